From an optimization exercise on the open Yosys and OpenROAD flow, aimed at small area, a short achievable clock period and few clock cycles; shortcuts taken in it are not production practice.
RTL that was checked went through simulation tests only; none was proved equivalent to the original.
The runs stand in the order in which they began. Some may have run side by side, so a run need not build on the results above it, and the first need not be the original design.
Not every run is shown, and edits may drop behaviour that the tests do not exercise.
No functional check of the RTL was part of runs 2 to 5 and 9 to 12.
Power is estimated from default activity; no workload was simulated.

`run.sh`:
```
#!/bin/bash
# synth_recipe.tcl (not shown) runs the flow's synth.tcl, then flattens the netlist and writes it again
# the make line also repeats each setting of config.mk as NAME=value (left out here)
make -C /OpenROAD-flow-scripts/flow DESIGN_CONFIG=/design/flow/config.mk WORK_HOME=/design/flow/orfs CLKGATE_MAP_FILE= SYNTH_SCRIPT=/design/flow/synth_recipe.tcl finish
```
`config.mk`:
```
export PLATFORM = sky130hd
export DESIGN_NAME = page_replacement_victim_select_top
export DESIGN_NICKNAME = page_replacement_victim_select_top
export VERILOG_FILES = /design/flow/design.v
export SDC_FILE = /design/flow/constraint.sdc
export NUM_CORES = 4
export LEC_CHECK = 0
export CAP_MARGIN = 20
export CORE_MARGIN = 2
export CORE_UTILIZATION = 40
export SLEW_MARGIN = 20
```
`constraint.sdc`:
```
create_clock -name core_clock -period 10.0 [get_ports {clk}]
set_input_delay 2.0000 -clock core_clock [delete_from_list [all_inputs] [get_ports {clk}]]
set_output_delay 2.0000 -clock core_clock [all_outputs]
set_load 0.01 [all_outputs]
```
`design.v`:
```
package prvs_pkg;
  localparam int SLOTS        = 16;
  localparam int SLOT_W       = 4;
  localparam int AGE_W        = 32;
  localparam int ONES_W       = 6;
  localparam int CMD_W        = 3;
  localparam int POLICY_W     = 2;
  localparam int IN_TDATA_W   = 40;
  localparam int OUT_TDATA_W  = 8;
  localparam logic [CMD_W-1:0] CMD_INSTALL = 3'd0;
  localparam logic [CMD_W-1:0] CMD_REMOVE  = 3'd1;
  localparam logic [CMD_W-1:0] CMD_AGE     = 3'd2;
  localparam logic [CMD_W-1:0] CMD_MARK    = 3'd3;
  localparam logic [CMD_W-1:0] CMD_SELECT  = 3'd4;
  localparam logic [POLICY_W-1:0] POL_AGE  = 2'd0;
  localparam logic [POLICY_W-1:0] POL_ONES = 2'd1;
  localparam logic [POLICY_W-1:0] POL_FIFO = 2'd2;
endpackage
import prvs_pkg::*;
module prvs_ctrl (
  input  logic       clk,
  input  logic       rst_n,
  input  logic       in_tvalid,
  input  logic [2:0] in_tuser,
  output logic       in_tready,
  input  logic       res_v,       
  input  logic [4:0] res_d,       
  output logic       out_tvalid,
  input  logic       out_tready,
  output logic [4:0] out_d
);
  localparam int QD = 4;          
  logic [2:0] cnt_r;              
  logic       rdy_r;
  logic       ov_r;
  logic [4:0] od_r;
  logic [4:0] q_r [QD];
  logic [1:0] wp_r, rp_r;
  logic [2:0] qn_r;
  logic take, out_free, qempty, push, pop, acc_sel;
  assign take     = ov_r && out_tready;
  assign out_free = !ov_r || out_tready;
  assign qempty   = (qn_r == 3'd0);
  assign pop      = out_free && !qempty;
  assign push     = res_v && !(out_free && qempty);
  assign acc_sel  = in_tvalid && rdy_r && (in_tuser == CMD_SELECT);
  always_ff @(posedge clk) begin
    if (!rst_n) begin
      cnt_r <= '0;
      rdy_r <= 1'b1;
      ov_r  <= 1'b0;
      wp_r  <= '0;
      rp_r  <= '0;
      qn_r  <= '0;
    end else begin
      cnt_r <= cnt_r + 3'(acc_sel) - 3'(take);
      rdy_r <= (cnt_r <= 3'(QD - 1));
      if (out_free) ov_r <= !qempty || res_v;
      if (push) wp_r <= wp_r + 1'b1;
      if (pop)  rp_r <= rp_r + 1'b1;
      qn_r <= qn_r + 3'(push) - 3'(pop);
    end
  end
  always_ff @(posedge clk) begin
    if (out_free) od_r <= qempty ? res_d : q_r[rp_r];
    if (push) q_r[wp_r] <= res_d;
  end
  assign in_tready  = rdy_r;
  assign out_tvalid = ov_r;
  assign out_d      = od_r;
endmodule
import prvs_pkg::*;
module prvs_datapath (
  input  logic              clk,
  input  logic              rst_n,
  input  logic              b_inst,      
  input  logic              b_rem,
  input  logic              b_wr,        
  input  logic              b_mark,
  input  logic              b_sel,
  input  logic              b_ones,      
  input  logic              b_fifo,      
  input  logic [SLOT_W-1:0] b_slot,
  input  logic [AGE_W-1:0]  b_key,       
  input  logic [ONES_W-1:0] b_pc,        
  output logic              res_v,
  output logic [4:0]        res_d
);
  logic [AGE_W-1:0]  age_r  [SLOTS];
  logic [ONES_W-1:0] ones_r [SLOTS];
  logic [SLOTS-1:0]  present_r;
  logic [SLOTS-1:0]  acc_r;
  logic [SLOTS-1:0] slot_oh;
  logic [SLOTS-1:0] wr_oh, inst_oh, rem_oh, mark_oh;
  always_comb begin
    slot_oh = '0;
    slot_oh[b_slot] = 1'b1;
  end
  assign wr_oh   = b_wr   ? slot_oh : '0;
  assign inst_oh = b_inst ? slot_oh : '0;
  assign rem_oh  = b_rem  ? slot_oh : '0;
  assign mark_oh = b_mark ? slot_oh : '0;
  logic [SLOTS-1:0] lt0, le0, lt1, le1;
  for (genvar j = 0; j < SLOTS; j++) begin : g_cmp
    logic alt, aeq, plt, peq;
    assign alt = b_key < age_r[j];
    assign aeq = b_key == age_r[j];
    assign plt = b_pc < ones_r[j];
    assign peq = b_pc == ones_r[j];
    assign lt0[j] = alt;
    assign le0[j] = alt | aeq;
    assign lt1[j] = plt | (peq & alt);
    assign le1[j] = plt | (peq & (alt | aeq));
  end
  for (genvar s = 0; s < SLOTS; s++) begin : g_tab
    always_ff @(posedge clk) begin
      if (wr_oh[s]) begin
        age_r[s]  <= b_key;
        ones_r[s] <= b_pc;
      end
    end
  end
  wire [SLOTS-1:0] p0 [SLOTS];        
  wire [SLOTS-1:0] p1 [SLOTS];        
  wire [SLOTS-1:0] pf [SLOTS];        
  logic [SLOTS-1:0] mv;               
  for (genvar i = 0; i < SLOTS; i++) begin : g_row
    for (genvar j = 0; j < SLOTS; j++) begin : g_col
      if (i < j) begin : g_pair
        logic o0_r, o1_r, of_r;
        always_ff @(posedge clk) begin
          if (wr_oh[i])      o0_r <= le0[j];
          else if (wr_oh[j]) o0_r <= !lt0[i];
          if (wr_oh[i])      o1_r <= le1[j];
          else if (wr_oh[j]) o1_r <= !lt1[i];
          if (inst_oh[i])          of_r <= 1'b0;
          else if (inst_oh[j])     of_r <= 1'b1;
          else if (mv[i] != mv[j]) of_r <= mv[j];
        end
        assign p0[i][j] = o0_r;
        assign p1[i][j] = o1_r;
        assign pf[i][j] = of_r;
      end else if (i > j) begin : g_mirror
        assign p0[i][j] = !p0[j][i];
        assign p1[i][j] = !p1[j][i];
        assign pf[i][j] = !pf[j][i];
      end else begin : g_diag
        assign p0[i][j] = 1'b1;
        assign p1[i][j] = 1'b1;
        assign pf[i][j] = 1'b1;
      end
    end
  end
  logic [SLOTS-1:0] cand, mask, win, red;
  logic             any_cand, fifo_sel;
  assign cand     = present_r & ~acc_r;
  assign any_cand = |cand;
  assign mask     = (b_fifo && any_cand) ? cand : present_r;
  assign fifo_sel = b_sel && b_fifo;
  for (genvar i = 0; i < SLOTS; i++) begin : g_red
    logic [SLOTS-1:0] beats;
    for (genvar j = 0; j < SLOTS; j++) begin : g_b
      assign beats[j] = b_fifo ? pf[i][j] : b_ones ? p1[i][j] : p0[i][j];
    end
    assign red[i] = &(~mask | beats);
    assign win[i] = mask[i] & red[i];
    assign mv[i]  = fifo_sel & present_r[i] & acc_r[i] & (!any_cand | red[i]);
  end
  always_ff @(posedge clk) begin
    if (!rst_n) begin
      present_r <= '0;
      acc_r     <= '0;
    end else begin
      present_r <= (present_r | inst_oh) & ~rem_oh;
      acc_r     <= (acc_r | mark_oh) & ~inst_oh & ~rem_oh & ~mv;
    end
  end
  logic [SLOT_W-1:0] win_idx;
  always_comb begin
    win_idx = '0;
    for (int k = 0; k < SLOTS; k++) begin
      if (win[k]) win_idx = win_idx | SLOT_W'(k);
    end
  end
  assign res_v = b_sel;
  assign res_d = {|present_r, win_idx};
endmodule
import prvs_pkg::*;
module page_replacement_victim_select_top (
  input  logic                   clk,
  input  logic                   rst_n,
  input  logic                   cfg_we,
  input  logic [POLICY_W-1:0]    cfg_wdata,
  input  logic                   in_tvalid,
  output logic                   in_tready,
  input  logic [IN_TDATA_W-1:0]  in_tdata,    
  input  logic [CMD_W-1:0]       in_tuser,    
  output logic                   out_tvalid,
  input  logic                   out_tready,
  output logic [OUT_TDATA_W-1:0] out_tdata,   
  output logic                   out_tuser    
);
  logic [POLICY_W-1:0] policy_r;
  always_ff @(posedge clk) begin
    if (!rst_n) begin
      policy_r <= POL_AGE;
    end else if (cfg_we) begin
      policy_r <= cfg_wdata;
    end
  end
  logic              a_v;
  logic [CMD_W-1:0]  a_cmd;
  logic [SLOT_W-1:0] a_slot;
  logic [AGE_W-1:0]  a_age;
  logic              a_ones, a_fifo;
  always_ff @(posedge clk) begin
    a_v    <= rst_n && in_tvalid && in_tready;
    a_cmd  <= in_tuser;
    a_slot <= in_tdata[SLOT_W-1:0];
    a_age  <= in_tdata[SLOT_W +: AGE_W];
    a_ones <= (policy_r == POL_ONES);
    a_fifo <= (policy_r == POL_FIFO);
  end
  function automatic logic [ONES_W-1:0] count_ones(input logic [AGE_W-1:0] v);
    logic [ONES_W-1:0] sum;
    sum = '0;
    for (int i = 0; i < AGE_W; i++) begin
      sum = sum + ONES_W'(v[i]);
    end
    count_ones = sum;
  endfunction
  logic              a_inst;
  logic [AGE_W-1:0]  a_key;
  logic [ONES_W-1:0] a_pc;
  assign a_inst = (a_cmd == CMD_INSTALL);
  assign a_key  = a_inst ? {AGE_W{a_ones}} : a_age;
  assign a_pc   = a_inst ? (a_ones ? ONES_W'(AGE_W) : '0) : count_ones(a_age);
  logic              b_inst, b_rem, b_wr, b_mark, b_sel, b_ones, b_fifo;
  logic [SLOT_W-1:0] b_slot;
  logic [AGE_W-1:0]  b_key;
  logic [ONES_W-1:0] b_pc;
  always_ff @(posedge clk) begin
    b_inst <= rst_n && a_v && (a_cmd == CMD_INSTALL);
    b_rem  <= rst_n && a_v && (a_cmd == CMD_REMOVE);
    b_wr   <= rst_n && a_v && ((a_cmd == CMD_INSTALL) || (a_cmd == CMD_AGE));
    b_mark <= rst_n && a_v && (a_cmd == CMD_MARK);
    b_sel  <= rst_n && a_v && (a_cmd == CMD_SELECT);
    b_ones <= a_ones;
    b_fifo <= a_fifo;
    b_slot <= a_slot;
    b_key  <= a_key;
    b_pc   <= a_pc;
  end
  logic       res_v;
  logic [4:0] res_d;
  logic [4:0] out_d;
  prvs_datapath u_datapath (
    .clk    (clk),
    .rst_n  (rst_n),
    .b_inst (b_inst),
    .b_rem  (b_rem),
    .b_wr   (b_wr),
    .b_mark (b_mark),
    .b_sel  (b_sel),
    .b_ones (b_ones),
    .b_fifo (b_fifo),
    .b_slot (b_slot),
    .b_key  (b_key),
    .b_pc   (b_pc),
    .res_v  (res_v),
    .res_d  (res_d)
  );
  prvs_ctrl u_ctrl (
    .clk        (clk),
    .rst_n      (rst_n),
    .in_tvalid  (in_tvalid),
    .in_tuser   (in_tuser),
    .in_tready  (in_tready),
    .res_v      (res_v),
    .res_d      (res_d),
    .out_tvalid (out_tvalid),
    .out_tready (out_tready),
    .out_d      (out_d)
  );
  assign out_tdata = OUT_TDATA_W'(out_d[3:0]);
  assign out_tuser = out_d[4];
endmodule
```
==> run notes, run 1 <==
Post-synth ARST share=0%; met2 wire len=86570 µm; Critical Path Most Common Cell=nand4_1; largest family of logic cells by synthesized area=adder cells; top routing layer used=met5; final hold vios=0; number of synthesized flops with an enable pin=873; clk slew on worst S/H paths=0.06 ns; Total Wirelength=188900 µm; die area=152400 µm²; clock latency on the worst-skew pair=0.77 ns; r2r worst-path depth=11; post-synthesis adder-cell area fraction=15.21%; FF+latch count, synth=1132; fin nets=6157; Area growth, synth to finish=11.45%; Post-CTS Resized=0; total CTS buffers=130; Placer Congestion=1.023; Avg Inst Size Synth=11.09 µm²; pwr dens=182.4 nW/µm²; status=no timing/DRC/antenna violations; RSZ-0062 raised after global routing=no; post-CTS setup buffers=0; first-pass GRT wire length=276200 µm; Pwr Total=0.01214 W; CTS Hold Bufs=0; P_int=0.008730 W; Tot GR Track Use=24.62%; WP depth=11; Top Family by Delay on Critical Path=compound AO/OA/AOI/OAI gates; Simple-Gate Fraction of Synth Area=8.899%; max frequency=0.1741 GHz; final slew viol count=0; CP required=10.65 ns; max incr delay on CP=0.77 ns; number of I/O pins=61; Initial Util=40.34%; Switching Share=28.08%; Post-Synthesis Cells=5387; cell area after synthesis=59720 µm²; max_cap viols=0; worst min path class=reg -> reg; Vias=42074; Leak=28.35 nW; ys flop type=edfxtp_1; VDD IR max=0.1534 mV; Via density=5.622; Synthesis Warnings=5; largest net degree at the start of global routing=126; Critical Path End=u_datapath.g_row[6].g_col[14].g_pair.of_r; reg2reg start=u_datapath.present_r[10]; commonest non-fill, non-tap cell in the layout=edfxtp_1; Slew @ Worst Pin=1.240 ns; vias in the first global route=41315; Post-DP HPWL=128100 µm; Crit path arrival time=6.39 ns; Netlist cell types=86; clock skew=0.04920 ns; Port Buffers=52; Remaining Overflow, GRT=0; DRT met1 WL=83090 µm; CTS tree=done; CP cell instances=inv_1, o2111a_1, nand4_4, buf_4, a21oi_2, a2111oi_0, nand4_1, o21ai_1, nand4_1, maj3_1, o21a_1; XOR/XNOR share of the synthesized area=0.1760%; initial antenna violation count=8; drt first pass iters=6; register area share after synthesis=52.58%; drt initial violations=3589; Filler cells=13698; most frequent cells in the layout=edfxtp_1 (873), inv_1 (692), ha_1 (627); Max FO, Critical Path=70; CP bufs+invs=2; switching power total=0.003409 W; Crit. End Element=register; setup TNS=0 ns; Clock Root Buffer=clkbuf_16; clock tree buffer depth=3; Cell Rows=141; r2r setup slk=4.26 ns; Final Setup Violations=0; Compound-Gate Fraction of Synth Area=14.17%; register area=31410 µm²; Core Region=148000 µm²; crit path from=u_datapath.present_r[10]; wire per inst=25.24 µm; post-route minimum period=5.743 ns; multiplexer share of the synthesized area=2.439%; hold slack=0.3137 ns; clock power share=38.7%; area occupied by multi-input gates=24470 µm²; Detail Route Antenna Nets=0; type of the worst setup path=reg -> reg; die span in x=390.4 µm; Slew HR=17.21%; DIE HEIGHT=390.4 µm; crit share post-route=57.43%; post-layout util=44.97%; Critical R2R Capture=u_datapath.g_row[6].g_col[14].g_pair.of_r; CTS sink count=1132; slowest stage cell, crit path=nand4_1; DRC Markers=0; CP startpoint kind=register; Sequential Power Share=44.2%; fraction of final layout cells with drive strength greater than 1=6.987%; wire length on met3=11480 µm; H-tree levels=4; share of total power in combinational logic=17.1%
==> worst min-delay path by stage <==
stage	from	cells past startpoint	endpoint	slack, ns
after floorplan	a_fifo	0	b_fifo	0.31
after global placement	a_fifo	0	b_fifo	0.32
after detailed placement	a_slot[3]	0	b_slot[3]	0.31
after CTS	a_slot[1]	0	b_slot[1]	0.32
after global routing	a_slot[1]	0	b_slot[1]	0.32
final	a_slot[1]	0	b_slot[1]	0.31
==> metrics by stage <==
step | cell area [µm²] | cells | worst slack, ns
2_1_floorplan | 59730 | 5390 | 5.449
3_3_place_gp | 62340 | 7249 | 4.203
3_5_place_dp | 62380 | 7252 | 4.457
4_1_cts | 66550 | 7483 | 4.500
5_1_grt | 66550 | 7483 | 4.258
6_report | 66560 | 7484 | 4.257
==> state kept, by name (all words and copies together) (netlist names), 2 cells and up, named ones only <==
register and flops:
b_slot 4, u_ctrl.qn_r 3, u_ctrl.q_r 20, b_key 32
b_pc 6, u_datapath.acc_r 16, u_datapath.g_row.g_col.g_pair.o1_r 120, a_slot 4
u_ctrl.rp_r 2, u_datapath.ones_r 96, u_ctrl.od_r 5, u_ctrl.wp_r 2
a_age 32, policy_r 2, u_datapath.age_r 512, u_datapath.g_row.g_col.g_pair.of_r 120
u_ctrl.cnt_r 3, a_cmd 3, u_datapath.g_row.g_col.g_pair.o0_r 120, u_datapath.present_r 16
==> cells by family after synthesis <==
group,after synthesis
other,1
adder cells (fa/ha/maj),722
AO/OA/AOI/OAI,1345
XOR/XNOR,12
flip-flops,1132
multiplexers,138
AND/OR/NAND/NOR,1090
buffers and inverters,947
==> synthesized netlist by cell type (all sizes together) (6+ instances only) <==
master   instances  share of area, %
nand3           69              0.58
clkinv           6             0.038
nand2          411               2.6
nand4          133               1.5
o2111a           6              0.11
a21o           177               2.2
ha             627                13
a211oi         148               1.9
a31oi           23              0.24
nor2b           58              0.61
or3              9             0.094
clkbuf         141              0.89
a2111oi         25              0.39
dfxtp          259               8.7
o21a           110               1.4
a221oi          18              0.26
a21oi          387               3.3
o31a             6             0.088
a211o            6             0.088
nor3            40              0.34
buf             93               1.2
and4            17              0.25
nor4            43              0.45
edfxtp         873                44
maj3            69               1.2
nor2           190               1.2
mux2            10              0.19
and2            45              0.47
o21ai          337               2.8
o211ai          39              0.49
xnor2            6             0.088
a2bb2oi          6             0.088
o2111ai         10              0.15
mux2i          123               2.1
nand2b          25              0.26
xor2             6             0.088
and3            26              0.27
or2             10              0.10
a22oi           10              0.13
fa              26              0.87
inv            707               4.4
==> power groups by stage <==
stage	registers [W]	logic (W)	clock network (W)
global route	0.00538	0.00234	0.00496
floorplan	0.00555	0.00122	0
finish	0.00537	0.00207	0.00469
CTS	0.00537	0.00209	0.00478
detailed placement	0.00547	0.00208	0
global placement	0.00547	0.00202	0
==> area by class of cell <==
type                       count  area share [%]
antenna                        1        0.003760
clock buffer                 163           5.121
clock inverter                68           1.137
inverter                     713           4.023
multi-input combinational   3311           36.77
sequential                  1132           47.19
tap                         1930           3.628
timing repair buffer         166           2.128
==> metal layers <==
metal	GRT usage, %	vias to the layer above
li1	-	19638
met1	33.07	20684
met2	39.79	1382
met3	3.870	366
met4	9.737	4
met5	0	-
Testbench counts, summed over its fixed seeds: cycles 12,052.
==> inputs of run 2 (changes only) <==
--- a/design.v
+++ b/design.v
@@ -100,17 +100,38 @@
   assign inst_oh = b_inst ? slot_oh : '0;
   assign rem_oh  = b_rem  ? slot_oh : '0;
   assign mark_oh = b_mark ? slot_oh : '0;
-  logic [SLOTS-1:0] lt0, le0, lt1, le1;
+  function automatic logic [1:0] gp_tree32(input logic [AGE_W-1:0] g, input logic [AGE_W-1:0] p);
+    logic [AGE_W-1:0] gg, pp;
+    gg = g;
+    pp = p;
+    for (int w = 1; w < AGE_W; w = w * 2) begin
+      for (int i = 0; i < AGE_W; i = i + 2 * w) begin
+        gg[i] = gg[i + w] | (pp[i + w] & gg[i]);
+        pp[i] = pp[i + w] & pp[i];
+      end
+    end
+    gp_tree32 = {gg[0], pp[0]};
+  endfunction
+  function automatic logic [1:0] gp_tree6(input logic [ONES_W-1:0] g, input logic [ONES_W-1:0] p);
+    logic gh, ph, gl, pl, gm, pm;
+    gl = g[1] | (p[1] & g[0]);
+    pl = p[1] & p[0];
+    gm = g[3] | (p[3] & g[2]);
+    pm = p[3] & p[2];
+    gh = g[5] | (p[5] & g[4]);
+    ph = p[5] & p[4];
+    gm = gm | (pm & gl);
+    pm = pm & pl;
+    gp_tree6 = {gh | (ph & gm), ph & pm};
+  endfunction
+  logic [SLOTS-1:0] cin, c0, c1;
   for (genvar j = 0; j < SLOTS; j++) begin : g_cmp
-    logic alt, aeq, plt, peq;
-    assign alt = b_key < age_r[j];
-    assign aeq = b_key == age_r[j];
-    assign plt = b_pc < ones_r[j];
-    assign peq = b_pc == ones_r[j];
-    assign lt0[j] = alt;
-    assign le0[j] = alt | aeq;
-    assign lt1[j] = plt | (peq & alt);
-    assign le1[j] = plt | (peq & (alt | aeq));
+    logic [1:0] ta, to;
+    assign cin[j] = (b_slot < SLOT_W'(j));
+    assign ta = gp_tree32(~b_key & age_r[j], ~b_key | age_r[j]);
+    assign to = gp_tree6(~b_pc & ones_r[j], ~b_pc | ones_r[j]);
+    assign c0[j] = ta[1] | (ta[0] & cin[j]);
+    assign c1[j] = to[1] | (to[0] & c0[j]);
   end
   for (genvar s = 0; s < SLOTS; s++) begin : g_tab
     always_ff @(posedge clk) begin
@@ -129,10 +150,10 @@
       if (i < j) begin : g_pair
         logic o0_r, o1_r, of_r;
         always_ff @(posedge clk) begin
-          if (wr_oh[i])      o0_r <= le0[j];
-          else if (wr_oh[j]) o0_r <= !lt0[i];
-          if (wr_oh[i])      o1_r <= le1[j];
-          else if (wr_oh[j]) o1_r <= !lt1[i];
+          if (wr_oh[i])      o0_r <= c0[j];
+          else if (wr_oh[j]) o0_r <= !c0[i];
+          if (wr_oh[i])      o1_r <= c1[j];
+          else if (wr_oh[j]) o1_r <= !c1[i];
           if (inst_oh[i])          of_r <= 1'b0;
           else if (inst_oh[j])     of_r <= 1'b1;
           else if (mv[i] != mv[j]) of_r <= mv[j];
@@ -152,10 +173,9 @@
     end
   end
   logic [SLOTS-1:0] cand, mask, win, red;
-  logic             any_cand, fifo_sel;
+  logic             any_cand_r, fifo_sel;
   assign cand     = present_r & ~acc_r;
-  assign any_cand = |cand;
-  assign mask     = (b_fifo && any_cand) ? cand : present_r;
+  assign mask     = present_r & ~({SLOTS{b_fifo && any_cand_r}} & acc_r);
   assign fifo_sel = b_sel && b_fifo;
   for (genvar i = 0; i < SLOTS; i++) begin : g_red
     logic [SLOTS-1:0] beats;
@@ -164,13 +184,17 @@
     end
     assign red[i] = &(~mask | beats);
     assign win[i] = mask[i] & red[i];
-    assign mv[i]  = fifo_sel & present_r[i] & acc_r[i] & (!any_cand | red[i]);
+    assign mv[i]  = fifo_sel & present_r[i] & acc_r[i] & (!any_cand_r | red[i]);
   end
   always_ff @(posedge clk) begin
     if (!rst_n) begin
-      present_r <= '0;
-      acc_r     <= '0;
+      present_r  <= '0;
+      acc_r      <= '0;
+      any_cand_r <= 1'b0;
     end else begin
+      if (b_inst)                any_cand_r <= 1'b1;
+      else if (b_rem || b_mark)  any_cand_r <= |(cand & ~slot_oh);
+      else if (fifo_sel)         any_cand_r <= |present_r;
       present_r <= (present_r | inst_oh) & ~rem_oh;
       acc_r     <= (acc_r | mark_oh) & ~inst_oh & ~rem_oh & ~mv;
     end
==> run notes, run 2 <==
status=no timing/DRC/antenna violations; Avg Inst Size Synth=11.25 µm² (+1.5%); first-pass GRT wire length=296700 µm (+7.4%); drt initial violations=4719 (+31%); VDD IR max=0.1888 mV (+23%); Placer Congestion=1.008 (-1.6%); commonest non-fill, non-tap cell in the layout=edfxtp_1; Largest register FFs=512 (unchanged); DRC Markers=0 (unchanged); share of total power in combinational logic=16.4% (-0.7 points); DIE HEIGHT=374.4 µm (-4.1%); die area=140200 µm² (-8.0%); Clock Root Buffer=clkbuf_16; post-CTS setup buffers=0 (unchanged); vias in the first global route=39858 (-3.5%); max frequency=0.1929 GHz (+11%); Synthesis Warnings=5 (unchanged); worst min path class=reg -> reg; hold slack=0.3266 ns (+0.01297 ns); die span in x=374.4 µm (-4.1%); Remaining Overflow, GRT=0 (unchanged); fraction of final layout cells with drive strength greater than 1=10.50% (+3.5 points); number of I/O pins=61 (unchanged); final slew viol count=0 (unchanged); Port Buffers=52 (unchanged); Post-DP HPWL=144400 µm (+13%); final hold vios=0 (unchanged); Initial Util=40.42% (+0.075 points); fin nets=4984 (-19%); Crit. End Element=register; ys flop type=edfxtp_1; Post-CTS Resized=0 (unchanged); share of the synthesized area in the top cell type=47.76% (+3.9 points); Vias=41796 (-0.66%); Via density=6.168 (+9.7%); Post-Synthesis Cells=4880 (-9.4%); CTS Hold Bufs=0 (unchanged); CP startpoint kind=register; H-tree levels=4 (unchanged); P_int=0.008809 W (+0.90%); Sequential Power Share=44.0% (-0.2 points); CP required=10.59 ns (-0.06 ns); Slew HR=21.42% (+4.2 points); Synth area leader=edfxtp_1; clock power share=39.6% (+0.9 points); Netlist cell types=100 (+16%); cell area after synthesis=54890 µm² (-8.1%); CTS tree=done; clock latency on the worst-skew pair=0.78 ns (about the same); Core Region=135800 µm² (-8.2%); clock skew=0.03477 ns (-0.01444 ns); Top reg by flops=u_datapath.age_r; post-route minimum period=5.185 ns (-0.5580 ns); Switching Share=27.86% (-0.23 points); Cell Rows=135 (-4.3%); crit share post-route=51.85% (-5.6 points); largest net degree at the start of global routing=94 (-25%); Area growth, synth to finish=12.59%; initial antenna violation count=6 (-2); FF+latch count, synth=1133 (+0.088%); Detail Route Antenna Nets=0 (unchanged); Total Wirelength=211100 µm (+12%); drt first pass iters=8 (+2); RSZ-0062 raised after global routing=no; Tot GR Track Use=29.52% (+4.9 points); Synth top cells by count=edfxtp_1 (873), nand2_1 (406), o21ai_0 (339); wire per inst=31.16 µm (+23%); pwr dens=197.6 nW/µm² (+8.3%); most frequent cells in the layout=edfxtp_1 (873), nand2_1 (406), o21ai_0 (338); Synth area leaders=edfxtp_1 (48%), dfxtp_1 (9.5%), maj3_1 (4.9%), o21ai_0 (3.1%), nand2_1 (2.8%); Max FO, Critical Path=14 (-80%); Slew @ Worst Pin=1.170 ns (-0.07078 ns); total CTS buffers=130 (unchanged); switching power total=0.003401 W (-0.23%); number of synthesized flops with an enable pin=873 (unchanged); most common cell in the netlist=edfxtp_1; Crit path arrival time=5.78 ns (-0.61 ns); Final Setup Violations=0 (unchanged); CTS sink count=1133 (+0.088%); Post-synth ARST share=0% (unchanged); type of the worst setup path=reg -> reg; clock tree buffer depth=3 (unchanged); register area share after synthesis=57.24% (+4.7 points); clk slew on worst S/H paths=0.06 ns (about the same); max_cap viols=0 (unchanged); Leak=22.24 nW (-22%); setup TNS=0 ns (unchanged)
run 2: kinds of logic after synthesis:
group | share of synthesized area, %
simple gates | 10.85
mux | 3.515
flops | 57.24
fa+ha+maj | 6.460
other cells | 0.006832
buf+inv | 4.251
compound gates | 17.49
xor+xnor | 0.1915
run 2: per-stage QoR:
step                worst slack (ns)  utilization (%)  total power, W  cells  area [µm²]
finish                         4.815            45.51         0.01221   6776       61800
global route                   4.546            45.50         0.01267   6772       61790
CTS                            4.745            45.48         0.01226   6770       61760
detailed placement             4.768            42.30        0.007457   6535       57450
global placement               4.842            42.29        0.007426   6533       57430
floorplan                      5.539                -        0.006751   4883       54900
run 2: critical path, stage by stage (launching register included):
cell and delay, ns:
dfxtp_1 0.57, inv_1 0.13, ha_1 0.35, nor3b_1 0.23
maj3_1 0.39, maj3_1 0.46, nor3b_1 0.20, o41ai_1 0.83
a221o_1 0.29, a21oi_1 0.20, a211oi_2 0.55, nand2_1 0.57
o21ai_0 0.23
run 2: final cells by class:
class | instances | area [µm²]
fill | 12622 | 74000
clock buffer | 172 | 3597
inverter | 238 | 894.6
clock inverter | 63 | 716.9
antenna | 5 | 12.51
timing repair buffer | 205 | 1679
sequential | 1133 | 31430
tap | 1781 | 2228
multi-input combinational | 3179 | 21240
run 2: power groups by stage:
| stage | logic [W] | clock network [W] | registers (W) |
|---|---|---|---|
| after floorplan | 0.00125 | 0 | 0.00550 |
| after global placement | 0.00195 | 0 | 0.00547 |
| after detailed placement | 0.00198 | 0 | 0.00547 |
| after CTS | 0.00199 | 0.00489 | 0.00538 |
| after global routing | 0.00220 | 0.00508 | 0.00538 |
| final | 0.00200 | 0.00484 | 0.00538 |
run 2: final timing paths:
| check | start | to | slack (ns) | cells after the start |
|---|---|---|---|---|
| max | b_slot[0] | u_datapath.g_row[1].g_col[15].g_pair.o0_r | 4.82 | 12 |
| min | a_slot[1] | b_slot[1] | 0.33 | 0 |
| max reg2reg | b_slot[0] | u_datapath.g_row[1].g_col[15].g_pair.o0_r | 4.82 | 12 |
| min reg2reg | a_slot[1] | b_slot[1] | 0.33 | 0 |
run 2: metal layers:
metal	routed length, µm	track usage (%)	vias up	part of all wire [%]
li1	-	-	18325	-
met3	15700	4.257	455	7.4
met4	13230	16.05	4	6.3
met1	84760	38.47	20952	40
met5	23	0	-	0.011
met2	97400	47.46	2060	46
==> inputs of run 3 (changes only) <==
--- a/config.mk
+++ b/config.mk
@@ -5,7 +5,9 @@
 export SDC_FILE = /design/flow/constraint.sdc
 export NUM_CORES = 4
 export LEC_CHECK = 0
+export ABC_CLOCK_PERIOD_IN_PS = 3500
 export CAP_MARGIN = 20
 export CORE_MARGIN = 2
 export CORE_UTILIZATION = 40
+export SETUP_SLACK_MARGIN = 5
 export SLEW_MARGIN = 20
==> run notes, run 3 <==
Hold Path Depth=0 (unchanged); drt first pass iters=6 (-2); Switching Share=27.88% (about the same); most common cell in the netlist=edfxtp_1; clock tree buffer depth=3 (unchanged); final hold vios=0 (unchanged); drt initial violations=4675 (-0.93%); final slew viol count=0 (unchanged); Cell Rows=135 (unchanged); first-pass GRT wire length=296900 µm (about the same); CP startpoint kind=register; Core Region=135800 µm² (unchanged); Sequential Power Share=44.0% (about the same); clock power share=39.6% (about the same); share of the synthesized area in the top cell type=47.76% (unchanged); cell area after synthesis=54890 µm² (unchanged); VDD IR max=0.1891 mV (+0.13%); placed insts=6535 (unchanged); crit path from=b_ones; post-route insts no fill=6776 (unchanged); hold slack=0.3266 ns (-0.00004300 ns); Synth area leader=edfxtp_1; FF+latch count, synth=1133 (unchanged); P_int=0.008810 W (about the same); register area share after synthesis=57.24% (unchanged); CTS Hold Bufs=0 (unchanged); Port Buffers=52 (unchanged); post-route setup slack=5.031 ns (+0.2155 ns); max_cap viols=0 (unchanged); fraction of final layout cells with drive strength greater than 1=10.61% (+0.11 points); Netlist cell types=100 (unchanged); Pwr Total=0.01222 W (about the same); Crit path arrival time=5.66 ns (-0.12 ns); Slew HR=16.81% (-4.6 points); Max FO, Critical Path=93 (+79); number of I/O pins=61 (unchanged); Remaining Overflow, GRT=0 (unchanged); Via density=6.169 (about the same); Synth area leaders=edfxtp_1 (48%), dfxtp_1 (9.5%), maj3_1 (4.9%), o21ai_0 (3.1%), nand2_1 (2.8%); Total Wirelength=211300 µm (+0.11%); Placer Congestion=1.008 (unchanged); max frequency=0.2012 GHz (+4.3%); total CTS buffers=130 (unchanged); Leak=22.27 nW (+0.12%); CTS sink count=1133 (unchanged); Slew @ Worst Pin=1.248 ns (+0.07810 ns); Synth top cells by count=edfxtp_1 (873), nand2_1 (406), o21ai_0 (339); setup TNS=0 ns (unchanged); Post-Synthesis Cells=4880 (unchanged); Vias=41803 (+0.017%); DRC Markers=0 (unchanged); Clock Root Buffer=clkbuf_16; Initial Util=40.42% (unchanged); pwr dens=197.5 nW/µm² (about the same); ys flop type=edfxtp_1; commonest non-fill, non-tap cell in the layout=edfxtp_1; fin nets=4987 (+0.060%); Final Setup Violations=0 (unchanged); initial antenna violation count=8 (+2); share of total power in combinational logic=16.3% (about the same); die area=140200 µm² (unchanged); RSZ-0062 raised after global routing=yes; reg2reg start=b_ones; largest net degree at the start of global routing=94 (unchanged); Tot GR Track Use=29.55% (about the same); Synthesis Warnings=5 (unchanged); Detail Route Antenna Nets=0 (unchanged); clock skew=0.03248 ns (-0.002288 ns); critical hold path startpoint=a_slot[1]; switching power total=0.003406 W (+0.13%); type of the worst setup path=reg -> reg; vias in the first global route=39880 (+0.055%); clk slew on worst S/H paths=0.06 ns (about the same); Post-synth ARST share=0% (unchanged); worst min path class=reg -> reg; die span in x=374.4 µm (unchanged); wire per inst=31.19 µm (+0.11%); crit share post-route=49.69% (-2.2 points); status=no timing/DRC/antenna violations; most frequent cells in the layout=edfxtp_1 (873), nand2_1 (405), o21ai_0 (338); CTS tree=done; Post-DP HPWL=144400 µm (unchanged); Avg Inst Size Synth=11.25 µm² (unchanged); post-route minimum period=4.969 ns (-0.2155 ns); Crit. End Element=register; DIE HEIGHT=374.4 µm (unchanged); CP required=10.69 ns (+0.10 ns); number of synthesized flops with an enable pin=873 (unchanged); clock latency on the worst-skew pair=0.78 ns (about the same); Top reg by flops=u_datapath.age_r; Largest register FFs=512 (unchanged); Area growth, synth to finish=12.68% (about the same); post-place setup slack=4.768 ns (unchanged); r2r worst-path depth=11 (-1); H-tree levels=4 (unchanged)
==> run 3: timing repair <==
item | 4_1_cts | 5_1_grt
endpoints found under the setup margin | 33 | 29
cloned | 0 | 0
pin swaps | 1 | 0
setup buffers | 2 | 2
resized for setup | 2 | 3
==> run 3: area by class of cell <==
class                           instances  area [µm²]
Clock buffer                          172        3597
Sequential cell                      1133       31430
Multi-Input combinational cell       3179       21260
Tap cell                             1781        2228
Timing Repair Buffer                  208        1714
Clock inverter                         63       716.9
Inverter                              238       894.6
Antenna cell                            2       5.005
Fill cell                           12620       73950
==> run 3: power groups by stage <==
| stage | Combinational, W | Clock (W) | Sequential, W |
|---|---|---|---|
| 5_1_grt | 0.00220 | 0.00508 | 0.00538 |
| 4_1_cts | 0.00199 | 0.00489 | 0.00538 |
| 3_5_place_dp | 0.00198 | 0 | 0.00547 |
| 6_report | 0.00200 | 0.00484 | 0.00538 |
| 2_1_floorplan | 0.00125 | 0 | 0.00550 |
| 3_3_place_gp | 0.00195 | 0 | 0.00547 |
==> run 3: path summary, 6_finish.rpt <==
kind | end | slack (ns)
max | u_datapath.g_row[8].g_col[14].g_pair.of_r | 5.03
min reg2reg | b_slot[1] | 0.33
max reg2reg | u_datapath.g_row[8].g_col[14].g_pair.of_r | 5.03
min | b_slot[1] | 0.33
==> run 3: metal layers <==
metal	vias to the layer above	wire (µm)	GRT usage [%]
met5	-	38	0
met4	8	13120	16.02
met3	474	15260	4.464
met2	1993	97630	47.46
met1	20986	85280	38.42
li1	18342	-	-
==> run 3: worst max-delay path: stages (launching register included) <==
cell      delay, ns
dfxtp_4        0.65
buf_12         0.51
mux2i_1        0.84
o22ai_1        0.23
a21oi_1        0.29
o211ai_1       0.15
nor4_1         0.75
o2111a_1       0.26
buf_4          0.36
inv_1          0.15
maj3_1         0.37
a21oi_1        0.14
==> run 3: cell families after synthesis <==
logic type	share of synthesized area (%)
flip-flops	57.24
adder cells (fa/ha/maj)	6.460
buffers and inverters	4.251
AO/OA/AOI/OAI	17.49
other	0.006832
AND/OR/NAND/NOR	10.85
multiplexers	3.515
XOR/XNOR	0.1915
==> run 3: stage by stage <==
step	cell area, µm²	utilization, %
after floorplan	54900	-
after global placement	57430	42.29
after detailed placement	57450	42.30
after CTS	61800	45.50
after global routing	61850	45.54
final	61850	45.54
==> inputs of run 4 (changes only) <==
--- a/design.v
+++ b/design.v
@@ -44,6 +44,11 @@
   assign pop      = out_free && !qempty;
   assign push     = res_v && !(out_free && qempty);
   assign acc_sel  = in_tvalid && rdy_r && (in_tuser == CMD_SELECT);
+  logic [2:0] cnt_up, cnt_dn, qn_free, qn_held;
+  assign cnt_up  = cnt_r + 3'd1;
+  assign cnt_dn  = cnt_r - 3'd1;
+  assign qn_held = qn_r + 3'(res_v);
+  assign qn_free = qempty ? 3'd0 : qn_r - 3'd1 + 3'(res_v);
   always_ff @(posedge clk) begin
     if (!rst_n) begin
       cnt_r <= '0;
@@ -53,12 +58,16 @@
       rp_r  <= '0;
       qn_r  <= '0;
     end else begin
-      cnt_r <= cnt_r + 3'(acc_sel) - 3'(take);
+      case ({acc_sel, take})
+        2'b10:   cnt_r <= cnt_up;
+        2'b01:   cnt_r <= cnt_dn;
+        default: cnt_r <= cnt_r;
+      endcase
       rdy_r <= (cnt_r <= 3'(QD - 1));
       if (out_free) ov_r <= !qempty || res_v;
       if (push) wp_r <= wp_r + 1'b1;
       if (pop)  rp_r <= rp_r + 1'b1;
-      qn_r <= qn_r + 3'(push) - 3'(pop);
+      qn_r <= out_free ? qn_free : qn_held;
     end
   end
   always_ff @(posedge clk) begin
@@ -80,6 +89,7 @@
   input  logic              b_sel,
   input  logic              b_ones,      
   input  logic              b_fifo,      
+  input  logic              a_fifo,      
   input  logic [SLOT_W-1:0] b_slot,
   input  logic [AGE_W-1:0]  b_key,       
   input  logic [ONES_W-1:0] b_pc,        
@@ -133,6 +143,11 @@
     assign c0[j] = ta[1] | (ta[0] & cin[j]);
     assign c1[j] = to[1] | (to[0] & c0[j]);
   end
+  logic [SLOTS-1:0] q0, q1;
+  for (genvar j = 0; j < SLOTS; j++) begin : g_q
+    assign q0[j] = slot_oh[j] | (cin[j] ? c0[j] : !c0[j]);
+    assign q1[j] = slot_oh[j] | (cin[j] ? c1[j] : !c1[j]);
+  end
   for (genvar s = 0; s < SLOTS; s++) begin : g_tab
     always_ff @(posedge clk) begin
       if (wr_oh[s]) begin
@@ -150,10 +165,10 @@
       if (i < j) begin : g_pair
         logic o0_r, o1_r, of_r;
         always_ff @(posedge clk) begin
-          if (wr_oh[i])      o0_r <= c0[j];
-          else if (wr_oh[j]) o0_r <= !c0[i];
-          if (wr_oh[i])      o1_r <= c1[j];
-          else if (wr_oh[j]) o1_r <= !c1[i];
+          if (wr_oh[i] || wr_oh[j]) begin
+            o0_r <= q0[i] & q0[j];
+            o1_r <= q1[i] & q1[j];
+          end
           if (inst_oh[i])          of_r <= 1'b0;
           else if (inst_oh[j])     of_r <= 1'b1;
           else if (mv[i] != mv[j]) of_r <= mv[j];
@@ -173,9 +188,9 @@
     end
   end
   logic [SLOTS-1:0] cand, mask, win, red;
-  logic             any_cand_r, fifo_sel;
+  logic             any_cand_r, any_cand_nx, fa_r, fifo_sel;
   assign cand     = present_r & ~acc_r;
-  assign mask     = present_r & ~({SLOTS{b_fifo && any_cand_r}} & acc_r);
+  assign mask     = present_r & ~({SLOTS{fa_r}} & acc_r);
   assign fifo_sel = b_sel && b_fifo;
   for (genvar i = 0; i < SLOTS; i++) begin : g_red
     logic [SLOTS-1:0] beats;
@@ -186,15 +201,21 @@
     assign win[i] = mask[i] & red[i];
     assign mv[i]  = fifo_sel & present_r[i] & acc_r[i] & (!any_cand_r | red[i]);
   end
+  always_comb begin
+    if (b_inst)                any_cand_nx = 1'b1;
+    else if (b_rem || b_mark)  any_cand_nx = |(cand & ~slot_oh);
+    else if (fifo_sel)         any_cand_nx = |present_r;
+    else                       any_cand_nx = any_cand_r;
+  end
   always_ff @(posedge clk) begin
     if (!rst_n) begin
       present_r  <= '0;
       acc_r      <= '0;
       any_cand_r <= 1'b0;
+      fa_r       <= 1'b0;
     end else begin
-      if (b_inst)                any_cand_r <= 1'b1;
-      else if (b_rem || b_mark)  any_cand_r <= |(cand & ~slot_oh);
-      else if (fifo_sel)         any_cand_r <= |present_r;
+      any_cand_r <= any_cand_nx;
+      fa_r       <= any_cand_nx && a_fifo;
       present_r <= (present_r | inst_oh) & ~rem_oh;
       acc_r     <= (acc_r | mark_oh) & ~inst_oh & ~rem_oh & ~mv;
     end
@@ -288,6 +309,7 @@
     .b_sel  (b_sel),
     .b_ones (b_ones),
     .b_fifo (b_fifo),
+    .a_fifo (a_fifo),
     .b_slot (b_slot),
     .b_key  (b_key),
     .b_pc   (b_pc),
==> flow/run.sh (new file) <==
#!/bin/bash
# Layout flow: the standard layout (standard.sh, unchanged synthesis and
# steps), with the timing repair steps asked to close to a tighter internal
# target than the 10 ns clock so the achieved period is short. The clock,
# SDC and every other setting are the design's.
set -euo pipefail
export SETUP_SLACK_MARGIN=6.3
bash standard.sh > standard.log 2>&1
==> standard.sh (new file) <==
#!/bin/bash
# synth_recipe.tcl (not shown) runs the flow's synth.tcl, then flattens the netlist and writes it again
# the make line also repeats each setting of config.mk as NAME=value (left out here)
make -C /OpenROAD-flow-scripts/flow DESIGN_CONFIG=/design/flow/config.mk WORK_HOME=/design/flow/orfs CLKGATE_MAP_FILE= SYNTH_SCRIPT=/design/flow/synth_recipe.tcl "${@:-finish}"
--- a/config.mk
+++ b/config.mk
@@ -9,5 +9,4 @@
 export CAP_MARGIN = 20
 export CORE_MARGIN = 2
 export CORE_UTILIZATION = 40
-export SETUP_SLACK_MARGIN = 5
 export SLEW_MARGIN = 20
removed: run.sh
==> run notes, run 4 <==
Slew HR=22.72% (+5.9 points); Core Region=135300 µm² (-0.37%); register area share after synthesis=57.77% (+0.53 points); clock tree buffer depth=3 (unchanged); most frequent cells in the layout=edfxtp_1 (873), nor2_1 (396), nand2_1 (370); largest net degree at the start of global routing=65 (-31%); Slew @ Worst Pin=1.159 ns (-0.08856 ns); FF+latch count, synth=1134 (+0.088%); clk slew on worst S/H paths=0.06 ns (about the same); Remaining Overflow, GRT=0 (unchanged); Cell Rows=135 (unchanged); Filler cells=11769 (-6.7%); Synth top cells by count=edfxtp_1 (873), nor2_1 (458), nand2_1 (379); VDD IR max=0.1922 mV (+1.7%); reg2reg start=a_age[0]; slowest stage cell, crit path=fa_2; wire per inst=29.64 µm (-5.0%); drt initial violations=5387 (+15%); most common cell in the netlist=edfxtp_1; max frequency=0.2113 GHz (+5.0%); number of I/O pins=61 (unchanged); DRC Markers=0 (unchanged); cell area after synthesis=54420 µm² (-0.85%); post-route setup slack=5.267 ns (+0.2366 ns); CTS tree=done; max incr delay on CP=0.70 ns (-0.14 ns); Critical R2R Capture=b_pc[4]; DIE HEIGHT=372.9 µm (-0.42%); H-tree levels=3 (-1); die area=139000 µm² (-0.84%); post-place setup slack=4.531 ns (-0.2367 ns); Pwr Total=0.01323 W (+8.3%); crit share post-route=47.33% (-2.4 points); setup TNS=0 ns (unchanged); Max FO, Critical Path=2 (-98%); fraction of final layout cells with drive strength greater than 1=19.61% (+9.0 points); Crit. End Element=register; fin nets=5129 (+2.8%); Port Buffers=52 (unchanged); Detail Route Antenna Nets=0 (unchanged); Largest register FFs=512 (unchanged); final hold vios=0 (unchanged); Post-DP HPWL=129000 µm (-11%); critical hold path startpoint=a_fifo; Clock Root Buffer=clkbuf_16; status=no timing/DRC/antenna violations; max_cap viols=0 (unchanged); number of synthesized flops with an enable pin=873 (unchanged); register area=31530 µm² (+0.30%); Leak=23.84 nW (+7.0%); Worst Hold End=b_fifo; worst min path class=reg -> reg; CP required=10.63 ns (-0.06 ns); Tot GR Track Use=27.81% (-1.7 points); Netlist cell types=107 (+7.0%); vias in the first global route=38865 (-2.5%); post-route cell area=66440 µm² (+7.4%); Post-synth ARST share=0% (unchanged); r2r worst-path depth=14 (+3); total CTS buffers=121 (-6.9%); Synth area leader=edfxtp_1; post-route minimum period=4.733 ns (-0.2366 ns); CP startpoint kind=register; r2r setup slk=5.27 ns (+0.24 ns); commonest non-fill, non-tap cell in the layout=edfxtp_1; Post-Synthesis Cells=4773 (-2.2%); Avg Inst Size Synth=11.40 µm² (+1.4%); share of the synthesized area in the top cell type=48.17% (+0.41 points); Synthesis Warnings=5 (unchanged); CP cell instances=inv_2, fa_2, fa_2, fa_2, fa_1, fa_2, fa_1, inv_2, ha_4, fa_2, a21o_1, a21oi_2, xor2_1, nor2_1; Vias=41856 (+0.13%); Hold Path Depth=0 (unchanged); Top reg by flops=u_datapath.age_r; Critical Path Most Common Cell=fa_2; Initial Util=40.22% (-0.19 points); initial antenna violation count=5 (-3); Area growth, synth to finish=22.07%; Synth area leaders=edfxtp_1 (48%), dfxtp_1 (9.6%), maj3_1 (5.7%), nor2_1 (3.2%), nand2_1 (2.6%); Total Wirelength=205100 µm (-3.0%); drt first pass iters=6 (unchanged); die span in x=372.9 µm (-0.42%); final slew viol count=0 (unchanged); hold slack=0.3608 ns (+0.03416 ns); RSZ-0062 raised after global routing=yes; diode count=0 (-2); ys flop type=edfxtp_1; pwr dens=199.2 nW/µm² (+0.84%); clock skew=0.04769 ns (+0.01522 ns); placed inst area=56960 µm² (-0.85%); Via density=6.049 (-2.0%); Final Setup Violations=0 (unchanged); CTS sink count=1134 (+0.088%); Placer Congestion=0.9988 (-0.86%); first-pass GRT wire length=280500 µm (-5.5%); area occupied by multi-input gates=22600 µm² (+6.3%); Crit path arrival time=5.37 ns (-0.29 ns); clock latency on the worst-skew pair=0.78 ns (about the same); type of the worst setup path=reg -> reg
run 4: critical path, delay by kind of cell, from the launching register on:
kind,cells,cell delay (ns)
DFF,1,0.33
and+or+nand+nor,1,0.05
buffers and inverters,2,0.09
xor gates and xnor gates,1,0.15
AOI/OAI and AO/OA,2,0.30
adders and majority gates,8,3.67
run 4: area by class of cell:
class | count | share of cell area [%]
clock buffers | 162 | 5.083
clock inverters | 67 | 0.9680
inverters | 251 | 1.776
multi-input cells | 3105 | 34.01
flip-flops and latches | 1134 | 47.45
well taps | 1781 | 3.354
repair buffers | 417 | 7.319
repair inverters | 3 | 0.03578
run 4: cells by family (layout without fill, tap and decap cells):
group	Yosys count	count (layout)	synth area share, %
buffers and inverters	538	900	4.221
and+or+nand+nor	1395	1395	12.17
muxes	156	156	3.069
AOI/OAI and AO/OA	1167	1168	15.21
adders and majority gates	361	361	7.210
xor gates and xnor gates	21	21	0.3380
other	1	4	0.006890
DFF	1134	1134	57.77
run 4: power by group:
group | leakage (nW) | switching (W) | internal, W | total (W)
Combinational | 11.8 | 0.00193 | 0.00135 | 0.00328
Clock | 1.98 | 0.00197 | 0.00258 | 0.00455
Sequential | 10.1 | 0.0000730 | 0.00532 | 0.00539
Total | 23.8 | 0.00397 | 0.00926 | 0.0132
run 4: stage by stage:
| step | utilization (%) | cells |
|---|---|---|
| CTS | 47.08 | 6795 |
| floorplan | - | 4776 |
| global placement | 42.08 | 6450 |
| finish | 49.10 | 6920 |
| detailed placement | 42.10 | 6451 |
| global route | 49.10 | 6920 |
run 4: layer usage:
metal  up-vias  GRT usage (%)  share of wire [%]
met4         2          14.02                5.7
met2      2178          44.53                 46
met3       481          4.779                8.6
met1     20878          36.36                 40
met5         -              0             0.0039
li1      18317              -                  -
run 4: how the worst max path moves through the flow:
stage,start,endpoint,slack [ns],cells past startpoint
floorplan,a_age[27],b_pc[4],5.60,14
global placement,b_key[3],u_datapath.g_row[11].g_col[14].g_pair.o1_r,4.57,12
detailed placement,b_key[3],u_datapath.g_row[11].g_col[13].g_pair.o1_r,4.53,12
CTS,a_age[0],b_pc[4],5.26,14
global route,a_age[0],b_pc[4],5.13,14
finish,a_age[0],b_pc[4],5.27,14
run 4: timing repair:
item,CTS,global route
setup endpoints to repair,1075,753
hold buffers,0,0
gates cloned,17,20
setup buffers,98,105
resized for setup,340,361
pin swaps,57,117
==> inputs of run 5 (changes only) <==
--- a/flow/run.sh
+++ b/flow/run.sh
@@ -4,5 +4,5 @@
 # target than the 10 ns clock so the achieved period is short. The clock,
 # SDC and every other setting are the design's.
 set -euo pipefail
-export SETUP_SLACK_MARGIN=6.3
+export SETUP_SLACK_MARGIN=6.6
 bash standard.sh > standard.log 2>&1
==> run notes, run 5 <==
commonest non-fill, non-tap cell in the layout=edfxtp_1; Port Buffers=52 (unchanged); Vias=44393 (+6.1%); Clock Root Buffer=clkbuf_16; Slew HR=23.17% (+0.45 points); clock tree buffer depth=3 (unchanged); Detail Route Antenna Nets=0 (unchanged); share of the synthesized area in the top cell type=48.17% (unchanged); Leak=26.31 nW (+10%); register area share after synthesis=57.77% (unchanged); met2 Usage GRT=47.03% (+2.5 points); Initial Util=40.22% (unchanged); Post-Synthesis Cells=4773 (unchanged); VDD IR max=0.1716 mV (-11%); Avg Inst Size Synth=11.40 µm² (unchanged); clock latency on the worst-skew pair=0.79 ns (about the same); reg2reg start=a_age[0]; slowest stage cell, crit path=fa_2; final slew viol count=0 (unchanged); Filler cells=11141 (-5.3%); Via density=6.197 (+2.4%); Tot GR Track Use=30.06% (+2.2 points); post-layout util=53.44% (+4.3 points); Final Setup Violations=0 (unchanged); clock skew=0.03681 ns (-0.01088 ns); Crit path arrival time=5.42 ns (+0.05 ns); Total Wirelength=222900 µm (+8.7%); drt initial violations=5558 (+3.2%); diode count=0 (unchanged); ys flop type=edfxtp_1; H-tree levels=3 (unchanged); largest net degree at the start of global routing=66 (+1.5%); fin nets=5370 (+4.7%); CP required=10.63 ns (about the same); crit path from=a_age[0]; most common cell in the netlist=edfxtp_1; cell area after synthesis=54420 µm² (unchanged); first-pass GRT wire length=301900 µm (+7.6%); Area growth, synth to finish=32.85%; total CTS buffers=121 (unchanged); Critical Path Most Common Cell=fa_2; Post-synth ARST share=0% (unchanged); final hold vios=0 (unchanged); Top reg by flops=u_datapath.age_r; max frequency=0.2085 GHz (-1.3%); Largest register FFs=512 (unchanged); die area=139000 µm² (unchanged); Slew @ Worst Pin=1.151 ns (-0.008378 ns); status=no timing/DRC/antenna violations; Netlist cell types=107 (unchanged); number of synthesized flops with an enable pin=873 (unchanged); number of I/O pins=61 (unchanged); crit share post-route=47.97% (+0.64 points); vias in the first global route=41625 (+7.1%); setup TNS=0 ns (unchanged); DIE HEIGHT=372.9 µm (unchanged); CTS tree=done; initial antenna violation count=4 (-1); worst min path class=reg -> reg; Synth area leader=edfxtp_1; Core Region=135300 µm² (unchanged); pwr dens=190.1 nW/µm² (-4.6%); max incr delay on CP=0.70 ns (about the same); die span in x=372.9 µm (unchanged); met3 Track Usage GR=6.756% (+2.0 points); Max FO, Critical Path=2 (unchanged); drt first pass iters=10 (+4); post-route minimum period=4.797 ns (+0.06377 ns); Synthesis Warnings=5 (unchanged); fraction of final layout cells with drive strength greater than 1=31.36% (+12 points); type of the worst setup path=reg -> reg; area occupied by multi-input gates=25000 µm² (+11%); GR Layer Usage met1=38.63% (+2.3 points); wire per inst=31.12 µm (+5.0%); most frequent cells in the layout=edfxtp_1 (873), nand2_1 (351), buf_4 (306); Synth area leaders=edfxtp_1 (48%), dfxtp_1 (9.6%), maj3_1 (5.7%), nor2_1 (3.2%), nand2_1 (2.6%); FF+latch count, synth=1134 (unchanged); CP startpoint kind=register; Placer Congestion=1.047 (+4.8%); RSZ-0062 raised after global routing=yes; Cell Rows=135 (unchanged); max_cap viols=0 (unchanged); DRC Markers=0 (unchanged); CP cell instances=inv_2, fa_2, fa_2, fa_2, fa_1, fa_2, fa_1, inv_2, ha_4, fa_2, a21o_1, a21oi_2, xor2_1, nor2_1; Remaining Overflow, GRT=0 (unchanged); Synth top cells by count=edfxtp_1 (873), nor2_1 (458), nand2_1 (379); GR peak layer=met2; register area=31550 µm² (about the same); critical hold path startpoint=a_ones; Post-DP HPWL=129000 µm (about the same); Crit. End Element=register; clk slew on worst S/H paths=0.06 ns (about the same); CTS sink count=1134 (unchanged)
==> run 5: cell types whose count changed in the layout (fill, tap and decap cells not counted), sizes merged, moves of 2 or more <==
cell / previous run / this run
buf: 341 / 568
bufbuf: 7 / 24
clkbuf: 180 / 185
clkdlybuf4s15: 0 / 2
clkdlybuf4s50: 48 / 44
clkinv: 64 / 61
clkinvlp: 16 / 27
dlygate4sd2: 3 / 0
inv: 231 / 221
==> run 5: final timing paths <==
| kind | to | slack [ns] | cells past startpoint |
|---|---|---|---|
| worst min register to register | b_ones | 0.36 | 0 |
| worst min-delay path | b_ones | 0.36 | 0 |
| worst max-delay path | b_pc[4] | 5.20 | 14 |
| worst max register to register | b_pc[4] | 5.20 | 14 |
==> run 5: power breakdown <==
group          internal (W)  switching, W  leakage, nW  total, W
combinational       0.00157       0.00218         14.2   0.00375
sequential          0.00532     0.0000789         10.1   0.00540
clock               0.00262       0.00197         1.97   0.00459
total               0.00951       0.00423         26.3    0.0137
==> run 5: stage by stage <==
step / std cells / setup slack [ns] / cell area [µm²] / power [W] / hold WS, ns
2_1_floorplan: 4776 / 5.597 / 54510 / 0.006967 / 0.3096
3_3_place_gp: 6457 / 4.557 / 57010 / 0.007766 / 0.3695
3_5_place_dp: 6457 / 4.488 / 57020 / 0.007809 / 0.3672
4_1_cts: 7023 / 5.228 / 68490 / 0.01322 / 0.3831
5_1_grt: 7164 / 5.075 / 72300 / 0.01412 / 0.3749
6_report: 7164 / 5.203 / 72300 / 0.01374 / 0.3553
==> run 5: what timing repair did <==
| item | in CTS | in global routing |
|---|---|---|
| pin swaps | 224 | 290 |
| cloned | 53 | 20 |
| setup buffers | 281 | 121 |
| hold buffers | 0 | 0 |
| hold endpoints to repair | 0 | 0 |
| gates resized for setup | 947 | 665 |
| setup endpoints to repair | 1127 | 718 |
==> run 5: per-layer routing <==
metal,share of wire [%],vias up
met5,0.012,-
met4,7.5,4
met3,10,749
met2,45,2719
met1,38,22117
li1,-,18804
==> run 5: logic make-up (layout without fill, tap and decap cells) <==
logic type               count (synthesis)  in the layout  share of synthesized area (%)
AO/OA/AOI/OAI                         1167           1168                          15.21
XOR/XNOR                                21             21                         0.3380
adder cells (fa/ha/maj)                361            361                          7.210
buffers and inverters                  538           1143                          4.221
flip-flops                            1134           1134                          57.77
multiplexers                           156            156                          3.069
other                                    1              4                       0.006890
AND/OR/NAND/NOR                       1395           1396                          12.17
==> run 5: area by class of cell <==
type                            instances  area share, %
Sequential cell                      1134          43.63
Multi-Input combinational cell       3106          34.57
Timing Repair Buffer                  654          11.23
Clock buffer                          169          4.719
Tap cell                             1781          3.082
Inverter                              251          1.784
Clock inverter                         63         0.9189
Timing Repair inverter                  6        0.06403
==> run 5: critical path: cells and delay by family (launching register included) <==
| family | cells | cell delay (ns) |
|---|---|---|
| fa+ha+maj | 8 | 3.72 |
| flops | 1 | 0.33 |
| buf+inv | 2 | 0.09 |
| xor+xnor | 1 | 0.15 |
| simple gates | 1 | 0.05 |
| compound gates | 2 | 0.30 |
==> inputs of run 6 (changes only) <==
--- a/design.v
+++ b/design.v
@@ -253,33 +253,40 @@
       policy_r <= cfg_wdata;
     end
   end
+  function automatic logic [3:0] count_ones8(input logic [7:0] v);
+    logic sa, ca, sb, cb, sc, cc, s0, cd, ts, tc, s1, tc2;
+    {ca, sa} = 2'(v[0]) + 2'(v[1]) + 2'(v[2]);
+    {cb, sb} = 2'(v[3]) + 2'(v[4]) + 2'(v[5]);
+    {cc, sc} = 2'(v[6]) + 2'(v[7]);
+    {cd, s0} = 2'(sa) + 2'(sb) + 2'(sc);
+    {tc, ts} = 2'(ca) + 2'(cb) + 2'(cc);
+    {tc2, s1} = 2'(ts) + 2'(cd);
+    count_ones8 = {tc & tc2, tc ^ tc2, s1, s0};
+  endfunction
   logic              a_v;
   logic [CMD_W-1:0]  a_cmd;
   logic [SLOT_W-1:0] a_slot;
   logic [AGE_W-1:0]  a_age;
+  logic [15:0]       a_pc8;
   logic              a_ones, a_fifo;
   always_ff @(posedge clk) begin
     a_v    <= rst_n && in_tvalid && in_tready;
     a_cmd  <= in_tuser;
     a_slot <= in_tdata[SLOT_W-1:0];
     a_age  <= in_tdata[SLOT_W +: AGE_W];
+    for (int k = 0; k < 4; k++) begin
+      a_pc8[4*k +: 4] <= count_ones8(in_tdata[SLOT_W + 8*k +: 8]);
+    end
     a_ones <= (policy_r == POL_ONES);
     a_fifo <= (policy_r == POL_FIFO);
   end
-  function automatic logic [ONES_W-1:0] count_ones(input logic [AGE_W-1:0] v);
-    logic [ONES_W-1:0] sum;
-    sum = '0;
-    for (int i = 0; i < AGE_W; i++) begin
-      sum = sum + ONES_W'(v[i]);
-    end
-    count_ones = sum;
-  endfunction
   logic              a_inst;
   logic [AGE_W-1:0]  a_key;
   logic [ONES_W-1:0] a_pc;
   assign a_inst = (a_cmd == CMD_INSTALL);
   assign a_key  = a_inst ? {AGE_W{a_ones}} : a_age;
-  assign a_pc   = a_inst ? (a_ones ? ONES_W'(AGE_W) : '0) : count_ones(a_age);
+  assign a_pc   = a_inst ? (a_ones ? ONES_W'(AGE_W) : '0) :
+                  ONES_W'(a_pc8[3:0]) + ONES_W'(a_pc8[7:4]) + ONES_W'(a_pc8[11:8]) + ONES_W'(a_pc8[15:12]);
   logic              b_inst, b_rem, b_wr, b_mark, b_sel, b_ones, b_fifo;
   logic [SLOT_W-1:0] b_slot;
   logic [AGE_W-1:0]  b_key;
==> run.sh (new file) <==
#!/bin/bash
# synth_recipe.tcl (not shown) runs the flow's synth.tcl, then flattens the netlist and writes it again
# the make line also repeats each setting of config.mk as NAME=value (left out here)
make -C /OpenROAD-flow-scripts/flow DESIGN_CONFIG=/design/flow/config.mk WORK_HOME=/design/flow/orfs CLKGATE_MAP_FILE= SYNTH_SCRIPT=/design/flow/synth_recipe.tcl finish
--- a/config.mk
+++ b/config.mk
@@ -9,4 +9,5 @@
 export CAP_MARGIN = 20
 export CORE_MARGIN = 2
 export CORE_UTILIZATION = 40
+export SETUP_SLACK_MARGIN = 5
 export SLEW_MARGIN = 20
removed: flow/run.sh
removed: standard.sh
==> run notes, run 6 <==
Synth top cells by count=edfxtp_1 (873), nor2_1 (517), nand2_1 (406); post-route cell area=61040 µm² (-16%); critical hold path startpoint=a_fifo; clk slew on worst S/H paths=0.06 ns (about the same); Detail Route Antenna Nets=0 (unchanged); area occupied by multi-input gates=20490 µm² (-18%); die area=139400 µm² (+0.28%); CTS tree=done; clock latency on the worst-skew pair=0.77 ns (-0.02 ns); Post-DP HPWL=121700 µm (-5.6%); switching power total=0.003499 W (-17%); Synth area leader=edfxtp_1; first-pass GRT wire length=257200 µm (-15%); Slew @ Worst Pin=1.130 ns (-0.02071 ns); type of the worst setup path=reg -> reg; largest net degree at the start of global routing=92 (+39%); VDD IR max=0.2009 mV (+17%); crit share post-route=48.94% (+0.98 points); post-route insts no fill=6717 (-6.2%); share of total power in combinational logic=17.8% (-9.5 points); WP depth=13 (-1); Top reg by flops=u_datapath.age_r; Post-Synthesis Cells=4831 (+1.2%); Post-synth ARST share=0% (unchanged); Cell Rows=135 (unchanged); Netlist cell types=114 (+6.5%); Core Region=135500 µm² (+0.12%); max incr delay on CP=0.77 ns (+0.07 ns); die span in x=373.4 µm (+0.14%); hold slack=0.3651 ns (+0.009755 ns); FF+latch count, synth=1150 (+1.4%); Port Buffers=52 (unchanged); slowest stage cell, crit path=dfxtp_1; CP bufs+invs=2 (unchanged); Crit path arrival time=5.36 ns (-0.06 ns); clock skew=0.03291 ns (-0.003902 ns); placed insts=6487 (+0.46%); CTS sink count=1150 (+1.4%); initial antenna violation count=4 (unchanged); placed inst area=56810 µm² (-0.37%); commonest non-fill, non-tap cell in the layout=edfxtp_1; crit path from=b_slot[1]; Initial Util=40.29% (+0.065 points); most common cell in the netlist=edfxtp_1; Crit. End Element=register; fin nets=4935 (-8.1%); CP required=10.46 ns (-0.17 ns); Sequential Power Share=44.4% (+5.1 points); post-layout util=45.06% (-8.4 points); setup TNS=0 ns (unchanged); final hold vios=0 (unchanged); r2r worst-path depth=13 (-1); DIE HEIGHT=373.4 µm (+0.14%); drt first pass iters=8 (-2); P_int=0.008816 W (-7.3%); Remaining Overflow, GRT=0 (unchanged); register area share after synthesis=58.19% (+0.42 points); share of the synthesized area in the top cell type=48.03% (-0.14 points); wire per inst=26.55 µm (-15%); Slew HR=24.66% (+1.5 points); number of I/O pins=61 (unchanged); reg2reg start=b_slot[1]; Total Wirelength=178300 µm (-20%); CP cell instances=inv_1, ha_1, nor2b_1, a211o_1, a211oi_1, nor4_1, a211oi_1, o211ai_1, nand2_1, mux2i_1, a2111oi_4, buf_4, nor2_1; max frequency=0.2043 GHz (-2.0%); max_cap viols=0 (unchanged); worst min path class=reg -> reg; pwr dens=201.7 nW/µm² (+6.1%); clock tree buffer depth=3 (unchanged); post-route minimum period=4.894 ns (+0.09757 ns); Largest register FFs=512 (unchanged); CP startpoint kind=register; Tot GR Track Use=24.98% (-5.1 points); vias in the first global route=37535 (-9.8%); Synthesis Warnings=5 (unchanged); clock power share=37.8% (+4.4 points); Via density=5.862 (-5.4%); Leak=22.07 nW (-16%); cell area after synthesis=54580 µm² (+0.29%); Synth area leaders=edfxtp_1 (48%), dfxtp_1 (10%), maj3_1 (4.9%), nor2_1 (3.6%), nand2_1 (2.8%); Hold Path Depth=0 (unchanged); fraction of final layout cells with drive strength greater than 1=9.161% (-22 points); status=no timing/DRC/antenna violations; Area growth, synth to finish=11.84%; number of synthesized flops with an enable pin=873 (unchanged); H-tree levels=3 (unchanged); Clock Root Buffer=clkbuf_16; ys flop type=edfxtp_1; Vias=39378 (-11%); most frequent cells in the layout=edfxtp_1 (873), nor2_1 (513), nand2_1 (406); Avg Inst Size Synth=11.30 µm² (-0.92%); final slew viol count=0 (unchanged); RSZ-0062 raised after global routing=no; Placer Congestion=0.9840 (-6.0%); Filler cells=12372 (+11%); register area=31770 µm² (+0.70%); Top Family by Delay on Critical Path=compound AO/OA/AOI/OAI gates; total CTS buffers=119 (-1.7%); Critical Path Most Common Cell=a211oi_1; Switching Share=28.42% (-2.4 points); drt initial violations=4510 (-19%); Final Setup Violations=0 (unchanged); DRC Markers=0 (unchanged); Max FO, Critical Path=15 (+13)
[run 6: cell type report]
type                       instances  area share [%]
tap                             1781           3.651
inverter                         259           1.601
sequential                      1150           52.04
clock buffer                     162           5.540
antenna                            2        0.008199
timing repair buffer             171           2.376
clock inverter                    64           1.211
multi-input combinational       3128           33.57
[run 6: metal layers]
| metal | wire length, µm | part of all wire [%] | global-route usage [%] |
|---|---|---|---|
| met1 | 74550 | 42 | 33.58 |
| met2 | 82510 | 46 | 39.97 |
| met3 | 12960 | 7.3 | 3.853 |
| met4 | 8297 | 4.7 | 11.06 |
| met5 | 13 | 0.0073 | 0 |
[run 6: cell families after synthesis]
group | synth area share, %
other | 0.006871
flip-flops | 58.19
multiplexers | 2.794
AND/OR/NAND/NOR | 12.92
adder cells (fa/ha/maj) | 6.941
buffers and inverters | 4.479
AO/OA/AOI/OAI | 14.32
XOR/XNOR | 0.3530
[run 6: worst register-to-register path, stage by stage (launching register included)]
cell       delay, ns
dfxtp_1         0.77
inv_1           0.15
ha_1            0.35
nor2b_1         0.28
a211o_1         0.35
a211oi_1        0.62
nor4_1          0.23
a211oi_1        0.41
o211ai_1        0.15
nand2_1         0.33
mux2i_1         0.18
a2111oi_4       0.34
buf_4           0.34
nor2_1          0.09
[run 6: metrics by stage]
step / total power (W) / worst slack [ns]
finish: 0.01232 / 5.106
global placement: 0.007700 / 4.873
detailed placement: 0.007736 / 4.815
global route: 0.01276 / 5.007
CTS: 0.01237 / 5.052
floorplan: 0.006913 / 6.342
[run 6: power by group through the flow]
stage / sequential (W) / combinational [W] / clock [W]
global route: 0.00548 / 0.00237 / 0.00491
global placement: 0.00557 / 0.00213 / 0
floorplan: 0.00561 / 0.00130 / 0
CTS: 0.00547 / 0.00218 / 0.00472
detailed placement: 0.00557 / 0.00216 / 0
finish: 0.00547 / 0.00219 / 0.00465
[run 6: worst paths after layout]
| check | to | slack [ns] |
|---|---|---|
| setup / recovery | u_datapath.g_row[8].g_col[9].g_pair.o1_r | 5.11 |
| hold / removal | b_fifo | 0.37 |
| setup reg to reg | u_datapath.g_row[8].g_col[9].g_pair.o1_r | 5.11 |
| hold reg to reg | b_fifo | 0.37 |
[run 6: timing repair]
action,in CTS,in global routing
pin swaps,0,1
cloned,0,0
gates resized for setup,5,7
hold buffers,0,0
setup endpoints to repair,48,59
setup buffers,0,1
Testbench counts for the RTL of run 6, summed over its fixed seeds: cycles 12,052.
==> inputs of run 7 (changes only) <==
==> flow/run.sh (new file) <==
#!/bin/bash
# Layout flow: the standard layout (standard.sh, unchanged synthesis and
# steps), with the timing repair steps asked to close to a tighter internal
# target than the 10 ns clock so the achieved period is short. The clock,
# SDC and every other setting are the design's.
set -euo pipefail
export SETUP_SLACK_MARGIN=6.3
bash standard.sh > standard.log 2>&1
==> standard.sh (new file) <==
#!/bin/bash
# synth_recipe.tcl (not shown) runs the flow's synth.tcl, then flattens the netlist and writes it again
# the make line also repeats each setting of config.mk as NAME=value (left out here)
make -C /OpenROAD-flow-scripts/flow DESIGN_CONFIG=/design/flow/config.mk WORK_HOME=/design/flow/orfs CLKGATE_MAP_FILE= SYNTH_SCRIPT=/design/flow/synth_recipe.tcl "${@:-finish}"
--- a/config.mk
+++ b/config.mk
@@ -9,5 +9,4 @@
 export CAP_MARGIN = 20
 export CORE_MARGIN = 2
 export CORE_UTILIZATION = 40
-export SETUP_SLACK_MARGIN = 5
 export SLEW_MARGIN = 20
removed: run.sh
==> run notes, run 7 <==
wire per inst=27.29 µm (+2.8%); Area growth, synth to finish=16.85%; commonest non-fill, non-tap cell in the layout=edfxtp_1; die span in x=373.4 µm (unchanged); Post-synth ARST share=0% (unchanged); Synth area leader=edfxtp_1; number of I/O pins=61 (unchanged); Max FO, Critical Path=15 (unchanged); Post-Synthesis Cells=4831 (unchanged); Synthesis Warnings=5 (unchanged); Avg Inst Size Synth=11.30 µm² (unchanged); Slew @ Worst Pin=1.108 ns (-0.02217 ns); Tot GR Track Use=25.75% (+0.77 points); DIE HEIGHT=373.4 µm (unchanged); most common cell in the netlist=edfxtp_1; pwr dens=198.8 nW/µm² (-1.5%); initial antenna violation count=5 (+1); r2r setup slk=6.26 ns (+1.15 ns); vias in the first global route=38370 (+2.2%); Crit. End Element=register; clk slew on worst S/H paths=0.06 ns (about the same); Slew HR=26.13% (+1.5 points); Final Setup Violations=0 (unchanged); post-route minimum period=3.744 ns (-1.150 ns); H-tree levels=3 (unchanged); max frequency=0.2671 GHz (+31%); post-route setup slack=6.256 ns (+1.150 ns); Initial Util=40.29% (unchanged); clock tree buffer depth=3 (unchanged); CTS tree=done; Post-DP HPWL=121700 µm (unchanged); max_cap viols=0 (unchanged); Total Wirelength=186900 µm (+4.8%); Netlist cell types=114 (unchanged); CTS Hold Bufs=0 (unchanged); Remaining Overflow, GRT=0 (unchanged); Via density=5.934 (+1.2%); Filler cells=12138 (-1.9%); share of the synthesized area in the top cell type=48.03% (unchanged); clock latency on the worst-skew pair=0.77 ns (about the same); CP required=10.51 ns (+0.05 ns); clock skew=0.03027 ns (-0.002635 ns); ys flop type=edfxtp_1; Cell Rows=135 (unchanged); CP startpoint kind=register; Core Region=135500 µm² (unchanged); RSZ-0062 raised after global routing=yes; cell area after synthesis=54580 µm² (unchanged); type of the worst setup path=reg -> reg; Synth top cells by count=edfxtp_1 (873), nor2_1 (517), nand2_1 (406); setup TNS=0 ns (unchanged); first-pass GRT wire length=264900 µm (+3.0%); Critical Path Most Common Cell=nand4_1; CTS sink count=1150 (unchanged); final slew viol count=0 (unchanged); placed insts=6487 (unchanged); Leak=23.02 nW (+4.3%); FF+latch count, synth=1150 (unchanged); number of synthesized flops with an enable pin=873 (unchanged); Crit path arrival time=4.25 ns (-1.11 ns); worst min path class=reg -> reg; slowest stage cell, crit path=o21ai_0; status=no timing/DRC/antenna violations; most frequent cells in the layout=edfxtp_1 (873), nor2_1 (512), nand2_1 (399); Largest register FFs=512 (unchanged); DRC Markers=0 (unchanged); Synth area leaders=edfxtp_1 (48%), dfxtp_1 (10%), maj3_1 (4.9%), nor2_1 (3.6%), nand2_1 (2.8%); Top reg by flops=u_datapath.age_r; Vias=40624 (+3.2%); max incr delay on CP=0.64 ns (-0.13 ns); largest net degree at the start of global routing=83 (-9.8%); Port Buffers=52 (unchanged); Placer Congestion=0.9840 (unchanged); final hold vios=0 (unchanged); drt initial violations=4926 (+9.2%); drt first pass iters=7 (-1); Clock Root Buffer=clkbuf_16; VDD IR max=0.2008 mV (about the same); Detail Route Antenna Nets=0 (unchanged); register area share after synthesis=58.19% (unchanged); CP cell instances=buf_4, buf_16, mux2i_1, o21ai_0, a21oi_1, and4_1, nand4_1, or2_2, nand4_1, or4_1, mux2_2; crit share post-route=37.44% (-12 points); total CTS buffers=119 (unchanged); post-route insts no fill=6846 (+1.9%); fin nets=5064 (+2.6%); post-place setup slack=4.815 ns (unchanged); fraction of final layout cells with drive strength greater than 1=14.38% (+5.2 points); die area=139400 µm² (unchanged)
## run 7: cell type report
cell class                      count  area [µm²]  area share (%)
Clock inverter                     64       739.5           1.159
Timing Repair Buffer              292        3043           4.771
Sequential cell                  1150       31800           49.86
Clock buffer                      162        3382           5.303
Multi-Input combinational cell   3130       21440           33.61
Timing Repair inverter              6       40.04         0.06278
Antenna cell                        2       5.005        0.007847
Inverter                          259        1106           1.734
Tap cell                         1781        2228           3.494
## run 7: timing repair
item                       in CTS  in global routing
setup endpoints to repair     919                584
gates resized for setup       246                110
pin swaps                      31                 27
setup buffers                  86                 27
hold endpoints to repair        0                  0
cloned                         10                  8
## run 7: power breakdown
part           switching (W)  internal, W
Combinational        0.00163     0.000916
Sequential         0.0000678      0.00540
Clock                0.00197      0.00269
Total                0.00367      0.00901
## run 7: cells by family after synthesis
group / after synthesis / synth area share, %
simple gates: 1490 / 12.92
flops: 1150 / 58.19
compound gates: 1125 / 14.32
buf+inv: 556 / 4.479
fa+ha+maj: 343 / 6.941
mux: 144 / 2.794
xor+xnor: 22 / 0.3530
other cells: 1 / 0.006871
## run 7: routing by layer
metal | vias to the layer above | wire, µm | GRT usage, %
met5 | - | 11 | 0
met3 | 407 | 14920 | 4.184
li1 | 18024 | - | -
met1 | 20187 | 76430 | 34.34
met2 | 2004 | 86540 | 41.41
met4 | 2 | 8951 | 11.30
## run 7: worst paths after layout
check	cells past startpoint	endpoint	start
worst max-delay path	11	u_ctrl.od_r[3]	b_ones
worst min-delay path	0	b_fifo	a_fifo
worst max register to register	11	u_ctrl.od_r[3]	b_ones
worst min register to register	0	b_fifo	a_fifo
## run 7: stage by stage
step	util (%)	hold WS, ns	total power [W]	cell area [µm²]
floorplan	-	0.3096	0.006913	54590
global placement	41.93	0.3402	0.007700	56800
detailed placement	41.93	0.3440	0.007736	56810
CTS	46.47	0.3549	0.01260	62950
global route	47.08	0.3593	0.01311	63770
finish	47.08	0.3631	0.01268	63780
## run 7: worst max-delay path: cells and delay by family, from the launching register on
kind,cells,cell delay [ns]
compound gates,2,0.88
buf+inv,2,0.37
flops,1,0.40
mux,2,0.47
simple gates,5,1.34
==> inputs of run 8 (changes only) <==
==> flow/run.sh (replaced) <==
#!/bin/bash
set -euo pipefail
export BUFFER_PORTS_ARGS="-buffer_cell sky130_fd_sc_hd__buf_4"
export SETUP_SLACK_MARGIN=6.6
bash standard.sh > standard.log 2>&1
==> run notes, run 8 <==
Tot GR Track Use=28.72% (+3.0 points); clock skew=0.03067 ns (+0.0003969 ns); Synthesis Warnings=5 (unchanged); max frequency=0.2697 GHz (+0.99%); FF+latch count, synth=1150 (unchanged); r2r worst-path depth=16 (+5); post-route minimum period=3.707 ns (-0.03664 ns); Avg Inst Size Synth=11.30 µm² (unchanged); share of the synthesized area in the top cell type=48.03% (unchanged); Crit path arrival time=4.21 ns (-0.04 ns); initial antenna violation count=9 (+4); fin nets=5344 (+5.5%); post-place setup slack=4.807 ns (-0.008600 ns); CTS Hold Bufs=0 (unchanged); Switching Share=30.64% (+1.7 points); Cell Rows=135 (unchanged); drt initial violations=5916 (+20%); commonest non-fill, non-tap cell in the layout=edfxtp_1; Vias=43644 (+7.4%); Port Buffers=52 (unchanged); Slew @ Worst Pin=1.162 ns (+0.05383 ns); Synth top cells by count=edfxtp_1 (873), nor2_1 (517), nand2_1 (406); number of I/O pins=61 (unchanged); Via density=6.130 (+3.3%); share of total power in combinational logic=25.6% (+5.5 points); post-route setup slack=6.293 ns (+0.03664 ns); Hold Path Depth=0 (unchanged); post-layout util=51.90% (+4.8 points); Synth area leaders=edfxtp_1 (48%), dfxtp_1 (10%), maj3_1 (4.9%), nor2_1 (3.6%), nand2_1 (2.8%); Total Wirelength=215800 µm (+15%); wire per inst=30.30 µm (+11%); most common cell in the netlist=edfxtp_1; fraction of final layout cells with drive strength greater than 1=26.83% (+12 points); Max FO, Critical Path=6 (-9); Detail Route Antenna Nets=0 (unchanged); DRC Markers=0 (unchanged); Netlist cell types=114 (unchanged); H-tree levels=4 (+1); clock tree buffer depth=3 (unchanged); cell area after synthesis=54580 µm² (unchanged); Leak=25.65 nW (+11%); CP required=10.50 ns (about the same); Placer Congestion=0.9937 (+0.99%); status=no timing/DRC/antenna violations; DIE HEIGHT=373.4 µm (unchanged); Initial Util=40.29% (unchanged); first-pass GRT wire length=289500 µm (+9.3%); clk slew on worst S/H paths=0.06 ns (about the same); type of the worst setup path=reg -> reg; VDD IR max=0.1456 mV (-28%); Remaining Overflow, GRT=0 (unchanged); Crit. End Element=register; largest net degree at the start of global routing=80 (-3.6%); Post-Synthesis Cells=4831 (unchanged); setup TNS=0 ns (unchanged); final hold vios=0 (unchanged); CTS sink count=1150 (unchanged); ys flop type=edfxtp_1; Post-DP HPWL=121300 µm (-0.33%); clock power share=34.6% (-2.2 points); Clock Root Buffer=clkbuf_16; most frequent cells in the layout=edfxtp_1 (873), nor2_1 (394), nand2_1 (388); post-route cell area=70300 µm² (+10%); drt first pass iters=6 (-1); switching power total=0.004221 W (+15%); Slew HR=22.55% (-3.6 points); Area growth, synth to finish=28.81%; Sequential Power Share=39.8% (-3.3 points); max_cap viols=0 (unchanged); placed inst area=56820 µm² (about the same); CP startpoint kind=register; die area=139400 µm² (unchanged); P_int=0.009554 W (+6.0%); Synth area leader=edfxtp_1; Top reg by flops=u_datapath.age_r; Largest register FFs=512 (unchanged); crit share post-route=37.07% (-0.37 points); number of synthesized flops with an enable pin=873 (unchanged); vias in the first global route=40554 (+5.7%); die span in x=373.4 µm (unchanged); final slew viol count=0 (unchanged); Core Region=135500 µm² (unchanged); pwr dens=195.9 nW/µm² (-1.4%); clock latency on the worst-skew pair=0.77 ns (about the same); CTS tree=done; total CTS buffers=132 (+11%); worst min path class=reg -> reg; Post-synth ARST share=0% (unchanged); RSZ-0062 raised after global routing=yes; Final Setup Violations=0 (unchanged); hold slack=0.3366 ns (-0.02646 ns); register area share after synthesis=58.19% (unchanged)
run 8: cell counts after synthesis:
Identical to the previous run, type by type.
run 8: per-stage QoR:
stage / total power [W] / std cells
2_1_floorplan: 0.006932 / 4834
5_1_grt: 0.01413 / 7120
4_1_cts: 0.01321 / 6974
3_5_place_dp: 0.007756 / 6480
6_report: 0.01378 / 7120
3_3_place_gp: 0.007715 / 6480
run 8: worst paths after layout:
path                   from                                         to  slack, ns
setup / recovery  b_slot[1]  u_datapath.g_row[1].g_col[10].g_pair.o1_r       6.29
hold / removal    a_slot[3]                                  b_slot[3]       0.34
setup reg to reg  b_slot[1]  u_datapath.g_row[1].g_col[10].g_pair.o1_r       6.29
hold reg to reg   a_slot[3]                                  b_slot[3]       0.34
run 8: worst max-delay path: stages, from the launching register on:
cell and delay [ns]:
dfxtp_2 0.33, buf_8 0.13, inv_6 0.05, ha_4 0.13, buf_6 0.11, or3b_4 0.47
o221a_4 0.24, a211o_1 0.28, a31oi_4 0.19, a21oi_4 0.09, o21ai_4 0.19, a41oi_4 0.22
o221ai_4 0.31, mux2i_4 0.30, buf_12 0.16, buf_12 0.17, nor2_2 0.04
run 8: timing repair:
item | in CTS | in global routing
endpoints found under the setup margin | 1144 | 863
cloned | 45 | 24
resized for setup | 660 | 544
setup buffers | 215 | 120
pin swaps | 130 | 155
endpoints found under the hold margin | 0 | 0
run 8: power groups by stage:
stage | Clock, W | Sequential, W | Combinational [W]
after CTS | 0.00480 | 0.00548 | 0.00293
after global routing | 0.00498 | 0.00550 | 0.00365
final | 0.00476 | 0.00549 | 0.00353
after floorplan | 0 | 0.00561 | 0.00132
after global placement | 0 | 0.00557 | 0.00214
after detailed placement | 0 | 0.00557 | 0.00218
run 8: cell families (layout without fill, tap and decap cells):
| group | after synthesis | in the layout | share of synthesized area, % |
|---|---|---|---|
| and+or+nand+nor | 1490 | 1492 | 12.92 |
| DFF | 1150 | 1150 | 58.19 |
| AOI/OAI and AO/OA | 1125 | 1125 | 14.32 |
| buffers and inverters | 556 | 1056 | 4.479 |
| adders and majority gates | 343 | 343 | 6.941 |
| muxes | 144 | 146 | 2.794 |
| xor gates and xnor gates | 22 | 22 | 0.3530 |
| other | 1 | 5 | 0.006871 |
run 8: metal layers:
layer | vias up | track usage, % | wire length, µm
li1 | 18649 | - | -
met1 | 21650 | 37.82 | 82480
met2 | 2706 | 44.61 | 95970
met3 | 635 | 5.721 | 22720
met4 | 4 | 15.49 | 14570
met5 | - | 0 | 22
run 8: cell type report:
| type | count | area (µm²) |
|---|---|---|
| sequential | 1150 | 31900 |
| fill | 11369 | 65170 |
| clock inverter | 64 | 564.3 |
| timing repair buffer | 555 | 6847 |
| antenna | 1 | 2.502 |
| inverter | 259 | 1230 |
| tap | 1781 | 2228 |
| clock buffer | 170 | 3616 |
| multi-input combinational | 3132 | 23860 |
| timing repair inverter | 8 | 57.56 |
==> inputs of run 9 (changes only) <==
--- a/design.v
+++ b/design.v
@@ -84,7 +84,8 @@
   input  logic              rst_n,
   input  logic              b_inst,      
   input  logic              b_rem,
-  input  logic              b_wr,        
+  input  logic [SLOTS-1:0]  b_wr_oh,     
+  input  logic [SLOTS-1:0]  b_above,     
   input  logic              b_mark,
   input  logic              b_sel,
   input  logic              b_ones,      
@@ -106,7 +107,7 @@
     slot_oh = '0;
     slot_oh[b_slot] = 1'b1;
   end
-  assign wr_oh   = b_wr   ? slot_oh : '0;
+  assign wr_oh   = b_wr_oh;
   assign inst_oh = b_inst ? slot_oh : '0;
   assign rem_oh  = b_rem  ? slot_oh : '0;
   assign mark_oh = b_mark ? slot_oh : '0;
@@ -137,7 +138,7 @@
   logic [SLOTS-1:0] cin, c0, c1;
   for (genvar j = 0; j < SLOTS; j++) begin : g_cmp
     logic [1:0] ta, to;
-    assign cin[j] = (b_slot < SLOT_W'(j));
+    assign cin[j] = b_above[j];
     assign ta = gp_tree32(~b_key & age_r[j], ~b_key | age_r[j]);
     assign to = gp_tree6(~b_pc & ones_r[j], ~b_pc | ones_r[j]);
     assign c0[j] = ta[1] | (ta[0] & cin[j]);
@@ -287,14 +288,19 @@
   assign a_key  = a_inst ? {AGE_W{a_ones}} : a_age;
   assign a_pc   = a_inst ? (a_ones ? ONES_W'(AGE_W) : '0) :
                   ONES_W'(a_pc8[3:0]) + ONES_W'(a_pc8[7:4]) + ONES_W'(a_pc8[11:8]) + ONES_W'(a_pc8[15:12]);
-  logic              b_inst, b_rem, b_wr, b_mark, b_sel, b_ones, b_fifo;
+  logic              b_inst, b_rem, b_mark, b_sel, b_ones, b_fifo;
   logic [SLOT_W-1:0] b_slot;
+  logic [SLOTS-1:0]  b_wr_oh;    
+  logic [SLOTS-1:0]  b_above;    
   logic [AGE_W-1:0]  b_key;
   logic [ONES_W-1:0] b_pc;
   always_ff @(posedge clk) begin
     b_inst <= rst_n && a_v && (a_cmd == CMD_INSTALL);
     b_rem  <= rst_n && a_v && (a_cmd == CMD_REMOVE);
-    b_wr   <= rst_n && a_v && ((a_cmd == CMD_INSTALL) || (a_cmd == CMD_AGE));
+    for (int k = 0; k < SLOTS; k++) begin
+      b_above[k] <= (a_slot < SLOT_W'(k));
+      b_wr_oh[k] <= rst_n && a_v && ((a_cmd == CMD_INSTALL) || (a_cmd == CMD_AGE)) && (a_slot == SLOT_W'(k));
+    end
     b_mark <= rst_n && a_v && (a_cmd == CMD_MARK);
     b_sel  <= rst_n && a_v && (a_cmd == CMD_SELECT);
     b_ones <= a_ones;
@@ -311,7 +317,8 @@
     .rst_n  (rst_n),
     .b_inst (b_inst),
     .b_rem  (b_rem),
-    .b_wr   (b_wr),
+    .b_wr_oh (b_wr_oh),
+    .b_above (b_above),
     .b_mark (b_mark),
     .b_sel  (b_sel),
     .b_ones (b_ones),
==> flow/run.sh (replaced) <==
#!/bin/bash
set -euo pipefail
export BUFFER_PORTS_ARGS="-buffer_cell sky130_fd_sc_hd__buf_4"
export SETUP_SLACK_MARGIN=6.4
bash standard.sh > standard.log 2>&1
--- a/config.mk
+++ b/config.mk
@@ -5,7 +5,6 @@
 export SDC_FILE = /design/flow/constraint.sdc
 export NUM_CORES = 4
 export LEC_CHECK = 0
-export ABC_CLOCK_PERIOD_IN_PS = 3500
 export CAP_MARGIN = 20
 export CORE_MARGIN = 2
 export CORE_UTILIZATION = 40
==> run notes, run 9 <==
status=no timing/DRC/antenna violations; CP startpoint kind=register; ys flop type=edfxtp_1; Initial Util=40.17% (-0.12 points); drt initial violations=4342 (-27%); RSZ-0062 raised after global routing=yes; max_cap viols=0 (unchanged); Detail Route Antenna Nets=0 (unchanged); Avg Inst Size Synth=11.40 µm² (+0.88%); fraction of final layout cells with drive strength greater than 1=20.48% (-6.3 points); max frequency=0.2700 GHz (+0.10%); Post-DP HPWL=125500 µm (+3.4%); type of the worst setup path=reg -> reg; vias in the first global route=39838 (-1.8%); clock power share=37.4% (+2.8 points); H-tree levels=4 (unchanged); initial antenna violation count=4 (-5); max incr delay on CP=0.71 ns (+0.24 ns); most frequent cells in the layout=edfxtp_1 (873), nor2_1 (541), maj3_1 (279); Total Wirelength=202000 µm (-6.4%); clock latency on the worst-skew pair=0.77 ns (about the same); total CTS buffers=134 (+1.5%); Slew @ Worst Pin=1.192 ns (+0.02995 ns); crit share post-route=37.03% (-0.038 points); cell area after synthesis=55100 µm² (+0.94%); Switching Share=28.62% (-2.0 points); Final Setup Violations=0 (unchanged); Tot GR Track Use=27.59% (-1.1 points); drt first pass iters=6 (unchanged); CP required=10.49 ns (about the same); Remaining Overflow, GRT=0 (unchanged); Synthesis Warnings=5 (unchanged); Leak=23.60 nW (-8.0%); Synth area leader=edfxtp_1; wire per inst=29.07 µm (-4.1%); Port Buffers=52 (unchanged); setup TNS=0 ns (unchanged); post-route minimum period=3.703 ns (-0.003770 ns); Clock Root Buffer=clkbuf_16; clk slew on worst S/H paths=0.06 ns (about the same); Crit. End Element=register; final hold vios=0 (unchanged); VDD IR max=0.1291 mV (-11%); Post-synth ARST share=0% (unchanged); Largest register FFs=512 (unchanged); P_int=0.009464 W (-0.94%); slowest stage cell, crit path=o211ai_1; Area growth, synth to finish=20.87%; Top Family by Delay on Critical Path=compound AO/OA/AOI/OAI gates; Post-Synthesis Cells=4834 (+0.062%); Max FO, Critical Path=37 (+31); Via density=5.993 (-2.2%); first-pass GRT wire length=281500 µm (-2.8%); number of synthesized flops with an enable pin=873 (unchanged); register area share after synthesis=58.74% (+0.55 points); Slew HR=20.55% (-2.0 points); Vias=41631 (-4.6%); clock tree buffer depth=3 (unchanged); Synth area leaders=edfxtp_1 (48%), dfxtp_1 (11%), maj3_1 (5.2%), nor2_1 (3.8%), mux2i_1 (2.4%); die area=140700 µm² (+0.93%); worst min path class=reg -> reg; post-route setup slack=6.297 ns (+0.003770 ns); die span in x=375.1 µm (+0.47%); CP bufs+invs=6 (+1); CTS Hold Bufs=0 (unchanged); fin nets=5148 (-3.7%); final slew viol count=0 (unchanged); Cell Rows=136 (+0.74%); CTS sink count=1180 (+2.6%); largest net degree at the start of global routing=64 (-20%); switching power total=0.003795 W (-10%); Critical Path Most Common Cell=buf_4; share of total power in combinational logic=20.2% (-5.4 points); clock skew=0.04168 ns (+0.01100 ns); commonest non-fill, non-tap cell in the layout=edfxtp_1; Netlist cell types=94 (-18%); CTS tree=done; most common cell in the netlist=edfxtp_1; FF+latch count, synth=1180 (+2.6%); Core Region=137200 µm² (+1.2%); Sequential Power Share=42.3% (+2.5 points); Synth top cells by count=edfxtp_1 (873), nor2_1 (564), dfxtp_1 (307); number of I/O pins=61 (unchanged); Filler cells=12131 (+6.7%); post-place setup slack=4.332 ns (-0.4747 ns); Placer Congestion=0.9864 (-0.73%); DIE HEIGHT=375.1 µm (+0.47%); pwr dens=199.1 nW/µm² (+1.6%); Top reg by flops=u_datapath.age_r; CP cell instances=buf_12, clkinvlp_4, buf_4, o221ai_1, nor3_2, nand3_1, o211ai_1, a21oi_2, buf_4, buf_4, xnor2_1, nor2_4, buf_12, nor2_1; Crit path arrival time=4.19 ns (-0.02 ns); share of the synthesized area in the top cell type=47.58% (-0.45 points); DRC Markers=0 (unchanged)
## run 9: changes by cell type after synthesis, sizes merged, moves of 19 or more
| cell | previous run | this run |
|---|---|---|
| a21boi | 11 | 32 |
| a21oi | 203 | 174 |
| a221oi | 31 | 57 |
| buf | 139 | 118 |
| dfxtp | 277 | 307 |
| inv | 252 | 200 |
| nand2 | 406 | 266 |
| nand2b | 119 | 100 |
| nor2 | 518 | 578 |
| o21bai | 14 | 35 |
| o22ai | 133 | 176 |
| or2 | 14 | 135 |
## run 9: cell type report
class | count | area [µm²] | area share, %
diodes | 1 | 2.502 | 0.003758
clock buffers | 193 | 3961 | 5.948
clock inverters | 52 | 476.7 | 0.7158
inverters | 206 | 925.9 | 1.390
multi-input cells | 3164 | 22440 | 33.69
flip-flops and latches | 1180 | 32440 | 48.71
well taps | 1794 | 2245 | 3.371
repair buffers | 354 | 4089 | 6.140
repair inverters | 3 | 22.52 | 0.03382
## run 9: cells by family (layout without fill, tap and decap cells)
family | Yosys count | after routing | share of synthesized area (%)
AOI/OAI and AO/OA | 1144 | 1145 | 14.26
adders and majority gates | 352 | 352 | 7.006
other | 1 | 5 | 0.006806
buffers and inverters | 496 | 808 | 3.722
muxes | 152 | 152 | 2.909
DFF | 1180 | 1180 | 58.74
and+or+nand+nor | 1487 | 1489 | 13.01
xor gates and xnor gates | 22 | 22 | 0.3497
## run 9: worst paths after layout
check,slack [ns],cells after the start,from,end
max,6.30,14,b_key[20],u_datapath.g_row[9].g_col[12].g_pair.o0_r
min,0.34,0,a_fifo,b_fifo
max reg2reg,6.30,14,b_key[20],u_datapath.g_row[9].g_col[12].g_pair.o0_r
min reg2reg,0.34,0,a_fifo,b_fifo
## run 9: metal layers
| layer | GRT usage [%] | wire length [µm] | vias to the layer above |
|---|---|---|---|
| met5 | 0 | 13 | - |
| met4 | 12.07 | 10000 | 2 |
| li1 | - | - | 18362 |
| met2 | 44.74 | 94260 | 1933 |
| met1 | 36.35 | 81680 | 20920 |
| met3 | 4.696 | 16010 | 414 |
## run 9: what timing repair did
item                                   4_1_cts  5_1_grt
endpoints found under the hold margin        0        0
setup endpoints to repair                  393      350
gates resized for setup                    348      229
pin swaps                                   59       55
setup buffers                               93       42
cloned                                      25       13
## run 9: power groups by stage
stage / combinational [W] / sequential, W / clock [W]
CTS: 0.00247 / 0.00561 / 0.00502
finish: 0.00268 / 0.00561 / 0.00496
global route: 0.00286 / 0.00562 / 0.00522
detailed placement: 0.00209 / 0.00571 / 0
global placement: 0.00206 / 0.00571 / 0
floorplan: 0.00125 / 0.00573 / 0
## run 9: stage by stage
stage	util [%]	power, W	hold slack [ns]	std cells	cell area, µm²
after global routing	48.56	0.01370	0.3477	6946	66590
final	48.56	0.01326	0.3417	6947	66600
after CTS	47.43	0.01309	0.3441	6890	65050
after global placement	42.02	0.007764	0.3328	6527	57640
after floorplan	-	0.006981	0.3230	4837	55110
after detailed placement	42.03	0.007801	0.3352	6527	57640
==> inputs of run 10 (changes only) <==
--- a/config.mk
+++ b/config.mk
@@ -9,3 +9,4 @@
 export CORE_MARGIN = 2
 export CORE_UTILIZATION = 40
 export SLEW_MARGIN = 20
+export TNS_END_PERCENT = 10
==> run notes, run 10 <==
number of synthesized flops with an enable pin=873 (unchanged); drt initial violations=4167 (-4.0%); VDD IR max=0.1287 mV (-0.30%); worst min path class=reg -> reg; Slew @ Worst Pin=1.206 ns (+0.01430 ns); FF+latch count, synth=1180 (unchanged); Avg Inst Size Synth=11.40 µm² (unchanged); Crit. End Element=register; Tot GR Track Use=27.46% (-0.13 points); number of I/O pins=61 (unchanged); share of the synthesized area in the top cell type=47.58% (unchanged); Area growth, synth to finish=18.54%; Remaining Overflow, GRT=0 (unchanged); status=no timing/DRC/antenna violations; post-route minimum period=3.725 ns (+0.02183 ns); type of the worst setup path=reg -> reg; Port Buffers=52 (unchanged); Clock Root Buffer=clkbuf_16; ys flop type=edfxtp_1; pwr dens=199.9 nW/µm² (+0.38%); Synth area leader=edfxtp_1; Max FO, Critical Path=15 (-59%); Filler cells=12273 (+1.2%); H-tree levels=4 (unchanged); vias in the first global route=39713 (-0.31%); final hold vios=0 (unchanged); Synthesis Warnings=5 (unchanged); Core Region=137200 µm² (unchanged); Leak=23.11 nW (-2.1%); crit share post-route=37.25% (+0.22 points); fin nets=5098 (-0.97%); die area=140700 µm² (unchanged); initial antenna violation count=3 (-1); DIE HEIGHT=375.1 µm (unchanged); max frequency=0.2684 GHz (-0.59%); setup TNS=0 ns (unchanged); Final Setup Violations=0 (unchanged); commonest non-fill, non-tap cell in the layout=edfxtp_1; final slew viol count=0 (unchanged); Placer Congestion=0.9864 (unchanged); wire per inst=28.61 µm (-1.6%); CP required=10.44 ns (-0.05 ns); total CTS buffers=134 (unchanged); clk slew on worst S/H paths=0.06 ns (about the same); CTS sink count=1180 (unchanged); RSZ-0062 raised after global routing=yes; Synth area leaders=edfxtp_1 (48%), dfxtp_1 (11%), maj3_1 (5.2%), nor2_1 (3.8%), mux2i_1 (2.4%); register area share after synthesis=58.74% (unchanged); clock skew=0.04417 ns (+0.002495 ns); Top reg by flops=u_datapath.age_r; Slew HR=19.60% (-0.95 points); max_cap viols=0 (unchanged); Cell Rows=136 (unchanged); fraction of final layout cells with drive strength greater than 1=18.25% (-2.2 points); Largest register FFs=512 (unchanged); cell area after synthesis=55100 µm² (unchanged); CP startpoint kind=register; Vias=41142 (-1.2%); clock tree buffer depth=3 (unchanged); die span in x=375.1 µm (unchanged); post-layout util=47.62% (-0.94 points); Detail Route Antenna Nets=0 (unchanged); Post-DP HPWL=125500 µm (unchanged); Total Wirelength=197400 µm (-2.3%); Via density=5.965 (-0.46%); drt first pass iters=6 (unchanged); Post-synth ARST share=0% (unchanged); CTS tree=done; Crit path arrival time=4.17 ns (-0.02 ns); Post-Synthesis Cells=4834 (unchanged); largest net degree at the start of global routing=64 (unchanged); Netlist cell types=94 (unchanged); most common cell in the netlist=edfxtp_1; Initial Util=40.17% (unchanged); most frequent cells in the layout=edfxtp_1 (873), nor2_1 (557), maj3_1 (285); CTS Hold Bufs=0 (unchanged); first-pass GRT wire length=280400 µm (-0.39%); clock latency on the worst-skew pair=0.77 ns (about the same); Synth top cells by count=edfxtp_1 (873), nor2_1 (564), dfxtp_1 (307); area occupied by multi-input gates=21950 µm² (-2.2%); DRC Markers=0 (unchanged); register area=32420 µm² (about the same)
run 10: final timing paths:
| check | from | endpoint | slack [ns] | cells past startpoint |
|---|---|---|---|---|
| min | a_fifo | b_fifo | 0.34 | 0 |
| max reg2reg | b_key[7] | u_datapath.g_row[0].g_col[12].g_pair.o0_r | 6.27 | 14 |
| min reg2reg | a_fifo | b_fifo | 0.34 | 0 |
| max | b_key[7] | u_datapath.g_row[0].g_col[12].g_pair.o0_r | 6.27 | 14 |
run 10: layout make-up:
type	count	share of cell area (%)
diodes	1	0.003832
clock buffers	193	6.065
clock inverters	52	0.7299
inverters	206	1.372
multi-input cells	3163	33.61
flip-flops and latches	1180	49.64
well taps	1794	3.437
repair buffers	305	5.108
repair inverters	3	0.03448
run 10: cell families (layout without fill, tap and decap cells):
kind of cell,after synthesis,after routing,share of synthesized area [%]
AOI/OAI and AO/OA,1144,1145,14.26
DFF,1180,1180,58.74
adders and majority gates,352,352,7.006
and+or+nand+nor,1487,1488,13.01
buffers and inverters,496,759,3.722
muxes,152,152,2.909
xor gates and xnor gates,22,22,0.3497
other,1,5,0.006806
run 10: layer usage:
metal	vias up	wire [µm]	share of wire, %	global-route usage, %
li1	18247	-	-	-
met4	0	8995	4.6	11.90
met5	-	0	0	0
met2	1824	91750	46	44.50
met1	20686	81680	41	36.12
met3	385	14930	7.6	4.884
run 10: power by group:
group          leakage (nW)  switching, W  internal [W]
clock network          2.19       0.00205       0.00292
registers              10.5     0.0000903       0.00552
logic                  10.5       0.00155      0.000925
run 10: worst max-delay path, stage by stage, from the launching register on:
cell and delay (ns):
dfxtp_4 0.37, buf_12 0.15, inv_2 0.10, buf_12 0.14
buf_4 0.12, o22ai_1 0.06, o21bai_1 0.17, a2111oi_2 0.47
a221oi_4 0.15, or4_4 0.58, a31oi_4 0.30, buf_4 0.18
mux2i_1 0.18, buf_4 0.30, nor2_1 0.07
run 10: metrics by stage:
stage	instance area, µm²	hold slack (ns)	setup slack [ns]	total power (W)	std cells
after floorplan	55110	0.3230	6.414	0.006981	4837
after global placement	57640	0.3328	4.322	0.007764	6527
after detailed placement	57640	0.3352	4.332	0.007801	6527
after global routing	65310	0.3477	6.083	0.01350	6896
after CTS	64830	0.3441	6.205	0.01308	6874
final	65310	0.3398	6.275	0.01305	6897
run 10: repair_timing:
action,in CTS,in global routing
gates resized for setup,321,65
gates cloned,24,3
endpoints found under the setup margin,393,375
setup buffers,78,19
pin swaps,52,8
==> inputs of run 11 (changes only) <==
--- a/design.v
+++ b/design.v
@@ -23,8 +23,8 @@
   input  logic       in_tvalid,
   input  logic [2:0] in_tuser,
   output logic       in_tready,
-  input  logic       res_v,       
-  input  logic [4:0] res_d,       
+  input  logic       res_v_in,    
+  input  logic [4:0] res_d_in,    
   output logic       out_tvalid,
   input  logic       out_tready,
   output logic [4:0] out_d
@@ -38,6 +38,12 @@
   logic [1:0] wp_r, rp_r;
   logic [2:0] qn_r;
   logic take, out_free, qempty, push, pop, acc_sel;
+  logic       res_v;
+  logic [4:0] res_d;
+  always_ff @(posedge clk) begin
+    res_v <= rst_n && res_v_in;
+    res_d <= res_d_in;
+  end
   assign take     = ov_r && out_tready;
   assign out_free = !ov_r || out_tready;
   assign qempty   = (qn_r == 3'd0);
@@ -59,11 +65,18 @@
       qn_r  <= '0;
     end else begin
       case ({acc_sel, take})
-        2'b10:   cnt_r <= cnt_up;
-        2'b01:   cnt_r <= cnt_dn;
-        default: cnt_r <= cnt_r;
+        2'b10: begin
+          cnt_r <= cnt_up;
+          rdy_r <= (cnt_r <= 3'(QD - 1));
+        end
+        2'b01: begin
+          cnt_r <= cnt_dn;
+          rdy_r <= 1'b1;
+        end
+        default: begin
+          rdy_r <= (cnt_r <= 3'(QD));
+        end
       endcase
-      rdy_r <= (cnt_r <= 3'(QD - 1));
       if (out_free) ov_r <= !qempty || res_v;
       if (push) wp_r <= wp_r + 1'b1;
       if (pop)  rp_r <= rp_r + 1'b1;
@@ -336,8 +349,8 @@
     .in_tvalid  (in_tvalid),
     .in_tuser   (in_tuser),
     .in_tready  (in_tready),
-    .res_v      (res_v),
-    .res_d      (res_d),
+    .res_v_in   (res_v),
+    .res_d_in   (res_d),
     .out_tvalid (out_tvalid),
     .out_tready (out_tready),
     .out_d      (out_d)
==> flow/run.sh (replaced) <==
#!/bin/bash
set -euo pipefail
export BUFFER_PORTS_ARGS="-buffer_cell sky130_fd_sc_hd__buf_4"
export SETUP_SLACK_MARGIN=6.3
bash standard.sh > standard.log 2>&1
==> run notes, run 11 <==
status=no timing/DRC/antenna violations; Largest register FFs=512 (unchanged); initial antenna violation count=2 (-1); Vias=40888 (-0.62%); XOR/XNOR share of the synthesized area=0.3829% (+0.033 points); Synth area leaders=edfxtp_1 (48%), dfxtp_1 (11%), maj3_1 (4.6%), nor2_1 (4.5%), mux2i_1 (2.3%); Post-DP HPWL=119900 µm (-4.4%); post-layout util=48.08% (+0.47 points); Worst Hold End=b_key[17]; crit share post-route=37.53% (+0.28 points); clk slew on worst S/H paths=0.06 ns (about the same); DIE HEIGHT=373.3 µm (-0.48%); type of the worst setup path=reg -> reg; share of total power in combinational logic=20.5% (+1.5 points); Avg Inst Size Synth=11.47 µm² (+0.64%); switching power total=0.003819 W (+3.5%); Remaining Overflow, GRT=0 (unchanged); largest net degree at the start of global routing=71 (+11%); Hold Path Depth=1 (+1); drt first pass iters=5 (-1); RSZ-0062 raised after global routing=yes; ys flop type=edfxtp_1; Simple-Gate Fraction of Synth Area=12.93% (-0.085 points); Critical Path Most Common Cell=maj3_2; Tot GR Track Use=26.38% (-1.1 points); clock power share=36.3% (-1.7 points); CP cell instances=buf_12, clkinvlp_4, buf_6, maj3_2, maj3_2, o21ai_4, o211ai_1, o31ai_2, a21oi_2, maj3_2, a311oi_4, buf_4, buf_8, nor2_1; r2r worst-path depth=14 (unchanged); clock latency on the worst-skew pair=0.79 ns (+0.02 ns); max frequency=0.2664 GHz (-0.74%); drt initial violations=4581 (+9.9%); number of synthesized flops with an enable pin=873 (unchanged); register area share after synthesis=59.53% (+0.79 points); max incr delay on CP=0.44 ns (-0.14 ns); slowest stage cell, crit path=o31ai_2; die span in x=373.3 µm (-0.48%); Synth area leader=edfxtp_1; max_cap viols=0 (unchanged); Port Buffers=52 (unchanged); Placer Congestion=1.006 (+1.9%); Compound-Gate Fraction of Synth Area=14.47% (+0.21 points); Max FO, Critical Path=5 (-10); Leak=23.08 nW (-0.14%); Critical R2R Capture=u_datapath.g_row[1].g_col[2].g_pair.o1_r; critical hold path startpoint=a_age[17]; share of the synthesized area in the top cell type=48.04% (+0.46 points); Final Setup Violations=0 (unchanged); Via density=5.973 (+0.14%); cell area after synthesis=54570 µm² (-0.96%); setup TNS=0 ns (unchanged); VDD IR max=0.1185 mV (-7.9%); Core Region=135500 µm² (-1.2%); CTS sink count=1186 (+0.51%); Netlist cell types=93 (-1.1%); number of I/O pins=61 (unchanged); fin nets=5063 (-0.69%); final hold vios=0 (unchanged); Top reg by flops=u_datapath.age_r; H-tree levels=4 (unchanged); placed insts=6426 (-1.5%); Area growth, synth to finish=19.38%; Sequential Power Share=43.2% (+0.2 points); hold slack=0.4180 ns (+0.07815 ns); Clock Root Buffer=clkbuf_16; Slew @ Worst Pin=1.188 ns (-0.01851 ns); FF+latch count, synth=1186 (+0.51%); vias in the first global route=38916 (-2.0%); CTS tree=done; CP startpoint kind=register; DRC Markers=0 (unchanged); total CTS buffers=134 (unchanged); multiplexer share of the synthesized area=2.710% (-0.20 points); Post-synth ARST share=0% (unchanged); largest family of logic cells by synthesized area=compound AO/OA/AOI/OAI gates; Total Wirelength=192200 µm (-2.6%); die area=139400 µm² (-0.95%); Initial Util=40.28% (+0.11 points); clock skew=0.04561 ns (+0.001436 ns); post-synthesis adder-cell area fraction=6.455% (-0.55 points); Synth top cells by count=edfxtp_1 (873), nor2_1 (653), dfxtp_1 (313); r2r setup slk=6.25 ns (-0.03 ns); most common cell in the netlist=edfxtp_1; post-route minimum period=3.753 ns (+0.02776 ns); placed inst area=56900 µm² (-1.3%); Crit path arrival time=4.27 ns (+0.10 ns); Detail Route Antenna Nets=0 (unchanged); Crit. End Element=register; fraction of final layout cells with drive strength greater than 1=19.10% (+0.85 points); CP required=10.51 ns (+0.07 ns); wire per inst=28.08 µm (-1.9%); first-pass GRT wire length=270500 µm (-3.5%); P_int=0.009208 W (-1.6%); Switching Share=29.31% (+1.0 points); reg2reg start=b_key[14]; Post-Synthesis Cells=4757 (-1.6%); most frequent cells in the layout=edfxtp_1 (873), nor2_1 (627), dfxtp_1 (275); final slew viol count=0 (unchanged); pwr dens=200.0 nW/µm² (about the same); clock tree buffer depth=3 (unchanged); Cell Rows=135 (-0.74%); Top Family by Delay on Critical Path=compound AO/OA/AOI/OAI gates; post-route insts no fill=6845 (-0.75%); Slew HR=20.75% (+1.1 points); commonest non-fill, non-tap cell in the layout=edfxtp_1; CP bufs+invs=5 (-1); Synthesis Warnings=5 (unchanged); worst min path class=reg -> reg; CTS Hold Bufs=0 (unchanged); post-route cell area=65140 µm² (-0.26%)
==> run 11: changes by cell type in the layout (fill, tap and decap cells not counted), sizes merged, moves of 27 or more <==
cell    previous run  this run
nor2             578       658
inv              200       169
nand2            266       218
a221oi            57        27
a22oi             64        91
nor2b            153       125
o211ai            27        63
o22ai            176       148
maj3             297       262
a21oi            174       242
o21ai            209       170
==> run 11: worst reg2reg max path: stages (launching register included) <==
cell and delay (ns):
dfxtp_4 0.35, buf_12 0.12, clkinvlp_4 0.11, buf_6 0.15, maj3_2 0.31, maj3_2 0.33
o21ai_4 0.19, o211ai_1 0.28, o31ai_2 0.44, a21oi_2 0.11, maj3_2 0.42, a311oi_4 0.31
buf_4 0.21, buf_8 0.14, nor2_1 0.05
==> run 11: repair_timing <==
item                       in CTS  in global routing
pin swaps                      57                 50
setup buffers                  95                 45
resized for setup             308                166
setup endpoints to repair     377                345
cloned                         23                 13
==> run 11: area by class of cell <==
| cell class | instances | area (µm²) |
|---|---|---|
| multi-input combinational | 3119 | 21510 |
| clock buffer | 188 | 3690 |
| tap | 1781 | 2228 |
| fill | 12083 | 70330 |
| sequential | 1186 | 32570 |
| clock inverter | 54 | 465.4 |
| timing repair buffer | 328 | 3772 |
| timing repair inverter | 6 | 41.29 |
| antenna | 1 | 2.502 |
| inverter | 182 | 855.8 |
==> run 11: kinds of logic (layout without fill, tap and decap cells) <==
logic type | Yosys count | after routing
AND/OR/NAND/NOR | 1478 | 1479
flip-flops | 1186 | 1186
AO/OA/AOI/OAI | 1155 | 1155
buffers and inverters | 457 | 758
adder cells (fa/ha/maj) | 318 | 318
multiplexers | 139 | 140
XOR/XNOR | 23 | 23
other | 1 | 5
==> run 11: per-stage QoR <==
| step | power, W | setup WS (ns) |
|---|---|---|
| 5_1_grt | 0.01345 | 6.139 |
| 3_3_place_gp | 0.007757 | 4.294 |
| 4_1_cts | 0.01284 | 6.205 |
| 6_report | 0.01303 | 6.247 |
| 2_1_floorplan | 0.006985 | 6.414 |
| 3_5_place_dp | 0.007792 | 4.284 |
==> run 11: per-layer routing <==
| layer | vias to the layer above | GRT usage [%] | wire length [µm] |
|---|---|---|---|
| met2 | 1908 | 42.59 | 89000 |
| li1 | 18070 | - | - |
| met5 | - | 0 | 0 |
| met1 | 20518 | 35.35 | 79400 |
| met4 | 0 | 11.07 | 9517 |
| met3 | 392 | 4.184 | 14290 |
==> run 11: worst max path at each step <==
stage	startpoint	end	slack, ns	cells past startpoint
final	b_key[14]	u_datapath.g_row[1].g_col[2].g_pair.o1_r	6.25	14
after CTS	b_ones	u_datapath.g_row[8].g_col[14].g_pair.of_r	6.20	14
after detailed placement	b_key[21]	u_datapath.g_row[8].g_col[14].g_pair.o1_r	4.28	12
after global placement	b_key[21]	u_datapath.g_row[8].g_col[14].g_pair.o1_r	4.29	12
after global routing	b_key[22]	u_datapath.g_row[3].g_col[4].g_pair.o1_r	6.14	14
after floorplan	in_tdata[20]	a_pc8[10]	6.41	6
==> run 11: power groups by stage <==
stage / clock [W] / combinational (W) / sequential (W)
after detailed placement: 0 / 0.00205 / 0.00574
final: 0.00473 / 0.00267 / 0.00563
after global placement: 0 / 0.00202 / 0.00573
after floorplan: 0 / 0.00123 / 0.00576
after global routing: 0.00498 / 0.00283 / 0.00564
after CTS: 0.00478 / 0.00243 / 0.00563
==> inputs of run 12 (changes only) <==
--- a/config.mk
+++ b/config.mk
@@ -7,6 +7,6 @@
 export LEC_CHECK = 0
 export CAP_MARGIN = 20
 export CORE_MARGIN = 2
-export CORE_UTILIZATION = 40
+export CORE_UTILIZATION = 55
 export SLEW_MARGIN = 20
 export TNS_END_PERCENT = 10
==> run notes, run 12 <==
status=no timing/DRC/antenna violations; Netlist cell types=93 (unchanged); most common cell in the netlist=edfxtp_1; drt initial violations=4706 (+2.7%); register area share after synthesis=59.53% (unchanged); initial antenna violation count=3 (+1); post-route minimum period=3.832 ns (+0.07909 ns); pwr dens=203.2 nW/µm² (+1.6%); fin nets=5015 (-0.95%); wire per inst=29.77 µm (+6.0%); die span in x=319.0 µm (-15%); critical hold path startpoint=a_fifo; max_cap viols=0 (unchanged); Tot GR Track Use=35.98% (+9.6 points); Post-DP HPWL=118100 µm (-1.6%); commonest non-fill, non-tap cell in the layout=edfxtp_1; VDD IR max=0.1971 mV (+66%); Via density=6.460 (+8.1%); Filler cells=7604 (-37%); ys flop type=edfxtp_1; Initial Util=55.44% (+15 points); largest net degree at the start of global routing=69 (-2.8%); reg2reg start=b_key[7]; crit share post-route=38.32% (+0.79 points); Crit path arrival time=4.31 ns (+0.04 ns); Crit. End Element=register; Port Buffers=52 (unchanged); Area growth, synth to finish=16.57%; Total Wirelength=187800 µm (-2.3%); Cell Rows=115 (-15%); setup TNS=0 ns (unchanged); total CTS buffers=132 (-1.5%); Synth area leader=edfxtp_1; CP startpoint kind=register; cell area after synthesis=54570 µm² (unchanged); placed insts=5947 (-7.5%); Post-synth ARST share=0% (unchanged); Top reg by flops=u_datapath.age_r; Core Region=98420 µm² (-27%); clock latency on the worst-skew pair=0.76 ns (-0.03 ns); register area=32540 µm² (about the same); CP required=10.47 ns (-0.04 ns); vias in the first global route=38546 (-0.95%); Largest register FFs=512 (unchanged); final slew viol count=0 (unchanged); area occupied by multi-input gates=21220 µm² (-1.4%); CTS tree=done; CTS sink count=1186 (unchanged); max frequency=0.2609 GHz (-2.1%); RSZ-0062 raised after global routing=yes; Avg Inst Size Synth=11.47 µm² (unchanged); FF+latch count, synth=1186 (unchanged); drt first pass iters=6 (+1); number of I/O pins=61 (unchanged); DIE HEIGHT=319.0 µm (-15%); Slew @ Worst Pin=1.220 ns (+0.03221 ns); Vias=40734 (-0.38%); Remaining Overflow, GRT=0 (unchanged); Max FO, Critical Path=12 (+7); Leak=22.72 nW (-1.6%); share of the synthesized area in the top cell type=48.04% (unchanged); Placer Congestion=1.044 (+3.8%); Final Setup Violations=0 (unchanged); Synthesis Warnings=5 (unchanged); type of the worst setup path=reg -> reg; Clock Root Buffer=clkbuf_16; clock tree buffer depth=3 (unchanged); clock skew=0.02867 ns (-0.01693 ns); clk slew on worst S/H paths=0.06 ns (about the same); Post-Synthesis Cells=4757 (unchanged); die area=101700 µm² (-27%); H-tree levels=4 (unchanged); Detail Route Antenna Nets=0 (unchanged); crit path from=b_key[7]; number of synthesized flops with an enable pin=873 (unchanged); final hold vios=0 (unchanged); Synth area leaders=edfxtp_1 (48%), dfxtp_1 (11%), maj3_1 (4.6%), nor2_1 (4.5%), mux2i_1 (2.3%); hold slack=0.3576 ns (-0.06043 ns); worst min path class=reg -> reg; post-route insts no fill=6306 (-7.9%); DRC Markers=0 (unchanged); first-pass GRT wire length=264200 µm (-2.3%); Slew HR=18.38% (-2.4 points); most frequent cells in the layout=edfxtp_1 (873), nor2_1 (635), dfxtp_1 (280); Synth top cells by count=edfxtp_1 (873), nor2_1 (653), dfxtp_1 (313); fraction of final layout cells with drive strength greater than 1=17.36% (-1.7 points); post-layout util=64.63% (+17 points)
run 12: final timing paths:
path	slack [ns]	endpoint	cells past startpoint
setup reg to reg	6.17	u_datapath.g_row[1].g_col[14].g_pair.o0_r	14
setup / recovery	6.17	u_datapath.g_row[1].g_col[14].g_pair.o0_r	14
hold / removal	0.36	b_fifo	0
hold reg to reg	0.36	b_fifo	0
run 12: worst max-delay path, cell delays in order (launching register included):
cell        delay, ns
dfxtp_4          0.40
buf_12           0.18
clkinvlp_4       0.16
maj3_1           0.37
a311oi_1         0.24
o21ai_0          0.12
a21oi_1          0.20
maj3_2           0.34
a311oi_4         0.16
a211o_4          0.41
maj3_2           0.39
xnor2_4          0.15
buf_4            0.18
buf_16           0.16
a21oi_1          0.09
run 12: stage by stage:
stage | area (µm²) | setup WS, ns | total power, W
2_1_floorplan | 54580 | 6.414 | 0.006985
3_3_place_gp | 56380 | 4.541 | 0.007733
3_5_place_dp | 56390 | 4.524 | 0.007771
4_1_cts | 62740 | 6.070 | 0.01280
5_1_grt | 63600 | 6.066 | 0.01332
6_report | 63610 | 6.168 | 0.01292
run 12: area by class of cell:
cell class	instances	area share, %
Multi-Input combinational cell	3119	33.36
Tap cell	1287	2.532
Clock buffer	188	6.068
Inverter	182	1.245
Timing Repair Buffer	285	4.874
Sequential cell	1186	51.16
Clock inverter	54	0.7160
Timing Repair inverter	3	0.03541
Antenna cell	2	0.007868
run 12: power breakdown:
group / internal, W / switching (W) / leakage (nW)
clock network: 0.00282 / 0.00199 / 2.12
registers: 0.00554 / 0.0000902 / 10.5
logic: 0.000891 / 0.00159 / 10.1
total: 0.00926 / 0.00367 / 22.7
run 12: per-layer routing:
| metal | track usage (%) | vias to the layer above | wire length [µm] | share of wire [%] |
|---|---|---|---|---|
| met2 | 59.01 | 2010 | 89000 | 47 |
| met1 | 45.08 | 20223 | 71980 | 38 |
| li1 | - | 17974 | - | - |
| met4 | 20.42 | 0 | 12140 | 6.5 |
| met5 | 0 | - | 0 | 0 |
| met3 | 6.535 | 527 | 14640 | 7.8 |
run 12: kinds of logic (layout without fill, tap and decap cells):
kind of cell    count (synthesis)  after routing  synth area share [%]
simple gates                 1478           1479                 12.93
other cells                     1              6              0.006872
compound gates               1155           1155                 14.47
buf+inv                       457            712                 3.520
xor+xnor                       23             23                0.3829
mux                           139            140                 2.710
fa+ha+maj                     318            318                 6.455
flops                        1186           1186                 59.53
run 12: timing repair:
item / 4_1_cts / 5_1_grt
pin swaps: 30 / 25
setup buffers: 66 / 29
gates cloned: 10 / 10
setup endpoints to repair: 378 / 355
gates resized for setup: 251 / 114
hold buffers: 0 / 0
==> inputs of run 13 (changes only) <==
--- a/design.v
+++ b/design.v
@@ -170,9 +170,7 @@
       end
     end
   end
-  wire [SLOTS-1:0] p0 [SLOTS];        
-  wire [SLOTS-1:0] p1 [SLOTS];        
-  wire [SLOTS-1:0] pf [SLOTS];        
+  wire [SLOTS-1:0] ps [SLOTS];
   logic [SLOTS-1:0] mv;               
   for (genvar i = 0; i < SLOTS; i++) begin : g_row
     for (genvar j = 0; j < SLOTS; j++) begin : g_col
@@ -187,17 +185,11 @@
           else if (inst_oh[j])     of_r <= 1'b1;
           else if (mv[i] != mv[j]) of_r <= mv[j];
         end
-        assign p0[i][j] = o0_r;
-        assign p1[i][j] = o1_r;
-        assign pf[i][j] = of_r;
+        assign ps[i][j] = b_fifo ? of_r : b_ones ? o1_r : o0_r;
       end else if (i > j) begin : g_mirror
-        assign p0[i][j] = !p0[j][i];
-        assign p1[i][j] = !p1[j][i];
-        assign pf[i][j] = !pf[j][i];
+        assign ps[i][j] = !ps[j][i];
       end else begin : g_diag
-        assign p0[i][j] = 1'b1;
-        assign p1[i][j] = 1'b1;
-        assign pf[i][j] = 1'b1;
+        assign ps[i][j] = 1'b1;
       end
     end
   end
@@ -207,11 +199,7 @@
   assign mask     = present_r & ~({SLOTS{fa_r}} & acc_r);
   assign fifo_sel = b_sel && b_fifo;
   for (genvar i = 0; i < SLOTS; i++) begin : g_red
-    logic [SLOTS-1:0] beats;
-    for (genvar j = 0; j < SLOTS; j++) begin : g_b
-      assign beats[j] = b_fifo ? pf[i][j] : b_ones ? p1[i][j] : p0[i][j];
-    end
-    assign red[i] = &(~mask | beats);
+    assign red[i] = &(~mask | ps[i]);
     assign win[i] = mask[i] & red[i];
     assign mv[i]  = fifo_sel & present_r[i] & acc_r[i] & (!any_cand_r | red[i]);
   end
--- a/config.mk
+++ b/config.mk
@@ -7,6 +7,6 @@
 export LEC_CHECK = 0
 export CAP_MARGIN = 20
 export CORE_MARGIN = 2
-export CORE_UTILIZATION = 55
+export CORE_UTILIZATION = 40
 export SLEW_MARGIN = 20
 export TNS_END_PERCENT = 10
==> run notes, run 13 <==
Largest register FFs=512 (unchanged); most frequent cells in the layout=edfxtp_1 (873), nor2_1 (477), dfxtp_1 (287); max_cap viols=0 (unchanged); Clock Root Buffer=clkbuf_16; Core Region=137200 µm² (+39%); Pwr Total=0.01285 W (-0.59%); crit share post-route=37.70% (-0.62 points); Max FO, Critical Path=10 (-2); final hold vios=0 (unchanged); Avg Inst Size Synth=11.61 µm² (+1.2%); reg2reg start=b_ones; register area share after synthesis=58.86% (-0.67 points); Tot GR Track Use=25.58% (-10 points); DIE HEIGHT=375.4 µm (+18%); clk slew on worst S/H paths=0.06 ns (about the same); die span in x=375.4 µm (+18%); largest net degree at the start of global routing=83 (+20%); clock latency on the worst-skew pair=0.79 ns (+0.03 ns); CP required=10.67 ns (+0.20 ns); FF+latch count, synth=1186 (unchanged); Post-Synthesis Cells=4754 (-0.063%); CTS tree=done; pwr dens=201.4 nW/µm² (-0.89%); Leak=22.58 nW (-0.62%); CTS Hold Bufs=0 (unchanged); H-tree levels=4 (unchanged); number of synthesized flops with an enable pin=873 (unchanged); post-route minimum period=3.770 ns (-0.06198 ns); crit path from=b_ones; status=no timing/DRC/antenna violations; Initial Util=40.24% (-15 points); post-route setup slack=6.230 ns (+0.06198 ns); Via density=5.921 (-8.3%); Final Setup Violations=0 (unchanged); vias in the first global route=38053 (-1.3%); die area=141000 µm² (+39%); area occupied by multi-input gates=21080 µm² (-0.65%); post-place setup slack=4.973 ns (+0.4490 ns); drt first pass iters=6 (unchanged); register area=32530 µm² (about the same); share of the synthesized area in the top cell type=47.50% (-0.54 points); Synth area leaders=edfxtp_1 (48%), dfxtp_1 (11%), maj3_1 (5.0%), nor2_1 (3.3%), mux2i_1 (2.3%); critical hold path startpoint=a_fifo; commonest non-fill, non-tap cell in the layout=edfxtp_1; final slew viol count=0 (unchanged); Area growth, synth to finish=15.60%; type of the worst setup path=reg -> reg; total CTS buffers=133 (+0.76%); RSZ-0062 raised after global routing=yes; Filler cells=12360 (+63%); Placer Congestion=1.016 (-2.7%); Post-synth ARST share=0% (unchanged); Synthesis Warnings=5 (unchanged); Vias=40203 (-1.3%); CP startpoint kind=register; Netlist cell types=101 (+8.6%); Cell Rows=136 (+18%); VDD IR max=0.1281 mV (-35%); Remaining Overflow, GRT=0 (unchanged); clock tree buffer depth=3 (unchanged); Slew HR=20.67% (+2.3 points); Top reg by flops=u_datapath.age_r; ys flop type=edfxtp_1; fin nets=4990 (-0.50%); max frequency=0.2652 GHz (+1.6%); number of I/O pins=61 (unchanged); Crit path arrival time=4.44 ns (+0.13 ns); fraction of final layout cells with drive strength greater than 1=16.30% (-1.1 points); Detail Route Antenna Nets=0 (unchanged); DRC Markers=0 (unchanged); cell area after synthesis=55190 µm² (+1.1%); drt initial violations=4664 (-0.89%); Post-DP HPWL=120200 µm (+1.8%); Port Buffers=52 (unchanged); Total Wirelength=184500 µm (-1.7%); clock skew=0.03618 ns (+0.007503 ns); CTS sink count=1186 (unchanged); wire per inst=27.17 µm (-8.7%); worst min path class=reg -> reg; initial antenna violation count=4 (+1); most common cell in the netlist=edfxtp_1; Crit. End Element=register; Synth area leader=edfxtp_1; Slew @ Worst Pin=1.184 ns (-0.03620 ns); setup TNS=0 ns (unchanged); first-pass GRT wire length=264200 µm (unchanged); Synth top cells by count=edfxtp_1 (873), nor2_1 (491), dfxtp_1 (313)
## run 13: cell types whose count changed after synthesis, moves of 26 or more
cell | before | now
buf_2 | 47 | 76
clkbuf_1 | 157 | 121
inv_1 | 163 | 215
nand2_1 | 217 | 258
nor2_1 | 653 | 491
o211ai_1 | 63 | 28
o21a_1 | 45 | 121
o21ai_0 | 166 | 139
o22ai_1 | 148 | 174
## run 13: metrics by stage
step	area (µm²)	hold slack (ns)	std cells	util, %
finish	63800	0.3687	6790	46.52
global route	63790	0.3702	6789	46.51
CTS	63200	0.3697	6770	46.08
detailed placement	57460	0.3640	6448	41.90
global placement	57440	0.3584	6446	41.88
floorplan	55200	0.3236	4757	-
## run 13: metal layers
layer	vias to the layer above	global-route usage, %	routed length, µm
li1	17872	-	-
met1	20156	34.94	78020
met4	2	10.17	7600
met2	1805	40.15	84040
met5	-	0	11
met3	368	4.840	14810
## run 13: timing repair
item	in CTS	in global routing
resized for setup	143	100
setup endpoints to repair	374	350
pin swaps	19	13
setup buffers	65	14
gates cloned	11	5
## run 13: final cells by class
| cell class | count | share of cell area [%] |
|---|---|---|
| tap | 1794 | 3.518 |
| clock inverter | 56 | 0.8531 |
| antenna | 1 | 0.003922 |
| timing repair inverter | 6 | 0.05491 |
| clock buffer | 190 | 5.862 |
| multi-input combinational | 3067 | 33.05 |
| inverter | 231 | 1.491 |
| timing repair buffer | 259 | 4.177 |
| sequential | 1186 | 50.99 |
## run 13: cell families (layout without fill, tap and decap cells)
kind of cell / count (synthesis) / count (layout) / share of synthesized area [%]
AND/OR/NAND/NOR: 1381 / 1381 / 12.22
flip-flops: 1186 / 1186 / 58.86
AO/OA/AOI/OAI: 1166 / 1166 / 14.71
buffers and inverters: 504 / 742 / 4.076
adder cells (fa/ha/maj): 353 / 353 / 7.046
multiplexers: 142 / 142 / 2.748
XOR/XNOR: 21 / 21 / 0.3333
other: 1 / 5 / 0.006795
## run 13: critical path: stages (launching register included)
cell and delay (ns):
dfxtp_4 0.39, buf_12 0.15, mux2i_1 0.40, o21ai_1 0.29
and2_0 0.24, a221o_1 0.32, a2111oi_4 0.35, nand3_2 0.21
a211o_1 0.65, maj3_1 0.47, o21a_1 0.17
## run 13: path summary, 6_finish.rpt
kind | end | slack [ns] | depth (start not counted)
max | u_datapath.g_row[5].g_col[9].g_pair.of_r | 6.23 | 10
min | b_fifo | 0.37 | 0
max reg2reg | u_datapath.g_row[5].g_col[9].g_pair.of_r | 6.23 | 10
min reg2reg | b_fifo | 0.37 | 0
## run 13: power breakdown
| group | internal, W | switching, W |
|---|---|---|
| Sequential | 0.00554 | 0.0000855 |
| Clock | 0.00276 | 0.00206 |
| Combinational | 0.000844 | 0.00155 |
| Total | 0.00915 | 0.00370 |
Testbench counts for the RTL of run 13, summed over its fixed seeds: cycles 12,069.
==> inputs of run 14 (changes only) <==
==> flow/run.sh (replaced) <==
#!/bin/bash
set -euo pipefail
export BUFFER_PORTS_ARGS="-buffer_cell sky130_fd_sc_hd__buf_4"
export SETUP_SLACK_MARGIN=6.5
bash standard.sh > standard.log 2>&1
--- a/config.mk
+++ b/config.mk
@@ -7,6 +7,6 @@
 export LEC_CHECK = 0
 export CAP_MARGIN = 20
 export CORE_MARGIN = 2
-export CORE_UTILIZATION = 40
+export CORE_UTILIZATION = 50
 export SLEW_MARGIN = 20
 export TNS_END_PERCENT = 10
==> run notes, run 14 <==
die span in x=336.2 µm (-10%); clock skew=0.02929 ns (-0.006889 ns); CTS sink count=1186 (unchanged); Post-Synthesis Cells=4754 (unchanged); most common cell in the netlist=edfxtp_1; Vias=40650 (+1.1%); DIE HEIGHT=336.2 µm (-10%); Slew @ Worst Pin=1.376 ns (+0.1927 ns); setup TNS=0 ns (unchanged); die area=113100 µm² (-20%); Post-DP HPWL=117500 µm (-2.2%); clock tree buffer depth=3 (unchanged); register area=32580 µm² (+0.14%); first-pass GRT wire length=264100 µm (about the same); Total Wirelength=191200 µm (+3.7%); P_int=0.009185 W (+0.40%); max_cap viols=0 (unchanged); Leak=23.17 nW (+2.6%); clock power share=37.2% (-0.3 points); Synth area leaders=edfxtp_1 (48%), dfxtp_1 (11%), maj3_1 (5.0%), nor2_1 (3.3%), mux2i_1 (2.3%); Tot GR Track Use=32.46% (+6.9 points); vias in the first global route=38835 (+2.1%); Crit. End Element=register; Filler cells=8797 (-29%); total CTS buffers=133 (unchanged); met2 Usage GRT=53.85% (+14 points); wire per inst=29.26 µm (+7.7%); CP startpoint kind=register; Largest register FFs=512 (unchanged); Via density=6.219 (+5.0%); area occupied by multi-input gates=21400 µm² (+1.5%); Clock Root Buffer=clkbuf_16; Synthesis Warnings=5 (unchanged); H-tree levels=4 (unchanged); Sequential Power Share=44.0% (+0.2 points); status=no timing/DRC/antenna violations; Core Region=109200 µm² (-20%); initial antenna violation count=4 (unchanged); number of synthesized flops with an enable pin=873 (unchanged); Synth area leader=edfxtp_1; clk slew on worst S/H paths=0.06 ns (about the same); GR Layer Usage met1=40.99% (+6.1 points); Max FO, Critical Path=14 (+4); pwr dens=198.1 nW/µm² (-1.6%); Crit path arrival time=4.34 ns (-0.10 ns); worst min path class=reg -> reg; switching power total=0.003645 W (-1.5%); fraction of final layout cells with drive strength greater than 1=18.68% (+2.4 points); share of the synthesized area in the top cell type=47.50% (unchanged); cell area after synthesis=55190 µm² (unchanged); Port Buffers=52 (unchanged); Area growth, synth to finish=17.35%; share of total power in combinational logic=18.9% (+0.3 points); commonest non-fill, non-tap cell in the layout=edfxtp_1; drt initial violations=4476 (-4.0%); DRC Markers=0 (unchanged); drt first pass iters=6 (unchanged); fin nets=5051 (+1.2%); Placer Congestion=1.003 (-1.2%); Netlist cell types=101 (unchanged); Pwr Total=0.01283 W (-0.14%); ys flop type=edfxtp_1; Switching Share=28.41% (-0.39 points); post-route minimum period=3.699 ns (-0.07118 ns); Initial Util=50.56% (+10 points); register area share after synthesis=58.86% (unchanged); Synth top cells by count=edfxtp_1 (873), nor2_1 (491), dfxtp_1 (313); largest net degree at the start of global routing=79 (-4.8%); type of the worst setup path=reg -> reg; max frequency=0.2703 GHz (+1.9%); Detail Route Antenna Nets=0 (unchanged); final slew viol count=0 (unchanged); CTS tree=done; CP required=10.64 ns (-0.03 ns); post-layout util=59.33% (+13 points); Cell Rows=121 (-11%); crit share post-route=36.99% (-0.71 points); FF+latch count, synth=1186 (unchanged); VDD IR max=0.2230 mV (+74%); Top reg by flops=u_datapath.age_r; number of I/O pins=61 (unchanged); Slew HR=8.031% (-13 points); Remaining Overflow, GRT=0 (unchanged); Post-synth ARST share=0% (unchanged); met3 Track Usage GR=5.006% (+0.17 points); most frequent cells in the layout=edfxtp_1 (873), nor2_1 (476), dfxtp_1 (274); clock latency on the worst-skew pair=0.76 ns (-0.03 ns); final hold vios=0 (unchanged); RSZ-0062 raised after global routing=yes; Avg Inst Size Synth=11.61 µm² (unchanged); GR peak layer=met2; Final Setup Violations=0 (unchanged)
run 14: changes by cell type in the layout (fill, tap and decap cells not counted), moves of 7 or more:
cell       change
a21oi_2       +13
mux2i_2        +7
buf_4         +26
dfxtp_1       -13
clkbuf_1      -10
clkbuf_16     +15
a211o_4        +8
a21oi_1       -14
buf_12        +15
dfxtp_4       +12
mux2i_1       -11
run 14: per-stage QoR:
step,setup slack [ns],std cells,hold WS [ns],area [µm²]
finish,6.301,6536,0.3644,64760
global route,6.318,6531,0.3674,64750
CTS,6.301,6460,0.3617,63350
detailed placement,4.862,6124,0.3559,57020
global placement,4.909,6124,0.3523,57000
floorplan,6.485,4757,0.3236,55220
run 14: cell type report:
type                    count  area share [%]
clock inverters            64          0.7921
clock buffers             180           5.761
diodes                      6         0.02318
inverters                 231           1.507
repair buffers            319           5.680
repair inverters            4         0.04250
flip-flops and latches   1186           50.30
multi-input cells        3070           33.04
well taps                1476           2.852
run 14: per-layer routing:
metal	part of all wire [%]	wire length, µm
met2	48	91340
met4	6.1	11680
met1	39	74140
met3	7.4	14080
met5	0	0
run 14: cell families (layout without fill, tap and decap cells):
group | Yosys count | in the layout | synth area share [%]
mux | 142 | 142 | 2.748
compound gates | 1166 | 1169 | 14.71
flops | 1186 | 1186 | 58.86
xor+xnor | 21 | 21 | 0.3333
fa+ha+maj | 353 | 353 | 7.046
simple gates | 1381 | 1381 | 12.22
other cells | 1 | 10 | 0.006795
buf+inv | 504 | 798 | 4.076
run 14: power by group through the flow:
| stage | combinational, W | sequential [W] | clock (W) |
|---|---|---|---|
| 2_1_floorplan | 0.00126 | 0.00576 | 0 |
| 3_3_place_gp | 0.00203 | 0.00573 | 0 |
| 3_5_place_dp | 0.00207 | 0.00574 | 0 |
| 4_1_cts | 0.00230 | 0.00564 | 0.00482 |
| 5_1_grt | 0.00259 | 0.00565 | 0.00502 |
| 6_report | 0.00242 | 0.00564 | 0.00477 |
run 14: critical path: stages (launching register included):
cell and delay [ns]:
dfxtp_4 0.41, buf_4 0.15, buf_16 0.19, mux2i_2 0.44, o21ai_0 0.33, a22oi_1 0.23, o221ai_1 0.13, nor3_1 0.22
nand3_1 0.22, a21oi_1 0.43, inv_1 0.23, maj3_1 0.39, o21a_1 0.17
run 14: final timing paths:
check | startpoint | slack (ns) | to | cells past startpoint
min | a_fifo | 0.36 | b_fifo | 0
max | b_ones | 6.30 | u_datapath.g_row[12].g_col[14].g_pair.of_r | 12
max reg2reg | b_ones | 6.30 | u_datapath.g_row[12].g_col[14].g_pair.of_r | 12
min reg2reg | a_fifo | 0.36 | b_fifo | 0
run 14: timing repair:
item                                    in CTS  in global routing
gates cloned                                17                 21
setup buffers                               75                 49
hold endpoints to repair                     0                  0
pin swaps                                   28                 20
endpoints found under the setup margin     381                360
hold buffers                                 0                  0
gates resized for setup                    254                138
==> inputs of run 15 (changes only) <==
--- a/design.v
+++ b/design.v
@@ -23,8 +23,8 @@
   input  logic       in_tvalid,
   input  logic [2:0] in_tuser,
   output logic       in_tready,
-  input  logic       res_v_in,    
-  input  logic [4:0] res_d_in,    
+  input  logic       res_v,       
+  input  logic [4:0] res_d,       
   output logic       out_tvalid,
   input  logic       out_tready,
   output logic [4:0] out_d
@@ -38,12 +38,6 @@
   logic [1:0] wp_r, rp_r;
   logic [2:0] qn_r;
   logic take, out_free, qempty, push, pop, acc_sel;
-  logic       res_v;
-  logic [4:0] res_d;
-  always_ff @(posedge clk) begin
-    res_v <= rst_n && res_v_in;
-    res_d <= res_d_in;
-  end
   assign take     = ov_r && out_tready;
   assign out_free = !ov_r || out_tready;
   assign qempty   = (qn_r == 3'd0);
@@ -65,18 +59,11 @@
       qn_r  <= '0;
     end else begin
       case ({acc_sel, take})
-        2'b10: begin
-          cnt_r <= cnt_up;
-          rdy_r <= (cnt_r <= 3'(QD - 1));
-        end
-        2'b01: begin
-          cnt_r <= cnt_dn;
-          rdy_r <= 1'b1;
-        end
-        default: begin
-          rdy_r <= (cnt_r <= 3'(QD));
-        end
+        2'b10:   cnt_r <= cnt_up;
+        2'b01:   cnt_r <= cnt_dn;
+        default: cnt_r <= cnt_r;
       endcase
+      rdy_r <= (cnt_r <= 3'(QD - 1));
       if (out_free) ov_r <= !qempty || res_v;
       if (push) wp_r <= wp_r + 1'b1;
       if (pop)  rp_r <= rp_r + 1'b1;
@@ -97,8 +84,7 @@
   input  logic              rst_n,
   input  logic              b_inst,      
   input  logic              b_rem,
-  input  logic [SLOTS-1:0]  b_wr_oh,     
-  input  logic [SLOTS-1:0]  b_above,     
+  input  logic              b_wr,        
   input  logic              b_mark,
   input  logic              b_sel,
   input  logic              b_ones,      
@@ -120,7 +106,7 @@
     slot_oh = '0;
     slot_oh[b_slot] = 1'b1;
   end
-  assign wr_oh   = b_wr_oh;
+  assign wr_oh   = b_wr   ? slot_oh : '0;
   assign inst_oh = b_inst ? slot_oh : '0;
   assign rem_oh  = b_rem  ? slot_oh : '0;
   assign mark_oh = b_mark ? slot_oh : '0;
@@ -151,7 +137,7 @@
   logic [SLOTS-1:0] cin, c0, c1;
   for (genvar j = 0; j < SLOTS; j++) begin : g_cmp
     logic [1:0] ta, to;
-    assign cin[j] = b_above[j];
+    assign cin[j] = (b_slot < SLOT_W'(j));
     assign ta = gp_tree32(~b_key & age_r[j], ~b_key | age_r[j]);
     assign to = gp_tree6(~b_pc & ones_r[j], ~b_pc | ones_r[j]);
     assign c0[j] = ta[1] | (ta[0] & cin[j]);
@@ -289,19 +275,14 @@
   assign a_key  = a_inst ? {AGE_W{a_ones}} : a_age;
   assign a_pc   = a_inst ? (a_ones ? ONES_W'(AGE_W) : '0) :
                   ONES_W'(a_pc8[3:0]) + ONES_W'(a_pc8[7:4]) + ONES_W'(a_pc8[11:8]) + ONES_W'(a_pc8[15:12]);
-  logic              b_inst, b_rem, b_mark, b_sel, b_ones, b_fifo;
+  logic              b_inst, b_rem, b_wr, b_mark, b_sel, b_ones, b_fifo;
   logic [SLOT_W-1:0] b_slot;
-  logic [SLOTS-1:0]  b_wr_oh;    
-  logic [SLOTS-1:0]  b_above;    
   logic [AGE_W-1:0]  b_key;
   logic [ONES_W-1:0] b_pc;
   always_ff @(posedge clk) begin
     b_inst <= rst_n && a_v && (a_cmd == CMD_INSTALL);
     b_rem  <= rst_n && a_v && (a_cmd == CMD_REMOVE);
-    for (int k = 0; k < SLOTS; k++) begin
-      b_above[k] <= (a_slot < SLOT_W'(k));
-      b_wr_oh[k] <= rst_n && a_v && ((a_cmd == CMD_INSTALL) || (a_cmd == CMD_AGE)) && (a_slot == SLOT_W'(k));
-    end
+    b_wr   <= rst_n && a_v && ((a_cmd == CMD_INSTALL) || (a_cmd == CMD_AGE));
     b_mark <= rst_n && a_v && (a_cmd == CMD_MARK);
     b_sel  <= rst_n && a_v && (a_cmd == CMD_SELECT);
     b_ones <= a_ones;
@@ -318,8 +299,7 @@
     .rst_n  (rst_n),
     .b_inst (b_inst),
     .b_rem  (b_rem),
-    .b_wr_oh (b_wr_oh),
-    .b_above (b_above),
+    .b_wr   (b_wr),
     .b_mark (b_mark),
     .b_sel  (b_sel),
     .b_ones (b_ones),
@@ -337,8 +317,8 @@
     .in_tvalid  (in_tvalid),
     .in_tuser   (in_tuser),
     .in_tready  (in_tready),
-    .res_v_in   (res_v),
-    .res_d_in   (res_d),
+    .res_v      (res_v),
+    .res_d      (res_d),
     .out_tvalid (out_tvalid),
     .out_tready (out_tready),
     .out_d      (out_d)
==> flow/run.sh (replaced) <==
#!/bin/bash
# Layout flow: the standard layout (standard.sh, unchanged synthesis and
# steps), with the timing repair steps asked to close to a tighter internal
# target than the 10 ns clock so the achieved period is short. The clock,
# SDC and every other setting are the design's.
set -euo pipefail
export SETUP_SLACK_MARGIN=6.3
bash standard.sh > standard.log 2>&1
--- a/config.mk
+++ b/config.mk
@@ -5,8 +5,8 @@
 export SDC_FILE = /design/flow/constraint.sdc
 export NUM_CORES = 4
 export LEC_CHECK = 0
+export ABC_CLOCK_PERIOD_IN_PS = 3500
 export CAP_MARGIN = 20
 export CORE_MARGIN = 2
-export CORE_UTILIZATION = 50
+export CORE_UTILIZATION = 40
 export SLEW_MARGIN = 20
-export TNS_END_PERCENT = 10
==> run notes, run 15 <==
Netlist cell types=103 (+2.0%); Crit. End Element=register; register area share after synthesis=58.01% (-0.85 points); VDD IR max=0.1285 mV (-42%); status=no timing/DRC/antenna violations; Total Wirelength=206100 µm (+7.7%); fin nets=5187 (+2.7%); CP required=10.54 ns (-0.10 ns); pwr dens=198.3 nW/µm² (+0.11%); placed inst area=57230 µm² (+0.36%); FF+latch count, synth=1150 (-3.0%); Post-Synthesis Cells=4868 (+2.4%); Area growth, synth to finish=21.77%; Tot GR Track Use=27.88% (-4.6 points); CTS sink count=1150 (-3.0%); die span in x=374.0 µm (+11%); Via density=6.104 (-1.9%); commonest non-fill, non-tap cell in the layout=edfxtp_1; final slew viol count=0 (unchanged); Synth top cells by count=edfxtp_1 (873), nor2_1 (523), nand2_1 (394); placed insts=6526 (+6.6%); final hold vios=0 (unchanged); type of the worst setup path=reg -> reg; Leak=24.02 nW (+3.7%); post-place setup slack=4.280 ns (-0.5825 ns); clk slew on worst S/H paths=0.06 ns (about the same); clock skew=0.05250 ns (+0.02321 ns); Port Buffers=52 (unchanged); hold slack=0.3285 ns (-0.03590 ns); setup TNS=0 ns (unchanged); Post-DP HPWL=128400 µm (+9.3%); Slew @ Worst Pin=1.192 ns (-0.1839 ns); Synth area leader=edfxtp_1; Max FO, Critical Path=7 (-7); Initial Util=40.37% (-10 points); Placer Congestion=0.9909 (-1.2%); crit share post-route=38.45% (+1.5 points); most common cell in the netlist=edfxtp_1; DRC Markers=0 (unchanged); post-route setup slack=6.155 ns (-0.1465 ns); clock latency on the worst-skew pair=0.79 ns (+0.03 ns); CP startpoint kind=register; Synthesis Warnings=5 (unchanged); CP cell instances=buf_8, buf_4, nand3_4, maj3_2, a31oi_1, nand4_1, a2bb2oi_4, o21ai_4, or2_1, a31oi_4, mux2i_4, buf_12, buf_16, nor2_1; largest net degree at the start of global routing=67 (-15%); Crit path arrival time=4.38 ns (+0.04 ns); initial antenna violation count=2 (-2); DIE HEIGHT=374.0 µm (+11%); first-pass GRT wire length=283300 µm (+7.2%); Vias=42540 (+4.6%); post-route cell area=66670 µm² (+3.0%); Detail Route Antenna Nets=0 (unchanged); share of the synthesized area in the top cell type=47.88% (+0.38 points); most frequent cells in the layout=edfxtp_1 (873), nor2_1 (465), nand2_1 (383); max frequency=0.2600 GHz (-3.8%); worst min path class=reg -> reg; wire per inst=29.57 µm (+1.0%); Largest register FFs=512 (unchanged); Top reg by flops=u_datapath.age_r; cell area after synthesis=54750 µm² (-0.79%); clock tree buffer depth=3 (unchanged); Clock Root Buffer=clkbuf_16; ys flop type=edfxtp_1; CTS Hold Bufs=0 (unchanged); max_cap viols=0 (unchanged); drt first pass iters=6 (unchanged); number of synthesized flops with an enable pin=873 (unchanged); max incr delay on CP=0.38 ns (-0.06 ns); Avg Inst Size Synth=11.25 µm² (-3.1%); Cell Rows=135 (+12%); Post-synth ARST share=0% (unchanged); slowest stage cell, crit path=maj3_2; Core Region=135600 µm² (+24%); fraction of final layout cells with drive strength greater than 1=17.70% (-0.98 points); post-route insts no fill=6969 (+6.6%); Slew HR=20.51% (+12 points); Synth area leaders=edfxtp_1 (48%), dfxtp_1 (10%), maj3_1 (5.4%), nor2_1 (3.6%), nand2_1 (2.7%); post-route minimum period=3.845 ns (+0.1465 ns); H-tree levels=4 (unchanged); Remaining Overflow, GRT=0 (unchanged); Final Setup Violations=0 (unchanged); drt initial violations=5497 (+23%); RSZ-0062 raised after global routing=yes; vias in the first global route=39350 (+1.3%); die area=139900 µm² (+24%); number of I/O pins=61 (unchanged); CTS tree=done; total CTS buffers=131 (-1.5%)
## run 15: area by class of cell
cell class / count / area, µm²
Inverter: 257 / 1179
Timing Repair Buffer: 371 / 4462
Clock buffer: 186 / 3677
Fill cell: 11868 / 68960
Tap cell: 1781 / 2228
Sequential cell: 1150 / 31820
Clock inverter: 52 / 671.9
Timing Repair inverter: 1 / 5.005
Antenna cell: 2 / 5.005
Multi-Input combinational cell: 3169 / 22630
## run 15: power breakdown
part / switching (W) / internal, W / total, W
clock: 0.00210 / 0.00270 / 0.00480
sequential: 0.0000866 / 0.00539 / 0.00548
combinational: 0.00184 / 0.00111 / 0.00294
## run 15: cells by family (layout without fill, tap and decap cells)
logic type | count (synthesis) | after routing | share of synthesized area, %
AND/OR/NAND/NOR | 1471 | 1473 | 12.61
AO/OA/AOI/OAI | 1166 | 1167 | 14.85
flip-flops | 1150 | 1150 | 58.01
buffers and inverters | 555 | 867 | 4.187
adder cells (fa/ha/maj) | 362 | 362 | 7.244
multiplexers | 141 | 141 | 2.749
XOR/XNOR | 22 | 22 | 0.3519
other | 1 | 6 | 0.006849
## run 15: timing repair
item	in CTS	in global routing
setup endpoints to repair	973	758
pin swaps	55	90
cloned	18	17
resized for setup	362	307
setup buffers	111	57
## run 15: worst paths after layout
path	from	end	slack, ns	cells past startpoint
max	b_slot[1]	u_datapath.g_row[10].g_col[14].g_pair.o1_r	6.15	14
min	a_slot[1]	b_slot[1]	0.33	0
max reg2reg	b_slot[1]	u_datapath.g_row[10].g_col[14].g_pair.o1_r	6.15	14
min reg2reg	a_slot[1]	b_slot[1]	0.33	0
## run 15: metal layers
layer,track usage [%],part of all wire [%],up-vias
met5,0,0.013,-
met4,11.92,5.0,4
met3,4.859,8.8,456
met2,43.32,45,2311
met1,38.37,41,21321
li1,-,-,18448
## run 15: through the flow
stage / power, W / util, %
after global routing: 0.01364 / 49.15
final: 0.01322 / 49.15
after global placement: 0.007687 / 42.18
after CTS: 0.01289 / 47.64
after detailed placement: 0.007730 / 42.19
after floorplan: 0.006862 / -
## run 15: worst max-delay path, delay by kind of cell, from the launching register on
family,cells,cell delay [ns]
compound gates,4,1.02
fa+ha+maj,1,0.38
buf+inv,4,0.64
flops,1,0.34
mux,1,0.35
simple gates,4,0.83
Testbench counts for the RTL of run 15, summed over its fixed seeds: cycles 12,052.
==> inputs of run 16 (changes only) <==
==> flow/run.sh (replaced) <==
#!/bin/bash
set -euo pipefail
export BUFFER_PORTS_ARGS="-buffer_cell sky130_fd_sc_hd__buf_4"
export SETUP_SLACK_MARGIN=6.3
bash standard.sh > standard.log 2>&1
--- a/config.mk
+++ b/config.mk
@@ -5,8 +5,8 @@
 export SDC_FILE = /design/flow/constraint.sdc
 export NUM_CORES = 4
 export LEC_CHECK = 0
-export ABC_CLOCK_PERIOD_IN_PS = 3500
 export CAP_MARGIN = 20
 export CORE_MARGIN = 2
-export CORE_UTILIZATION = 40
+export CORE_UTILIZATION = 50
 export SLEW_MARGIN = 20
+export TNS_END_PERCENT = 10
==> run notes, run 16 <==
CTS tree=done; area occupied by multi-input gates=21770 µm² (-3.8%); Avg Inst Size Synth=11.25 µm² (unchanged); Slew HR=16.94% (-3.6 points); register area share after synthesis=58.01% (unchanged); commonest non-fill, non-tap cell in the layout=edfxtp_1; Via density=6.333 (+3.8%); CP startpoint kind=register; Synth area leader=edfxtp_1; Critical Path Most Common Cell=buf_12; Post-DP HPWL=129400 µm (+0.83%); Max FO, Critical Path=7 (unchanged); clock tree buffer depth=3 (unchanged); Clock Root Buffer=clkbuf_16; cell area after synthesis=54750 µm² (unchanged); number of synthesized flops with an enable pin=873 (unchanged); most frequent cells in the layout=edfxtp_1 (873), nor2_1 (511), nand2_1 (388); Vias=41330 (-2.8%); drt first pass iters=6 (unchanged); r2r worst-path depth=16 (+2); Leak=23.17 nW (-3.6%); DRC Markers=0 (unchanged); Tot GR Track Use=35.09% (+7.2 points); total CTS buffers=121 (-7.6%); most common cell in the netlist=edfxtp_1; CP cell instances=buf_12, buf_12, buf_16, buf_12, mux2i_1, nor2_1, a21oi_1, o22ai_1, a2111oi_0, nand3_1, buf_4, a21oi_2, buf_4, inv_1, maj3_1, o21a_1; vias in the first global route=39456 (+0.27%); pwr dens=196.5 nW/µm² (-0.94%); clock latency on the worst-skew pair=0.75 ns (-0.04 ns); Synth area leaders=edfxtp_1 (48%), dfxtp_1 (10%), maj3_1 (5.4%), nor2_1 (3.6%), nand2_1 (2.7%); Post-synth ARST share=0% (unchanged); Crit path arrival time=4.54 ns (+0.16 ns); Total Wirelength=199800 µm (-3.0%); Remaining Overflow, GRT=0 (unchanged); Hold Path Depth=0 (unchanged); Port Buffers=52 (unchanged); GR Layer Usage met1=42.95% (+4.6 points); type of the worst setup path=reg -> reg; Initial Util=50.37% (+10 points); met3 Track Usage GR=5.609% (+0.75 points); first-pass GRT wire length=281800 µm (-0.50%); ys flop type=edfxtp_1; Post-Synthesis Cells=4868 (unchanged); VDD IR max=0.1837 mV (+43%); Cell Rows=121 (-10%); max incr delay on CP=0.38 ns (about the same); slowest stage cell, crit path=a2111oi_0; clk slew on worst S/H paths=0.06 ns (about the same); Filler cells=9001 (-24%); setup TNS=0 ns (unchanged); Detail Route Antenna Nets=0 (unchanged); Slew @ Worst Pin=1.246 ns (+0.05360 ns); FF+latch count, synth=1150 (unchanged); final hold vios=0 (unchanged); post-route cell area=63660 µm² (-4.5%); Synth top cells by count=edfxtp_1 (873), nor2_1 (523), nand2_1 (394); final slew viol count=0 (unchanged); H-tree levels=3 (-1); die area=112200 µm² (-20%); drt initial violations=4317 (-21%); max_cap viols=0 (unchanged); DIE HEIGHT=334.9 µm (-10%); Top reg by flops=u_datapath.age_r; RSZ-0062 raised after global routing=yes; Core Region=108700 µm² (-20%); Final Setup Violations=0 (unchanged); max frequency=0.2558 GHz (-1.6%); CP required=10.63 ns (+0.09 ns); CTS sink count=1150 (unchanged); GR peak layer=met2; crit share post-route=39.09% (+0.64 points); Crit. End Element=register; CTS Hold Bufs=0 (unchanged); initial antenna violation count=5 (+3); Synthesis Warnings=5 (unchanged); wire per inst=30.62 µm (+3.5%); Netlist cell types=103 (unchanged); worst min path class=reg -> reg; Placer Congestion=1.023 (+3.2%); number of I/O pins=61 (unchanged); share of the synthesized area in the top cell type=47.88% (unchanged); post-route minimum period=3.909 ns (+0.06369 ns); clock skew=0.04272 ns (-0.009776 ns); fin nets=5112 (-1.4%); status=no timing/DRC/antenna violations; Area growth, synth to finish=16.28%; fraction of final layout cells with drive strength greater than 1=15.30% (-2.4 points); Largest register FFs=512 (unchanged); largest net degree at the start of global routing=94 (+40%); diode count=0 (-2); met2 Usage GRT=58.15% (+15 points); register area=31790 µm² (about the same); placed inst area=56700 µm² (-0.93%); die span in x=334.9 µm (-10%)
[run 16: cell counts after synthesis]
No cell type changed its count.
[run 16: kinds of logic after synthesis]
| group | synth area share, % |
|---|---|
| AND/OR/NAND/NOR | 12.61 |
| AO/OA/AOI/OAI | 14.85 |
| flip-flops | 58.01 |
| buffers and inverters | 4.187 |
| adder cells (fa/ha/maj) | 7.244 |
| multiplexers | 2.749 |
| XOR/XNOR | 0.3519 |
| other | 0.006849 |
[run 16: power by group]
part | switching (W) | internal (W) | leakage, nW
combinational | 0.00159 | 0.000895 | 10.9
sequential | 0.0000847 | 0.00539 | 10.2
clock | 0.00194 | 0.00261 | 1.98
total | 0.00361 | 0.00889 | 23.2
[run 16: critical path: cells and delay by family (launching register included)]
family	cells	cell delay, ns
compound gates	5	1.33
fa+ha+maj	1	0.35
buf+inv	7	1.21
flops	1	0.35
mux	1	0.35
simple gates	2	0.19
[run 16: routing by layer]
| layer | up-vias | routed length (µm) |
|---|---|---|
| li1 | 18300 | - |
| met1 | 20545 | 76180 |
| met2 | 1953 | 95010 |
| met3 | 528 | 13900 |
| met4 | 4 | 14680 |
| met5 | - | 27 |
[run 16: layout make-up]
type	count	area share (%)
Timing Repair inverter	3	0.03538
Multi-Input combinational cell	3167	34.19
Timing Repair Buffer	306	5.019
Inverter	257	1.678
Tap cell	1414	2.779
Sequential cell	1150	49.94
Clock buffer	176	5.615
Clock inverter	53	0.7409
[run 16: worst paths after layout]
| kind | to | startpoint | slack (ns) |
|---|---|---|---|
| setup / recovery | u_datapath.g_row[11].g_col[15].g_pair.of_r | b_ones | 6.09 |
| hold / removal | b_slot[3] | a_slot[3] | 0.33 |
| setup reg to reg | u_datapath.g_row[11].g_col[15].g_pair.of_r | b_ones | 6.09 |
| hold reg to reg | b_slot[3] | a_slot[3] | 0.33 |
[run 16: timing repair]
| action | 4_1_cts | 5_1_grt |
|---|---|---|
| pin swaps | 45 | 14 |
| gates cloned | 13 | 4 |
| resized for setup | 259 | 53 |
| endpoints found under the setup margin | 978 | 732 |
| setup buffers | 94 | 22 |
[run 16: stage by stage]
stage	total power, W	setup slack, ns	hold slack (ns)	cells	utilization [%]
2_1_floorplan	0.006862	6.414	0.3096	4871	-
3_3_place_gp	0.007651	4.554	0.3106	6164	52.15
3_5_place_dp	0.007684	4.491	0.3157	6164	52.16
4_1_cts	0.01251	6.106	0.3281	6500	58.10
5_1_grt	0.01292	6.024	0.3332	6526	58.57
6_report	0.01251	6.091	0.3256	6526	58.57

[port drivers added, routing unchanged]
The results above use ideal ports. As a check the final layouts listed here were re-extracted and re-timed, cells and wires unchanged. Step 1 assumes that a clkbuf_16 drives the clock port and a buf_2 every other input. Step 2 times the ports against the registers' clock, not the clock port: input delays grow and output delays shrink by t, the midpoint of the rising clock arrivals with the driver on. a / b / c = ideal / step 1 / step 2; a / b = the first two.
run	shift t [ns]	setup slack, ns	worst hold slack (ns)	latest minus earliest clock arrival (ns)
run 1	0.830	4.257 / 4.257 / 4.257	0.314 / 0.314 / 0.314	0.062 / 0.062
run 2	0.847	4.815 / 4.815 / 4.815	0.327 / 0.327 / 0.327	0.039 / 0.039
run 3	0.847	5.031 / 5.031 / 5.031	0.327 / 0.327 / 0.327	0.037 / 0.037
run 4	0.830	5.267 / 5.267 / 5.267	0.361 / 0.361 / 0.361	0.049 / 0.048
run 5	0.841	5.203 / 5.203 / 5.203	0.355 / 0.355 / 0.355	0.041 / 0.041
run 6	0.823	5.106 / 5.106 / 5.106	0.365 / 0.365 / 0.365	0.035 / 0.035
run 7	0.824	6.256 / 6.256 / 5.696	0.363 / 0.363 / 0.363	0.034 / 0.034
run 8	0.829	6.293 / 6.293 / 6.125	0.337 / 0.337 / 0.337	0.031 / 0.031
run 9	0.828	6.297 / 6.297 / 6.047	0.342 / 0.342 / 0.342	0.042 / 0.042
run 10	0.823	6.275 / 6.275 / 6.015	0.340 / 0.340 / 0.340	0.045 / 0.045
run 11	0.835	6.247 / 6.247 / 5.958	0.418 / 0.418 / 0.418	0.047 / 0.047
run 12	0.815	6.168 / 6.168 / 5.968	0.358 / 0.358 / 0.358	0.029 / 0.029
run 13	0.843	6.230 / 6.230 / 5.994	0.369 / 0.369 / 0.369	0.039 / 0.039
run 14	0.812	6.301 / 6.301 / 6.000	0.364 / 0.364 / 0.364	0.030 / 0.030
run 15	0.839	6.155 / 6.155 / 5.672	0.328 / 0.328 / 0.328	0.057 / 0.056
run 16	0.804	6.091 / 6.091 / 6.079	0.326 / 0.326 / 0.326	0.043 / 0.044
After both steps setup and hold are still met in every run listed. The setup slack of run 7, which loses most, moves by 0.000 ns with the drivers and by -0.560 ns with both steps.
